Context: an optimization exercise on an open-source flow, tuned for small area. The choices shown serve that exercise and are no tape-out recipe. RTL that was checked went through simulation tests only; none was proved equivalent to the original. Runs are listed by start time; runs that overlapped did not see each other's results, and the first one shown may already differ from the original design. The series may have gaps, and a smaller design here may also do less where the tests do not look. The RTL of runs 15 and 19 was laid out without a check of its function. No activity file was given, so power comes from the tool's default toggle rates.

**design/flow/run.sh**
```bash
#!/bin/bash
# synth_recipe.tcl (not shown) runs the flow's synth.tcl, then flattens the netlist and writes it again
# the make line also repeats each setting of config.mk as NAME=value (left out here)
make -C /OpenROAD-flow-scripts/flow DESIGN_CONFIG=/design/flow/config.mk WORK_HOME=/design/flow/orfs CLKGATE_MAP_FILE= SYNTH_SCRIPT=/design/flow/synth_recipe.tcl finish
```
**design/flow/config.mk**
```make
export PLATFORM = sky130hd
export DESIGN_NAME = elevator_access
export DESIGN_NICKNAME = elevator_access
export VERILOG_FILES = /design/flow/design.v
export SDC_FILE = /design/flow/constraint.sdc
export NUM_CORES = 4
export LEC_CHECK = 0
export CAP_MARGIN = 20
export CORE_MARGIN = 2
export CORE_UTILIZATION = 40
export SLEW_MARGIN = 20
```
**design/flow/constraint.sdc**
```tcl
create_clock -name core_clock -period 8.0 [get_ports {clk}]
set_input_delay 1.6000 -clock core_clock [delete_from_list [all_inputs] [get_ports {clk}]]
set_output_delay 1.6000 -clock core_clock [all_outputs]
set_load 0.01 [all_outputs]
```
**design/flow/design.v**
```verilog
package access_pkg;
	typedef logic [3:0] key_code_t;
	typedef struct packed {
		logic      strobe;
		key_code_t code;
	} key_event_t;
	typedef logic [11:0] user_id_t;
	typedef logic [15:0] passcode_t;
	typedef struct packed {
		logic       locked;
		logic [1:0] errors;
		passcode_t  pass;
	} user_entry_t;
	typedef struct packed {
		logic        en;
		user_id_t    id;
		user_entry_t entry;
	} table_wr_t;
	typedef struct packed {
		logic granted;
		logic denied;
		logic locked;
		logic alarm;
	} access_status_t;
endpackage
`timescale 1ns/10ps
module digit_collector #(
	parameter int WIDTH = 12
) (
	input  logic                   clk,
	input  logic                   rst,
	input  logic                   clear,
	input  logic                   enable,
	input  access_pkg::key_event_t key,
	output logic [WIDTH-1:0]       value,
	output logic                   full,
	output logic                   bad_key
);
	localparam int DIGITS = WIDTH / 4;
	localparam int CNT_W = $clog2(DIGITS + 1);
	logic [CNT_W-1:0] count;
	logic [WIDTH-1:0] shreg;
	logic             is_digit;
	logic             shift;
	assign is_digit = key.code <= 4'd9;
	assign shift = enable && key.strobe && is_digit && !full;
	assign full = count == CNT_W'(DIGITS);
	assign value = shreg;
	always_ff @(posedge clk or posedge rst) begin
		if (rst) begin
			count <= '0;
			bad_key <= 1'b0;
		end else begin
			bad_key <= enable && key.strobe && !is_digit;
			if (clear)
				count <= '0;
			else if (shift)
				count <= count + CNT_W'(1);
		end
	end
	always_ff @(posedge clk) begin
		if (clear)
			shreg <= '0;
		else if (shift)
			shreg <= {shreg[WIDTH-5:0], key.code};
	end
endmodule
`timescale 1ns/10ps
module user_table (
	input  logic                    clk,
	input  logic                    rst,
	input  access_pkg::user_id_t    rd_id,
	output access_pkg::user_entry_t rd_entry,
	input  access_pkg::table_wr_t   wr
);
	localparam int IDX_W = 5;
	localparam int DEPTH = 2 ** IDX_W;
	function automatic logic [IDX_W-1:0] id_index(input access_pkg::user_id_t id);
		logic [IDX_W-1:0] tens;
		logic [IDX_W-1:0] ones;
		tens = {1'b0, id[7:4]};
		ones = {1'b0, id[3:0]};
		id_index = tens * 5'd10 + ones;
	endfunction
	localparam logic [IDX_W-1:0] ADMIN_IDX = id_index(12'h001);
	logic [DEPTH-1:0]      locked_q;
	logic [DEPTH-1:0]      written_q;
	access_pkg::passcode_t pass_mem [DEPTH];
	logic [1:0]            err_mem [DEPTH];
	logic [IDX_W-1:0]      rd_idx;
	logic [IDX_W-1:0]      wr_idx;
	assign rd_idx = id_index(rd_id);
	assign wr_idx = id_index(wr.id);
	always_ff @(posedge clk or posedge rst) begin
		if (rst) begin
			locked_q <= ~(DEPTH'(1) << ADMIN_IDX);
			written_q <= '0;
		end else if (wr.en) begin
			locked_q[wr_idx] <= wr.entry.locked;
			written_q[wr_idx] <= 1'b1;
		end
	end
	always_ff @(posedge clk) begin
		if (wr.en) begin
			pass_mem[wr_idx] <= wr.entry.pass;
			err_mem[wr_idx] <= wr.entry.errors;
		end
	end
	always_ff @(posedge clk) begin
		rd_entry.locked <= locked_q[rd_idx];
		if (written_q[rd_idx]) begin
			rd_entry.errors <= err_mem[rd_idx];
			rd_entry.pass <= pass_mem[rd_idx];
		end else begin
			rd_entry.errors <= 2'd0;
			rd_entry.pass <= (rd_idx == ADMIN_IDX) ? 16'h1234 : '0;
		end
	end
endmodule
`timescale 1ns/10ps
module alarm_timer (
	input  logic clk,
	input  logic rst,
	input  logic start,
	output logic active,
	output logic done
);
	localparam int CNT_W = $clog2(8 + 1);
	logic [CNT_W-1:0] count;
	always_ff @(posedge clk or posedge rst) begin
		if (rst)
			count <= '0;
		else if (start)
			count <= CNT_W'(8);
		else if (count != '0)
			count <= count - CNT_W'(1);
	end
	assign active = count != '0;
	assign done = count == CNT_W'(1);
endmodule
`timescale 1ns/10ps
module access_fsm (
	input  logic                       clk,
	input  logic                       rst,
	input  access_pkg::key_event_t     key,
	input  access_pkg::user_id_t       id_value,
	input  logic                       id_full,
	output logic                       id_clear,
	output logic                       id_enable,
	input  access_pkg::passcode_t      pass_value,
	input  logic                       pass_full,
	output logic                       pass_clear,
	output logic                       pass_enable,
	input  logic                       bad_key,
	output access_pkg::user_id_t       rd_id,
	input  access_pkg::user_entry_t    rd_entry,
	output access_pkg::table_wr_t      wr,
	output logic                       alarm_start,
	input  logic                       alarm_done,
	input  logic                       alarm_active,
	output access_pkg::access_status_t status
);
	typedef enum logic [3:0] {
		S_IDLE,
		S_ID,
		S_ID_CHECK,
		S_WAIT_STAR,
		S_PASS,
		S_PASS_CHECK,
		S_ADMIN,
		S_NEW_ID,
		S_NEW_PASS,
		S_COMMIT,
		S_ALARM
	} state_t;
	state_t     state;
	state_t     next_state;
	logic       star_key;
	logic       hash_key;
	logic       id_ok;
	logic       pass_match;
	logic       is_admin;
	logic       lock_now;
	logic [2:0] err_inc;
	logic       granted_q;
	logic       denied_q;
	logic       locked_q;
	assign star_key = key.strobe && (key.code == 4'd10);
	assign hash_key = key.strobe && (key.code == 4'd11);
	assign id_ok = (id_value != '0) && (id_value <= 12'h018);
	assign is_admin = id_value == 12'h001;
	assign pass_match = pass_value == rd_entry.pass;
	assign err_inc = {1'b0, rd_entry.errors} + 3'd1;
	assign lock_now = err_inc >= 3'(3);
	assign rd_id = id_value;
	always_ff @(posedge clk or posedge rst) begin
		if (rst)
			state <= S_IDLE;
		else
			state <= next_state;
	end
	always_comb begin
		next_state = state;
		case (state)
			S_IDLE:
				if (star_key)
					next_state = S_ID;
			S_ID:
				if (bad_key)
					next_state = S_ALARM;
				else if (id_full)
					next_state = S_ID_CHECK;
			S_ID_CHECK:
				if (!id_ok)
					next_state = S_IDLE;
				else if (rd_entry.locked)
					next_state = S_ALARM;
				else
					next_state = S_WAIT_STAR;
			S_WAIT_STAR:
				if (star_key)
					next_state = S_PASS;
			S_PASS:
				if (bad_key)
					next_state = S_ALARM;
				else if (pass_full)
					next_state = S_PASS_CHECK;
			S_PASS_CHECK:
				if (pass_match)
					next_state = is_admin ? S_ADMIN : S_IDLE;
				else
					next_state = lock_now ? S_ALARM : S_IDLE;
			S_ADMIN:
				if (hash_key)
					next_state = S_NEW_ID;
				else if (star_key)
					next_state = S_IDLE;
			S_NEW_ID:
				if (bad_key)
					next_state = S_ALARM;
				else if (id_full)
					next_state = id_ok ? S_NEW_PASS : S_IDLE;
			S_NEW_PASS:
				if (bad_key)
					next_state = S_ALARM;
				else if (pass_full)
					next_state = S_COMMIT;
			S_COMMIT:
				if (star_key)
					next_state = S_IDLE;
			S_ALARM:
				if (alarm_done)
					next_state = S_IDLE;
			default:
				next_state = S_IDLE;
		endcase
	end
	assign id_clear = (state == S_IDLE && star_key) || (state == S_ADMIN && hash_key);
	assign pass_clear = (state == S_WAIT_STAR && star_key) || (state == S_ADMIN && hash_key);
	assign id_enable = (state == S_ID) || (state == S_NEW_ID);
	assign pass_enable = (state == S_PASS) || (state == S_NEW_PASS);
	assign alarm_start = (next_state == S_ALARM) && (state != S_ALARM);
	always_comb begin
		wr = '0;
		wr.id = id_value;
		if (state == S_PASS_CHECK) begin
			wr.en = 1'b1;
			wr.entry.pass = rd_entry.pass;
			wr.entry.locked = !pass_match && lock_now;
			wr.entry.errors = pass_match ? 2'd0 : err_inc[1:0];
		end else if (state == S_COMMIT && star_key) begin
			wr.en = 1'b1;
			wr.entry.pass = pass_value;
		end
	end
	always_ff @(posedge clk or posedge rst) begin
		if (rst) begin
			granted_q <= 1'b0;
			denied_q <= 1'b0;
			locked_q <= 1'b0;
		end else begin
			granted_q <= (state == S_PASS_CHECK) && pass_match;
			denied_q <= (state == S_PASS_CHECK) && !pass_match && !lock_now;
			locked_q <= (state == S_PASS_CHECK) && !pass_match && lock_now;
		end
	end
	assign status.granted = granted_q;
	assign status.denied = denied_q;
	assign status.locked = locked_q;
	assign status.alarm = alarm_active;
endmodule
`timescale 1ns/10ps
module elevator_access (
	input  logic                       clk,
	input  logic                       rst,
	input  logic [4:0]                 key,
	output logic [3:0]                 status
);
	access_pkg::user_id_t    id_value;
	logic                    id_full;
	logic                    id_clear;
	logic                    id_enable;
	logic                    id_bad;
	access_pkg::passcode_t   pass_value;
	logic                    pass_full;
	logic                    pass_clear;
	logic                    pass_enable;
	logic                    pass_bad;
	access_pkg::user_id_t    rd_id;
	access_pkg::user_entry_t rd_entry;
	access_pkg::table_wr_t   wr;
	logic                    alarm_start;
	logic                    alarm_done;
	logic                    alarm_active;
	digit_collector #(
		.WIDTH(12)
	) id_collector_i (
		.clk(clk),
		.rst(rst),
		.clear(id_clear),
		.enable(id_enable),
		.key(key),
		.value(id_value),
		.full(id_full),
		.bad_key(id_bad)
	);
	digit_collector #(
		.WIDTH(16)
	) pass_collector_i (
		.clk(clk),
		.rst(rst),
		.clear(pass_clear),
		.enable(pass_enable),
		.key(key),
		.value(pass_value),
		.full(pass_full),
		.bad_key(pass_bad)
	);
	user_table user_table_i (
		.clk(clk),
		.rst(rst),
		.rd_id(rd_id),
		.rd_entry(rd_entry),
		.wr(wr)
	);
	alarm_timer alarm_timer_i (
		.clk(clk),
		.rst(rst),
		.start(alarm_start),
		.active(alarm_active),
		.done(alarm_done)
	);
	access_fsm access_fsm_i (
		.clk(clk),
		.rst(rst),
		.key(key),
		.id_value(id_value),
		.id_full(id_full),
		.id_clear(id_clear),
		.id_enable(id_enable),
		.pass_value(pass_value),
		.pass_full(pass_full),
		.pass_clear(pass_clear),
		.pass_enable(pass_enable),
		.bad_key(id_bad | pass_bad),
		.rd_id(rd_id),
		.rd_entry(rd_entry),
		.wr(wr),
		.alarm_start(alarm_start),
		.alarm_done(alarm_done),
		.alarm_active(alarm_active),
		.status(status)
	);
endmodule
```
==> reports/qor.yml, run 1 <==
outcome: "finished clean"
via_per_inst: 5.676
cts_made_buffers: 74
antenna_found_initial: 1
clkTransAtPathRegs_ps: 60
fin_skew_ps: 26.19
netlist_instances: 1604
ant_nets: 0
top_layer: "met4"
grt_pass1_wl_um: 102200
min_path_cells: 1
tns_ps: 0
timing.rr.start: "id_collector_i.shreg[4]$_SDFFE_PP0P_"
hold_viol_final: 0
placedInstanceArea_um2: 30080
reg2reg_slack_ps: 3430
final_nets: 1667
hpwlAfterDp_um: 42300
seqCellArea_um2: 20330
clockRootBuffer: "clkbuf_16"
cts_resized: 0
worstSkewPairLatency_ps: 640
cts_tree: "done"
path_class: "input pin to register"
cts_htree_levels: 3
fmax_mhz: 205.5
track_usage: 0.1884
num_vias: 15040
drv_cap: 0
max-clock-path-buffers: 3
syn_area_um2: 28750
routedWlPerCell_um: 26.08
overflow: 0
swShare: 0.2334
wl_met3_um: 4539
worstHoldStart: "user_table_i.written_q[22]$_DFFE_PP0P_"
worstPathMaxFanout: 18
p_sw_uw: 1837
cp-end-kind: "register"
m1WireLength_um: 31160
hold_end: "user_table_i.written_q[22]$_DFFE_PP0P_"
synth_seq_cells: 705
cellInternalPower_uw: 6033
synth_area_leaders: "edfxtp_1 (60%), mux4_2 (12%), dfrtp_1 (4.4%)"
r2r_cells: 10
synth_commonest_cells: "edfxtp_1 (576), mux4_2 (158), nor2_1 (92)"
cellPowerDensity_nw_per_um2: 242.6
io_pins: 11
crit_arrival_ps: 5100
utilization: 0.4545
p_leak_uw: 0.01160
ctsHoldBuffers: 0
die_h_um: 272.1
coreArea_um2: 71360
first_pass_iters: 8
crit_required_ps: 8230
yosysWarnings: 5
drtIter0Drc: 1649
fill_cells: 6042
async_flop_share: 0.1163
place.gp.congestion: 0.8770
drc: 0
worst_pin_slew_ps: 1234
clkPwrFrac: 0.415
synth_nets: 1629
reg2reg_to: "user_table_i.rd_entry[11]$_SDFF_PN0_"
synth_cell_type_count: 88
post_cts_buffers: 0
power_frac_seq: 0.509
synth_most_common_cell: "edfxtp_1"
rsz0062_at_grt: "no"
portBuffers: 10
synth_edf_count: 576
row_count: 98
synth_top_area_share: 0.6016
grt_pass1_vias: 15210
setup_ws_ps: 3135
multi_input_area_um2: 8088
start_kind: "input pin"
pre_cts_ws_ps: 2457
clock-sinks: 705
wl_met2_um: 31330
drive_gt1_frac: 0.2532
seq_area_frac_synth: 0.7070
die_w_um: 272.1
slew_violations: 0
synth.avg_cell_area_um2: 17.93
vdd_drop_max_mv: 0.1585
die_area_um2: 74040
synthFlopType: "edfxtp_1"
grt_max_degree: 83
comb_power_share: 0.076
final.period_utilization: 0.6081
postLayoutCellArea_um2: 32440
max_slew_margin: 0.1562
wl_um: 69080
area_delta_synth_final_pct: 12.82
hold_path.class: "register to register"
initial_core_util: 0.4029
synth_top_area_cell: "edfxtp_1"
setup_viol: 0
fin_crit_ps: 4865
## cell families after synthesis
group,after synthesis,share of synthesized area
flops,705,0.7070
simple gates,337,0.06136
xor+xnor,30,0.01131
mux,221,0.1473
fa+ha+maj,18,0.008094
buf+inv,111,0.01880
compound gates,182,0.04608
## registers in the layout, summed over array words and instances, names as in the netlist, 2 cells and up
| signal | count |
|---|---|
| id_collector_i.shreg | 12 |
| user_table_i.rd_entry | 19 |
| user_table_i.pass_mem | 512 |
| user_table_i.written_q | 32 |
| user_table_i.locked_q | 32 |
| pass_collector_i.count | 3 |
| user_table_i.err_mem | 64 |
| id_collector_i.count | 2 |
| alarm_timer_i.count | 4 |
| pass_collector_i.shreg | 16 |
| access_fsm_i.state | 4 |
## area by class of cell
type                    count  share of cell area
clock inverters            35             0.01011
clock buffers              97             0.06102
repair buffers             49             0.01319
well taps                 950             0.03664
multi-input cells         788              0.2493
diodes                      1          0.00007715
flip-flops and latches    705              0.6268
inverters                  24            0.002816
## critical path, cell delays in order
cell,delay (ps)
clkdlybuf4s50_1,470
nand4b_1,410
o31ai_2,540
nand3_1,870
nor2_2,1170
## power groups by stage
stage	combinational [uW]	clock, uW	sequential, uW
floorplan	458	0	4060
global placement	596	0	4080
detailed placement	601	0	4080
CTS	604	3340	4000
global route	644	3480	4010
finish	600	3270	4000
## routing by layer
metal / track usage / up-vias
met3: 0.03659 / 116
met5: 0 / -
met4: 0.06029 / 0
met2: 0.2848 / 527
li1: - / 6470
met1: 0.2762 / 7922
## cell usage in the layout (no fill, tap or decap), types with 10 or more instances in the layout
| cell type | n |
|---|---|
| mux2_2 | 12 |
| nor2_2 | 33 |
| xor2_1 | 19 |
| a21oi_2 | 15 |
| o22a_1 | 12 |
| dfrtp_1 | 51 |
| dfstp_2 | 31 |
| clkbuf_16 | 75 |
| a22o_1 | 14 |
| mux4_2 | 158 |
| clkbuf_1 | 20 |
| clkdlybuf4s50_1 | 10 |
| a31oi_1 | 18 |
| nor2_1 | 58 |
| nand3_1 | 26 |
| clkinv_2 | 10 |
| clkinv_1 | 16 |
| nand2_1 | 81 |
| a21oi_1 | 33 |
| edfxtp_1 | 576 |
| a32o_1 | 12 |
| inv_1 | 23 |
| mux2i_1 | 49 |
| nor4_1 | 12 |
| nand2b_1 | 36 |
| nor2b_1 | 28 |
| dfxtp_1 | 46 |
| buf_4 | 34 |
| ha_1 | 16 |
| o21ai_0 | 13 |
## how the worst max path moves through the flow
stage	from	slack [ps]	depth (start not counted)	end
3_3_place_gp	key[2]	2520	5	user_table_i.pass_mem[19][15]$_DFFE_PP_
4_1_cts	key[2]	3110	5	user_table_i.err_mem[19][0]$_DFFE_PP_
5_1_grt	key[2]	3030	5	user_table_i.pass_mem[5][11]$_DFFE_PP_
3_5_place_dp	key[2]	2460	5	user_table_i.err_mem[19][0]$_DFFE_PP_
6_report	key[2]	3130	5	user_table_i.pass_mem[5][8]$_DFFE_PP_
2_1_floorplan	key[2]	3750	6	user_table_i.pass_mem[0][5]$_DFFE_PP_
## per-stage QoR
stage          hold WS, ps  power [uW]  instances
6_report             458.0        7870       2649
5_1_grt              465.0        8130       2648
2_1_floorplan        428.7        4514       1604
4_1_cts              461.2        7944       2645
3_5_place_dp         447.8        4680       2513
3_3_place_gp         444.2        4671       2513
==> run 2: changes to the inputs <==
==> design/flow/design.v (replaced) <==
package access_pkg;
	typedef logic [3:0] key_code_t;
	typedef struct packed {
		logic      strobe;
		key_code_t code;
	} key_event_t;
	typedef logic [11:0] user_id_t;
	typedef logic [15:0] passcode_t;
	typedef struct packed {
		logic       locked;
		logic [1:0] errors;
		passcode_t  pass;
	} user_entry_t;
	typedef struct packed {
		logic        en;
		user_id_t    id;
		user_entry_t entry;
	} table_wr_t;
	typedef struct packed {
		logic granted;
		logic denied;
		logic locked;
		logic alarm;
	} access_status_t;
endpackage
`timescale 1ns/10ps
module elevator_access (
	input  logic       clk,
	input  logic       rst,
	input  logic [4:0] key,
	output logic [3:0] status
);
	localparam logic [3:0] S_IDLE       = 4'd0;
	localparam logic [3:0] S_ID         = 4'd1;
	localparam logic [3:0] S_ID_CHECK   = 4'd2;
	localparam logic [3:0] S_WAIT_STAR  = 4'd3;
	localparam logic [3:0] S_PASS       = 4'd4;
	localparam logic [3:0] S_PASS_CHECK = 4'd5;
	localparam logic [3:0] S_ADMIN      = 4'd6;
	localparam logic [3:0] S_NEW_ID     = 4'd7;
	localparam logic [3:0] S_NEW_PASS   = 4'd8;
	localparam logic [3:0] S_COMMIT     = 4'd9;
	localparam logic [3:0] S_ALARM      = 4'd10;
	localparam int EW = 16;
	logic [3:0] state, next_state;
	logic [2:0] cnt;
	logic       bad_key;
	logic       granted_q, denied_q, locked_q;
	logic strobe, is_digit, star_key, hash_key;
	assign strobe   = key[4];
	assign is_digit = key[3:0] <= 4'd9;
	assign star_key = strobe && (key[3:0] == 4'd10);
	assign hash_key = strobe && (key[3:0] == 4'd11);
	logic id_st, pass_st, collecting, full, shift;
	assign id_st      = (state == S_ID) || (state == S_NEW_ID);
	assign pass_st    = (state == S_PASS) || (state == S_NEW_PASS);
	assign collecting = id_st || pass_st;
	assign full       = id_st ? (cnt == 3'd3) : (cnt == 3'd4);
	assign shift      = collecting && strobe && is_digit && !full;
	logic       id_bad, id_t;
	logic [3:0] id_o;
	logic       nid_bad, nid_t;
	logic [3:0] nid_o;
	logic       first;
	assign first = cnt == 3'd0;
	always_comb begin
		nid_bad = id_bad;
		nid_t = id_t;
		nid_o = id_o;
		if (shift && id_st) begin
			nid_bad = !first && (id_bad || id_t || (id_o > 4'd1));
			nid_t = !first && !id_bad && !id_t && (id_o == 4'd1);
			nid_o = key[3:0];
		end
	end
	always_ff @(posedge clk) begin
		id_bad <= nid_bad;
		id_t <= nid_t;
		id_o <= nid_o;
	end
	logic id_ok, is_admin;
	assign id_ok = !id_bad && (id_t ? (id_o <= 4'd8) : (id_o != 4'd0));
	assign is_admin = !id_bad && !id_t && (id_o == 4'd1);
	logic [15:0] pass_bcd;
	always_ff @(posedge clk) begin
		if (shift && pass_st)
			pass_bcd <= {pass_bcd[11:0], key[3:0]};
	end
	function automatic logic [6:0] pair(input logic [3:0] tens, input logic [3:0] ones);
		pair = {tens, 3'b000} + {2'b00, tens, 1'b0} + {3'b000, ones};
	endfunction
	logic [13:0] pass_bin;
	assign pass_bin = {pair(pass_bcd[15:12], pass_bcd[11:8]), pair(pass_bcd[7:4], pass_bcd[3:0])};
	function automatic logic [3:0] slot_of(input logic [3:0] o);
		slot_of = (o == 4'd9) ? 4'd0 : o;
	endfunction
	logic [3:0] phase;
	always_ff @(posedge clk or posedge rst) begin
		if (rst)
			phase <= 4'd0;
		else
			phase <= (phase == 4'd8) ? 4'd0 : phase + 4'd1;
	end
	logic [8:0][EW-1:0] ring0;
	logic [8:0][EW-1:0] ring1;
	logic [EW-1:0] head0, head1;
	logic [EW-1:0] cap;
	logic       pend_v, pend_t, pend_pass;
	logic [3:0] pend_slot;
	logic [1:0] pend_err;
	logic       issue_chk, issue_commit, pass_match, lock_now;
	logic       w_v, w_t, w_pass, w_hit;
	logic [3:0] w_slot;
	logic [1:0] w_err;
	assign issue_chk = state == S_PASS_CHECK;
	assign issue_commit = (state == S_COMMIT) && star_key;
	assign pass_match = cap[EW-1:2] == pass_bin;
	assign lock_now = cap[1];
	assign w_v = issue_chk || issue_commit || pend_v;
	assign w_t = pend_v ? pend_t : id_t;
	assign w_slot = pend_v ? pend_slot : slot_of(id_o);
	assign w_pass = pend_v ? pend_pass : issue_commit;
	assign w_err = pend_v ? pend_err : (issue_chk && !pass_match) ? cap[1:0] + 2'd1 : 2'd0;
	assign w_hit = w_v && (w_slot == phase);
	always_ff @(posedge clk or posedge rst) begin
		if (rst)
			pend_v <= 1'b0;
		else
			pend_v <= w_v && !w_hit;
	end
	always_ff @(posedge clk) begin
		pend_t <= w_t;
		pend_slot <= w_slot;
		pend_pass <= w_pass;
		pend_err <= w_err;
	end
	always_comb begin
		head0 = ring0[8];
		head1 = ring1[8];
		if (w_hit && !w_t) begin
			head0[1:0] = w_err;
			if (w_pass)
				head0[EW-1:2] = pass_bin;
		end
		if (w_hit && w_t) begin
			head1[1:0] = w_err;
			if (w_pass)
				head1[EW-1:2] = pass_bin;
		end
	end
	localparam logic [EW-1:0] ADMIN_ENTRY = {7'd12, 7'd34, 2'd0};
	for (genvar i = 0; i < 9; i++) begin : g_ring
		if (i == 7) begin : g_admin
			always_ff @(posedge clk or posedge rst) begin
				if (rst)
					ring0[i] <= ADMIN_ENTRY;
				else
					ring0[i] <= ring0[i-1];
			end
		end else begin : g_plain
			always_ff @(posedge clk)
				ring0[i] <= (i == 0) ? head0 : ring0[(i+8)%9];
		end
		always_ff @(posedge clk)
			ring1[i] <= (i == 0) ? head1 : ring1[(i+8)%9];
	end
	always_ff @(posedge clk) begin
		if (slot_of(nid_o) == phase)
			cap <= nid_t ? head1 : head0;
	end
	logic [9:0] lk0, lk1;
	logic       id_locked;
	assign id_locked = id_t ? lk1[id_o] : lk0[id_o];
	logic lock_set, lock_clr;
	assign lock_set = issue_chk && !pass_match && lock_now;
	assign lock_clr = issue_commit;
	always_ff @(posedge clk or posedge rst) begin
		if (rst) begin
			lk0 <= 10'b11_1111_1101;
			lk1 <= 10'b11_1111_1111;
		end else if (lock_set || lock_clr) begin
			if (id_t)
				lk1[id_o] <= lock_set;
			else
				lk0[id_o] <= lock_set;
		end
	end
	always_comb begin
		next_state = state;
		case (state)
			S_IDLE:
				if (star_key)
					next_state = S_ID;
			S_ID:
				if (bad_key)
					next_state = S_ALARM;
				else if (full)
					next_state = S_ID_CHECK;
			S_ID_CHECK:
				if (!id_ok)
					next_state = S_IDLE;
				else if (id_locked)
					next_state = S_ALARM;
				else
					next_state = S_WAIT_STAR;
			S_WAIT_STAR:
				if (star_key)
					next_state = S_PASS;
			S_PASS:
				if (bad_key)
					next_state = S_ALARM;
				else if (full)
					next_state = S_PASS_CHECK;
			S_PASS_CHECK:
				if (pass_match)
					next_state = is_admin ? S_ADMIN : S_IDLE;
				else
					next_state = lock_now ? S_ALARM : S_IDLE;
			S_ADMIN:
				if (hash_key)
					next_state = S_NEW_ID;
				else if (star_key)
					next_state = S_IDLE;
			S_NEW_ID:
				if (bad_key)
					next_state = S_ALARM;
				else if (full)
					next_state = id_ok ? S_NEW_PASS : S_IDLE;
			S_NEW_PASS:
				if (bad_key)
					next_state = S_ALARM;
				else if (full)
					next_state = S_COMMIT;
			S_COMMIT:
				if (star_key)
					next_state = S_IDLE;
			S_ALARM:
				if (cnt == 3'd7)
					next_state = S_IDLE;
			default:
				next_state = S_IDLE;
		endcase
	end
	always_ff @(posedge clk or posedge rst) begin
		if (rst)
			state <= S_IDLE;
		else
			state <= next_state;
	end
	logic restart;
	assign restart = (next_state != state) &&
		((next_state == S_ID) || (next_state == S_PASS) || (next_state == S_NEW_ID) ||
		 (next_state == S_NEW_PASS) || (next_state == S_ALARM));
	always_ff @(posedge clk) begin
		if (restart)
			cnt <= 3'd0;
		else if (shift || (state == S_ALARM))
			cnt <= cnt + 3'd1;
		bad_key <= collecting && strobe && !is_digit;
	end
	always_ff @(posedge clk or posedge rst) begin
		if (rst) begin
			granted_q <= 1'b0;
			denied_q <= 1'b0;
			locked_q <= 1'b0;
		end else begin
			granted_q <= issue_chk && pass_match;
			denied_q <= issue_chk && !pass_match && !lock_now;
			locked_q <= issue_chk && !pass_match && lock_now;
		end
	end
	assign status = {granted_q, denied_q, locked_q, state == S_ALARM};
endmodule
==> run 2 against run 1 <==
- final cell count down 52%
- maximum frequency down 0.73%
- largest power group unchanged
- still clean on timing, DRC and antenna
- die area down 60%
- core utilization up 1.5 points
- sequential share of layout area down 1.4 points
- final area down 60%
==> reports/qor.yml, run 2 <==
async_flop_share: 0.1297
clkPwrFrac: 0.451
cp_top_family: "simple AND/OR/NAND/NOR gates"
path_buf_inv: 1
worst_pin_slew_ps: 968.9
clockRootBuffer: "clkbuf_16"
synth_top_area_cell: "dfxtp_1"
hold_viol_final: 0
coreArea_um2: 27860
seq_area_frac_synth: 0.7072
synth_edf_count: 33
drv_cap: 0
setup_ws_ps: 3099
track_usage: 0.1346
cp-end-kind: "register"
grt_max_degree: 49
die_w_um: 172.2
final.period_utilization: 0.6126
drive_gt1_frac: 0.1676
die_area_um2: 29660
wl_um: 19150
drtIter0Drc: 400
cts_made_buffers: 37
crit_chain: "clkdlybuf4s50_1 > nand4b_1 > nand2b_1 > nor3_2 > mux2_2 > nand4_1 > mux2_1 > mux2_2"
synthFlopType: "dfxtp_1"
mostFrequentLayoutCells: "dfxtp_1 (289), nand2_1 (58), o21ai_0 (47)"
cellInternalPower_uw: 3027
final_nets: 890
swShare: 0.2315
reg_top3: "ring0 x144, ring1 x144"
setup_viol: 0
die_h_um: 172.2
comb_power_share: 0.054
syn_area_um2: 11320
cts_resized: 0
fmax_mhz: 204.1
yosysWarnings: 1
via_per_inst: 4.751
fin_crit_ps: 4901
synth.avg_cell_area_um2: 13.64
diodes: 0
grt_pass1_wl_um: 30790
synth_area_leaders: "dfxtp_1 (51%), edfxtp_1 (8.8%), dfrtp_1 (5.5%)"
start_kind: "input pin"
worstPathMaxFanout: 21
synth_commonest_cells: "dfxtp_1 (289), nand2_1 (58), o21ai_0 (47)"
crit_path_top_delay_cell: "nand4_1"
tns_ps: 0
final_common_cell: "dfxtp_1"
fin_hold_ws_ps: 295.8
worstSkewPairLatency_ps: 530
synth_cell_type_count: 77
crit_arrival_ps: 5170
synth_seq_cells: 370
cts_htree_levels: 2
p_sw_uw: 911.9
power_frac_seq: 0.495
outcome: "finished clean"
grt_pass1_vias: 5647
num_vias: 5991
ant_nets: 0
io_pins: 11
initial_core_util: 0.4064
post_cts_buffers: 0
crit_required_ps: 8270
place.gp.congestion: 0.8397
p_leak_uw: 0.005276
cts_tree: "done"
rsz0062_at_grt: "no"
overflow: 0
routedWlPerCell_um: 15.19
portBuffers: 10
slew_violations: 0
cp_common_cell: "mux2_2"
fin_skew_ps: 17.01
first_pass_iters: 5
synth_most_common_cell: "dfxtp_1"
path_class: "input pin to register"
vdd_drop_max_mv: 0.1603
max-clock-path-buffers: 3
clkTransAtPathRegs_ps: 60
max_slew_margin: 0.3521
hpwlAfterDp_um: 12600
synth_nets: 865
slowest_delay_ps: 750
clock-sinks: 370
drc: 0
ctsHoldBuffers: 0
netlist_instances: 830
cellPowerDensity_nw_per_um2: 301.3
area_delta_synth_final_pct: 15.47
synth_top_area_share: 0.5111
pre_cts_ws_ps: 2533
row_count: 61
antenna_found_initial: 0
power.total_uw: 3939
hold_path.class: "register to register"
fill_cells: 2414
## run 2: final timing paths
path | from | to | slack, ps | cells after the start
max | key[2] | cap[15]$_DFFE_PN_ | 3100 | 8
min in group asynchronous | rst | denied_q$_DFF_PP0_ | 1550 | 3
max reg2reg | pass_bcd[11]$_DFFE_PP_ | lk1[4]$_DFFE_PP1P_ | 3840 | 11
min | ring0[107]$_DFF_P_ | ring0[123]$_DFF_PP1_ | 300 | 0
max in group asynchronous | rst | ring0[125]$_DFF_PP0_ | 5920 | 3
min reg2reg | ring0[107]$_DFF_P_ | ring0[123]$_DFF_PP1_ | 300 | 0
## run 2: final cells by class
| class | count | area (um2) | area share |
|---|---|---|---|
| Sequential cell | 370 | 8006 | 0.6125 |
| Clock inverter | 20 | 235.2 | 0.01799 |
| Tap cell | 378 | 473.0 | 0.03618 |
| Clock buffer | 47 | 1066 | 0.08155 |
| Timing Repair Buffer | 13 | 122.6 | 0.009380 |
| Multi-Input combinational cell | 410 | 3083 | 0.2358 |
| Inverter | 23 | 86.33 | 0.006604 |
## run 2: metrics by stage
step                      std cells  instance area, um2    util
after floorplan                 830               11320       -
after global placement         1194               11770  0.4225
after detailed placement       1194               11770  0.4225
after CTS                      1261               13070  0.4693
after global routing           1261               13070  0.4693
final                          1261               13070  0.4693
## run 2: kinds of logic after synthesis
logic type	share of synthesized area
buf+inv	0.02133
compound gates	0.07726
fa+ha+maj	0.03360
mux	0.04178
xor+xnor	0.02984
simple gates	0.08897
flops	0.7072
## run 2: layer usage
layer  global-route usage  wire length [um]
met2               0.1895              7799
met3              0.02930               803
met5                    0                 0
met4              0.05919               714
met1               0.1982              9838
## run 2: power by group through the flow
stage | clock [uW] | combinational [uW] | sequential (uW)
2_1_floorplan | 0 | 185 | 1960
3_3_place_gp | 0 | 208 | 1990
3_5_place_dp | 0 | 212 | 1990
4_1_cts | 1820 | 213 | 1950
5_1_grt | 1890 | 238 | 1960
6_report | 1780 | 212 | 1950
==> run 3: changes to the inputs <==
--- a/design/flow/config.mk
+++ b/design/flow/config.mk
@@ -9,3 +9,6 @@
 export CORE_MARGIN = 2
 export CORE_UTILIZATION = 40
+export CTS_BUF_LIST = sky130_fd_sc_hd__clkbuf_8
+export CTS_CLUSTER_DIAMETER = 50
+export CTS_CLUSTER_SIZE = 20
 export SLEW_MARGIN = 20
==> run 3 against run 2 <==
- still clean on timing, DRC and antenna
- sequential cell count stayed put
- hold slack gained 7.2 ps
- worst setup slack better by 240 ps
- combinational power barely moved
- clock skew is 15 ps higher
- maximum frequency up 5.1%
- via count fell by 2.0%
- largest power group unchanged
==> reports/qor.yml, run 3 <==
worstSkewPairLatency_ps: 610
start_kind: "input pin"
wl_um: 18870
fin_hold_ws_ps: 303.0
max_slew_margin: 0.4102
netlist_instances: 830
io_pins: 11
synth_commonest_cells: "dfxtp_1 (289), nand2_1 (58), o21ai_0 (47)"
synth_cell_type_count: 77
ant_nets: 0
reg2reg_slack_ps: 3820
synth.avg_cell_area_um2: 13.64
drv_cap: 0
yosysWarnings: 1
cts_resized: 0
grt_max_degree: 49
synth_edf_count: 33
seq_area_frac_synth: 0.7072
die_area_um2: 29660
hold_path.class: "register to register"
die_w_um: 172.2
portBuffers: 10
synthFlopType: "dfxtp_1"
synth_most_common_cell: "dfxtp_1"
async_flop_share: 0.1297
path_class: "input pin to register"
overflow: 0
ctsHoldBuffers: 0
grt_pass1_vias: 5626
drive_gt1_frac: 0.1537
cp-end-kind: "register"
cellPowerDensity_nw_per_um2: 260.3
r2r_cells: 11
coreArea_um2: 27860
row_count: 61
fmax_mhz: 214.6
area_delta_synth_final_pct: 9.804
tns_ps: 0
clkTransAtPathRegs_ps: 100
syn_area_um2: 11320
final_nets: 884
cts_made_buffers: 30
timing.rr.start: "pass_bcd[11]$_DFFE_PP_"
rsz0062_at_grt: "no"
p_leak_uw: 0.004988
synth_top_area_share: 0.5111
synth_top_area_cell: "dfxtp_1"
initial_core_util: 0.4064
first_pass_iters: 5
final.period_utilization: 0.5826
fin_skew_ps: 32.33
setup_viol: 0
vdd_drop_max_mv: 0.1605
track_usage: 0.1316
drtIter0Drc: 418
hpwlAfterDp_um: 12600
cts_tree: "done"
antenna_found_initial: 1
clock-sinks: 370
crit_required_ps: 8350
worstPathMaxFanout: 13
routedWlPerCell_um: 15.08
clockRootBuffer: "clkbuf_8"
outcome: "finished clean"
place.gp.congestion: 0.8397
grt_pass1_wl_um: 30330
die_h_um: 172.2
worst_pin_slew_ps: 881.4
num_vias: 5869
min_path_cells: 0
synth_seq_cells: 370
fin_crit_ps: 4661
slew_violations: 0
synth_area_leaders: "dfxtp_1 (51%), edfxtp_1 (8.8%), dfrtp_1 (5.5%)"
synth_nets: 865
hold_viol_final: 0
reg2reg_to: "lk1[4]$_DFFE_PP1P_"
post_cts_buffers: 0
reg_top3: "ring0 x144, ring1 x144"
mostFrequentLayoutCells: "dfxtp_1 (289), nand2_1 (58), o21ai_0 (47)"
final_common_cell: "dfxtp_1"
worstHoldStart: "ring0[103]$_DFF_P_"
cts_htree_levels: 1
max-clock-path-buffers: 3
hold_end: "ring0[119]$_DFF_PP1_"
drc: 0
via_per_inst: 4.691
crit_arrival_ps: 5010
run 3: power by group:
group	total (uW)	internal, uW	switching, uW
Clock	1070	404	668
Sequential	1950	1900	48.2
Combinational	213	87.1	126
run 3: worst max-delay path, stage by stage:
cell and delay (ps):
clkdlybuf4s50_1 470, nand4b_1 370, nand2b_1 270, nor3_2 500, mux2_2 320, nor2b_1 610
nor2_1 410, a221o_1 440
run 3: stage by stage:
stage / utilization / instances / power [uW] / setup WS [ps] / instance area, um2
floorplan: - / 830 / 2146 / 3200 / 11320
global route: 0.4461 / 1250 / 3373 / 3069 / 12430
finish: 0.4462 / 1251 / 3235 / 3339 / 12430
detailed placement: 0.4225 / 1194 / 2202 / 2533 / 11770
global placement: 0.4225 / 1194 / 2198 / 2662 / 11770
CTS: 0.4457 / 1249 / 3274 / 3175 / 12420
run 3: area by class of cell:
cell class	instances	area, um2
Antenna cell	1	2.502
Clock buffer	30	412.9
Clock inverter	25	232.7
Fill cell	2482	15430
Inverter	23	86.33
Multi-Input combinational cell	410	3083
Sequential cell	370	8006
Tap cell	378	473.0
Timing Repair Buffer	14	133.9
run 3: worst max path at each step:
| stage | from | to | cells after the start |
|---|---|---|---|
| 2_1_floorplan | key[2] | cap[0]$_DFFE_PN_ | 7 |
| 3_3_place_gp | key[2] | cap[15]$_DFFE_PN_ | 8 |
| 3_5_place_dp | key[2] | cap[15]$_DFFE_PN_ | 8 |
| 4_1_cts | key[2] | cap[15]$_DFFE_PN_ | 8 |
| 5_1_grt | key[2] | cap[3]$_DFFE_PN_ | 8 |
| 6_report | key[2] | cap[10]$_DFFE_PN_ | 8 |
run 3: per-layer routing:
metal  up-vias  GRT usage  part of all wire
met4         0    0.05079             0.034
met3        39    0.02335             0.045
met1      2796     0.1946              0.51
met2       122     0.1917              0.41
li1       2912          -                 -
met5         -          0                 0
run 3: logic make-up after synthesis:
kind of cell,after synthesis,share of synthesized area
AND/OR/NAND/NOR,184,0.08897
AO/OA/AOI/OAI,124,0.07726
adder cells (fa/ha/maj),28,0.03360
flip-flops,370,0.7072
buffers and inverters,50,0.02133
multiplexers,37,0.04178
XOR/XNOR,37,0.02984
==> run 4: changes to the inputs <==
--- a/design/flow/config.mk
+++ b/design/flow/config.mk
@@ -9,6 +9,6 @@
 export CORE_MARGIN = 2
 export CORE_UTILIZATION = 40
-export CTS_BUF_LIST = sky130_fd_sc_hd__clkbuf_8
-export CTS_CLUSTER_DIAMETER = 50
-export CTS_CLUSTER_SIZE = 20
+export CTS_BUF_LIST = sky130_fd_sc_hd__clkbuf_4
+export CTS_CLUSTER_DIAMETER = 40
+export CTS_CLUSTER_SIZE = 12
 export SLEW_MARGIN = 20
==> run 4 against run 3 <==
- worst setup slack worse by 85 ps
- final cell count is 1.7% higher
- largest cell class unchanged
- highest routed layer unchanged
- global-route usage increased by 0.24 points
==> reports/qor.yml, run 4 <==
post_cts_buffers: 0
drc: 0
clock-sinks: 370
cp-end-kind: "register"
final_common_cell: "dfxtp_1"
cts_made_buffers: 44
clockRootBuffer: "clkbuf_4"
crit_required_ps: 8430
max_slew_margin: 0.3550
place.gp.congestion: 0.8397
synth_seq_cells: 370
worst_pin_slew_ps: 964.6
synth_top_area_share: 0.5111
clkTransAtPathRegs_ps: 120
via_per_inst: 4.700
hold_path.class: "register to register"
portBuffers: 10
synth_cell_type_count: 77
fill_cells: 2507
tns_ps: 0
worstPathMaxFanout: 21
antenna_found_initial: 1
synth_edf_count: 33
die_h_um: 172.2
max-clock-path-buffers: 3
row_count: 61
drtIter0Drc: 423
async_flop_share: 0.1297
cts_resized: 0
slew_violations: 0
rsz0062_at_grt: "no"
area_delta_synth_final_pct: 9.493
synth.avg_cell_area_um2: 13.64
worstSkewPairLatency_ps: 680
grt_max_degree: 49
die_w_um: 172.2
reg_top3: "ring0 x144, ring1 x144"
die_area_um2: 29660
synth_commonest_cells: "dfxtp_1 (289), nand2_1 (58), o21ai_0 (47)"
routedWlPerCell_um: 14.81
hpwlAfterDp_um: 12600
yosysWarnings: 1
fin_crit_ps: 4746
mostFrequentLayoutCells: "dfxtp_1 (289), clkbuf_4 (59), nand2_1 (58)"
synth_top_area_cell: "dfxtp_1"
io_pins: 11
power.total_uw: 3208
cellPowerDensity_nw_per_um2: 258.8
outcome: "finished clean"
final.period_utilization: 0.5933
overflow: 0
synth_area_leaders: "dfxtp_1 (51%), edfxtp_1 (8.8%), dfrtp_1 (5.5%)"
drive_gt1_frac: 0.1781
hold_viol_final: 0
grt_pass1_vias: 5706
cts_htree_levels: 2
p_leak_uw: 0.004994
synth_most_common_cell: "dfxtp_1"
path_class: "input pin to register"
final_nets: 897
seq_area_frac_synth: 0.7072
track_usage: 0.1341
syn_area_um2: 11320
num_vias: 5979
initial_core_util: 0.4064
synth_nets: 865
first_pass_iters: 5
wl_um: 18840
setup_viol: 0
grt_pass1_wl_um: 30720
drv_cap: 0
fmax_mhz: 210.7
vdd_drop_max_mv: 0.1134
cts_tree: "done"
crit_arrival_ps: 5170
synthFlopType: "dfxtp_1"
fin_skew_ps: 58.89
coreArea_um2: 27860
ctsHoldBuffers: 0
netlist_instances: 830
ant_nets: 0
start_kind: "input pin"
==> run 4: final timing paths <==
path	from	endpoint	slack, ps	cells after the start
max	key[2]	cap[15]$_DFFE_PN_	3250	8
min	ring0[108]$_DFF_P_	ring0[124]$_DFF_PP1_	290	0
max reg2reg	pass_bcd[11]$_DFFE_PP_	lk1[4]$_DFFE_PP1P_	3790	11
min reg2reg	ring0[108]$_DFF_P_	ring0[124]$_DFF_PP1_	290	0
max in group asynchronous	rst	ring0[121]$_DFF_PP0_	6060	3
min in group asynchronous	rst	ring0[118]$_DFF_PP0_	1420	3
==> run 4: metrics by stage <==
stage	cell area, um2	utilization	instances	hold slack [ps]	setup WS (ps)
final	12400	0.4450	1272	293.7	3254
after global routing	12400	0.4450	1272	299.7	2924
after CTS	12390	0.4449	1271	292.0	3253
after detailed placement	11770	0.4225	1194	289.1	2533
after global placement	11770	0.4225	1194	284.1	2662
after floorplan	11320	-	830	283.9	3200
==> run 4: layout make-up <==
cell class | count | area, um2 | share of cell area
Antenna cell | 1 | 2.502 | 0.0002019
Clock buffer | 59 | 442.9 | 0.03573
Clock inverter | 18 | 178.9 | 0.01443
Inverter | 23 | 86.33 | 0.006965
Multi-Input combinational cell | 410 | 3083 | 0.2487
Sequential cell | 370 | 8006 | 0.6459
Tap cell | 378 | 473.0 | 0.03815
Timing Repair Buffer | 13 | 122.6 | 0.009892
==> run 4: critical path, stage by stage <==
cell and delay [ps]:
clkdlybuf4s50_1 470, nand4b_1 380, nand2b_1 280, nor3_2 500
mux2_2 310, nand4_1 740, mux2_1 630, mux2_2 260
==> run 4: cells by family (layout without fill, tap and decap cells) <==
logic type	Yosys count	in the layout	share of synthesized area
fa+ha+maj	28	28	0.03360
compound gates	124	124	0.07726
other cells	0	1	0
flops	370	370	0.7072
buf+inv	50	113	0.02133
simple gates	184	184	0.08897
xor+xnor	37	37	0.02984
mux	37	37	0.04178
==> run 4: where the power goes <==
part	internal [uW]	switching (uW)	leakage, uW
combinational	87.2	126	0.00139
sequential	1900	48.3	0.00324
clock	432	612	0.000360
==> run 4: per-layer routing <==
metal  part of all wire  vias up  wire [um]  track usage
met5                  0        -          0            0
met4              0.034        0        641      0.05736
met3              0.044       45        838      0.03067
met2               0.41      126       7792       0.1900
met1               0.51     2837       9567       0.1960
li1                   -     2971          -            -
==> run 5: changes to the inputs <==
==> design/flow/design.v (replaced) <==
package access_pkg;
	typedef logic [3:0] key_code_t;
	typedef struct packed {
		logic      strobe;
		key_code_t code;
	} key_event_t;
	typedef logic [11:0] user_id_t;
	typedef logic [15:0] passcode_t;
	typedef struct packed {
		logic       locked;
		logic [1:0] errors;
		passcode_t  pass;
	} user_entry_t;
	typedef struct packed {
		logic        en;
		user_id_t    id;
		user_entry_t entry;
	} table_wr_t;
	typedef struct packed {
		logic granted;
		logic denied;
		logic locked;
		logic alarm;
	} access_status_t;
endpackage
`timescale 1ns/10ps
module elevator_access (
	input  logic       clk,
	input  logic       rst,
	input  logic [4:0] key,
	output logic [3:0] status
);
	localparam logic [3:0] S_IDLE       = 4'd0;
	localparam logic [3:0] S_IDLE_G     = 4'd1;
	localparam logic [3:0] S_IDLE_D     = 4'd2;
	localparam logic [3:0] S_ID         = 4'd3;
	localparam logic [3:0] S_ID_CHECK   = 4'd4;
	localparam logic [3:0] S_WAIT_STAR  = 4'd5;
	localparam logic [3:0] S_PASS       = 4'd6;
	localparam logic [3:0] S_PASS_CHECK = 4'd7;
	localparam logic [3:0] S_ADMIN      = 4'd8;
	localparam logic [3:0] S_ADMIN_G    = 4'd9;
	localparam logic [3:0] S_NEW_ID     = 4'd10;
	localparam logic [3:0] S_NEW_PASS   = 4'd11;
	localparam logic [3:0] S_COMMIT     = 4'd12;
	localparam logic [3:0] S_ALARM      = 4'd13;
	localparam logic [3:0] S_ALARM_L    = 4'd14;
	localparam int EW = 15;
	logic [3:0] state, next_state;
	logic [2:0] cnt;
	logic       bad_key;
	logic strobe, is_digit, star_key, hash_key;
	assign strobe   = key[4];
	assign is_digit = key[3:0] <= 4'd9;
	assign star_key = strobe && (key[3:0] == 4'd10);
	assign hash_key = strobe && (key[3:0] == 4'd11);
	logic in_idle, in_admin, in_alarm;
	assign in_idle  = (state == S_IDLE) || (state == S_IDLE_G) || (state == S_IDLE_D);
	assign in_admin = (state == S_ADMIN) || (state == S_ADMIN_G);
	assign in_alarm = (state == S_ALARM) || (state == S_ALARM_L);
	logic id_st, pass_st, collecting, full, shift;
	assign id_st      = (state == S_ID) || (state == S_NEW_ID);
	assign pass_st    = (state == S_PASS) || (state == S_NEW_PASS);
	assign collecting = id_st || pass_st;
	assign full       = id_st ? (cnt == 3'd3) : (cnt == 3'd4);
	assign shift      = collecting && strobe && is_digit && !full;
	logic       id_bad, id_t;
	logic [3:0] id_o;
	logic       nid_bad, nid_t;
	logic [3:0] nid_o;
	logic       first;
	assign first = cnt == 3'd0;
	always_comb begin
		nid_bad = id_bad;
		nid_t = id_t;
		nid_o = id_o;
		if (shift && id_st) begin
			nid_bad = !first && (id_bad || id_t || (id_o > 4'd1));
			nid_t = !first && !id_bad && !id_t && (id_o == 4'd1);
			nid_o = key[3:0];
		end
	end
	always_ff @(posedge clk) begin
		id_bad <= nid_bad;
		id_t <= nid_t;
		id_o <= nid_o;
	end
	logic id_ok, is_admin;
	assign id_ok = !id_bad && (id_t ? (id_o <= 4'd8) : (id_o != 4'd0));
	assign is_admin = !id_bad && !id_t && (id_o == 4'd1);
	logic [9:0] pass_hi;
	logic [3:0] pass_lo;
	logic [9:0] hi_base;
	assign hi_base = first ? 10'd0 : pass_hi;
	always_ff @(posedge clk) begin
		if (shift && pass_st) begin
			if (cnt == 3'd3)
				pass_lo <= key[3:0];
			else
				pass_hi <= {hi_base[6:0], 3'b000} + {hi_base[8:0], 1'b0} + {6'd0, key[3:0]};
		end
	end
	function automatic logic [4:0] enc(input logic [1:0] err, input logic [3:0] d);
		enc = d[3] ? {2'b11, err, d[0]} : {err, d[2:0]};
	endfunction
	function automatic logic [1:0] code_err(input logic [4:0] c);
		code_err = (c[4:3] == 2'b11) ? c[2:1] : c[4:3];
	endfunction
	function automatic logic [4:0] code_set_err(input logic [4:0] c, input logic [1:0] err);
		code_set_err = (c[4:3] == 2'b11) ? {2'b11, err, c[0]} : {err, c[2:0]};
	endfunction
	function automatic logic [3:0] slot_of(input logic [3:0] o);
		slot_of = (o == 4'd9) ? 4'd0 : o;
	endfunction
	logic [3:0] phase;
	always_ff @(posedge clk or posedge rst) begin
		if (rst)
			phase <= 4'd0;
		else
			phase <= (phase == 4'd8) ? 4'd0 : phase + 4'd1;
	end
	logic [8:0][EW-1:0] ring0;
	logic [8:0][EW-1:0] ring1;
	logic [EW-1:0]      head0, head1;
	logic [EW-1:0]      cap;
	logic [1:0]         cap_err;
	assign cap_err = code_err(cap[4:0]);
	logic       pend_v, pend_t;
	logic [3:0] pend_slot;
	logic [1:0] pend_code;
	logic       issue_chk, issue_commit, pass_match, lock_now;
	logic       w_v, w_t, w_pass, w_hit;
	logic [3:0] w_slot;
	logic [1:0] w_code;
	assign issue_chk = state == S_PASS_CHECK;
	assign issue_commit = (state == S_COMMIT) && star_key;
	assign pass_match = (cap[EW-1:5] == pass_hi) && (cap[4:0] == enc(cap_err, pass_lo));
	assign lock_now = cap_err[1];
	assign w_v = issue_chk || issue_commit || pend_v;
	assign w_t = pend_v ? pend_t : id_t;
	assign w_slot = pend_v ? pend_slot : slot_of(id_o);
	assign w_code = pend_v ? pend_code :
		issue_commit ? 2'd3 :
		pass_match ? 2'd0 :
		(cap_err == 2'd0) ? 2'd1 : 2'd2;
	assign w_pass = w_code == 2'd3;
	assign w_hit = w_v && (w_slot == phase);
	always_ff @(posedge clk or posedge rst) begin
		if (rst)
			pend_v <= 1'b0;
		else
			pend_v <= w_v && !w_hit;
	end
	always_ff @(posedge clk) begin
		pend_t <= w_t;
		pend_slot <= w_slot;
		pend_code <= w_code;
	end
	logic [EW-1:0] new_entry;
	assign new_entry = {pass_hi, enc(2'd0, pass_lo)};
	always_comb begin
		head0 = ring0[8];
		head1 = ring1[8];
		if (w_hit && !w_t)
			head0 = w_pass ? new_entry : {ring0[8][EW-1:5], code_set_err(ring0[8][4:0], w_code)};
		if (w_hit && w_t)
			head1 = w_pass ? new_entry : {ring1[8][EW-1:5], code_set_err(ring1[8][4:0], w_code)};
	end
	localparam logic [EW-1:0] ADMIN_ENTRY = {10'd123, 5'b00100};
	for (genvar i = 0; i < 9; i++) begin : g_ring
		if (i == 7) begin : g_admin
			always_ff @(posedge clk or posedge rst) begin
				if (rst)
					ring0[i] <= ADMIN_ENTRY;
				else
					ring0[i] <= ring0[i-1];
			end
		end else begin : g_plain
			always_ff @(posedge clk)
				ring0[i] <= (i == 0) ? head0 : ring0[(i+8)%9];
		end
		always_ff @(posedge clk)
			ring1[i] <= (i == 0) ? head1 : ring1[(i+8)%9];
	end
	always_ff @(posedge clk) begin
		if (slot_of(nid_o) == phase)
			cap <= nid_t ? head1 : head0;
	end
	logic [8:0] lk0, lk1;
	logic       id_locked;
	logic [8:0] id_sel;
	always_comb begin
		for (int i = 0; i < 9; i++)
			id_sel[i] = id_o == (id_t ? 4'(i) : 4'(i + 1));
	end
	assign id_locked = |((id_t ? lk1 : lk0) & id_sel);
	logic lock_set, lock_clr;
	assign lock_set = issue_chk && !pass_match && lock_now;
	assign lock_clr = issue_commit;
	always_ff @(posedge clk or posedge rst) begin
		if (rst) begin
			lk0 <= 9'b1_1111_1110;
			lk1 <= 9'b1_1111_1111;
		end else begin
			for (int i = 0; i < 9; i++) begin
				if ((lock_set || lock_clr) && id_sel[i] && !id_t)
					lk0[i] <= lock_set;
				if ((lock_set || lock_clr) && id_sel[i] && id_t)
					lk1[i] <= lock_set;
			end
		end
	end
	always_comb begin
		next_state = state;
		case (state)
			S_IDLE, S_IDLE_G, S_IDLE_D:
				next_state = star_key ? S_ID : S_IDLE;
			S_ID:
				if (bad_key)
					next_state = S_ALARM;
				else if (full)
					next_state = S_ID_CHECK;
			S_ID_CHECK:
				if (!id_ok)
					next_state = S_IDLE;
				else if (id_locked)
					next_state = S_ALARM;
				else
					next_state = S_WAIT_STAR;
			S_WAIT_STAR:
				if (star_key)
					next_state = S_PASS;
			S_PASS:
				if (bad_key)
					next_state = S_ALARM;
				else if (full)
					next_state = S_PASS_CHECK;
			S_PASS_CHECK:
				if (pass_match)
					next_state = is_admin ? S_ADMIN_G : S_IDLE_G;
				else
					next_state = lock_now ? S_ALARM_L : S_IDLE_D;
			S_ADMIN, S_ADMIN_G:
				next_state = hash_key ? S_NEW_ID : star_key ? S_IDLE : S_ADMIN;
			S_NEW_ID:
				if (bad_key)
					next_state = S_ALARM;
				else if (full)
					next_state = id_ok ? S_NEW_PASS : S_IDLE;
			S_NEW_PASS:
				if (bad_key)
					next_state = S_ALARM;
				else if (full)
					next_state = S_COMMIT;
			S_COMMIT:
				if (star_key)
					next_state = S_IDLE;
			S_ALARM, S_ALARM_L:
				next_state = (cnt == 3'd7) ? S_IDLE : S_ALARM;
			default:
				next_state = S_IDLE;
		endcase
	end
	always_ff @(posedge clk or posedge rst) begin
		if (rst)
			state <= S_IDLE;
		else
			state <= next_state;
	end
	logic restart;
	assign restart = collecting ? (next_state != state) : !in_alarm;
	always_ff @(posedge clk) begin
		if (restart)
			cnt <= 3'd0;
		else if (shift || in_alarm)
			cnt <= cnt + 3'd1;
		bad_key <= collecting && strobe && !is_digit;
	end
	assign status = {(state == S_IDLE_G) || (state == S_ADMIN_G), state == S_IDLE_D,
		state == S_ALARM_L, in_alarm};
endmodule
--- a/design/flow/config.mk
+++ b/design/flow/config.mk
@@ -6,9 +6,10 @@
 export NUM_CORES = 4
 export LEC_CHECK = 0
+export ABC_AREA = 1
 export CAP_MARGIN = 20
 export CORE_MARGIN = 2
 export CORE_UTILIZATION = 40
 export CTS_BUF_LIST = sky130_fd_sc_hd__clkbuf_4
-export CTS_CLUSTER_DIAMETER = 40
-export CTS_CLUSTER_SIZE = 12
+export CTS_CLUSTER_DIAMETER = 30
+export CTS_CLUSTER_SIZE = 10
 export SLEW_MARGIN = 20
==> run 5 against run 4 <==
- clock-buffer cell count increased by 8
- critical endpoint is now cap[14]$_DFFE_PN_
- clock skew down 14 ps
- highest routed layer unchanged
- register-to-register slack gained 950 ps
- critical path type unchanged
- wire length is 2.5% higher
- critical path depth is 8 higher
- die area decreased by 4.2%
==> reports/qor.yml, run 5 <==
outcome: "finished clean"
portBuffers: 10
worstSkewPairLatency_ps: 720
max-clock-path-buffers: 3
fin_crit_ps: 4080
met3_usage: 0.03040
cts_resized: 0
routedWlPerCell_um: 12.98
final_common_cell: "nand2_1"
top_usage_layer: "met1"
utilization: 0.4549
overflow: 0
reg2reg_slack_ps: 4740
reg_top3: "ring0 x135, ring1 x135, cap x15"
synthFlopType: "dfxtp_1"
hpwlAfterDp_um: 13080
worstPathMaxFanout: 20
met1_usage: 0.2055
mostFrequentLayoutCells: "nand2_1 (288), dfxtp_1 (271), nand3_1 (90)"
hold_viol_final: 0
clkTransAtPathRegs_ps: 100
die_w_um: 168.6
drive_gt1_frac: 0.1441
synth_area_leaders: "dfxtp_1 (50%), nand2_1 (10%), edfxtp_1 (8.3%)"
async_flop_share: 0.1224
drc: 0
clockRootBuffer: "clkbuf_4"
netlist_instances: 1049
grt_max_degree: 43
cts_tree: "done"
initial_core_util: 0.4043
synth_top_area_cell: "dfxtp_1"
cp-end-kind: "register"
grt_pass1_wl_um: 31210
syn_area_um2: 10840
place.gp.congestion: 0.8679
coreArea_um2: 26800
rsz0062_at_grt: "no"
post_cts_buffers: 0
ctsHoldBuffers: 0
fin_skew_ps: 45.08
path_class: "input pin to register"
area_delta_synth_final_pct: 12.49
clock-sinks: 343
synth_most_common_cell: "nand2_1"
wl_um: 19300
via_per_inst: 4.479
hold_path.class: "register to register"
die_area_um2: 28420
synth_seq_cells: 343
start_kind: "input pin"
antenna_found_initial: 1
synth_cell_type_count: 46
tns_ps: 0
slew_violations: 0
drv_cap: 0
seq_area_frac_synth: 0.6835
num_vias: 6661
cts_made_buffers: 58
drtIter0Drc: 434
ant_nets: 0
crit_required_ps: 8470
setup_viol: 0
final.period_utilization: 0.5100
cts_htree_levels: 2
synth_nets: 1078
synth_edf_count: 30
worst_pin_slew_ps: 912.5
row_count: 60
crit_arrival_ps: 4550
yosysWarnings: 1
final_nets: 1129
met2_usage: 0.1966
grt_pass1_vias: 6144
track_usage: 0.1383
die_h_um: 168.6
max_slew_margin: 0.3910
synth_top_area_share: 0.5006
synth_commonest_cells: "nand2_1 (288), dfxtp_1 (271), nand3_1 (90)"
first_pass_iters: 5
fmax_mhz: 245.1
synth.avg_cell_area_um2: 10.33
io_pins: 11
## run 5: cell types whose count changed after synthesis, sizes merged, moves of 10 or more
cell	previous run	this run
a221o	14	0
a21oi	9	19
inv	22	87
nand2	59	298
o21ai	49	37
xnor2	18	1
nand3	16	95
nor2	29	72
mux2	29	0
dfxtp	289	271
## run 5: path summary, 6_finish.rpt
path / depth (start not counted) / from / to
worst max-delay path: 16 / key[3] / cap[14]$_DFFE_PN_
worst min-delay path: 0 / ring0[100]$_DFF_P_ / ring0[115]$_DFF_PP1_
worst max register to register: 12 / cnt[0]$_SDFFE_PP0P_ / pass_hi[8]$_DFFE_PP_
worst min register to register: 0 / ring0[100]$_DFF_P_ / ring0[115]$_DFF_PP1_
max in group asynchronous: 3 / rst / phase[0]$_DFF_PP0_
min in group asynchronous: 3 / rst / ring0[117]$_DFF_PP0_
## run 5: logic make-up (layout without fill, tap and decap cells)
family,after synthesis,in the layout,synth area share
flops,343,343,0.6835
xor+xnor,16,16,0.01293
compound gates,66,66,0.03522
buf+inv,111,207,0.04514
fa+ha+maj,22,22,0.02679
other cells,0,1,0
simple gates,491,491,0.1964
## run 5: per-stage QoR
stage	cell area [um2]	hold slack, ps	worst slack (ps)	instances
global placement	11240	284.6	3291	1381
detailed placement	11240	286.1	3191	1381
floorplan	10840	283.9	4501	1049
global route	12190	268.1	3579	1487
CTS	12190	270.3	3956	1486
finish	12190	282.1	3920	1487
## run 5: layout make-up
| cell class | instances | area, um2 |
|---|---|---|
| Fill cell | 2524 | 14610 |
| Inverter | 89 | 339.1 |
| Antenna cell | 1 | 2.502 |
| Tap cell | 341 | 426.7 |
| Multi-Input combinational cell | 595 | 2940 |
| Clock buffer | 67 | 503.0 |
| Sequential cell | 343 | 7407 |
| Timing Repair Buffer | 13 | 122.6 |
| Clock inverter | 38 | 449.2 |
## run 5: critical path, stage by stage
cell and delay, ps:
clkdlybuf4s50_1 580, inv_1 120, nor2_1 140, nand3_1 160
nor2_1 150, nor2_1 100, nand2_1 90, inv_1 50
nor2_1 100, inv_1 70, nor2_2 540, nand2_1 470
nand2_1 150, nand2_1 90, nand2_1 60, nand2_1 60
## run 5: routing by layer
metal,wire [um],vias up,part of all wire
met2,7841,139,0.41
met1,10140,3018,0.53
met4,461,0,0.024
met3,859,38,0.045
met5,0,-,0
li1,-,3466,-
Power of run 5 is not shown: the default activity estimate is doubtful for this run.
==> run 6: changes to the inputs <==
--- a/design/flow/config.mk
+++ b/design/flow/config.mk
@@ -10,6 +10,6 @@
 export CORE_MARGIN = 2
 export CORE_UTILIZATION = 40
-export CTS_BUF_LIST = sky130_fd_sc_hd__clkbuf_4
-export CTS_CLUSTER_DIAMETER = 30
-export CTS_CLUSTER_SIZE = 10
+export CTS_BUF_LIST = sky130_fd_sc_hd__clkbuf_8
+export CTS_CLUSTER_DIAMETER = 50
+export CTS_CLUSTER_SIZE = 20
 export SLEW_MARGIN = 20
==> run 6 against run 5 <==
- die area unchanged
- still clean on timing, DRC and antenna
- first-iteration DRC count rose by 20%
- final area is 1.1% lower
- maximum frequency is 2.6% lower
- global-route usage shrank 0.086 points
- critical path depth did not move
- clock-buffer cell count shrank 32
- non-clock buffer count unchanged
- via count down 3.1%
- core utilization fell by 0.49 points
==> reports/qor.yml, run 6 <==
setup_ws_ps: 3811
fin_hold_ws_ps: 289.0
final_common_cell: "nand2_1"
ctsHoldBuffers: 0
synth_area_leaders: "dfxtp_1 (50%), nand2_1 (10%), edfxtp_1 (8.3%)"
clockRootBuffer: "clkbuf_8"
reg2reg_slack_ps: 4750
antenna_found_initial: 0
synthFlopType: "dfxtp_1"
grt_max_degree: 43
reg_top3: "ring0 x135, ring1 x135, cap x15"
reg2reg_to: "pass_hi[8]$_DFFE_PP_"
num_vias: 6456
max-clock-path-buffers: 3
cts_tree: "done"
synth.avg_cell_area_um2: 10.33
drc: 0
synth_seq_cells: 343
clock-sinks: 343
fin_crit_ps: 4189
portBuffers: 10
die_area_um2: 28420
start_kind: "input pin"
rsz0062_at_grt: "no"
placedInstanceArea_um2: 11240
die_w_um: 168.6
final_nets: 1105
coreArea_um2: 26800
grt_pass1_wl_um: 30880
synth_commonest_cells: "nand2_1 (288), dfxtp_1 (271), nand3_1 (90)"
crit_arrival_ps: 4510
via_per_inst: 4.474
syn_area_um2: 10840
hold_viol_final: 0
ant_nets: 0
overflow: 0
routedWlPerCell_um: 13.29
yosysWarnings: 1
cp.depth: 16
area_delta_synth_final_pct: 11.29
max_slew_margin: 0.3991
hpwlAfterDp_um: 13080
path_class: "input pin to register"
fmax_mhz: 238.7
io_pins: 11
netlist_instances: 1049
setup_viol: 0
cp_common_cell: "nand2_1"
timing.rr.start: "cnt[0]$_SDFFE_PP0P_"
async_flop_share: 0.1224
r2r_cells: 12
seq_area_frac_synth: 0.6835
slowest_delay_ps: 590
endpoint: "cap[10]$_DFFE_PN_"
drv_cap: 0
clkTransAtPathRegs_ps: 110
outcome: "finished clean"
synth_top_area_share: 0.5006
drtIter0Drc: 522
synth_top_area_cell: "dfxtp_1"
final.period_utilization: 0.5237
place.gp.congestion: 0.8679
drive_gt1_frac: 0.1098
cp-end-kind: "register"
row_count: 60
crit_path_top_delay_cell: "clkdlybuf4s50_1"
grt_pass1_vias: 5900
crit_required_ps: 8320
wl_um: 19180
cts_made_buffers: 34
worstSkewPairLatency_ps: 560
crit_chain: "clkdlybuf4s50_1 > inv_1 > nor2_1 > nand3_1 > nor2_1 > nor2_1 > nand2_1 > inv_1 > nor2_1 > inv_1 > nor2_2 > nand2_1 > nand2_1 > nand2_1 > nand2_1 > nand2_1"
first_pass_iters: 6
die_h_um: 168.6
cp_top_family: "simple AND/OR/NAND/NOR gates"
hold_path.class: "register to register"
track_usage: 0.1375
initial_core_util: 0.4043
diodes: 0
synth_cell_type_count: 46
cts_htree_levels: 2
path_buf_inv: 4
cts_resized: 0
slew_violations: 0
synth_most_common_cell: "nand2_1"
worstPathMaxFanout: 20
synth_edf_count: 30
crit_start: "key[3]"
mostFrequentLayoutCells: "nand2_1 (288), dfxtp_1 (271), nand3_1 (90)"
pre_cts_ws_ps: 3191
post_cts_buffers: 0
worst_pin_slew_ps: 900.4
fin_skew_ps: 44.48
tns_ps: 0
postLayoutCellArea_um2: 12060
synth_nets: 1078
## run 6: cell counts after synthesis
No cell type changed its count.
## run 6: kinds of logic after synthesis
family / after synthesis / synth area share
and+or+nand+nor: 491 / 0.1964
DFF: 343 / 0.6835
buffers and inverters: 111 / 0.04514
AOI/OAI and AO/OA: 66 / 0.03522
adders and majority gates: 22 / 0.02679
xor gates and xnor gates: 16 / 0.01293
## run 6: final cells by class
| class | count | area [um2] |
|---|---|---|
| Inverter | 89 | 339.1 |
| Tap cell | 341 | 426.7 |
| Clock inverter | 27 | 342.8 |
| Fill cell | 2480 | 14740 |
| Multi-Input combinational cell | 595 | 2940 |
| Sequential cell | 343 | 7407 |
| Clock buffer | 35 | 481.7 |
| Timing Repair Buffer | 13 | 122.6 |
## run 6: how the worst min path moves through the flow
stage / cells past startpoint / slack, ps / to / from
6_report: 0 / 290 / ring0[115]$_DFF_PP1_ / ring0[100]$_DFF_P_
5_1_grt: 0 / 300 / ring0[115]$_DFF_PP1_ / ring0[100]$_DFF_P_
4_1_cts: 0 / 280 / ring0[115]$_DFF_PP1_ / ring0[100]$_DFF_P_
3_5_place_dp: 0 / 290 / ring0[116]$_DFF_PP1_ / ring0[101]$_DFF_P_
3_3_place_gp: 0 / 280 / ring0[107]$_DFF_PP1_ / ring0[92]$_DFF_P_
2_1_floorplan: 0 / 280 / ring0[107]$_DFF_PP1_ / ring0[92]$_DFF_P_
## run 6: layer usage
layer | part of all wire | global-route usage
met1 | 0.53 | 0.2105
met4 | 0.025 | 0.04685
met5 | 0 | 0
met3 | 0.047 | 0.02782
met2 | 0.40 | 0.1923
## run 6: per-stage QoR
step,util,std cells
after floorplan,-,1049
after global routing,0.4500,1443
final,0.4500,1443
after detailed placement,0.4192,1381
after CTS,0.4500,1443
after global placement,0.4192,1381
Power of run 6 is not shown: the default activity estimate is doubtful for this run.
==> run 7: changes to the inputs <==
--- a/design/flow/design.v
+++ b/design/flow/design.v
@@ -126,11 +126,13 @@
 	logic [1:0]         cap_err;
 	assign cap_err = code_err(cap[4:0]);
+	localparam logic [2:0] W_ENROL = 3'd3;
+	localparam logic [2:0] W_LOCK  = 3'd4;
 	logic       pend_v, pend_t;
 	logic [3:0] pend_slot;
-	logic [1:0] pend_code;
+	logic [2:0] pend_code;
 	logic       issue_chk, issue_commit, pass_match, lock_now;
-	logic       w_v, w_t, w_pass, w_hit;
+	logic       w_v, w_t, w_hit;
 	logic [3:0] w_slot;
-	logic [1:0] w_code;
+	logic [2:0] w_code;
 	assign issue_chk = state == S_PASS_CHECK;
 	assign issue_commit = (state == S_COMMIT) && star_key;
@@ -141,8 +143,8 @@
 	assign w_slot = pend_v ? pend_slot : slot_of(id_o);
 	assign w_code = pend_v ? pend_code :
-		issue_commit ? 2'd3 :
-		pass_match ? 2'd0 :
-		(cap_err == 2'd0) ? 2'd1 : 2'd2;
-	assign w_pass = w_code == 2'd3;
+		issue_commit ? W_ENROL :
+		pass_match ? 3'd0 :
+		lock_now ? W_LOCK :
+		(cap_err == 2'd0) ? 3'd1 : 3'd2;
 	assign w_hit = w_v && (w_slot == phase);
 	always_ff @(posedge clk or posedge rst) begin
@@ -157,13 +159,34 @@
 		pend_code <= w_code;
 	end
+	localparam logic [4:0] C_LOCKED = 5'b11110;
 	logic [EW-1:0] new_entry;
 	assign new_entry = {pass_hi, enc(2'd0, pass_lo)};
+	logic sweep;
+	always_ff @(posedge clk or posedge rst) begin
+		if (rst)
+			sweep <= 1'b1;
+		else if (phase == 4'd8)
+			sweep <= 1'b0;
+	end
+	function automatic logic [EW-1:0] upd(input logic [EW-1:0] e, input logic [2:0] c);
+		if (c == W_ENROL)
+			upd = new_entry;
+		else if (c == W_LOCK)
+			upd = {e[EW-1:5], C_LOCKED};
+		else
+			upd = {e[EW-1:5], code_set_err(e[4:0], c[1:0])};
+	endfunction
 	always_comb begin
 		head0 = ring0[8];
 		head1 = ring1[8];
 		if (w_hit && !w_t)
-			head0 = w_pass ? new_entry : {ring0[8][EW-1:5], code_set_err(ring0[8][4:0], w_code)};
+			head0 = upd(ring0[8], w_code);
 		if (w_hit && w_t)
-			head1 = w_pass ? new_entry : {ring1[8][EW-1:5], code_set_err(ring1[8][4:0], w_code)};
+			head1 = upd(ring1[8], w_code);
+		if (sweep) begin
+			if (phase != 4'd1)
+				head0[4:0] = C_LOCKED;
+			head1[4:0] = C_LOCKED;
+		end
 	end
 	localparam logic [EW-1:0] ADMIN_ENTRY = {10'd123, 5'b00100};
@@ -188,27 +211,20 @@
 	end
 	logic [8:0] lk0, lk1;
-	logic       id_locked;
-	logic [8:0] id_sel;
-	always_comb begin
-		for (int i = 0; i < 9; i++)
-			id_sel[i] = id_o == (id_t ? 4'(i) : 4'(i + 1));
-	end
-	assign id_locked = |((id_t ? lk1 : lk0) & id_sel);
-	logic lock_set, lock_clr;
-	assign lock_set = issue_chk && !pass_match && lock_now;
-	assign lock_clr = issue_commit;
-	always_ff @(posedge clk or posedge rst) begin
-		if (rst) begin
-			lk0 <= 9'b1_1111_1110;
-			lk1 <= 9'b1_1111_1111;
-		end else begin
-			for (int i = 0; i < 9; i++) begin
-				if ((lock_set || lock_clr) && id_sel[i] && !id_t)
-					lk0[i] <= lock_set;
-				if ((lock_set || lock_clr) && id_sel[i] && id_t)
-					lk1[i] <= lock_set;
-			end
-		end
-	end
+	for (genvar i = 0; i < 9; i++) begin : g_lk
+		assign lk0[i] = ring0[i][4:1] == 4'b1111;
+		assign lk1[i] = ring1[i][4:1] == 4'b1111;
+	end
+	logic [3:0] id_slot;
+	logic [4:0] rel_raw;
+	logic [3:0] rel, lk_pos;
+	logic       id_locked, pend_same;
+	assign id_slot = slot_of(id_o);
+	assign rel_raw = {1'b0, id_slot} - {1'b0, phase};
+	assign rel = rel_raw[4] ? rel_raw[3:0] + 4'd9 : rel_raw[3:0];
+	assign lk_pos = 4'd8 - rel;
+	assign pend_same = pend_v && (pend_t == id_t) && (pend_slot == id_slot);
+	assign id_locked = pend_same ? (pend_code == W_LOCK) :
+		(sweep && !rel_raw[4]) ? 1'b1 :
+		id_t ? lk1[lk_pos] : lk0[lk_pos];
 	always_comb begin
 		next_state = state;
==> run 7 against run 6 <==
- wire length fell by 1.6%
- sequential cell count fell by 16
- largest cell class unchanged
- non-clock buffer count did not move
- hold slack improved by 12 ps
- sequential share of layout area fell by 0.48 points
- critical path depth fell by 12
- still clean
==> reports/qor.yml, run 7 <==
synth_edf_count: 30
row_count: 59
reg2reg_slack_ps: 4490
io_pins: 11
cts_tree: "done"
clock-sinks: 327
fmax_mhz: 267.2
setup_ws_ps: 4258
coreArea_um2: 25840
area_delta_synth_final_pct: 9.822
clockRootBuffer: "clkbuf_8"
fin_crit_ps: 3742
synth_area_leaders: "dfxtp_1 (52%), edfxtp_1 (8.6%), nand2_1 (8.3%)"
min_path_cells: 0
synth_seq_cells: 327
outcome: "finished clean"
pre_cts_ws_ps: 3666
overflow: 0
reg_top3: "ring0 x135, ring1 x135, cap x15"
setup_viol: 0
synth_top_area_share: 0.5219
wl_um: 18880
diodes: 0
initial_core_util: 0.4038
yosysWarnings: 1
start_kind: "register"
final.period_utilization: 0.4678
die_area_um2: 27390
synth_commonest_cells: "dfxtp_1 (272), nand2_1 (232), inv_1 (67)"
timing.rr.start: "id_o[0]$_DFF_P_"
first_pass_iters: 5
r2r_cells: 23
max-clock-path-buffers: 3
portBuffers: 10
fin_skew_ps: 22.96
cp-end-kind: "output port"
clkTransAtPathRegs_ps: 100
antenna_found_initial: 0
rsz0062_at_grt: "no"
max_slew_margin: 0.4200
crit_arrival_ps: 2140
cts_made_buffers: 26
routedWlPerCell_um: 13.78
hold_end: "ring0[111]$_DFF_PP1_"
grt_pass1_vias: 6118
synth_most_common_cell: "dfxtp_1"
slew_violations: 0
hpwlAfterDp_um: 13560
die_h_um: 165.5
die_w_um: 165.5
seq_area_frac_synth: 0.6692
synth_cell_type_count: 50
grt_pass1_wl_um: 31240
worstHoldStart: "ring0[96]$_DFF_P_"
num_vias: 6232
ctsHoldBuffers: 0
reg2reg_to: "state[3]$_DFF_PP0_"
async_flop_share: 0.07645
worstPathMaxFanout: 10
worstSkewPairLatency_ps: 570
crit_required_ps: 6400
post_cts_buffers: 0
drc: 0
grt_max_degree: 26
final_nets: 1053
synthFlopType: "dfxtp_1"
place.gp.congestion: 0.8611
drv_cap: 0
via_per_inst: 4.549
cts_htree_levels: 1
synth_top_area_cell: "dfxtp_1"
track_usage: 0.1452
synth.avg_cell_area_um2: 10.56
syn_area_um2: 10430
drive_gt1_frac: 0.1101
tns_ps: 0
cts_resized: 0
ant_nets: 0
path_class: "register to output port"
worst_pin_slew_ps: 866.7
hold_path.class: "register to register"
mostFrequentLayoutCells: "dfxtp_1 (272), nand2_1 (232), inv_1 (72)"
netlist_instances: 988
hold_viol_final: 0
final_common_cell: "dfxtp_1"
synth_nets: 1025
drtIter0Drc: 336
[run 7: layer usage]
metal,global-route usage,wire length (um)
met1,0.2057,9320
met2,0.2322,8294
met3,0.01948,821
met4,0.04350,441
met5,0,0
[run 7: worst max path at each step]
| stage | end | slack [ps] | startpoint |
|---|---|---|---|
| detailed placement | cap[5]$_DFFE_PN_ | 3670 | key[3] |
| floorplan | cap[0]$_DFFE_PN_ | 4340 | key[2] |
| CTS | status[0] | 4210 | state[1]$_DFF_PP0_ |
| finish | status[0] | 4260 | state[1]$_DFF_PP0_ |
| global route | cap[5]$_DFFE_PN_ | 3990 | key[3] |
| global placement | cap[8]$_DFFE_PN_ | 3790 | key[3] |
[run 7: cells by family after synthesis]
group | Yosys count | share of synthesized area
compound gates | 98 | 0.05337
xor+xnor | 27 | 0.02267
fa+ha+maj | 30 | 0.03814
buf+inv | 104 | 0.04257
flops | 327 | 0.6692
simple gates | 402 | 0.1740
[run 7: worst max-delay path: stages, from the launching register on]
cell and delay [ps]:
dfrtp_1 490, nand2_2 230, inv_1 70, nor3_2 210, clkdlybuf4s50_1 590
[run 7: stage by stage]
step / utilization / area (um2) / instances / hold slack, ps
2_1_floorplan: - / 10430 / 988 / 283.9
3_3_place_gp: 0.4210 / 10880 / 1323 / 284.4
3_5_place_dp: 0.4210 / 10880 / 1323 / 289.1
4_1_cts: 0.4434 / 11460 / 1370 / 302.2
5_1_grt: 0.4434 / 11460 / 1370 / 308.8
6_report: 0.4434 / 11460 / 1370 / 300.8
[run 7: area by class of cell]
| class | count | area (um2) |
|---|---|---|
| clock buffers | 28 | 385.4 |
| inverters | 91 | 346.6 |
| well taps | 335 | 419.2 |
| clock inverters | 19 | 195.2 |
| multi-input cells | 557 | 3007 |
| flip-flops and latches | 327 | 6982 |
| fillers | 2487 | 14380 |
| repair buffers | 13 | 122.6 |
Power of run 7 is not shown: the default activity estimate is doubtful for this run.
==> run 8: changes to the inputs <==
==> design/flow/flow/run.sh (new file) <==
#!/bin/bash
# Standard ORFS layout with three changes: CTS without dummy loads, the
# smallest buffer on the ports, and the CTS buffer and clustering settings.
set -euo pipefail
bash standard.sh \
  CTS_ARGS="-sink_clustering_enable -repair_clock_nets -sink_clustering_size 20 -sink_clustering_max_diameter 50 -buf_list sky130_fd_sc_hd__clkbuf_8 -dont_use_dummy_load" \
  BUFFER_PORTS_ARGS="-buffer_cell sky130_fd_sc_hd__buf_1" \
  finish > standard.log 2>&1
==> design/flow/standard.sh (new file) <==
#!/bin/bash
# synth_recipe.tcl (not shown) runs the flow's synth.tcl, then flattens the netlist and writes it again
# the make line also repeats each setting of config.mk as NAME=value (left out here)
make -C /OpenROAD-flow-scripts/flow DESIGN_CONFIG=/design/flow/config.mk WORK_HOME=/design/flow/orfs CLKGATE_MAP_FILE= SYNTH_SCRIPT=/design/flow/synth_recipe.tcl "${@:-finish}"
removed: design/flow/run.sh
==> run 8 against run 7 <==
- sequential share of layout area is 1.6 points higher
- first-iteration DRC count is 4.8% higher
- non-clock buffer count stayed put
- clock skew is 40 ps higher
- synthesized cell count stayed put
- register-to-register slack worse by 120 ps
- clock-buffer cell count is 2 lower
- final cell count is 1.5% lower
- sequential cell count stayed put
- wire length is 0.87% higher
- critical path type is now register to register
- largest cell class unchanged
==> reports/qor.yml, run 8 <==
outcome: "finished clean"
drv_cap: 0
final.period_utilization: 0.4535
cp-end-kind: "register"
final_common_cell: "dfxtp_1"
synth_top_area_share: 0.5219
synth_cell_type_count: 50
synth.avg_cell_area_um2: 10.56
synth_most_common_cell: "dfxtp_1"
grt_max_degree: 26
synth_edf_count: 30
hold_viol_final: 0
die_area_um2: 27390
async_flop_share: 0.07645
portBuffers: 10
drc: 0
max_slew_margin: 0.4537
seq_area_frac_synth: 0.6692
fin_crit_ps: 3628
cts_resized: 0
start_kind: "register"
worstSkewPairLatency_ps: 560
antenna_found_initial: 0
die_h_um: 165.5
drive_gt1_frac: 0.09665
setup_viol: 0
tns_ps: 0
slew_violations: 0
netlist_instances: 988
final_nets: 1053
coreArea_um2: 25840
die_w_um: 165.5
hpwlAfterDp_um: 13670
io_pins: 11
row_count: 59
area_delta_synth_final_pct: 7.088
clock-sinks: 327
track_usage: 0.1448
ctsHoldBuffers: 0
fin_skew_ps: 63.35
fmax_mhz: 275.6
synth_top_area_cell: "dfxtp_1"
syn_area_um2: 10430
cts_tree: "done"
grt_pass1_vias: 6032
cts_made_buffers: 26
cts_htree_levels: 1
utilization: 0.4324
num_vias: 6265
worst_pin_slew_ps: 816.4
path_class: "register to register"
synth_area_leaders: "dfxtp_1 (52%), edfxtp_1 (8.6%), nand2_1 (8.3%)"
routedWlPerCell_um: 14.11
synth_seq_cells: 327
clkTransAtPathRegs_ps: 100
max-clock-path-buffers: 3
drtIter0Drc: 352
via_per_inst: 4.644
synthFlopType: "dfxtp_1"
fill_cells: 2483
hold_path.class: "register to register"
crit_required_ps: 8410
crit_arrival_ps: 4040
wl_um: 19040
yosysWarnings: 1
first_pass_iters: 5
overflow: 0
synth_commonest_cells: "dfxtp_1 (272), nand2_1 (232), inv_1 (67)"
mostFrequentLayoutCells: "dfxtp_1 (272), nand2_1 (232), inv_1 (67)"
worstPathMaxFanout: 8
clockRootBuffer: "clkbuf_8"
ant_nets: 0
place.gp.congestion: 0.8576
diodes: 0
rsz0062_at_grt: "no"
grt_pass1_wl_um: 30840
initial_core_util: 0.4038
synth_nets: 1025
post_cts_buffers: 0
reg_top3: "ring0 x135, ring1 x135, cap x15"
==> run 8: kinds of logic after synthesis <==
logic type / Yosys count / share of synthesized area
XOR/XNOR: 27 / 0.02267
flip-flops: 327 / 0.6692
AND/OR/NAND/NOR: 402 / 0.1740
buffers and inverters: 104 / 0.04257
AO/OA/AOI/OAI: 98 / 0.05337
adder cells (fa/ha/maj): 30 / 0.03814
==> run 8: worst paths after layout <==
kind / from / end / slack [ps] / cells past startpoint
min in group asynchronous: rst / ring0[118]$_DFF_PP0_ / 1090 / 3
max: id_o[0]$_DFF_P_ / state[3]$_DFF_PP0_ / 4370 / 23
min reg2reg: ring0[95]$_DFF_P_ / ring0[110]$_DFF_PP1_ / 300 / 0
max in group asynchronous: rst / sweep$_DFFE_PP1N_ / 6550 / 3
max reg2reg: id_o[0]$_DFF_P_ / state[3]$_DFF_PP0_ / 4370 / 23
min: ring0[95]$_DFF_P_ / ring0[110]$_DFF_PP1_ / 300 / 0
==> run 8: routing by layer <==
metal	track usage	routed length (um)	up-vias
met5	0	0	-
met4	0.05212	561	0
met3	0.02148	839	40
met2	0.2295	8415	121
met1	0.2020	9224	2898
li1	-	-	3206
==> run 8: layout make-up <==
| cell class | count | area [um2] | area share |
|---|---|---|---|
| Clock buffer | 26 | 357.8 | 0.03203 |
| Tap cell | 335 | 419.2 | 0.03752 |
| Timing Repair Buffer | 13 | 60.06 | 0.005376 |
| Multi-Input combinational cell | 557 | 3007 | 0.2691 |
| Inverter | 91 | 346.6 | 0.03102 |
| Sequential cell | 327 | 6982 | 0.6249 |
==> run 8: critical path: stages (launching register included) <==
cell and delay (ps):
dfxtp_1 430, inv_2 100, nor2_4 100, nand3_2 80, nand2_2 110, ha_1 150, inv_1 60, fa_1 400
a21oi_1 150, nor2_1 50, nor2_1 180, inv_1 130, nand2_1 80, nand2_1 160, inv_1 220, ha_1 310
inv_1 90, a21oi_1 40, o21ai_0 80, nand3b_1 90, nand2_1 90, nor2_1 50, o21bai_1 230, nand2_1 80
==> run 8: through the flow <==
stage          hold slack [ps]  area (um2)  worst slack (ps)  instances
2_1_floorplan            283.9       10430              4341        988
3_3_place_gp             284.9       10810              4160       1323
3_5_place_dp             286.1       10810              4035       1323
4_1_cts                  296.2       11170              4426       1349
5_1_grt                  299.8       11170              4105       1349
6_report                 296.4       11170              4372       1349
Power of run 8 is not shown: the default activity estimate is doubtful for this run.
==> run 9: changes to the inputs <==
--- a/design/flow/config.mk
+++ b/design/flow/config.mk
@@ -9,7 +9,8 @@
 export CAP_MARGIN = 20
 export CORE_MARGIN = 2
-export CORE_UTILIZATION = 40
+export CORE_UTILIZATION = 70
 export CTS_BUF_LIST = sky130_fd_sc_hd__clkbuf_8
 export CTS_CLUSTER_DIAMETER = 50
 export CTS_CLUSTER_SIZE = 20
+export PLACE_DENSITY = 0.8
 export SLEW_MARGIN = 20
==> run 9 against run 8 <==
- wire length is 1.5% lower
- first-iteration DRC count is 40% higher
- clock skew decreased by 6.7 ps
- still clean
- largest cell class unchanged
- die area down 42%
- final cell count shrank 11%
- register-to-register slack better by 40 ps
- highest routed layer unchanged
- global-route usage up 9.4 points
- worst setup slack gained 44 ps
- sequential cell count unchanged
- non-clock buffer count unchanged
- maximum frequency up 1.2%
==> reports/qor.yml, run 9 <==
fmax_mhz: 279.0
cp_top_family: "simple AND/OR/NAND/NOR gates"
diodes: 0
grt_max_degree: 26
clockRootBuffer: "clkbuf_8"
final.period_utilization: 0.4480
outcome: "finished clean"
clkTransAtPathRegs_ps: 100
setup_viol: 0
area_delta_synth_final_pct: 5.013
synth_area_leaders: "dfxtp_1 (52%), edfxtp_1 (8.6%), nand2_1 (8.3%)"
die_h_um: 126.1
synth_commonest_cells: "dfxtp_1 (272), nand2_1 (232), inv_1 (67)"
fin_crit_ps: 3584
drv_cap: 0
die_area_um2: 15900
crit_chain: "nor2_4 > nand3_2 > nand2_2 > ha_1 > inv_1 > fa_1 > a21oi_1 > nor2_1 > nor2_1 > inv_1 > nand2_1 > nand2_1 > inv_1 > ha_1 > inv_1 > a21oi_1 > o21ai_0 > nand3b_1 > nand2_1 > nor2_1 > o21bai_1 > nand2_1"
first_pass_iters: 5
grt_pass1_wl_um: 30380
crit_arrival_ps: 3980
cts_tree: "done"
slew_violations: 0
tns_ps: 0
synth_most_common_cell: "dfxtp_1"
rsz0062_at_grt: "no"
die_w_um: 126.1
drtIter0Drc: 492
synth_nets: 1025
track_usage: 0.2392
overflow: 0
synth_seq_cells: 327
slowest_delay_ps: 440
post_cts_buffers: 0
routedWlPerCell_um: 15.68
ant_nets: 0
drc: 0
worstPathMaxFanout: 8
worstSkewPairLatency_ps: 550
seq_area_frac_synth: 0.6692
synthFlopType: "dfxtp_1"
hpwlAfterDp_um: 13390
reg2reg_slack_ps: 4420
path_class: "register to register"
cts_made_buffers: 24
antenna_found_initial: 0
setup_ws_ps: 4416
portBuffers: 10
num_vias: 6364
synth_edf_count: 30
netlist_instances: 988
synth_top_area_cell: "dfxtp_1"
place.gp.congestion: 0.9172
final_common_cell: "dfxtp_1"
final_nets: 1051
via_per_inst: 5.321
grt_pass1_vias: 6231
ctsHoldBuffers: 0
crit_path_top_delay_cell: "dfxtp_1"
syn_area_um2: 10430
async_flop_share: 0.07645
synth_top_area_share: 0.5219
pre_cts_ws_ps: 3959
coreArea_um2: 14530
yosysWarnings: 1
hold_viol_final: 0
mostFrequentLayoutCells: "dfxtp_1 (272), nand2_1 (232), inv_1 (67)"
start_kind: "register"
clock-sinks: 327
cts_resized: 0
worst_pin_slew_ps: 927.3
fin_skew_ps: 56.66
path_buf_inv: 4
reg_top3: "ring0 x135, ring1 x135, cap x15"
max_slew_margin: 0.3795
wl_um: 18750
drive_gt1_frac: 0.09486
cp-end-kind: "register"
io_pins: 11
crit_required_ps: 8400
hold_path.class: "register to register"
cts_htree_levels: 1
max-clock-path-buffers: 3
initial_core_util: 0.7178
row_count: 44
synth_cell_type_count: 50
synth.avg_cell_area_um2: 10.56
## run 9: area by class of cell
| class | instances | area (um2) |
|---|---|---|
| clock buffers | 24 | 330.3 |
| multi-input cells | 557 | 3007 |
| fillers | 1018 | 3578 |
| inverters | 91 | 346.6 |
| well taps | 184 | 230.2 |
| flip-flops and latches | 327 | 6982 |
| repair buffers | 13 | 60.06 |
## run 9: worst reg2reg max path, delay by kind of cell, from the launching register on
| kind | cells | cell delay (ps) |
|---|---|---|
| AO/OA/AOI/OAI | 4 | 530 |
| adder cells (fa/ha/maj) | 3 | 840 |
| buffers and inverters | 4 | 490 |
| flip-flops | 1 | 440 |
| AND/OR/NAND/NOR | 11 | 1140 |
## run 9: layer usage
metal,vias up,track usage,part of all wire
met3,42,0.03016,0.046
met5,-,0,0
met1,2926,0.3399,0.47
met4,0,0.08145,0.029
li1,3210,-,-
met2,186,0.3855,0.45
## run 9: kinds of logic after synthesis
family                     synth area share
and+or+nand+nor                      0.1740
DFF                                  0.6692
buffers and inverters               0.04257
AOI/OAI and AO/OA                   0.05337
adders and majority gates           0.03814
xor gates and xnor gates            0.02267
## run 9: per-stage QoR
| stage | cells | utilization | cell area [um2] | hold WS (ps) |
|---|---|---|---|---|
| 2_1_floorplan | 988 | - | 10430 | 283.9 |
| 3_3_place_gp | 1172 | 0.7311 | 10630 | 284.3 |
| 3_5_place_dp | 1172 | 0.7311 | 10630 | 286.1 |
| 4_1_cts | 1196 | 0.7538 | 10960 | 266.4 |
| 5_1_grt | 1196 | 0.7538 | 10960 | 265.7 |
| 6_report | 1196 | 0.7538 | 10960 | 270.1 |
## run 9: path summary, 6_finish.rpt
kind	from	to	cells past startpoint
max	id_o[1]$_DFF_P_	state[3]$_DFF_PP0_	22
min	ring1[37]$_DFF_P_	ring1[52]$_DFF_P_	0
max reg2reg	id_o[1]$_DFF_P_	state[3]$_DFF_PP0_	22
min reg2reg	ring1[37]$_DFF_P_	ring1[52]$_DFF_P_	0
max in group asynchronous	rst	sweep$_DFFE_PP1N_	3
min in group asynchronous	rst	ring0[117]$_DFF_PP0_	3
Power of run 9 is not shown: the default activity estimate is doubtful for this run.
==> run 10: changes to the inputs <==
--- a/design/flow/config.mk
+++ b/design/flow/config.mk
@@ -6,11 +6,9 @@
 export NUM_CORES = 4
 export LEC_CHECK = 0
-export ABC_AREA = 1
 export CAP_MARGIN = 20
 export CORE_MARGIN = 2
-export CORE_UTILIZATION = 70
+export CORE_UTILIZATION = 40
 export CTS_BUF_LIST = sky130_fd_sc_hd__clkbuf_8
 export CTS_CLUSTER_DIAMETER = 50
 export CTS_CLUSTER_SIZE = 20
-export PLACE_DENSITY = 0.8
 export SLEW_MARGIN = 20
==> run 10 against run 9 <==
- still clean on timing, DRC and antenna
- final area grew 1.3%
- maximum frequency fell by 18%
- clock-buffer cell count rose by 3
- first-iteration DRC count increased by 1.0%
- core utilization down 31 points
- synthesized area down 0.86%
- critical path depth decreased by 4
- worst setup slack worse by 760 ps
- sequential cell count unchanged
- hold slack worse by 7.1 ps
- synthesized cell count down 18%
- clock skew grew 3.8 ps
- highest routed layer unchanged
==> reports/qor.yml, run 10 <==
synth.avg_cell_area_um2: 12.83
synth_nets: 843
portBuffers: 10
worstHoldStart: "ring0[102]$_DFF_P_"
reg_top3: "ring0 x135, ring1 x135, cap x15"
path_class: "register to register"
worstSkewPairLatency_ps: 580
cts_htree_levels: 1
synth_most_common_cell: "dfxtp_1"
tns_ps: 0
fin_crit_ps: 4346
synth_area_leaders: "dfxtp_1 (53%), edfxtp_1 (8.7%), dfrtp_1 (4.1%)"
wl_um: 18570
async_flop_share: 0.07645
placedInstanceArea_um2: 10730
fmax_mhz: 230.1
drive_gt1_frac: 0.09903
row_count: 58
ctsHoldBuffers: 0
num_vias: 5734
cp-end-kind: "register"
final_common_cell: "dfxtp_1"
reg2reg_slack_ps: 3650
diodes: 0
ant_nets: 0
timing.rr.start: "id_o[1]$_DFF_P_"
reg2reg_to: "state[3]$_DFF_PP0_"
synthFlopType: "dfxtp_1"
r2r_cells: 18
final.period_utilization: 0.5432
track_usage: 0.1418
fill_cells: 2359
die_area_um2: 27160
grt_pass1_vias: 5718
grt_pass1_wl_um: 29900
hold_end: "ring0[117]$_DFF_PP0_"
first_pass_iters: 5
syn_area_um2: 10340
grt_max_degree: 26
die_w_um: 164.8
drv_cap: 0
outcome: "finished clean"
crit_start: "id_o[1]$_DFF_P_"
die_h_um: 164.8
netlist_instances: 806
setup_viol: 0
coreArea_um2: 25250
postLayoutCellArea_um2: 11100
max-clock-path-buffers: 3
synth_cell_type_count: 70
drc: 0
post_cts_buffers: 0
hold_path.class: "register to register"
worst_pin_slew_ps: 1094
synth_top_area_cell: "dfxtp_1"
via_per_inst: 4.952
io_pins: 11
crit_arrival_ps: 4740
fin_skew_ps: 60.51
hold_viol_final: 0
crit_required_ps: 8400
initial_core_util: 0.4095
worstPathMaxFanout: 8
synth_edf_count: 30
yosysWarnings: 1
cts_tree: "done"
max_slew_margin: 0.2681
cts_resized: 0
antenna_found_initial: 0
drtIter0Drc: 497
overflow: 0
start_kind: "register"
final_nets: 867
synth_top_area_share: 0.5265
seq_area_frac_synth: 0.6751
clock-sinks: 327
cts_made_buffers: 27
synth_seq_cells: 327
mostFrequentLayoutCells: "dfxtp_1 (272), nor2_1 (38), xnor2_1 (38)"
area_delta_synth_final_pct: 7.355
clockRootBuffer: "clkbuf_8"
slew_violations: 0
routedWlPerCell_um: 16.03
synth_commonest_cells: "dfxtp_1 (272), nor2_1 (39), xnor2_1 (38)"
rsz0062_at_grt: "no"
min_path_cells: 0
clkTransAtPathRegs_ps: 110
place.gp.congestion: 0.8132
hpwlAfterDp_um: 12990
## run 10: how the worst max path moves through the flow
stage,to
after floorplan,cap[0]$_DFFE_PN_
after global placement,cap[9]$_DFFE_PN_
after detailed placement,cap[12]$_DFFE_PN_
after CTS,state[3]$_DFF_PP0_
after global routing,state[3]$_DFF_PP0_
final,state[3]$_DFF_PP0_
## run 10: cell type report
cell class	instances	area (um2)	share of cell area
sequential	327	6982	0.6288
multi-input combinational	425	3142	0.2830
tap	330	412.9	0.03719
clock buffer	27	371.6	0.03347
inverter	36	135.1	0.01217
timing repair buffer	13	60.06	0.005409
## run 10: layer usage
| layer | up-vias | part of all wire | global-route usage |
|---|---|---|---|
| met5 | - | 0 | 0 |
| met4 | 0 | 0.023 | 0.04071 |
| met3 | 34 | 0.042 | 0.02838 |
| met2 | 96 | 0.45 | 0.2280 |
| met1 | 2762 | 0.49 | 0.1948 |
| li1 | 2842 | - | - |
## run 10: per-stage QoR
stage | util | worst slack, ps | std cells | hold WS (ps)
floorplan | - | 3573 | 806 | 283.9
global placement | 0.4248 | 3125 | 1131 | 284.0
detailed placement | 0.4249 | 3307 | 1131 | 289.4
CTS | 0.4397 | 3630 | 1158 | 257.1
global route | 0.4397 | 3295 | 1158 | 250.1
finish | 0.4397 | 3654 | 1158 | 263.1
## run 10: critical path, stage by stage, from the launching register on
cell and delay (ps):
dfxtp_1 440, nor2_1 320, nand2_1 90, nand2_1 110
ha_1 140, inv_1 50, fa_1 390, a21o_1 190
a21oi_1 360, xnor2_1 270, inv_2 160, ha_1 240
xnor2_1 300, xnor2_1 240, a31oi_1 80, nand3_1 120
a21boi_0 80, nor4_1 430, o31ai_1 140
## run 10: cells by family after synthesis
logic type	after synthesis	share of synthesized area
flip-flops	327	0.6751
AND/OR/NAND/NOR	173	0.08795
AO/OA/AOI/OAI	129	0.08650
buffers and inverters	54	0.02190
multiplexers	47	0.05117
XOR/XNOR	46	0.03896
adder cells (fa/ha/maj)	30	0.03847
Power of run 10 is not shown: the default activity estimate is doubtful for this run.
==> run 11: changes to the inputs <==
==> design/flow/flow/run.sh (replaced) <==
#!/bin/bash
# Standard ORFS layout with three changes: CTS without dummy loads, the
# smallest buffer on the ports, and the CTS buffer and clustering settings.
set -euo pipefail
bash standard.sh \
  CTS_ARGS="-sink_clustering_enable -repair_clock_nets -sink_clustering_size 12 -sink_clustering_max_diameter 35 -buf_list sky130_fd_sc_hd__clkbuf_4 -dont_use_dummy_load" \
  BUFFER_PORTS_ARGS="-buffer_cell sky130_fd_sc_hd__buf_1" \
  finish > standard.log 2>&1
--- a/design/flow/config.mk
+++ b/design/flow/config.mk
@@ -8,7 +8,5 @@
 export CAP_MARGIN = 20
 export CORE_MARGIN = 2
-export CORE_UTILIZATION = 40
-export CTS_BUF_LIST = sky130_fd_sc_hd__clkbuf_8
-export CTS_CLUSTER_DIAMETER = 50
-export CTS_CLUSTER_SIZE = 20
+export CORE_UTILIZATION = 70
+export PLACE_DENSITY = 0.8
 export SLEW_MARGIN = 20
==> run 11 against run 10 <==
- maximum frequency increased by 1.1%
- clock-buffer cell count up 13
- synthesized cell count unchanged
- die area fell by 42%
- still clean
==> reports/qor.yml, run 11 <==
seqCellArea_um2: 6982
num_vias: 6146
crit_arrival_ps: 4780
netlist_instances: 806
final_nets: 879
synth_edf_count: 30
fin_skew_ps: 109.3
synth_cell_type_count: 70
synthMuxAreaShare: 0.05117
synth_seq_cells: 327
async_flop_share: 0.07645
syn_area_um2: 10340
clock-sinks: 327
reg_top3: "ring0 x135, ring1 x135, cap x15"
place.gp.congestion: 0.9294
synth_area_leaders: "dfxtp_1 (53%), edfxtp_1 (8.7%), dfrtp_1 (4.1%)"
synth.avg_cell_area_um2: 12.83
synth_simple_gate_area_frac: 0.08795
antenna_found_initial: 0
final.period_utilization: 0.5375
track_usage: 0.2738
fmax_mhz: 232.5
cts_made_buffers: 40
clockRootBuffer: "clkbuf_4"
placed_cells: 984
max_slew_margin: 0.3775
drv_cap: 0
rsz0062_at_grt: "no"
drc: 0
routedWlPerCell_um: 20.34
min_path_cells: 0
final_cells: 1024
ant_nets: 0
synthFlopType: "dfxtp_1"
die_w_um: 125.6
synth_nets: 843
diodes: 0
coreArea_um2: 14480
setup_viol: 0
slew_violations: 0
max-clock-path-buffers: 3
synth_commonest_cells: "dfxtp_1 (272), nor2_1 (39), xnor2_1 (38)"
worstPathMaxFanout: 8
synth_most_common_cell: "dfxtp_1"
seq_area_frac_synth: 0.6751
multi_input_area_um2: 3142
yosysWarnings: 1
cts_htree_levels: 2
first_pass_iters: 5
crit_required_ps: 8480
synth_comb_area_leader: "simple AND/OR/NAND/NOR gates"
fin_crit_ps: 4300
fill_cells: 913
grt_max_degree: 26
die_area_um2: 15760
portBuffers: 10
grt_pass1_wl_um: 33890
cts_resized: 0
drive_gt1_frac: 0.1119
initial_core_util: 0.7143
clkTransAtPathRegs_ps: 120
wl_met3_um: 1232
worst_pin_slew_ps: 930.3
r2r_cells: 18
overflow: 0
outcome: "finished clean"
io_pins: 11
top_layer: "met4"
tns_ps: 0
wl_met2_um: 9882
cts_tree: "done"
hpwlAfterDp_um: 13690
drtIter0Drc: 583
cp-end-kind: "register"
ctsHoldBuffers: 0
row_count: 44
grt_pass1_vias: 6485
hold_path.class: "register to register"
synth_top_area_cell: "dfxtp_1"
die_h_um: 125.6
synth_top_area_share: 0.5265
worstSkewPairLatency_ps: 670
area_delta_synth_final_pct: 4.827
synth_compound_area_frac: 0.08650
start_kind: "register"
m1WireLength_um: 8939
synthXorXnorAreaFrac: 0.03895
post_cts_buffers: 0
path_class: "register to register"
synth_adder_area_share: 0.03847
hold_viol_final: 0
wl_um: 20830
mostFrequentLayoutCells: "dfxtp_1 (272), clkbuf_4 (40), nor2_1 (38), xnor2_1 (38), inv_1 (33)"
final_common_cell: "dfxtp_1"
via_per_inst: 6.002
-- run 11: cell counts after synthesis --
Identical to the previous run, type by type.
-- run 11: worst max-delay path, cell delays in order, from the launching register on --
cell and delay [ps]:
dfxtp_1 420, nor2_1 340, nand2_1 90, nand2_1 110, ha_1 150, inv_1 60
fa_1 390, a21o_1 210, a21oi_1 350, xnor2_1 260, inv_2 160, ha_1 240
xnor2_1 330, xnor2_1 250, a31oi_1 80, nand3_1 130, a21boi_0 90, nor4_1 390
o31ai_1 140
-- run 11: layout make-up --
type | count | area share
inverter | 36 | 0.01246
tap | 184 | 0.02123
sequential | 327 | 0.6440
timing repair buffer | 12 | 0.004847
multi-input combinational | 425 | 0.2898
clock buffer | 40 | 0.02770
-- run 11: routing by layer --
metal  GRT usage  vias to the layer above
li1            -                     2893
met1      0.3588                     2953
met2      0.4452                      229
met3     0.05648                       71
met4      0.1196                        0
met5           0                        -
-- run 11: through the flow --
stage / utilization / setup WS, ps / hold slack [ps] / area [um2]
6_report: 0.7488 / 3700 / 280.3 / 10840
5_1_grt: 0.7488 / 3309 / 276.0 / 10840
4_1_cts: 0.7486 / 3715 / 278.1 / 10840
3_5_place_dp: 0.7279 / 3093 / 287.9 / 10540
3_3_place_gp: 0.7279 / 3256 / 284.3 / 10540
2_1_floorplan: - / 3573 / 283.9 / 10340
-- run 11: path summary, 6_finish.rpt --
kind | from | to | slack, ps
max reg2reg | id_o[1]$_DFF_P_ | state[3]$_DFF_PP0_ | 3700
min in group asynchronous | rst | ring0[108]$_DFF_PP0_ | 980
max | id_o[1]$_DFF_P_ | state[3]$_DFF_PP0_ | 3700
min | ring1[83]$_DFF_P_ | ring1[98]$_DFF_P_ | 280
min reg2reg | ring1[83]$_DFF_P_ | ring1[98]$_DFF_P_ | 280
max in group asynchronous | rst | state[1]$_DFF_PP0_ | 6600
-- run 11: kinds of logic after synthesis --
logic type,after synthesis
flops,327
simple gates,173
compound gates,129
buf+inv,54
mux,47
xor+xnor,46
fa+ha+maj,30
Power of run 11 is not shown: the default activity estimate is doubtful for this run.
==> run 12: changes to the inputs <==
==> design/flow/flow/run.sh (replaced) <==
#!/bin/bash
# Standard ORFS layout with three changes: CTS without dummy loads, the
# smallest buffer on the ports, and the CTS buffer and clustering settings.
set -euo pipefail
bash standard.sh \
  CTS_ARGS="-sink_clustering_enable -repair_clock_nets -sink_clustering_size 20 -sink_clustering_max_diameter 50 -buf_list sky130_fd_sc_hd__clkbuf_8 -dont_use_dummy_load" \
  BUFFER_PORTS_ARGS="-buffer_cell sky130_fd_sc_hd__buf_1" \
  finish > standard.log 2>&1
==> run 12 against run 11 <==
- still clean on timing, DRC and antenna
- global-route usage is 1.6 points lower
- synthesized cell count stayed put
- final cell count is 1.5% lower
==> reports/qor.yml, run 12 <==
outcome: "finished clean"
reg_top3: "ring0 x135, ring1 x135, cap x15"
final_cells: 1009
synth_nets: 843
cp.depth: 18
grt_max_degree: 26
cts_tree: "done"
die_h_um: 125.6
crit_chain: "nor2_1 > nand2_1 > nand2_1 > ha_1 > inv_1 > fa_1 > a21o_1 > a21oi_1 > xnor2_1 > inv_2 > ha_1 > xnor2_1 > xnor2_1 > a31oi_1 > nand3_1 > a21boi_0 > nor4_1 > o31ai_1"
drive_gt1_frac: 0.09576
timing.rr.start: "id_o[1]$_DFF_P_"
hold_path.class: "register to register"
endpoint: "state[3]$_DFF_PP0_"
overflow: 0
utilization: 0.7518
crit_start: "id_o[1]$_DFF_P_"
ant_nets: 0
num_vias: 6012
placedInstanceArea_um2: 10540
track_usage: 0.2580
clock-sinks: 327
synth_edf_count: 30
hold_viol_final: 0
initial_core_util: 0.7143
slowest_delay_ps: 410
mostFrequentLayoutCells: "dfxtp_1 (272), nor2_1 (38), xnor2_1 (38)"
netlist_instances: 806
cp_top_family: "simple AND/OR/NAND/NOR gates"
synth_commonest_cells: "dfxtp_1 (272), nor2_1 (39), xnor2_1 (38)"
cts_htree_levels: 1
setup_viol: 0
start_kind: "register"
final.period_utilization: 0.5392
crit_required_ps: 8400
max-clock-path-buffers: 3
final_common_cell: "dfxtp_1"
synth_area_leaders: "dfxtp_1 (53%), edfxtp_1 (8.7%), dfrtp_1 (4.1%)"
path_buf_inv: 2
row_count: 44
die_w_um: 125.6
drtIter0Drc: 472
clockRootBuffer: "clkbuf_8"
via_per_inst: 5.958
diodes: 0
synth_top_area_share: 0.5265
synth_seq_cells: 327
crit_path_top_delay_cell: "dfxtp_1"
fin_skew_ps: 94.80
fmax_mhz: 231.8
crit_arrival_ps: 4710
async_flop_share: 0.07645
r2r_cells: 18
die_area_um2: 15760
first_pass_iters: 5
cts_made_buffers: 25
coreArea_um2: 14480
grt_pass1_wl_um: 32410
hpwlAfterDp_um: 13690
clkTransAtPathRegs_ps: 100
routedWlPerCell_um: 19.78
antenna_found_initial: 0
cp-end-kind: "register"
wl_um: 19960
reg2reg_to: "state[3]$_DFF_PP0_"
io_pins: 11
seq_area_frac_synth: 0.6751
ctsHoldBuffers: 0
drc: 0
final_nets: 864
drv_cap: 0
rsz0062_at_grt: "no"
worst_pin_slew_ps: 931.2
max_slew_margin: 0.3769
worstSkewPairLatency_ps: 590
synth_top_area_cell: "dfxtp_1"
tns_ps: 0
path_class: "register to register"
postLayoutCellArea_um2: 10890
cp_common_cell: "xnor2_1"
syn_area_um2: 10340
post_cts_buffers: 0
fin_crit_ps: 4314
synth_most_common_cell: "dfxtp_1"
yosysWarnings: 1
synth_cell_type_count: 70
slew_violations: 0
synth.avg_cell_area_um2: 12.83
place.gp.congestion: 0.9294
cts_resized: 0
portBuffers: 10
grt_pass1_vias: 6214
reg2reg_slack_ps: 3690
synthFlopType: "dfxtp_1"
placed_cells: 984
area_delta_synth_final_pct: 5.250
worstPathMaxFanout: 8
## run 12: changes by cell type in the layout (fill, tap and decap cells not counted), sizes merged
cell | previous run | this run
clkbuf | 40 | 25
## run 12: cell families after synthesis
group / count (synthesis) / share of synthesized area
flops: 327 / 0.6751
simple gates: 173 / 0.08795
compound gates: 129 / 0.08650
buf+inv: 54 / 0.02190
mux: 47 / 0.05117
xor+xnor: 46 / 0.03896
fa+ha+maj: 30 / 0.03847
## run 12: how the worst min path moves through the flow
stage	startpoint	to	slack (ps)	cells past startpoint
after floorplan	ring0[95]$_DFF_P_	ring0[110]$_DFF_PP1_	280	0
after global placement	ring0[101]$_DFF_P_	ring0[116]$_DFF_PP1_	280	0
after detailed placement	ring0[98]$_DFF_P_	ring0[113]$_DFF_PP1_	290	0
after CTS	ring0[28]$_DFF_P_	ring0[43]$_DFF_P_	290	0
after global routing	ring1[80]$_DFF_P_	ring1[95]$_DFF_P_	290	0
final	ring0[28]$_DFF_P_	ring0[43]$_DFF_P_	290	0
## run 12: cell type report
cell class	count	area, um2
inverters	36	135.1
repair buffers	12	52.55
clock buffers	25	344.1
flip-flops and latches	327	6982
multi-input cells	425	3142
fillers	911	3593
well taps	184	230.2
## run 12: worst register-to-register path: cells and delay by family, from the launching register on
family,cells,cell delay [ps]
flops,1,410
simple gates,5,1070
buf+inv,2,220
xor+xnor,3,850
fa+ha+maj,3,780
compound gates,5,890
## run 12: metrics by stage
step	hold slack (ps)	setup slack, ps
after global placement	284.3	3256
after global routing	291.8	3321
after floorplan	283.9	3573
after CTS	292.9	3676
final	290.7	3686
after detailed placement	287.9	3093
## run 12: metal layers
layer	track usage	vias up	part of all wire
li1	-	2841	-
met1	0.3508	2903	0.44
met2	0.4242	215	0.48
met3	0.04193	53	0.056
met4	0.09150	0	0.028
met5	0	-	0
Power of run 12 is not shown: the default activity estimate is doubtful for this run.
==> run 13: changes to the inputs <==
==> design/flow/flow/run.sh (replaced) <==
#!/bin/bash
# Standard ORFS layout with three changes: CTS without dummy loads, the
# smallest buffer on the ports, and the CTS buffer and clustering settings.
set -euo pipefail
bash standard.sh \
  CTS_ARGS="-sink_clustering_enable -repair_clock_nets -sink_clustering_size 10 -sink_clustering_max_diameter 30 -buf_list sky130_fd_sc_hd__clkbuf_4 -dont_use_dummy_load" \
  BUFFER_PORTS_ARGS="-buffer_cell sky130_fd_sc_hd__buf_1" \
  finish > standard.log 2>&1
==> run 13 against run 12 <==
- still clean
- clock skew increased by 2.0 ps
- synthesized cell count unchanged
- final area barely moved
- synthesized area stayed put
- sequential cell count unchanged
- sequential share of layout area is essentially flat
- hold slack lost 28 ps
- core utilization is essentially flat
- worst setup slack lost 56 ps
- clock-buffer cell count up 20
==> reports/qor.yml, run 13 <==
outcome: "finished clean"
setup_viol: 0
synth.avg_cell_area_um2: 12.83
max_slew_margin: 0.2224
die_h_um: 125.6
async_flop_share: 0.07645
cts_resized: 0
antenna_found_initial: 0
syn_area_um2: 10340
wl_um: 20050
area_delta_synth_final_pct: 5.190
postLayoutCellArea_um2: 10880
via_per_inst: 5.976
final_nets: 884
coreArea_um2: 14480
hold_path.class: "register to register"
seq_area_frac_synth: 0.6751
synthFlopType: "dfxtp_1"
row_count: 44
worstSkewPairLatency_ps: 650
slew_violations: 0
worstPathMaxFanout: 8
synth_top_area_share: 0.5265
cp-end-kind: "register"
clockRootBuffer: "clkbuf_4"
fin_crit_ps: 4370
die_w_um: 125.6
synth_nets: 843
hold_viol_final: 0
synth_commonest_cells: "dfxtp_1 (272), nor2_1 (39), xnor2_1 (38)"
fin_skew_ps: 96.76
overflow: 0
drive_gt1_frac: 0.1160
synthMuxAreaShare: 0.05117
yosysWarnings: 1
synth_edf_count: 30
synth_comb_area_leader: "simple AND/OR/NAND/NOR gates"
synth_most_common_cell: "dfxtp_1"
portBuffers: 10
final_cells: 1030
grt_pass1_vias: 6403
cts_made_buffers: 45
drv_cap: 0
worst_pin_slew_ps: 1162
grt_max_degree: 26
initial_core_util: 0.7143
synth_area_leaders: "dfxtp_1 (53%), edfxtp_1 (8.7%), dfrtp_1 (4.1%)"
max-clock-path-buffers: 3
crit_arrival_ps: 4800
synth_seq_cells: 327
synth_simple_gate_area_frac: 0.08795
track_usage: 0.2627
synth_adder_area_share: 0.03847
num_vias: 6155
ctsHoldBuffers: 0
path_class: "register to register"
crit_required_ps: 8430
synth_compound_area_frac: 0.08650
mostFrequentLayoutCells: "dfxtp_1 (272), clkbuf_4 (45), nor2_1 (39)"
synthXorXnorAreaFrac: 0.03895
clkTransAtPathRegs_ps: 90
post_cts_buffers: 0
placed_cells: 984
final.period_utilization: 0.5462
cts_htree_levels: 2
ant_nets: 0
placedInstanceArea_um2: 10540
netlist_instances: 806
drtIter0Drc: 406
rsz0062_at_grt: "no"
grt_pass1_wl_um: 32730
clock-sinks: 327
drc: 0
cts_tree: "done"
synth_top_area_cell: "dfxtp_1"
io_pins: 11
first_pass_iters: 5
tns_ps: 0
place.gp.congestion: 0.9294
final_common_cell: "dfxtp_1"
reg_top3: "ring0 x135, ring1 x135, cap x15"
hpwlAfterDp_um: 13690
routedWlPerCell_um: 19.46
synth_cell_type_count: 70
die_area_um2: 15760
fmax_mhz: 228.8
start_kind: "register"
## run 13: cell types whose count changed in the layout (fill, tap and decap cells not counted), sizes merged
| cell | previous run | this run |
|---|---|---|
| clkbuf | 25 | 45 |
| diode | 0 | 1 |
## run 13: stage by stage
stage,util,worst slack (ps),hold WS (ps)
after global placement,0.7279,3256,284.3
after CTS,0.7512,3642,244.9
final,0.7514,3630,262.2
after floorplan,-,3573,283.9
after detailed placement,0.7279,3093,287.9
after global routing,0.7512,3257,244.4
## run 13: worst max-delay path: stages (launching register included)
cell and delay (ps):
dfxtp_1 420, nor2_1 340, nand2_1 90, nand2_1 110
ha_1 150, inv_1 60, fa_1 390, a21o_1 210
a21oi_1 350, xnor2_1 270, inv_2 160, ha_1 240
xnor2_1 330, xnor2_1 250, a31oi_1 80, nand3_1 130
a21boi_0 90, nor4_1 390, o31ai_1 140
## run 13: final cells by class
class,instances,area (um2)
Sequential cell,327,6982
Fill cell,915,3600
Multi-Input combinational cell,425,3139
Clock buffer,45,337.8
Tap cell,184,230.2
Inverter,36,135.1
Timing Repair Buffer,12,52.55
Antenna cell,1,2.502
## run 13: routing by layer
layer	global-route usage	wire, um
met4	0.1092	626
met2	0.4245	9436
met5	0	0
met3	0.05691	1311
met1	0.3472	8674
## run 13: cells by family (layout without fill, tap and decap cells)
group | Yosys count | after routing
buffers and inverters | 54 | 93
AO/OA/AOI/OAI | 129 | 129
adder cells (fa/ha/maj) | 30 | 30
flip-flops | 327 | 327
other | 0 | 1
XOR/XNOR | 46 | 46
AND/OR/NAND/NOR | 173 | 173
multiplexers | 47 | 47
## run 13: worst paths after layout
| path | start | to | slack [ps] | cells past startpoint |
|---|---|---|---|---|
| min in group asynchronous | rst | ring0[112]$_DFF_PP0_ | 1010 | 3 |
| min | ring1[80]$_DFF_P_ | ring1[95]$_DFF_P_ | 260 | 0 |
| max | id_o[1]$_DFF_P_ | state[3]$_DFF_PP0_ | 3630 | 18 |
| min reg2reg | ring1[80]$_DFF_P_ | ring1[95]$_DFF_P_ | 260 | 0 |
| max reg2reg | id_o[1]$_DFF_P_ | state[3]$_DFF_PP0_ | 3630 | 18 |
| max in group asynchronous | rst | state[3]$_DFF_PP0_ | 6600 | 3 |
Power of run 13 is not shown: the default activity estimate is doubtful for this run.
==> run 14: changes to the inputs <==
==> design/flow/flow/run.sh (replaced) <==
#!/bin/bash
# Standard ORFS layout with three changes: CTS without dummy loads, the
# smallest buffer on the ports, and the CTS buffer and clustering settings.
set -euo pipefail
bash standard.sh \
  CTS_ARGS="-sink_clustering_enable -repair_clock_nets -sink_clustering_size 36 -sink_clustering_max_diameter 60 -buf_list sky130_fd_sc_hd__clkbuf_16 -dont_use_dummy_load" \
  BUFFER_PORTS_ARGS="-buffer_cell sky130_fd_sc_hd__buf_1" \
  finish > standard.log 2>&1
==> run 14 against run 13 <==
- sequential share of layout area down 0.25 points
- final cell count shrank 2.8%
- final area rose by 0.39%
- synthesized cell count unchanged
- non-clock buffer count is the same
- wire length is 5.7% higher
- core utilization grew 0.29 points
- critical path depth did not move
==> reports/qor.yml, run 14 <==
outcome: "finished clean"
yosysWarnings: 1
initial_core_util: 0.7143
setup_viol: 0
drv_cap: 0
netlist_instances: 806
synth_edf_count: 30
cts_htree_levels: 1
die_area_um2: 15760
synth_cell_type_count: 70
hpwlAfterDp_um: 13690
grt_max_degree: 37
placedInstanceArea_um2: 10540
routedWlPerCell_um: 21.17
synth_top_area_share: 0.5265
io_pins: 11
die_w_um: 125.6
fin_crit_ps: 4406
clkTransAtPathRegs_ps: 120
fin_skew_ps: 67.18
die_h_um: 125.6
syn_area_um2: 10340
cts_resized: 0
first_pass_iters: 5
worstPathMaxFanout: 8
fmax_mhz: 226.9
wl_um: 21190
cts_tree: "done"
tns_ps: 0
area_delta_synth_final_pct: 5.601
multi_input_area_um2: 3142
crit_required_ps: 8340
max_slew_margin: 0.3773
reg_top3: "ring0 x135, ring1 x135, cap x15"
worstSkewPairLatency_ps: 510
postLayoutCellArea_um2: 10920
synth_commonest_cells: "dfxtp_1 (272), nor2_1 (39), xnor2_1 (38)"
seqCellArea_um2: 6982
grt_pass1_vias: 6235
ant_nets: 0
num_vias: 6105
final_nets: 854
fill_cells: 874
post_cts_buffers: 0
cts_made_buffers: 15
ctsHoldBuffers: 0
final_common_cell: "dfxtp_1"
synth_area_leaders: "dfxtp_1 (53%), edfxtp_1 (8.7%), dfrtp_1 (4.1%)"
clock-sinks: 327
synth_nets: 843
synth_top_area_cell: "dfxtp_1"
wl_met2_um: 10060
top_layer: "met4"
place.gp.congestion: 0.9294
antenna_found_initial: 2
via_per_inst: 6.099
hold_viol_final: 0
crit_arrival_ps: 4750
track_usage: 0.2714
mostFrequentLayoutCells: "dfxtp_1 (272), nor2_1 (38), xnor2_1 (38)"
final.period_utilization: 0.5508
drtIter0Drc: 661
start_kind: "register"
drc: 0
synthFlopType: "dfxtp_1"
rsz0062_at_grt: "no"
seq_area_frac_synth: 0.6751
coreArea_um2: 14480
row_count: 44
overflow: 0
path_class: "register to register"
synth.avg_cell_area_um2: 12.83
drive_gt1_frac: 0.08466
m1WireLength_um: 9210
grt_pass1_wl_um: 33740
clockRootBuffer: "clkbuf_16"
worst_pin_slew_ps: 930.7
async_flop_share: 0.07645
reg2reg_slack_ps: 3590
portBuffers: 10
cp-end-kind: "register"
hold_path.class: "register to register"
max-clock-path-buffers: 3
synth_most_common_cell: "dfxtp_1"
wl_met3_um: 1251
synth_seq_cells: 327
slew_violations: 0
==> run 14: cell counts after synthesis <==
Identical to the previous run, type by type.
==> run 14: cells by family (layout without fill, tap and decap cells) <==
logic type | Yosys count | in the layout | share of synthesized area
flip-flops | 327 | 327 | 0.6751
AND/OR/NAND/NOR | 173 | 173 | 0.08795
AO/OA/AOI/OAI | 129 | 129 | 0.08650
buffers and inverters | 54 | 63 | 0.02190
multiplexers | 47 | 47 | 0.05117
XOR/XNOR | 46 | 46 | 0.03896
adder cells (fa/ha/maj) | 30 | 30 | 0.03847
other | 0 | 2 | 0
==> run 14: path summary, 6_finish.rpt <==
| kind | start | cells after the start | to |
|---|---|---|---|
| hold reg to reg | ring0[101]$_DFF_P_ | 0 | ring0[116]$_DFF_PP1_ |
| max in group asynchronous | rst | 3 | state[0]$_DFF_PP0_ |
| setup / recovery | id_o[1]$_DFF_P_ | 18 | state[3]$_DFF_PP0_ |
| hold / removal | ring0[101]$_DFF_P_ | 0 | ring0[116]$_DFF_PP1_ |
| setup reg to reg | id_o[1]$_DFF_P_ | 18 | state[3]$_DFF_PP0_ |
| min in group asynchronous | rst | 3 | ring0[105]$_DFF_PP0_ |
==> run 14: worst max-delay path, stage by stage (launching register included) <==
cell and delay [ps]:
dfxtp_1 410, nor2_1 340, nand2_1 90, nand2_1 110, ha_1 150, inv_1 60
fa_1 390, a21o_1 210, a21oi_1 360, xnor2_1 260, inv_2 160, ha_1 260
xnor2_1 390, xnor2_1 250, a31oi_1 80, nand3_1 130, a21boi_0 90, nor4_1 400
o31ai_1 140
==> run 14: per-layer routing <==
metal | vias up | track usage
met4 | 0 | 0.09020
met1 | 2963 | 0.3696
met3 | 63 | 0.04493
met2 | 254 | 0.4480
met5 | - | 0
li1 | 2825 | -
==> run 14: area by class of cell <==
cell class              count  share of cell area
clock buffers              15             0.03437
well taps                 184             0.02108
diodes                      2           0.0004582
flip-flops and latches    327              0.6393
inverters                  36             0.01237
multi-input cells         425              0.2877
repair buffers             12            0.004812
==> run 14: per-stage QoR <==
step                hold slack, ps  std cells    util  setup WS, ps
floorplan                    283.9        806       -          3573
global placement             284.3        984  0.7279          3256
detailed placement           287.9        984  0.7279          3093
CTS                          295.1        999  0.7538          3555
global route                 293.7        999  0.7540          3244
finish                       291.5       1001  0.7543          3594
Power of run 14 is not shown: the default activity estimate is doubtful for this run.
==> run 15: changes to the inputs <==
--- a/design/flow/design.v
+++ b/design/flow/design.v
@@ -160,4 +160,5 @@
 	end
 	localparam logic [4:0] C_LOCKED = 5'b11110;
+	localparam logic [EW-1:0] ADMIN_ENTRY = {10'd123, 5'b00100};
 	logic [EW-1:0] new_entry;
 	assign new_entry = {pass_hi, enc(2'd0, pass_lo)};
@@ -185,24 +186,11 @@
 			head1 = upd(ring1[8], w_code);
 		if (sweep) begin
-			if (phase != 4'd1)
-				head0[4:0] = C_LOCKED;
+			head0 = (phase == 4'd1) ? ADMIN_ENTRY : {ring0[8][EW-1:5], C_LOCKED};
 			head1[4:0] = C_LOCKED;
 		end
 	end
-	localparam logic [EW-1:0] ADMIN_ENTRY = {10'd123, 5'b00100};
-	for (genvar i = 0; i < 9; i++) begin : g_ring
-		if (i == 7) begin : g_admin
-			always_ff @(posedge clk or posedge rst) begin
-				if (rst)
-					ring0[i] <= ADMIN_ENTRY;
-				else
-					ring0[i] <= ring0[i-1];
-			end
-		end else begin : g_plain
-			always_ff @(posedge clk)
-				ring0[i] <= (i == 0) ? head0 : ring0[(i+8)%9];
-		end
-		always_ff @(posedge clk)
-			ring1[i] <= (i == 0) ? head1 : ring1[(i+8)%9];
+	always_ff @(posedge clk) begin
+		ring0 <= {ring0[7:0], head0};
+		ring1 <= {ring1[7:0], head1};
 	end
 	always_ff @(posedge clk) begin
==> design/flow/flow/run.sh (replaced) <==
#!/bin/bash
# Standard ORFS layout with three changes: CTS without dummy loads, the
# smallest buffer on the ports, and the CTS buffer and clustering settings.
set -euo pipefail
bash standard.sh \
  CTS_ARGS="-sink_clustering_enable -repair_clock_nets -sink_clustering_size 10 -sink_clustering_max_diameter 30 -buf_list sky130_fd_sc_hd__clkbuf_4 -dont_use_dummy_load" \
  BUFFER_PORTS_ARGS="-buffer_cell sky130_fd_sc_hd__buf_1" \
  finish > standard.log 2>&1
==> run 15 against run 14 <==
- critical path type unchanged
- die area grew 2.0%
- synthesized cell count up 5.5%
- register-to-register slack improved by 230 ps
- critical endpoint unchanged
==> reports/qor.yml, run 15 <==
outcome: "finished clean"
setup_viol: 0
final_common_cell: "dfxtp_1"
netlist_instances: 850
synth_nets: 887
overflow: 0
fin_skew_ps: 126.0
area_delta_synth_final_pct: 4.624
antenna_found_initial: 0
clockRootBuffer: "clkbuf_4"
synth_area_leaders: "dfxtp_1 (54%), edfxtp_1 (8.5%), ha_1 (3.2%)"
drive_gt1_frac: 0.1068
drv_cap: 0
cts_resized: 0
drtIter0Drc: 506
synthMuxAreaShare: 0.04458
synth_adder_area_share: 0.03770
synth_top_area_cell: "dfxtp_1"
crit_path_top_delay_cell: "dfxtp_1"
num_vias: 6442
cts_htree_levels: 2
start_kind: "register"
path_buf_inv: 1
min_path_cells: 0
final_nets: 919
r2r_cells: 13
max-clock-path-buffers: 3
wl_um: 20840
diodes: 0
reg2reg_to: "state[3]$_DFF_PP0_"
post_cts_buffers: 0
slowest_delay_ps: 480
fmax_mhz: 239.7
fin_crit_ps: 4172
die_h_um: 126.8
via_per_inst: 6.055
ctsHoldBuffers: 0
cp-end-kind: "register"
mostFrequentLayoutCells: "dfxtp_1 (287), nor2_1 (55), clkbuf_4 (44)"
synth_compound_area_frac: 0.09983
max_slew_margin: 0.3320
synth_simple_gate_area_frac: 0.1005
fin_hold_ws_ps: 302.6
path_class: "register to register"
crit_chain: "nor3b_1 > nor2_1 > ha_1 > a21oi_1 > a21oi_1 > nor2_2 > inv_1 > ha_1 > xnor2_1 > xnor2_1 > mux4_2 > a31oi_1 > a31oi_1"
first_pass_iters: 5
worstSkewPairLatency_ps: 650
hold_end: "ring0[133]$_DFF_P_"
synth_most_common_cell: "dfxtp_1"
seq_area_frac_synth: 0.6537
rsz0062_at_grt: "no"
timing.rr.start: "id_o[1]$_DFF_P_"
synth_commonest_cells: "dfxtp_1 (287), nor2_1 (55), nand2_1 (43)"
cts_tree: "done"
clkTransAtPathRegs_ps: 100
yosysWarnings: 1
crit_start: "id_o[1]$_DFF_P_"
cts_made_buffers: 44
drc: 0
tns_ps: 0
synth_top_area_share: 0.5445
hpwlAfterDp_um: 14300
async_flop_share: 0.03058
synth_edf_count: 30
routedWlPerCell_um: 19.59
slew_violations: 0
worstPathMaxFanout: 11
syn_area_um2: 10550
synth_seq_cells: 327
portBuffers: 10
ant_nets: 0
cp_top_family: "simple AND/OR/NAND/NOR gates"
grt_pass1_wl_um: 34000
synth_cell_type_count: 86
die_w_um: 126.8
place.gp.congestion: 0.9108
synthXorXnorAreaFrac: 0.03676
reg2reg_slack_ps: 3830
die_area_um2: 16070
synth.avg_cell_area_um2: 12.41
track_usage: 0.2701
crit_arrival_ps: 4620
final.period_utilization: 0.5215
crit_required_ps: 8440
synth_comb_area_leader: "simple AND/OR/NAND/NOR gates"
hold_viol_final: 0
io_pins: 11
hold_path.class: "register to register"
clock-sinks: 327
synthFlopType: "dfxtp_1"
coreArea_um2: 14640
reg_top3: "ring0 x135, ring1 x135, cap x15"
grt_pass1_vias: 6645
worst_pin_slew_ps: 992.8
grt_max_degree: 25
row_count: 44
worstHoldStart: "ring0[118]$_DFF_P_"
initial_core_util: 0.7206
-- run 15: cell count changes in the layout (fill, tap and decap cells not counted), moves of 10 or more --
cell       delta
mux2_2       -10
clkbuf_4     +44
nand2_1      +13
clkbuf_16    -15
mux2i_1      +10
nor2_1       +17
dfxtp_1      +15
-- run 15: per-layer routing --
| layer | GRT usage | share of wire |
|---|---|---|
| met1 | 0.3420 | 0.41 |
| met5 | 0 | 0 |
| met4 | 0.1241 | 0.042 |
| met3 | 0.05441 | 0.064 |
| met2 | 0.4515 | 0.48 |
-- run 15: worst max-delay path by stage --
| stage | end | slack [ps] | cells past startpoint |
|---|---|---|---|
| 6_report | state[3]$_DFF_PP0_ | 3830 | 13 |
| 5_1_grt | state[3]$_DFF_PP0_ | 3420 | 13 |
| 3_3_place_gp | cap[2]$_DFFE_PN_ | 3780 | 8 |
| 2_1_floorplan | cap[0]$_DFFE_PN_ | 3380 | 6 |
| 3_5_place_dp | cap[2]$_DFFE_PN_ | 3650 | 8 |
| 4_1_cts | state[3]$_DFF_PP0_ | 3830 | 13 |
-- run 15: worst register-to-register path: cells and delay by family, from the launching register on --
family,cells,cell delay [ps]
xor gates and xnor gates,2,620
buffers and inverters,1,180
adders and majority gates,2,580
DFF,1,480
and+or+nand+nor,3,1000
AOI/OAI and AO/OA,4,800
muxes,1,370
-- run 15: metrics by stage --
stage / utilization / worst slack (ps) / cells / area [um2]
6_report: 0.7539 / 3828 / 1064 / 11040
5_1_grt: 0.7539 / 3421 / 1064 / 11040
4_1_cts: 0.7539 / 3834 / 1064 / 11040
3_5_place_dp: 0.7314 / 3655 / 1020 / 10710
3_3_place_gp: 0.7314 / 3783 / 1020 / 10710
2_1_floorplan: - / 3375 / 850 / 10550
-- run 15: logic make-up after synthesis --
kind of cell | Yosys count
AO/OA/AOI/OAI | 147
XOR/XNOR | 41
adder cells (fa/ha/maj) | 30
buffers and inverters | 66
flip-flops | 327
multiplexers | 43
AND/OR/NAND/NOR | 196
-- run 15: final cells by class --
class	count	area [um2]
Fill cell	891	3603
Tap cell	184	230.2
Sequential cell	327	6898
Inverter	39	146.4
Timing Repair Buffer	13	60.06
Multi-Input combinational cell	457	3376
Clock buffer	44	330.3
Power of run 15 is not shown: the default activity estimate is doubtful for this run.
==> run 16: changes to the inputs <==
--- a/design/flow/design.v
+++ b/design/flow/design.v
@@ -160,5 +160,4 @@
 	end
 	localparam logic [4:0] C_LOCKED = 5'b11110;
-	localparam logic [EW-1:0] ADMIN_ENTRY = {10'd123, 5'b00100};
 	logic [EW-1:0] new_entry;
 	assign new_entry = {pass_hi, enc(2'd0, pass_lo)};
@@ -186,11 +185,24 @@
 			head1 = upd(ring1[8], w_code);
 		if (sweep) begin
-			head0 = (phase == 4'd1) ? ADMIN_ENTRY : {ring0[8][EW-1:5], C_LOCKED};
+			if (phase != 4'd1)
+				head0[4:0] = C_LOCKED;
 			head1[4:0] = C_LOCKED;
 		end
 	end
-	always_ff @(posedge clk) begin
-		ring0 <= {ring0[7:0], head0};
-		ring1 <= {ring1[7:0], head1};
+	localparam logic [EW-1:0] ADMIN_ENTRY = {10'd123, 5'b00100};
+	for (genvar i = 0; i < 9; i++) begin : g_ring
+		if (i == 7) begin : g_admin
+			always_ff @(posedge clk or posedge rst) begin
+				if (rst)
+					ring0[i] <= ADMIN_ENTRY;
+				else
+					ring0[i] <= ring0[i-1];
+			end
+		end else begin : g_plain
+			always_ff @(posedge clk)
+				ring0[i] <= (i == 0) ? head0 : ring0[(i+8)%9];
+		end
+		always_ff @(posedge clk)
+			ring1[i] <= (i == 0) ? head1 : ring1[(i+8)%9];
 	end
 	always_ff @(posedge clk) begin
--- a/design/flow/config.mk
+++ b/design/flow/config.mk
@@ -6,7 +6,8 @@
 export NUM_CORES = 4
 export LEC_CHECK = 0
-export CAP_MARGIN = 20
+export CAP_MARGIN = 0
 export CORE_MARGIN = 2
 export CORE_UTILIZATION = 70
+export GPL_TIMING_DRIVEN = 0
 export PLACE_DENSITY = 0.8
-export SLEW_MARGIN = 20
+export SLEW_MARGIN = 0
==> run 16 against run 15 <==
- global-route usage fell by 0.20 points
- clock-buffer cell count rose by 3
- clock skew fell by 31 ps
==> reports/qor.yml, run 16 <==
initial_core_util: 0.7143
multi_input_area_um2: 3139
via_per_inst: 5.913
timing.rr.start: "id_o[2]$_DFF_P_"
slowest_delay_ps: 440
synth_nets: 843
fill_cells: 899
final_cells: 1049
max_slew_margin: 0.2114
wl_um: 20420
grt_pass1_wl_um: 32950
die_w_um: 125.6
portBuffers: 10
worstSkewPairLatency_ps: 670
clock-sinks: 327
netlist_instances: 806
synth_most_common_cell: "dfxtp_1"
reg2reg_to: "state[3]$_DFF_PP0_"
fin_crit_ps: 4456
worstPathMaxFanout: 8
min_path_cells: 0
antenna_found_initial: 1
synth_seq_cells: 327
first_pass_iters: 5
setup_viol: 0
track_usage: 0.2681
final.period_utilization: 0.5570
reg_top3: "ring0 x135, ring1 x135, cap x15"
mostFrequentLayoutCells: "dfxtp_1 (272), clkbuf_4 (47), nor2_1 (39)"
num_vias: 6203
outcome: "finished clean"
synth_cell_type_count: 70
post_cts_buffers: 0
yosysWarnings: 1
synth_commonest_cells: "dfxtp_1 (272), nor2_1 (39), xnor2_1 (38)"
coreArea_um2: 14480
die_area_um2: 15760
crit_path_top_delay_cell: "nor4_1"
hold_path.class: "register to register"
tns_ps: 0
ctsHoldBuffers: 0
crit_required_ps: 8440
clockRootBuffer: "clkbuf_4"
synth_edf_count: 30
row_count: 44
drc: 0
clkTransAtPathRegs_ps: 100
drtIter0Drc: 511
grt_pass1_vias: 6496
drive_gt1_frac: 0.1238
max-clock-path-buffers: 3
hpwlAfterDp_um: 14290
synth_top_area_cell: "dfxtp_1"
crit_chain: "nor2_1 > nand2_1 > nand2_1 > ha_1 > inv_1 > fa_1 > a21o_1 > a21oi_1 > xnor2_1 > inv_2 > ha_1 > xnor2_1 > xnor2_1 > a31oi_1 > nand3_1 > a21boi_0 > nor4_1 > o31ai_1"
cts_htree_levels: 2
cts_made_buffers: 47
fmax_mhz: 224.4
synth_top_area_share: 0.5265
path_class: "register to register"
r2r_cells: 18
ant_nets: 0
worst_pin_slew_ps: 1182
die_h_um: 125.6
drv_cap: 0
cts_tree: "done"
place.gp.congestion: 0.8820
seq_area_frac_synth: 0.6751
final_common_cell: "dfxtp_1"
placed_cells: 1001
worstHoldStart: "ring0[65]$_DFF_P_"
cp-end-kind: "register"
io_pins: 11
utilization: 0.7585
crit_arrival_ps: 4900
reg2reg_slack_ps: 3540
synth.avg_cell_area_um2: 12.83
grt_max_degree: 26
synthFlopType: "dfxtp_1"
overflow: 0
async_flop_share: 0.07645
final_nets: 903
fin_skew_ps: 94.96
area_delta_synth_final_pct: 6.182
syn_area_um2: 10340
start_kind: "register"
path_buf_inv: 2
slew_violations: 0
synth_area_leaders: "dfxtp_1 (53%), edfxtp_1 (8.7%), dfrtp_1 (4.1%)"
hold_viol_final: 0
cts_resized: 0
seqCellArea_um2: 6982
rsz0062_at_grt: "no"
cp_common_cell: "xnor2_1"
hold_end: "ring0[80]$_DFF_P_"
cp_top_family: "simple AND/OR/NAND/NOR gates"
routedWlPerCell_um: 19.47
[run 16: cell count changes after synthesis, moves of 5 or more]
| cell | before | now |
|---|---|---|
| dfstp_2 | 1 | 8 |
| nand2_1 | 43 | 30 |
| xnor2_1 | 32 | 38 |
| dfxtp_1 | 287 | 272 |
| clkbuf_1 | 16 | 10 |
| a41oi_1 | 1 | 6 |
| mux2_2 | 19 | 29 |
| nor3_1 | 8 | 14 |
| dfrtp_1 | 9 | 17 |
| mux2i_1 | 22 | 12 |
| nor2_1 | 55 | 39 |
| nor2b_1 | 12 | 18 |
[run 16: per-stage QoR]
step / worst slack, ps / hold WS [ps] / instance area [um2]
2_1_floorplan: 3573 / 283.9 / 10340
3_3_place_gp: 2337 / 285.4 / 10610
3_5_place_dp: 3373 / 286.7 / 10630
4_1_cts: 3560 / 262.7 / 10980
5_1_grt: 3141 / 263.7 / 10980
6_report: 3544 / 265.5 / 10980
[run 16: worst max-delay path by stage]
| stage | start | to | depth (start not counted) |
|---|---|---|---|
| floorplan | key[1] | cap[0]$_DFFE_PN_ | 6 |
| global placement | key[3] | cap[10]$_DFFE_PN_ | 7 |
| detailed placement | key[3] | cap[11]$_DFFE_PN_ | 8 |
| CTS | id_o[2]$_DFF_P_ | state[3]$_DFF_PP0_ | 18 |
| finish | id_o[2]$_DFF_P_ | state[3]$_DFF_PP0_ | 18 |
| global route | id_o[2]$_DFF_P_ | state[3]$_DFF_PP0_ | 18 |
[run 16: logic make-up (layout without fill, tap and decap cells)]
| kind of cell | count (synthesis) | in the layout | share of synthesized area |
|---|---|---|---|
| and+or+nand+nor | 173 | 173 | 0.08795 |
| DFF | 327 | 327 | 0.6751 |
| other | 0 | 1 | 0 |
| AOI/OAI and AO/OA | 129 | 129 | 0.08650 |
| xor gates and xnor gates | 46 | 46 | 0.03896 |
| muxes | 47 | 47 | 0.05117 |
| buffers and inverters | 54 | 112 | 0.02190 |
| adders and majority gates | 30 | 30 | 0.03847 |
[run 16: layer usage]
metal	part of all wire	vias to the layer above	track usage	routed length [um]
li1	-	2936	-	-
met1	0.42	2993	0.3384	8664
met2	0.48	208	0.4375	9873
met3	0.049	66	0.05777	1002
met4	0.043	0	0.1399	884
met5	0	-	0	0
[run 16: cell type report]
type,count,share of cell area
Inverter,36,0.01230
Antenna cell,1,0.0002279
Sequential cell,327,0.6358
Tap cell,184,0.02096
Clock buffer,47,0.03213
Multi-Input combinational cell,425,0.2859
Buffer,18,0.008317
Timing Repair Buffer,11,0.004443
Power of run 16 is not shown: the default activity estimate is doubtful for this run.
==> run 17: changes to the inputs <==
==> design/flow/flow/run.sh (replaced) <==
#!/bin/bash
# Standard ORFS layout with three changes: CTS without dummy loads, the
# smallest buffer on the ports, and the CTS buffer and clustering settings.
set -euo pipefail
bash standard.sh \
  CTS_ARGS="-sink_clustering_enable -repair_clock_nets -sink_clustering_size 8 -sink_clustering_max_diameter 25 -buf_list \"sky130_fd_sc_hd__clkbuf_2 sky130_fd_sc_hd__clkbuf_4\" -dont_use_dummy_load" \
  BUFFER_PORTS_ARGS="-buffer_cell sky130_fd_sc_hd__buf_1" \
  finish > standard.log 2>&1
--- a/design/flow/config.mk
+++ b/design/flow/config.mk
@@ -6,8 +6,7 @@
 export NUM_CORES = 4
 export LEC_CHECK = 0
-export CAP_MARGIN = 0
+export CAP_MARGIN = 20
 export CORE_MARGIN = 2
 export CORE_UTILIZATION = 70
-export GPL_TIMING_DRIVEN = 0
 export PLACE_DENSITY = 0.8
-export SLEW_MARGIN = 0
+export SLEW_MARGIN = 20
==> run 17 against run 16 <==
- the run now fails in clock tree synthesis (4_1_cts)
- synthesized cell count unchanged
- synthesized area unchanged
==> reports/qor.yml, run 17 <==
outcome: "did not finish"
haltStage: "clock tree synthesis (4_1_cts)"
tool.error: "[ERROR STA-0564] clock_tree_synthesis positional arguments not supported."
yosysWarnings: 1
synth.avg_cell_area_um2: 12.83
synth_top_area_cell: "dfxtp_1"
async_flop_share: 0.07645
netlist_instances: 806
synth_nets: 843
die_h_um: 125.6
synth_commonest_cells: "dfxtp_1 (272), nor2_1 (39), xnor2_1 (38)"
initial_core_util: 0.7143
hpwlAfterDp_um: 13690
synth_area_leaders: "dfxtp_1 (53%), edfxtp_1 (8.7%), dfrtp_1 (4.1%)"
die_w_um: 125.6
place.gp.congestion: 0.9294
synth_seq_cells: 327
io_pins: 11
synth_compound_area_frac: 0.08650
synthFlopType: "dfxtp_1"
synth_simple_gate_area_frac: 0.08795
synthMuxAreaShare: 0.05117
synth_edf_count: 30
row_count: 44
synthXorXnorAreaFrac: 0.03895
synth_adder_area_share: 0.03847
placed_cells: 984
synth_most_common_cell: "dfxtp_1"
synth_comb_area_leader: "simple AND/OR/NAND/NOR gates"
pre_cts_ws_ps: 3093
synth_cell_type_count: 70
seq_area_frac_synth: 0.6751
portBuffers: 10
syn_area_um2: 10340
synth_top_area_share: 0.5265
run 17: cell counts after synthesis:
Identical to the previous run, type by type.
run 17: how the worst max path moves through the flow:
stage,end,slack (ps)
after global placement,cap[7]$_DFFE_PN_,3260
after detailed placement,cap[14]$_DFFE_PN_,3090
after floorplan,cap[0]$_DFFE_PN_,3570
run 17: cells by family after synthesis:
| kind of cell | Yosys count |
|---|---|
| compound gates | 129 |
| xor+xnor | 46 |
| fa+ha+maj | 30 |
| buf+inv | 54 |
| flops | 327 |
| mux | 47 |
| simple gates | 173 |
run 17: power by group through the flow:
stage | Sequential, uW | Clock [uW] | Combinational [uW]
floorplan | 1690 | 0 | 6.98
global placement | 1690 | 0 | 11.6
detailed placement | 1690 | 0 | 11.7
run 17: through the flow:
step	instance area [um2]	util
2_1_floorplan	10340	-
3_3_place_gp	10540	0.7279
3_5_place_dp	10540	0.7279
==> run 18: changes to the inputs <==
==> design/flow/flow/run.sh (replaced) <==
#!/bin/bash
# Standard ORFS layout with three changes: CTS without dummy loads, the
# smallest buffer on the ports, and the CTS buffer and clustering settings.
set -euo pipefail
bash standard.sh \
  CTS_ARGS="-sink_clustering_enable -repair_clock_nets -sink_clustering_size 10 -sink_clustering_max_diameter 30 -buf_list sky130_fd_sc_hd__clkbuf_4 -dont_use_dummy_load" \
  BUFFER_PORTS_ARGS="-buffer_cell sky130_fd_sc_hd__buf_1" \
  finish > standard.log 2>&1
--- a/design/flow/config.mk
+++ b/design/flow/config.mk
@@ -6,4 +6,5 @@
 export NUM_CORES = 4
 export LEC_CHECK = 0
+export ABC_AREA = 1
 export CAP_MARGIN = 20
 export CORE_MARGIN = 2
==> run 18 against run 17 <==
- now clean on timing, DRC and antenna
- synthesized cell count up 23%
- synthesized area is 0.87% higher
==> reports/qor.yml, run 18 <==
coreArea_um2: 14530
routedWlPerCell_um: 15.52
clkTransAtPathRegs_ps: 80
synth_top_area_cell: "dfxtp_1"
hold_end: "ring0[113]$_DFF_PP1_"
synthFlopType: "dfxtp_1"
r2r_cells: 23
setup_ws_ps: 4451
worstPathMaxFanout: 8
wl_um: 18960
first_pass_iters: 5
clock-sinks: 327
post_cts_buffers: 0
final_nets: 1074
drv_cap: 0
num_vias: 6519
antenna_found_initial: 1
initial_core_util: 0.7178
netlist_instances: 988
overflow: 0
crit_arrival_ps: 4060
synth_most_common_cell: "dfxtp_1"
ctsHoldBuffers: 0
cp-end-kind: "register"
synth_seq_cells: 327
worst_pin_slew_ps: 982.9
row_count: 44
synth_nets: 1025
synth_edf_count: 30
reg2reg_to: "state[3]$_DFF_PP0_"
cts_made_buffers: 47
fill_cells: 1035
yosysWarnings: 1
synth_area_leaders: "dfxtp_1 (52%), edfxtp_1 (8.6%), nand2_1 (8.3%)"
seq_area_frac_synth: 0.6692
tns_ps: 0
mostFrequentLayoutCells: "dfxtp_1 (272), nand2_1 (232), inv_1 (67)"
hold_viol_final: 0
cts_htree_levels: 2
synth_cell_type_count: 50
max-clock-path-buffers: 3
crit_required_ps: 8510
slowest_delay_ps: 410
timing.rr.start: "id_o[0]$_DFF_P_"
hpwlAfterDp_um: 13390
via_per_inst: 5.335
cts_resized: 0
track_usage: 0.2461
ant_nets: 0
drtIter0Drc: 430
path_class: "register to register"
die_w_um: 126.1
pre_cts_ws_ps: 3959
reg2reg_slack_ps: 4450
place.gp.congestion: 0.9172
die_area_um2: 15900
worstSkewPairLatency_ps: 640
drive_gt1_frac: 0.1150
crit_chain: "inv_2 > nor2_4 > nand3_2 > nand2_2 > ha_1 > inv_1 > fa_1 > a21oi_1 > nor2_1 > nor2_1 > inv_1 > nand2_1 > nand2_1 > inv_1 > ha_1 > inv_1 > a21oi_1 > o21ai_0 > nand3b_1 > nand2_1 > nor2_1 > o21bai_1 > nand2_1"
crit_path_top_delay_cell: "dfxtp_1"
outcome: "finished clean"
grt_max_degree: 26
min_path_cells: 0
fmax_mhz: 281.8
reg_top3: "ring0 x135, ring1 x135, cap x15"
seqCellArea_um2: 6982
clockRootBuffer: "clkbuf_4"
max_slew_margin: 0.3423
grt_pass1_wl_um: 30920
drc: 0
fin_crit_ps: 3549
slew_violations: 0
final.period_utilization: 0.4436
grt_pass1_vias: 6459
final_common_cell: "dfxtp_1"
synth_top_area_share: 0.5219
cts_tree: "done"
rsz0062_at_grt: "no"
worstHoldStart: "ring0[98]$_DFF_P_"
area_delta_synth_final_pct: 5.301
portBuffers: 10
fin_skew_ps: 57.40
hold_path.class: "register to register"
io_pins: 11
synth_commonest_cells: "dfxtp_1 (272), nand2_1 (232), inv_1 (67)"
multi_input_area_um2: 3007
synth.avg_cell_area_um2: 10.56
start_kind: "register"
syn_area_um2: 10430
async_flop_share: 0.07645
die_h_um: 126.1
setup_viol: 0
==> run 18: layer usage <==
layer | wire, um | up-vias | GRT usage
li1 | - | 3274 | -
met4 | 430 | 0 | 0.09696
met1 | 8718 | 3011 | 0.3328
met5 | 0 | - | 0
met2 | 8801 | 195 | 0.3953
met3 | 1014 | 39 | 0.04928
==> run 18: worst max path at each step <==
stage                          from            endpoint  slack (ps)
floorplan                    key[2]    cap[0]$_DFFE_PN_        4340
global placement             key[3]    cap[5]$_DFFE_PN_        4130
detailed placement           key[3]    cap[5]$_DFFE_PN_        3960
CTS                 id_o[0]$_DFF_P_  state[3]$_DFF_PP0_        4480
global route        id_o[0]$_DFF_P_  state[3]$_DFF_PP0_        4030
finish              id_o[0]$_DFF_P_  state[3]$_DFF_PP0_        4450
==> run 18: logic make-up after synthesis <==
group / synth area share
DFF: 0.6692
buffers and inverters: 0.04257
adders and majority gates: 0.03814
xor gates and xnor gates: 0.02267
and+or+nand+nor: 0.1740
AOI/OAI and AO/OA: 0.05337
==> run 18: worst max-delay path, delay by kind of cell (launching register included) <==
family,cells,cell delay (ps)
fa+ha+maj,3,840
buf+inv,5,580
simple gates,11,1060
flops,1,410
compound gates,4,530
==> run 18: final cells by class <==
cell class | instances | area share
clock buffer | 47 | 0.03212
sequential | 327 | 0.6355
tap | 184 | 0.02096
antenna | 3 | 0.0006834
multi-input combinational | 557 | 0.2737
inverter | 91 | 0.03155
timing repair buffer | 13 | 0.005467
==> run 18: stage by stage <==
| stage | hold WS, ps | instance area [um2] | util | std cells |
|---|---|---|---|---|
| 6_report | 295.6 | 10990 | 0.7559 | 1222 |
| 5_1_grt | 276.9 | 10990 | 0.7559 | 1222 |
| 4_1_cts | 287.7 | 10980 | 0.7553 | 1219 |
| 3_5_place_dp | 286.1 | 10630 | 0.7311 | 1172 |
| 3_3_place_gp | 284.3 | 10630 | 0.7311 | 1172 |
| 2_1_floorplan | 283.9 | 10430 | - | 988 |
Power of run 18 is not shown: the default activity estimate is doubtful for this run.
==> run 19: changes to the inputs <==
--- a/design/flow/design.v
+++ b/design/flow/design.v
@@ -89,16 +89,25 @@
 	assign id_ok = !id_bad && (id_t ? (id_o <= 4'd8) : (id_o != 4'd0));
 	assign is_admin = !id_bad && !id_t && (id_o == 4'd1);
-	logic [9:0] pass_hi;
-	logic [3:0] pass_lo;
-	logic [9:0] hi_base;
-	assign hi_base = first ? 10'd0 : pass_hi;
+	logic [15:0] pass_bcd;
 	always_ff @(posedge clk) begin
-		if (shift && pass_st) begin
-			if (cnt == 3'd3)
-				pass_lo <= key[3:0];
-			else
-				pass_hi <= {hi_base[6:0], 3'b000} + {hi_base[8:0], 1'b0} + {6'd0, key[3:0]};
-		end
+		if (shift && pass_st)
+			pass_bcd <= {pass_bcd[11:0], key[3:0]};
 	end
+	function automatic logic [9:0] pack3(input logic [3:0] a, input logic [3:0] b, input logic [3:0] c);
+		case ({a[3], b[3], c[3]})
+			3'b000: pack3 = {1'b0, a[2:0], b[2:0], c[2:0]};
+			3'b100: pack3 = {3'b100, b[2:0], c[2:0], a[0]};
+			3'b010: pack3 = {3'b101, a[2:0], c[2:0], b[0]};
+			3'b001: pack3 = {3'b110, a[2:0], b[2:0], c[0]};
+			3'b011: pack3 = {5'b11100, a[2:0], b[0], c[0]};
+			3'b101: pack3 = {5'b11101, b[2:0], a[0], c[0]};
+			3'b110: pack3 = {5'b11110, c[2:0], a[0], b[0]};
+			default: pack3 = {7'b1111100, a[0], b[0], c[0]};
+		endcase
+	endfunction
+	logic [9:0] pass_hi;
+	logic [3:0] pass_lo;
+	assign pass_hi = pack3(pass_bcd[15:12], pass_bcd[11:8], pass_bcd[7:4]);
+	assign pass_lo = pass_bcd[3:0];
 	function automatic logic [4:0] enc(input logic [1:0] err, input logic [3:0] d);
 		enc = d[3] ? {2'b11, err, d[0]} : {err, d[2:0]};
@@ -190,5 +199,5 @@
 		end
 	end
-	localparam logic [EW-1:0] ADMIN_ENTRY = {10'd123, 5'b00100};
+	localparam logic [EW-1:0] ADMIN_ENTRY = {10'b0_001_010_011, 5'b00100};
 	for (genvar i = 0; i < 9; i++) begin : g_ring
 		if (i == 7) begin : g_admin
--- a/design/flow/config.mk
+++ b/design/flow/config.mk
@@ -6,5 +6,4 @@
 export NUM_CORES = 4
 export LEC_CHECK = 0
-export ABC_AREA = 1
 export CAP_MARGIN = 20
 export CORE_MARGIN = 2
==> run 19 against run 18 <==
- still clean
- register-to-register slack worse by 660 ps
- sequential share of layout area up 0.42 points
- clock-buffer cell count down 1
- highest routed layer unchanged
==> reports/qor.yml, run 19 <==
syn_area_um2: 10500
cts_tree: "done"
worstSkewPairLatency_ps: 660
max-clock-path-buffers: 3
final_common_cell: "dfxtp_1"
row_count: 44
cp-end-kind: "register"
diodes: 0
clockRootBuffer: "clkbuf_4"
wl_um: 20380
grt_pass1_wl_um: 32930
worst_pin_slew_ps: 1024
start_kind: "input pin"
die_area_um2: 15990
seq_area_frac_synth: 0.6706
synth_commonest_cells: "dfxtp_1 (272), nand2_1 (63), nor2_1 (58)"
r2r_cells: 16
drive_gt1_frac: 0.08833
synth.avg_cell_area_um2: 11.82
grt_max_degree: 26
hold_viol_final: 0
final_nets: 939
yosysWarnings: 1
coreArea_um2: 14590
drtIter0Drc: 629
grt_pass1_vias: 6624
max_slew_margin: 0.3149
routedWlPerCell_um: 18.51
synth_top_area_share: 0.5187
cts_made_buffers: 46
die_h_um: 126.5
die_w_um: 126.5
place.gp.congestion: 0.9020
outcome: "finished clean"
fmax_mhz: 234.4
ant_nets: 0
initial_core_util: 0.7196
synth_comb_area_leader: "compound AO/OA/AOI/OAI gates"
synth_cell_type_count: 79
setup_viol: 0
fin_skew_ps: 77.84
synth_simple_gate_area_frac: 0.1104
mostFrequentLayoutCells: "dfxtp_1 (272), nand2_1 (63), nor2_1 (57)"
synth_top_area_cell: "dfxtp_1"
synth_most_common_cell: "dfxtp_1"
overflow: 0
netlist_instances: 888
async_flop_share: 0.07599
cts_htree_levels: 2
synth_nets: 908
hpwlAfterDp_um: 14040
tns_ps: 0
crit_required_ps: 8340
clock-sinks: 329
reg_top3: "ring0 x135, ring1 x135, pass_bcd x16"
final.period_utilization: 0.5333
clkTransAtPathRegs_ps: 90
fin_crit_ps: 4267
post_cts_buffers: 0
via_per_inst: 5.951
min_path_cells: 0
synth_edf_count: 32
antenna_found_initial: 0
path_class: "input pin to register"
synthMuxAreaShare: 0.02980
cts_resized: 0
drc: 0
first_pass_iters: 5
synth_compound_area_frac: 0.1181
area_delta_synth_final_pct: 4.816
rsz0062_at_grt: "no"
drv_cap: 0
fill_cells: 929
slew_violations: 0
worstPathMaxFanout: 17
synthXorXnorAreaFrac: 0.02920
portBuffers: 10
synth_area_leaders: "dfxtp_1 (52%), edfxtp_1 (9.2%), dfrtp_1 (4.5%)"
synth_adder_area_share: 0.01621
track_usage: 0.2607
ctsHoldBuffers: 0
synthFlopType: "dfxtp_1"
num_vias: 6552
crit_arrival_ps: 4610
io_pins: 11
hold_path.class: "register to register"
synth_seq_cells: 329
run 19: logic make-up after synthesis:
family | count (synthesis)
DFF | 329
and+or+nand+nor | 232
AOI/OAI and AO/OA | 185
buffers and inverters | 66
xor gates and xnor gates | 35
muxes | 28
adders and majority gates | 13
run 19: cell type report:
cell class,count,area [um2],area share
Sequential cell,329,7039,0.6398
Multi-Input combinational cell,493,3197,0.2905
Clock buffer,46,345.3,0.03138
Tap cell,184,230.2,0.02092
Inverter,37,138.9,0.01262
Timing Repair Buffer,12,52.55,0.004776
run 19: per-stage QoR:
| step | area (um2) | instances | hold WS [ps] | setup slack, ps | util |
|---|---|---|---|---|---|
| after floorplan | 10500 | 888 | 283.9 | 2004 | - |
| after global placement | 10660 | 1055 | 287.6 | 3368 | 0.7304 |
| after detailed placement | 10660 | 1055 | 286.7 | 3130 | 0.7304 |
| after CTS | 11000 | 1101 | 258.6 | 3793 | 0.7540 |
| after global routing | 11000 | 1101 | 247.9 | 3398 | 0.7542 |
| final | 11000 | 1101 | 273.0 | 3733 | 0.7542 |
run 19: path summary, 6_finish.rpt:
path,from,endpoint,slack (ps)
worst max-delay path,key[2],cap[11]$_DFFE_PN_,3730
worst min-delay path,ring0[29]$_DFF_P_,ring0[44]$_DFF_P_,270
max in group asynchronous,rst,state[0]$_DFF_PP0_,6570
worst min register to register,ring0[29]$_DFF_P_,ring0[44]$_DFF_P_,270
min in group asynchronous,rst,ring0[117]$_DFF_PP0_,1030
worst max register to register,id_o[1]$_DFF_P_,state[3]$_DFF_PP0_,3790
run 19: per-layer routing:
| layer | up-vias | track usage | share of wire | wire length (um) |
|---|---|---|---|---|
| li1 | 3160 | - | - | - |
| met1 | 3080 | 0.3267 | 0.41 | 8431 |
| met2 | 242 | 0.4413 | 0.49 | 10000 |
| met3 | 70 | 0.05314 | 0.058 | 1186 |
| met4 | 0 | 0.1131 | 0.037 | 755 |
| met5 | - | 0 | 0 | 0 |
run 19: worst max-delay path: stages:
cell	delay, ps
buf_1	100
nand4b_1	240
nor2_1	310
a41oi_1	300
nand2_1	170
and2_1	170
nand2_1	140
nor2_1	820
nand2_1	140
o21ai_1	440
a21oi_1	160
Power of run 19 is not shown: the default activity estimate is doubtful for this run.

==> separate check: timing with driven ports <==
In the flow no input, the clock included, has a driving cell. The finished layouts below were timed again as built, in two steps. Step 1 sets driving cells, clkbuf_16 on the clock port and buf_2 on the other inputs (assumed; they add their load-dependent delay and slew). Step 2 times the ports against the registers' clock, not the clock port: input delays grow and output delays shrink by t, the midpoint of the rising clock arrivals with the driver on. Slacks: ideal ports / drivers / drivers and shift; pairs: ideal ports / drivers.
run | t (ns) | setup slack, ns | hold slack, ns | worst data-port slew with drivers (ns)
run 1 | 0.683 | 3.135 / 3.170 / 2.487 | 0.458 / 0.458 / 0.458 | 0.03
run 2 | 0.569 | 3.099 / 3.125 / 2.556 | 0.296 / 0.296 / 0.296 | 0.09
run 3 | 0.637 | 3.339 / 3.362 / 2.726 | 0.303 / 0.303 / 0.303 | 0.09
run 4 | 0.693 | 3.254 / 3.273 / 2.581 | 0.294 / 0.294 / 0.294 | 0.09
run 5 | 0.734 | 3.920 / 3.902 / 3.168 | 0.282 / 0.282 / 0.282 | 0.06
run 6 | 0.579 | 3.811 / 3.790 / 3.211 | 0.289 / 0.289 / 0.289 | 0.06
run 7 | 0.603 | 4.258 / 4.216 / 3.686 | 0.301 / 0.301 / 0.301 | 0.04
run 8 | 0.574 | 4.372 / 4.372 / 4.077 | 0.296 / 0.296 / 0.296 | 0.03
run 9 | 0.560 | 4.416 / 4.416 / 3.913 | 0.270 / 0.270 / 0.270 | 0.03
run 10 | 0.589 | 3.654 / 3.654 / 3.275 | 0.263 / 0.263 / 0.263 | 0.04
run 11 | 0.651 | 3.700 / 3.700 / 3.350 | 0.280 / 0.280 / 0.280 | 0.04
run 12 | 0.578 | 3.686 / 3.686 / 3.323 | 0.291 / 0.291 / 0.291 | 0.04
run 13 | 0.639 | 3.630 / 3.630 / 3.041 | 0.262 / 0.262 / 0.262 | 0.04
run 14 | 0.518 | 3.594 / 3.594 / 3.300 | 0.292 / 0.292 / 0.292 | 0.04
run 15 | 0.626 | 3.828 / 3.828 / 3.560 | 0.303 / 0.303 / 0.303 | 0.03
run 16 | 0.663 | 3.544 / 3.544 / 3.366 | 0.265 / 0.265 / 0.265 | 0.03
run 18 | 0.655 | 4.451 / 4.451 / 3.955 | 0.296 / 0.296 / 0.296 | 0.03
run 19 | 0.652 | 3.733 / 3.748 / 3.096 | 0.273 / 0.273 / 0.273 | 0.03
After both steps every run listed still meets setup and hold. The setup slack of run 5, which loses most, moves by -0.018 ns with the drivers and by -0.752 ns with both steps.
